Context: an optimization exercise on an open-source flow, tuned for small area, a short achievable clock period and few clock cycles per item. The choices shown serve that exercise and are no tape-out recipe. RTL that was checked went through simulation tests only; none was proved equivalent to the original. Order is by start time. A run may have started before the one above it ended, and the first run may already hold edits. The series may have gaps, and a smaller design here may also do less where the tests do not look. The RTL of runs 4, 5, 8 to 10 and 12 was laid out without a check of its function.

[flow/design.v]
module ela_stream_deinterlacer #(
  parameter int unsigned IMG_W  = 128,
  parameter int unsigned IMG_H  = 64,
  parameter int unsigned PIX_W  = 8,
  parameter int unsigned ADDR_W = 13
) (
  input  logic              clk,
  input  logic              rst,
  input  logic              ready,
  input  logic [1:0]        mode,
  input  logic [PIX_W-1:0]  in_data,
  output logic              req,
  output logic              wen,
  output logic [ADDR_W-1:0] addr,
  output logic [PIX_W-1:0]  data_wr,
  output logic              busy,
  output logic              done
);
  localparam int unsigned ColW = (IMG_W > 1) ? $clog2(IMG_W) : 1;
  localparam int unsigned RowW = $clog2(IMG_H);
  localparam logic [ColW-1:0] ColLast     = IMG_W - 1;
  localparam logic [RowW-1:0] RowLastEven = IMG_H - 2;
  localparam logic [RowW-1:0] RowLast     = IMG_H - 1;
  typedef enum logic [2:0] {StIdle, StReq, StRecv, StInterp, StLast, StDone} state_e;
  state_e          state_q;
  logic [RowW-1:0] row_q;    
  logic [ColW-1:0] col_q;
  logic [1:0]      mode_q;
  logic            sel_q;    
  logic [PIX_W-1:0] lbuf [0:1][0:IMG_W-1];
  function automatic logic [ADDR_W-1:0] pix_addr(input logic [RowW-1:0] r,
                                                 input logic [ColW-1:0] c);
    logic [ADDR_W-1:0] rr, cc;
    rr = r;
    cc = c;
    pix_addr = rr * IMG_W + cc;
  endfunction
  function automatic logic [PIX_W-1:0] avg2(input logic [PIX_W-1:0] a, input logic [PIX_W-1:0] b);
    logic [PIX_W:0] s;
    s = {1'b0, a} + {1'b0, b};
    avg2 = s[PIX_W:1];
  endfunction
  function automatic logic [PIX_W-1:0] absdiff(input logic [PIX_W-1:0] a,
                                               input logic [PIX_W-1:0] b);
    absdiff = (a > b) ? (a - b) : (b - a);
  endfunction
  logic [ColW-1:0]  col_m1, col_p1;
  logic [PIX_W-1:0] u_m1, u_c, u_p1, d_m1, d_c, d_p1;
  logic [PIX_W-1:0] dif_1, dif_2, dif_3;
  logic [PIX_W-1:0] vert_pix, ela_pix, interp_pix;
  logic             edge_col;
  assign col_m1 = (col_q == '0) ? col_q : col_q - 1'b1;
  assign col_p1 = (col_q == ColLast) ? col_q : col_q + 1'b1;
  assign u_m1 = lbuf[~sel_q][col_m1];
  assign u_c  = lbuf[~sel_q][col_q];
  assign u_p1 = lbuf[~sel_q][col_p1];
  assign d_m1 = lbuf[sel_q][col_m1];
  assign d_c  = lbuf[sel_q][col_q];
  assign d_p1 = lbuf[sel_q][col_p1];
  always_comb begin
    dif_1    = absdiff(u_m1, d_p1);
    dif_2    = absdiff(u_c, d_c);
    dif_3    = absdiff(u_p1, d_m1);
    edge_col = (col_q == '0) || (col_q == ColLast);
    vert_pix = avg2(u_c, d_c);
    ela_pix  = vert_pix;
    if (!((dif_2 <= dif_1) && (dif_2 <= dif_3))) begin
      ela_pix = (dif_1 <= dif_3) ? avg2(u_m1, d_p1) : avg2(u_p1, d_m1);
    end
    case (mode_q)
      2'd1:    interp_pix = edge_col ? vert_pix : ela_pix;
      2'd2:    interp_pix = u_c;
      default: interp_pix = vert_pix;
    endcase
  end
  always_ff @(posedge clk) begin
    if (!rst && ready && (state_q == StRecv)) begin
      lbuf[sel_q][col_q] <= in_data;
    end
  end
  always_ff @(posedge clk) begin
    if (rst) begin
      state_q <= StIdle;
      row_q   <= '0;
      col_q   <= '0;
      mode_q  <= 2'd0;
      sel_q   <= 1'b0;
      req     <= 1'b0;
      wen     <= 1'b0;
      addr    <= '0;
      data_wr <= '0;
      busy    <= 1'b0;
      done    <= 1'b0;
    end else if (!ready) begin
      req <= 1'b0;
      wen <= 1'b0;
    end else begin
      case (state_q)
        StIdle: begin
          mode_q  <= mode;
          busy    <= 1'b1;
          row_q   <= '0;
          col_q   <= '0;
          req     <= 1'b1;
          wen     <= 1'b0;
          state_q <= StReq;
        end
        StReq: begin
          wen <= 1'b0;
          if (req) begin
            req     <= 1'b0;
            col_q   <= '0;
            state_q <= StRecv;
          end else begin
            req <= 1'b1;
          end
        end
        StRecv: begin
          wen     <= 1'b1;
          addr    <= pix_addr(row_q, col_q);
          data_wr <= in_data;
          if (col_q == ColLast) begin
            col_q <= '0;
            if (row_q == '0) begin
              row_q   <= 2;
              sel_q   <= ~sel_q;
              req     <= 1'b1;
              state_q <= StReq;
            end else begin
              state_q <= StInterp;
            end
          end else begin
            col_q <= col_q + 1'b1;
          end
        end
        StInterp: begin
          wen     <= 1'b1;
          addr    <= pix_addr(row_q - 1'b1, col_q);
          data_wr <= interp_pix;
          if (col_q == ColLast) begin
            col_q <= '0;
            sel_q <= ~sel_q;
            if (row_q == RowLastEven) begin
              state_q <= StLast;
            end else begin
              row_q   <= row_q + 2'd2;
              req     <= 1'b1;
              state_q <= StReq;
            end
          end else begin
            col_q <= col_q + 1'b1;
          end
        end
        StLast: begin
          wen     <= 1'b1;
          addr    <= pix_addr(RowLast, col_q);
          data_wr <= u_c;
          if (col_q == ColLast) begin
            col_q   <= '0;
            state_q <= StDone;
          end else begin
            col_q <= col_q + 1'b1;
          end
        end
        StDone: begin
          req  <= 1'b0;
          wen  <= 1'b0;
          busy <= 1'b0;
          done <= 1'b1;
        end
        default: state_q <= StIdle;
      endcase
    end
  end
endmodule
[flow/run.sh]
#!/bin/bash
# synth_recipe.tcl (not shown) runs the flow's synth.tcl, then flattens the netlist and writes it again
# the make line also repeats each setting of config.mk as NAME=value (left out here)
make -C /OpenROAD-flow-scripts/flow DESIGN_CONFIG=/design/flow/config.mk WORK_HOME=/design/flow/orfs CLKGATE_MAP_FILE= SYNTH_SCRIPT=/design/flow/synth_recipe.tcl finish
[flow/config.mk]
export PLATFORM = sky130hd
export DESIGN_NAME = ela_stream_deinterlacer
export DESIGN_NICKNAME = ela_stream_deinterlacer
export VERILOG_FILES = /design/flow/design.v
export SDC_FILE = /design/flow/constraint.sdc
export NUM_CORES = 4
export LEC_CHECK = 0
export CAP_MARGIN = 20
export CORE_MARGIN = 2
export CORE_UTILIZATION = 45
export SETUP_SLACK_MARGIN = 0.5
export SLEW_MARGIN = 20
[flow/constraint.sdc]
create_clock -name core_clock -period 12.0 [get_ports {clk}]
set_input_delay 2.4000 -clock core_clock [delete_from_list [all_inputs] [get_ports {clk}]]
set_output_delay 2.4000 -clock core_clock [all_outputs]
set_load 0.01 [all_outputs]
==> flow_summary.toml, run 1 <==
[outcome]
outcome = "timing/DRC/antenna clean"

[floorplanning]
rows = 190
die_x_um = 522
coreArea_mm2 = 0.268
io_pins = 38
dieArea_mm2 = 0.273
die_h_um = 522
initial_utilization_pct = 45.2

[global_routing]
grt_pass1_wl_mm = 732
track_usage_pct = 39.0
overflow = 0
antenna_found_initial = 51
grt_pass1_vias = 86200
grt_max_degree = 146

[cells_and_area]
num-fill-cells = 22400
register_area_mm2 = 0.0624
final_util_pct = 50.2
multi_input_area_mm2 = 0.0549
layout-drive-gt1-share_pct = 25.4
synthToLayoutAreaGrowth_pct = 11.1
finalNetCount = 8615

[worst_setup_path]
crit_path_max_fanout = 73
rr_startpoint = "col_q[0]$_SDFFE_PP0P_"
end_kind = "flop"
crit_path_top_delay_cell = "nand3_1"
cp-start-kind = "flop"
crit_family = "compound AO/OA/AOI/OAI gates"
rr_endpoint = "data_wr[0]$_SDFFE_PP0P_"
path_class = "reg -> reg"
crit_arrival_ps = 12220
critPathLaunch = "col_q[0]$_SDFFE_PP0P_"
worst-path-buf-inv = 6
rrSetupSlack_ps = 560
max_stage_delay_ps = 790
required_ps = 12780
r2r_cells = 37

[detailed_routing]
ant_nets = 0
via_per_inst = 7.53
vias = 92500
route.detailed.drc = 0
initialDrtViolationCount = 16100
dr.pass1.iters = 6
wl_per_cell_um = 44.1
drt-total-wl_mm = 541

[clocking]
cts_buffers = 230
clk_latency_ps = 960
root_buffer = "clkbuf_16"
max-clock-path-buffers = 4
htreeDepth = 4
clock_sinks = 2091
clk_pin_slew_ps = 70
cts_tree = "built"

[synthesis]
syn-num-nets = 8689
synth_cells = 8567
yosys_warnings = 1
ys_types = 94
synth_edf_count = 2048
ys_ff_latch = 2091
seq_area_frac_synth_pct = 51.6
async_flop_share_pct = 0
synth.avg_cell_area_um2 = 14.1
synthFlopType = "edfxtp_1"
synth_area_mm2 = 0.121

[worst_hold_path]
whs_path_depth = 2
hp-class = "reg -> reg"
whs_endpoint = "addr[0]$_SDFFE_PP0P_"
hold_start = "addr[0]$_SDFFE_PP0P_"

[timing]
period_share_pct = 95.3
setup_viol = 0
tightest_slew_ps = 1340
relSlewSlack_pct = 10.5
finalSetupTns_ps = 0
skew_ps = 55.8
final_hold_viol_count = 0
grt_setup_unrepaired = "false"
min_period_ps = 11440
slew_viol_final = 0
fmax_mhz = 87.4

[placed_design]
port_buffers = 37
hpwl_mm = 370
gp_congestion = 1.07

[flow_run]
drv_cap = 0
==> routing by layer <==
layer	GRT usage (%)	wire, um	vias to the layer above
li1	-	-	34900
met1	48.1	180000	47200
met2	55.6	227000	8441
met3	15.3	82700	1871
met4	28.8	50500	42
met5	0.246	361	-
==> worst max-delay path by stage <==
stage                              endpoint  slack (ps)  cells after the start
detailed placement  data_wr[0]$_SDFFE_PP0P_        1110                     35
CTS                 data_wr[0]$_SDFFE_PP0P_        1050                     35
floorplan           data_wr[0]$_SDFFE_PP0P_        2930                     38
global placement    data_wr[5]$_SDFFE_PP0P_         770                     35
finish              data_wr[0]$_SDFFE_PP0P_         560                     37
global route        data_wr[0]$_SDFFE_PP0P_         510                     35
==> cell families after synthesis <==
logic type      count (synthesis)  share of synthesized area, %
flops                        2091                          51.6
fa+ha+maj                     110                          1.19
mux                          1495                          25.0
xor+xnor                       44                         0.350
simple gates                 2401                          8.98
compound gates               1595                          9.53
buf+inv                       831                          3.38
==> Yosys cell counts (22+ instances only) <==
cell	n	area, um2
edfxtp_1	2048	61500
mux4_2	1211	27300
nand2_1	1193	4480
nor2_1	422	1580
a211oi_1	415	3120
a311oi_1	320	2800
buf_2	293	1470
clkbuf_1	292	1100
nor2b_1	277	1730
mux2i_1	226	2260
o21ai_0	191	956
a21oi_1	140	701
a22oi_1	138	1040
and2_1	137	857
nand3_1	115	576
a31oi_1	114	713
ha_1	100	1250
nor3_1	71	355
nand4_1	69	432
buf_4	68	510
buf_1	64	240
inv_1	62	233
o22ai_1	58	363
mux2_2	57	642
a221oi_1	53	464
dfxtp_1	43	861
buf_6	40	450
xnor2_1	29	254
and2_0	22	138
==> final cells by class <==
| class | count | share of cell area [%] |
|---|---|---|
| sequential | 2091 | 46.4 |
| multi-input combinational | 5645 | 40.9 |
| clock buffer | 247 | 4.36 |
| timing repair buffer | 461 | 3.32 |
| tap | 3552 | 3.31 |
| clock inverter | 177 | 1.43 |
| inverter | 64 | 0.179 |
| antenna | 36 | 0.0671 |
==> flip-flops by register name, summed over array words and instances, names as in the netlist <==
signal / count
mode_q: 2
busy: 1
sel_q: 1
data_wr: 8
done: 1
state_q: 3
row_q: 5
col_q: 7
req: 1
lbuf: 2048
addr: 13
wen: 1
==> per-stage QoR <==
stage / cells / worst slack, ps / instance area (um2) / hold WS (ps)
floorplan: 8567 / 2930 / 121000 / 478
global placement: 11800 / 768 / 126000 / 445
detailed placement: 11800 / 1110 / 126000 / 453
CTS: 12200 / 1050 / 134000 / 461
global route: 12200 / 512 / 134000 / 484
finish: 12300 / 559 / 134000 / 456
==> placed cells by master, fill, tap and decap left out, types with 34 or more instances in the layout <==
cell type / instances
nor2_2: 49
a211oi_1: 413
nand3_1: 115
nor2_1: 367
clkinv_1: 48
a311oi_1: 320
dfxtp_1: 36
o21ai_0: 187
and2_1: 134
ha_1: 99
o22ai_1: 58
diode_2: 36
a31oi_1: 113
bufinv_16: 34
a22oi_1: 138
mux2_2: 57
nor3_1: 65
inv_1: 62
nand4_1: 69
clkbuf_16: 231
mux2i_1: 225
a21oi_1: 139
mux4_2: 1211
buf_4: 351
a221oi_1: 52
edfxtp_1: 2048
nand2_1: 1177
nor2b_1: 272
clkinv_2: 49
buf_12: 65
==> what timing repair did <==
item,in CTS,in global routing
setup buffers,0,7
hold buffers,0,0
resized for setup,0,2
endpoints found under the hold margin,0,0
setup endpoints to repair,0,6
==> worst register-to-register path: cells and delay by family, from the launching register on <==
family                     cells  cell delay (ps)
muxes                          4             1670
AOI/OAI and AO/OA             14             3510
and+or+nand+nor                9             2390
buffers and inverters          6             2070
DFF                            1              360
xor gates and xnor gates       1              180
adders and majority gates      3             1100
Testbench counts, summed over its fixed seeds: cycles 263,264, frames 32.
Power of run 1 is not shown: the default activity estimate is doubtful for this run.
==> run 2: changes to the inputs <==
==> flow/design.v (replaced) <==
module ela_stream_deinterlacer #(
  parameter int unsigned IMG_W  = 128,
  parameter int unsigned IMG_H  = 64,
  parameter int unsigned PIX_W  = 8,
  parameter int unsigned ADDR_W = 13
) (
  input  logic              clk,
  input  logic              rst,
  input  logic              ready,
  input  logic [1:0]        mode,
  input  logic [PIX_W-1:0]  in_data,
  output logic              req,
  output logic              wen,
  output logic [ADDR_W-1:0] addr,
  output logic [PIX_W-1:0]  data_wr,
  output logic              busy,
  output logic              done
);
  localparam int unsigned PW  = PIX_W;
  localparam int unsigned NW  = IMG_W;           
  localparam int unsigned TP  = NW - 3;          
  localparam int unsigned TI  = NW - 1;          
  localparam int unsigned M0  = 2;               
  localparam int unsigned SA  = TP - M0;         
  localparam logic [6:0]  D0  = 7'(128 - M0);    
  localparam int unsigned QN  = 8;               
  localparam logic [3:0]  TH  = 4'd6;            
  localparam logic [3:0]  THR = 4'd4;            
  localparam logic [2:0] S_INIT = 3'd0, S_RECV = 3'd1, S_XFER = 3'd2, S_B = 3'd3, S_L = 3'd4,
                         S_END = 3'd5;
  logic [2:0] st;
  logic [4:0] rin;           
  logic [6:0] kin;           
  logic       deliv;
  logic [6:0] kq;            
  logic       arr_q;
  logic [PW-1:0] in_q;
  logic       reqwant, committed, bad0, ins_last;
  logic [6:0] col, dph;
  logic [3:0] cnt;
  logic [1:0] mode_q;
  logic [PW*NW-1:0]     frg;    
  logic [PW*(NW+1)-1:0] rch;    
  logic [PW*QN-1:0] qf;
  logic [3:0]       wp, rp;
  logic          v1, ela1;
  logic [PW-1:0] a1, s1a, s3a, df1, df2, df3;
  function automatic logic [PW-1:0] avg2(input logic [PW-1:0] a, input logic [PW-1:0] b);
    logic [PW:0] s;
    s = {1'b0, a} + {1'b0, b};
    avg2 = s[PW:1];
  endfunction
  function automatic logic [PW-1:0] absdiff(input logic [PW-1:0] a, input logic [PW-1:0] b);
    absdiff = (a > b) ? (a - b) : (b - a);
  endfunction
  logic [PW-1:0] um1, uc, up1, dm1, dc, dp1;
  assign up1 = frg[PW*(TP-1) +: PW];
  assign uc  = frg[PW*TP +: PW];
  assign um1 = frg[PW*(TP+1) +: PW];
  assign dp1 = rch[PW*(NW-2) +: PW];
  assign dc  = rch[PW*(NW-1) +: PW];
  assign dm1 = rch[PW*NW +: PW];
  logic phase_ok, ev_x, ev_b, ev_l, ev, sh, ins, item, a0ins, accept, set_req, reqwant_n, pop;
  assign phase_ok = (dph == 7'd0);
  assign ev_x  = (st == S_XFER) && phase_ok;
  assign ev_b  = (st == S_B) && phase_ok && (committed || (cnt <= TH));
  assign ev_l  = (st == S_L) && phase_ok && (cnt <= TH);
  assign ev    = ev_x | ev_b | ev_l;
  assign sh    = arr_q | ev_x | ev_b;
  assign ins   = ((ev_x | ev_b) && (col != 7'd0)) || ins_last;
  assign item  = arr_q | ev_b | ev_l;
  assign a0ins = arr_q && (rin == 5'd0);
  assign accept = req && ready;
  assign pop   = ready && (wp != rp);
  always_comb begin
    set_req = 1'b0;
    if (st == S_INIT) set_req = 1'b1;
    if (arr_q && (kq == 7'd127) && (rin == 5'd0) && !bad0) set_req = 1'b1;
    if (ev_x && (col == 7'd127)) set_req = 1'b1;
    if (ev_b && (col == 7'd125) && (rin != 5'd31) && (cnt <= THR)) set_req = 1'b1;
    if (ev_b && (col == 7'd127) && (rin != 5'd31) && !committed) set_req = 1'b1;
  end
  assign reqwant_n = (reqwant && !accept) || set_req;
  always_ff @(posedge clk) begin
    for (int i = 0; i < NW; i++) begin
      if (i == 0)
        frg[PW*i +: PW] <= frg[PW*(NW-1) +: PW];
      else if (i == TI && ins)
        frg[PW*i +: PW] <= dm1;
      else if (i == SA && a0ins)
        frg[PW*i +: PW] <= in_q;
      else
        frg[PW*i +: PW] <= frg[PW*(i-1) +: PW];
    end
  end
  always_ff @(posedge clk) begin
    if (sh) rch <= {rch[PW*NW-1:0], in_q};
  end
  always_ff @(posedge clk) begin
    mode_q <= mode;
    in_q   <= in_data;
  end
  always_ff @(posedge clk) begin
    if (arr_q) a1 <= in_q;
    else if (ev_l || (mode_q == 2'd2)) a1 <= uc;
    else a1 <= avg2(uc, dc);
    ela1 <= ev_b && (mode_q == 2'd1) && (col != 7'd0) && (col != 7'd127);
    df1  <= absdiff(um1, dp1);
    df2  <= absdiff(uc, dc);
    df3  <= absdiff(up1, dm1);
    s1a  <= avg2(um1, dp1);
    s3a  <= avg2(up1, dm1);
  end
  logic [PW-1:0] res;
  always_comb begin
    res = a1;
    if (ela1 && !((df2 <= df1) && (df2 <= df3))) res = (df1 <= df3) ? s1a : s3a;
  end
  always_ff @(posedge clk) begin
    if (v1) qf[PW*wp[2:0] +: PW] <= res;
    data_wr <= qf[PW*rp[2:0] +: PW];
  end
  logic [ADDR_W-1:0] addr_n;
  always_comb begin
    addr_n = addr + 1'b1;
    if (addr[6:0] == 7'd127) begin
      if (addr[12:7] == 6'd0) addr_n = {6'd2, 7'd0};
      else if (!addr[7]) addr_n = {addr[12:7] - 6'd1, 7'd0};
      else if (addr[12:7] == 6'd61) addr_n = {6'd63, 7'd0};
      else addr_n = {addr[12:7] + 6'd3, 7'd0};
    end
  end
  always_ff @(posedge clk) begin
    if (rst) begin
      st        <= S_INIT;
      rin       <= '0;
      kin       <= '0;
      deliv     <= 1'b0;
      kq        <= '0;
      arr_q     <= 1'b0;
      reqwant   <= 1'b0;
      committed <= 1'b0;
      bad0      <= 1'b0;
      ins_last  <= 1'b0;
      col       <= '0;
      dph       <= '0;
      cnt       <= '0;
      wp        <= '0;
      rp        <= '0;
      v1        <= 1'b0;
      req       <= 1'b0;
      wen       <= 1'b0;
      addr      <= '0;
      busy      <= 1'b0;
      done      <= 1'b0;
    end else begin
      reqwant <= reqwant_n;
      req     <= reqwant_n && ready;
      arr_q   <= deliv && ready;
      if (accept) begin
        deliv <= 1'b1;
        kin   <= '0;
      end else if (deliv && ready) begin
        kin <= kin + 1'b1;
        if (kin == 7'd127) deliv <= 1'b0;
      end
      if (deliv && !ready && (kin != 7'd0) && (rin == 5'd0)) bad0 <= 1'b1;
      v1  <= item;
      cnt <= cnt + {3'd0, item} - {3'd0, pop};
      if (v1) wp <= wp + 1'b1;
      if (pop) rp <= rp + 1'b1;
      wen <= pop;
      if (wen) addr <= addr_n;
      if (wen && (addr == 13'd8191)) begin
        done <= 1'b1;
        busy <= 1'b0;
      end
      if (a0ins && (kq == 7'd0)) dph <= D0;
      else if (!ev) dph <= dph + 1'b1;
      if (ev) col <= col + 1'b1;
      ins_last <= (ev_x || ev_b) && (col == 7'd127);
      case (st)
        S_INIT: begin
          busy <= 1'b1;
          st   <= S_RECV;
        end
        S_RECV: begin
          if (arr_q) begin
            kq <= kq + 1'b1;
            if (kq == 7'd127) begin
              if (rin == 5'd0) begin
                if (bad0) st <= S_XFER;
                else rin <= 5'd1;
              end else begin
                st <= S_B;
              end
            end
          end
        end
        S_XFER: begin
          if (ev_x && (col == 7'd127)) begin
            st  <= S_RECV;
            rin <= 5'd1;
          end
        end
        S_B: begin
          if (ev_b && (col == 7'd125) && (rin != 5'd31) && (cnt <= THR)) committed <= 1'b1;
          if (ev_b && (col == 7'd127)) begin
            committed <= 1'b0;
            if (rin == 5'd31) begin
              st <= S_L;
            end else begin
              st  <= S_RECV;
              rin <= rin + 1'b1;
            end
          end
        end
        S_L: begin
          if (ev_l && (col == 7'd127)) st <= S_END;
        end
        default: ;
      endcase
    end
  end
endmodule
==> run 2 against run 1 <==
Routed wire length decreased by 83%. Via count decreased by 70%. Utilization increased by 1.8 points. Die area decreased by 46%. First-iteration DRC count decreased by 85%. Maximum frequency increased by 150%.
==> flow_summary.toml, run 2 <==
[outcome]
outcome = "timing/DRC/antenna clean"

[global_routing]
track_usage_pct = 12.7
grt_max_degree = 211
grt_pass1_vias = 26600
overflow = 0
antenna_found_initial = 4
grt_pass1_wl_mm = 148

[detailed_routing]
drt-total-wl_mm = 93.5
dr.pass1.iters = 5
route.detailed.drc = 0
ant_nets = 0
via_per_inst = 4.74
wl_per_cell_um = 16.2
initialDrtViolationCount = 2348
vias = 27400

[worst_setup_path]
crit_path_top_delay_cell = "clkdlybuf4s50_1"
crit_family = "buffers and inverters"
crit_path_max_fanout = 12
end_kind = "output port"
rrSetupSlack_ps = 7900
rr_startpoint = "dph[2]$_SDFFE_PP0P_"
max_stage_delay_ps = 720
worst-path-buf-inv = 1
crit_chain = "clkdlybuf4s50_1"
r2r_cells = 6
crit_arrival_ps = 2190
rr_endpoint = "rch[603]$_DFFE_PP_"
path_class = "reg -> out"
required_ps = 9600
cp-start-kind = "flop"

[cells_and_area]
antennaDiodeCount = 0
final_cell_mix = "dfxtp_1 (1160), edfxtp_1 (1096), clkbuf_16 (223)"
finalNetCount = 3849
layout-drive-gt1-share_pct = 10.6
layout_commonest_cell = "dfxtp_1"
register_area_mm2 = 0.0562
synthToLayoutAreaGrowth_pct = 14.8
num-fill-cells = 11400
multi_input_area_mm2 = 0.00798
largest_reg_flops = 1032
largest_register = "rch"

[floorplanning]
initial_utilization_pct = 45.3
die_h_um = 384
coreArea_mm2 = 0.143
die_x_um = 384
rows = 139
dieArea_mm2 = 0.147
io_pins = 38

[worst_hold_path]
hold_start = "frg[25]$_DFF_P_"
whs_endpoint = "frg[33]$_DFF_P_"
whs_path_depth = 0
hp-class = "reg -> reg"

[synthesis]
synth.avg_cell_area_um2 = 18.4
ys_ff_latch = 2259
syn-num-nets = 3671
seq_area_frac_synth_pct = 86.5
yosys_warnings = 1
synth_area_mm2 = 0.0650
synth_top_area_share_pct = 50.7
synth.most_common_cell = "dfxtp_1"
synthFlopType = "dfxtp_1"
synth_area_leader_cell = "edfxtp_1"
synth_edf_count = 1096
synth_cells = 3522
ys_types = 66
async_flop_share_pct = 0
synth_common_cells = "dfxtp_1 (1163), edfxtp_1 (1096), ha_1 (126), inv_1 (126), nor2_1 (91)"
netlist_top_cells_area = "edfxtp_1 (51%), dfxtp_1 (36%), ha_1 (2.4%)"

[placed_design]
hpwl_mm = 48.9
port_buffers = 37
gp_congestion = 0.837

[clocking]
max-clock-path-buffers = 3
clk_pin_slew_ps = 60
clock_sinks = 2259
cts.hold.buffers_added = 0
cts_buffers = 206
post_cts_buffers = 0
cts_tree = "built"
clk_latency_ps = 810
cts.repair.resized = 0
htreeDepth = 4
root_buffer = "clkbuf_16"

[timing]
finalSetupTns_ps = 0
slew_viol_final = 0
final_hold_viol_count = 0
tightest_slew_ps = 1050
relSlewSlack_pct = 30.3
skew_ps = 36.0
period_share_pct = 38.3
setup_viol = 0
grt_setup_unrepaired = "false"
min_period_ps = 4590
fmax_mhz = 218

[flow_run]
drv_cap = 0
==> run 2: cells by family after synthesis <==
family,after synthesis,synth area share (%)
DFF,2259,86.5
and+or+nand+nor,412,3.34
AOI/OAI and AO/OA,361,3.78
buffers and inverters,212,1.24
adders and majority gates,136,2.74
xor gates and xnor gates,75,1.01
muxes,67,1.37
==> run 2: worst max-delay path by stage <==
stage,startpoint,end,slack (ps),cells after the start
after floorplan,dph[6]$_SDFFE_PP0P_,rch[0]$_DFFE_PP_,3140,4
after global placement,ready,cnt[2]$_SDFF_PP0_,7400,10
after detailed placement,ready,cnt[2]$_SDFF_PP0_,7430,10
after CTS,wen$_SDFF_PP0_,wen,7270,1
after global routing,wen$_SDFF_PP0_,wen,7270,1
final,wen$_SDFF_PP0_,wen,7410,1
==> run 2: layer usage <==
layer / part of all wire (%) / vias to the layer above / track usage [%]
met5: 0 / - / 0
met4: 3.1 / 0 / 5.49
met3: 5.4 / 216 / 3.00
met2: 42 / 620 / 17.2
met1: 50 / 13400 / 19.3
li1: - / 13100 / -
==> run 2: metrics by stage <==
stage	hold slack (ps)	area, um2	util, %	setup WS [ps]	cells
after global placement	310	67600	47.1	7400	5395
after CTS	306	74600	52.0	7270	5781
after global routing	319	74600	52.0	7270	5781
final	300	74600	52.0	7410	5781
after floorplan	310	65000	-	3140	3522
after detailed placement	312	67600	47.1	7430	5395
==> run 2: area by class of cell <==
cell class	count	share of cell area, %
Clock buffer	292	8.25
Clock inverter	94	1.11
Inverter	126	0.634
Multi-Input combinational cell	1051	10.7
Sequential cell	2259	75.4
Tap cell	1903	3.19
Timing Repair Buffer	56	0.753
Testbench counts for the RTL of run 2, summed over its fixed seeds: cycles 262,464, frames 32.
Power of run 2 is not shown: the default activity estimate is doubtful for this run.
==> run 3: changes to the inputs <==
--- a/flow/config.mk
+++ b/flow/config.mk
@@ -8,5 +8,6 @@
 export CAP_MARGIN = 20
 export CORE_MARGIN = 2
-export CORE_UTILIZATION = 45
+export CORE_UTILIZATION = 65
+export CTS_BUF_LIST = sky130_fd_sc_hd__clkbuf_8
 export SETUP_SLACK_MARGIN = 0.5
 export SLEW_MARGIN = 20
==> run 3 against run 2 <==
Sequential share of layout area up 1.3 points. Largest cell class unchanged. Non-clock buffer count increased by 3. Critical path depth did not move. Setup slack better by 40 ps. Utilization increased by 22 points.
==> flow_summary.toml, run 3 <==
[detailed_routing]
vias = 28400
ant_nets = 0
wl_per_cell_um = 19.5
via_per_inst = 5.28
drt-total-wl_mm = 105
route.detailed.drc = 0
dr.pass1.iters = 7
initialDrtViolationCount = 2233

[worst_setup_path]
cp.depth = 1
max_stage_delay_ps = 640
end_kind = "output port"
rr_startpoint = "dph[2]$_SDFFE_PP0P_"
crit_arrival_ps = 2150
rr_endpoint = "rch[921]$_DFFE_PP_"
crit_path_top_delay_cell = "clkdlybuf4s50_1"
path_class = "reg -> out"
crit_path_max_fanout = 12
rrSetupSlack_ps = 7570
crit_family = "buffers and inverters"
required_ps = 9600
r2r_cells = 6
cp-start-kind = "flop"
worst-path-buf-inv = 1
crit_chain = "clkdlybuf4s50_1"

[synthesis]
synth_edf_count = 1096
ys_types = 66
yosys_warnings = 1
synth_area_mm2 = 0.0650
seq_area_frac_synth_pct = 86.5
synth_common_cells = "dfxtp_1 (1163), edfxtp_1 (1096), ha_1 (126), inv_1 (126), nor2_1 (91)"
async_flop_share_pct = 0
synth.most_common_cell = "dfxtp_1"
ys_ff_latch = 2259
synth_area_leader_cell = "edfxtp_1"
syn-num-nets = 3671
synthFlopType = "dfxtp_1"
synth_top_area_share_pct = 50.7
synth.avg_cell_area_um2 = 18.4
netlist_top_cells_area = "edfxtp_1 (51%), dfxtp_1 (36%), ha_1 (2.4%)"
synth_cells = 3522

[placed_design]
gp_congestion = 0.867
port_buffers = 37
hpwl_mm = 55.9

[cells_and_area]
largest_register = "rch"
layout_commonest_cell = "dfxtp_1"
synthToLayoutAreaGrowth_pct = 12.9
num-fill-cells = 5401
final_cell_mix = "dfxtp_1 (1161), edfxtp_1 (1096), clkbuf_8 (394)"
layout-drive-gt1-share_pct = 13.0
finalNetCount = 3980
largest_reg_flops = 1032

[floorplanning]
die_x_um = 320
dieArea_mm2 = 0.102
coreArea_mm2 = 0.0987
die_h_um = 320
rows = 115
io_pins = 38
initial_utilization_pct = 65.8

[flow_run]
drv_cap = 0

[global_routing]
grt_pass1_vias = 29500
grt_pass1_wl_mm = 165
overflow = 0
track_usage_pct = 20.9
antenna_found_initial = 5
grt_max_degree = 202

[timing]
fmax_mhz = 220
final_hold_viol_count = 0
grt_setup_unrepaired = "false"
finalSetupTns_ps = 0
tightest_slew_ps = 1060
min_period_ps = 4550
setup_viol = 0
period_share_pct = 37.9
skew_ps = 72.5
slew_viol_final = 0
relSlewSlack_pct = 29.2

[clocking]
cts_buffers = 334
cts_tree = "built"
clock_sinks = 2259
clk_latency_ps = 950
htreeDepth = 5
cts.hold.buffers_added = 0
post_cts_buffers = 0
cts.repair.resized = 0
clk_pin_slew_ps = 70
max-clock-path-buffers = 4
root_buffer = "clkbuf_8"

[worst_hold_path]
hp-class = "reg -> reg"
whs_endpoint = "frg[168]$_DFF_P_"
whs_path_depth = 0
hold_start = "frg[160]$_DFF_P_"

[outcome]
outcome = "timing/DRC/antenna clean"
## run 3: layer usage
metal | vias to the layer above | wire length, um | global-route usage (%)
met1 | 14000 | 47400 | 29.0
met4 | 2 | 3170 | 9.54
li1 | 13400 | - | -
met3 | 240 | 4710 | 4.02
met2 | 750 | 49400 | 32.4
met5 | - | 13 | 0
## run 3: how the worst max path moves through the flow
| stage | end | slack [ps] | from |
|---|---|---|---|
| 2_1_floorplan | rch[0]$_DFFE_PP_ | 3140 | dph[6]$_SDFFE_PP0P_ |
| 3_3_place_gp | cnt[3]$_SDFF_PP0_ | 7500 | ready |
| 3_5_place_dp | rch[374]$_DFFE_PP_ | 7440 | dph[2]$_SDFFE_PP0P_ |
| 4_1_cts | addr[7] | 7330 | addr[7]$_SDFFE_PP0P_ |
| 5_1_grt | rch[881]$_DFFE_PP_ | 7190 | dph[2]$_SDFFE_PP0P_ |
| 6_report | wen | 7450 | wen$_SDFF_PP0_ |
## run 3: area by class of cell
class / instances / area (um2) / share of cell area [%]
flip-flops and latches: 2259 / 56200 / 76.6
multi-input cells: 1051 / 7980 / 10.9
clock buffers: 394 / 5420 / 7.39
well taps: 1287 / 1610 / 2.20
clock inverters: 195 / 1080 / 1.48
repair buffers: 59 / 576 / 0.785
inverters: 126 / 473 / 0.645
diodes: 2 / 5.00 / 0.00682
## run 3: logic make-up after synthesis
logic type,after synthesis,share of synthesized area [%]
AOI/OAI and AO/OA,361,3.78
xor gates and xnor gates,75,1.01
adders and majority gates,136,2.74
buffers and inverters,212,1.24
DFF,2259,86.5
muxes,67,1.37
and+or+nand+nor,412,3.34
## run 3: metrics by stage
stage / std cells / hold WS (ps) / util (%) / worst slack, ps / cell area, um2
2_1_floorplan: 3522 / 310 / - / 3140 / 65000
3_3_place_gp: 4782 / 310 / 67.7 / 7500 / 66800
3_5_place_dp: 4782 / 312 / 67.7 / 7440 / 66800
4_1_cts: 5371 / 250 / 74.3 / 7330 / 73300
5_1_grt: 5373 / 266 / 74.3 / 7190 / 73300
6_report: 5373 / 265 / 74.3 / 7450 / 73300
Power of run 3 is not shown: the default activity estimate is doubtful for this run.
==> run 4: changes to the inputs <==
--- a/flow/design.v
+++ b/flow/design.v
@@ -24,7 +24,8 @@
   localparam int unsigned SA  = TP - M0;         
   localparam logic [6:0]  D0  = 7'(128 - M0);    
-  localparam int unsigned QN  = 8;               
-  localparam logic [3:0]  TH  = 4'd6;            
-  localparam logic [3:0]  THR = 4'd4;            
+  localparam int unsigned QB  = 3;               
+  localparam int unsigned QN  = 1 << QB;
+  localparam logic [3:0]  TH  = 4'(QN - 1);      
+  localparam logic [3:0]  THR = 4'(QN - 2);      
   localparam logic [2:0] S_INIT = 3'd0, S_RECV = 3'd1, S_XFER = 3'd2, S_B = 3'd3, S_L = 3'd4,
                          S_END = 3'd5;
@@ -33,8 +34,10 @@
   logic [6:0] kin;           
   logic       deliv;
-  logic [6:0] kq;            
   logic       arr_q;
   logic [PW-1:0] in_q;
   logic       reqwant, committed, bad0, ins_last;
+  logic       req_i;         
+  logic       lastw;         
+  logic [ADDR_W-1:0] addr_c;   
   logic [6:0] col, dph;
   logic [3:0] cnt;
@@ -43,5 +46,5 @@
   logic [PW*(NW+1)-1:0] rch;    
   logic [PW*QN-1:0] qf;
-  logic [3:0]       wp, rp;
+  logic [QB:0]      wp, rp;
   logic          v1, ela1;
   logic [PW-1:0] a1, s1a, s3a, df1, df2, df3;
@@ -71,10 +74,10 @@
   assign item  = arr_q | ev_b | ev_l;
   assign a0ins = arr_q && (rin == 5'd0);
-  assign accept = req && ready;
+  assign accept = req_i && ready;
   assign pop   = ready && (wp != rp);
   always_comb begin
     set_req = 1'b0;
     if (st == S_INIT) set_req = 1'b1;
-    if (arr_q && (kq == 7'd127) && (rin == 5'd0) && !bad0) set_req = 1'b1;
+    if (arr_q && !deliv && (rin == 5'd0) && !bad0) set_req = 1'b1;
     if (ev_x && (col == 7'd127)) set_req = 1'b1;
     if (ev_b && (col == 7'd125) && (rin != 5'd31) && (cnt <= THR)) set_req = 1'b1;
@@ -118,15 +121,16 @@
   end
   always_ff @(posedge clk) begin
-    if (v1) qf[PW*wp[2:0] +: PW] <= res;
-    data_wr <= qf[PW*rp[2:0] +: PW];
+    if (v1) qf[PW*wp[QB-1:0] +: PW] <= res;
+    data_wr <= qf[PW*rp[QB-1:0] +: PW];
+    addr    <= addr_c;
   end
   logic [ADDR_W-1:0] addr_n;
   always_comb begin
-    addr_n = addr + 1'b1;
-    if (addr[6:0] == 7'd127) begin
-      if (addr[12:7] == 6'd0) addr_n = {6'd2, 7'd0};
-      else if (!addr[7]) addr_n = {addr[12:7] - 6'd1, 7'd0};
-      else if (addr[12:7] == 6'd61) addr_n = {6'd63, 7'd0};
-      else addr_n = {addr[12:7] + 6'd3, 7'd0};
+    addr_n = addr_c + 1'b1;
+    if (addr_c[6:0] == 7'd127) begin
+      if (addr_c[12:7] == 6'd0) addr_n = {6'd2, 7'd0};
+      else if (!addr_c[7]) addr_n = {addr_c[12:7] - 6'd1, 7'd0};
+      else if (addr_c[12:7] == 6'd61) addr_n = {6'd63, 7'd0};
+      else addr_n = {addr_c[12:7] + 6'd3, 7'd0};
     end
   end
@@ -137,5 +141,4 @@
       kin       <= '0;
       deliv     <= 1'b0;
-      kq        <= '0;
       arr_q     <= 1'b0;
       reqwant   <= 1'b0;
@@ -150,6 +153,8 @@
       v1        <= 1'b0;
       req       <= 1'b0;
+      req_i     <= 1'b0;
       wen       <= 1'b0;
-      addr      <= '0;
+      addr_c    <= '0;
+      lastw     <= 1'b0;
       busy      <= 1'b0;
       done      <= 1'b0;
@@ -157,4 +162,5 @@
       reqwant <= reqwant_n;
       req     <= reqwant_n && ready;
+      req_i   <= reqwant_n && ready;
       arr_q   <= deliv && ready;
       if (accept) begin
@@ -170,11 +176,12 @@
       if (v1) wp <= wp + 1'b1;
       if (pop) rp <= rp + 1'b1;
-      wen <= pop;
-      if (wen) addr <= addr_n;
-      if (wen && (addr == 13'd8191)) begin
+      wen   <= pop;
+      if (pop) addr_c <= addr_n;
+      lastw <= pop && (addr_c == 13'd8191);
+      if (lastw) begin
         done <= 1'b1;
         busy <= 1'b0;
       end
-      if (a0ins && (kq == 7'd0)) dph <= D0;
+      if (a0ins && (kin == 7'd1)) dph <= D0;
       else if (!ev) dph <= dph + 1'b1;
       if (ev) col <= col + 1'b1;
@@ -187,6 +194,5 @@
         S_RECV: begin
           if (arr_q) begin
-            kq <= kq + 1'b1;
-            if (kq == 7'd127) begin
+            if (!deliv) begin
               if (rin == 5'd0) begin
                 if (bad0) st <= S_XFER;
--- a/flow/config.mk
+++ b/flow/config.mk
@@ -6,8 +6,11 @@
 export NUM_CORES = 4
 export LEC_CHECK = 0
+export ABC_AREA = 1
 export CAP_MARGIN = 20
 export CORE_MARGIN = 2
-export CORE_UTILIZATION = 65
-export CTS_BUF_LIST = sky130_fd_sc_hd__clkbuf_8
+export CORE_UTILIZATION = 70
+export CTS_BUF_LIST = sky130_fd_sc_hd__clkbuf_16 sky130_fd_sc_hd__clkbuf_8
+export CTS_CLUSTER_DIAMETER = 60
+export CTS_CLUSTER_SIZE = 30
 export SETUP_SLACK_MARGIN = 0.5
 export SLEW_MARGIN = 20
==> run 4 against run 3 <==
Final cell count fell by 5.2%. Critical path type is now reg -> reg. Still clean on timing, DRC and antenna. Routed wire length grew 22%. Synthesized area down 0.76%. Utilization grew 2.5 points. Critical path depth up 8. Setup slack worse by 520 ps. Register-to-register slack lost 650 ps. Sequential cell count rose by 7. Sequential share of layout area up 3.5 points. Count of clock-buffer cells in the layout shrank 268. First-iteration DRC count up 51%. Via count up 2.1%.
==> flow_summary.toml, run 4 <==
[synthesis]
ys_types = 51
synth.avg_cell_area_um2 = 17.4
ys_ff_latch = 2266
yosys_warnings = 1
synth_top_area_share_pct = 51.1
seq_area_frac_synth_pct = 87.4
synth_edf_count = 1096
async_flop_share_pct = 0
synth_cells = 3709
synth_common_cells = "dfxtp_1 (1170), edfxtp_1 (1096), nand2_1 (349)"
syn-num-nets = 3855
netlist_top_cells_area = "edfxtp_1 (51%), dfxtp_1 (36%), ha_1 (2.4%)"
synth_area_leader_cell = "edfxtp_1"
synth.most_common_cell = "dfxtp_1"
synth_area_mm2 = 0.0645
synthFlopType = "dfxtp_1"

[worst_setup_path]
crit_path_top_delay_cell = "nor2_1"
crit_chain = "buf_4 -> clkinv_1 -> ha_1 -> ha_1 -> clkinv_1 -> nor2_1 -> nand3_1 -> nand2_1 -> o21ai_1"
end_kind = "flop"
crit_path_max_fanout = 41
max_stage_delay_ps = 810
cp-start-kind = "flop"
crit_arrival_ps = 5530
path_class = "reg -> reg"
rrSetupSlack_ps = 6920
required_ps = 12450

[clocking]
cts.hold.buffers_added = 0
htreeDepth = 3
cts_tree = "built"
clk_latency_ps = 760
cts.repair.resized = 0
cts_buffers = 111
root_buffer = "clkbuf_16"
post_cts_buffers = 0
clk_pin_slew_ps = 100
max-clock-path-buffers = 3
clock_sinks = 2266

[global_routing]
busiest_layer = "met2"
track_usage_pct = 27.5
use_met1_pct = 37.3
grt_pass1_vias = 29300
overflow = 0
grt_max_degree = 224
grt_util_met3_pct = 4.54
grt_pass1_wl_mm = 191
use_met2_pct = 45.7
antenna_found_initial = 4

[detailed_routing]
dr.pass1.iters = 5
wl_per_cell_um = 25.2
drt-total-wl_mm = 128
vias = 29000
initialDrtViolationCount = 3369
ant_nets = 0
route.detailed.drc = 0
via_per_inst = 5.69

[timing]
setup_viol = 0
period_share_pct = 42.3
grt_setup_unrepaired = "false"
skew_ps = 59.8
relSlewSlack_pct = 24.2
fmax_mhz = 197
min_period_ps = 5080
finalSetupTns_ps = 0
final_hold_viol_count = 0
tightest_slew_ps = 1140
slew_viol_final = 0

[cells_and_area]
synthToLayoutAreaGrowth_pct = 9.10
layout_commonest_cell = "dfxtp_1"
final_cell_mix = "dfxtp_1 (1169), edfxtp_1 (1096), nand2_1 (348)"
num-fill-cells = 4596
antennaDiodeCount = 0
layout-drive-gt1-share_pct = 6.80
largest_register = "rch"
largest_reg_flops = 1032
finalNetCount = 3964

[placed_design]
hpwl_mm = 65.7
gp_congestion = 0.862
port_buffers = 37

[floorplanning]
initial_utilization_pct = 70.4
dieArea_mm2 = 0.0945
die_x_um = 307
die_h_um = 307
io_pins = 38
rows = 111
coreArea_mm2 = 0.0915

[outcome]
outcome = "timing/DRC/antenna clean"

[worst_hold_path]
hp-class = "reg -> reg"

[flow_run]
drv_cap = 0
-- run 4: cell types whose count changed after synthesis, moves of 23 or more --
cell / change
xnor2_1: -24
nor2_1: +35
inv_1: +79
nor2b_1: -23
a21oi_1: +25
clkbuf_1: -36
nand2_1: +268
a22oi_1: -65
o211ai_1: -64
mux2i_1: -34
o21ai_0: +93
nand4_1: -24
a21o_1: -25
-- run 4: worst max-delay path: cells and delay by family, from the launching register on --
| kind | cells | cell delay (ps) |
|---|---|---|
| adders and majority gates | 2 | 1190 |
| AOI/OAI and AO/OA | 1 | 80 |
| buffers and inverters | 3 | 1760 |
| and+or+nand+nor | 3 | 1450 |
| DFF | 1 | 310 |
-- run 4: through the flow --
step                      cells  area [um2]  hold slack [ps]  worst slack, ps  util, %
after floorplan            3709       64500              310             3350        -
after global placement     4890       66200              310             7070     72.3
after detailed placement   4890       66200              312             7010     72.3
after CTS                  5095       70300              309             7010     76.8
after global routing       5096       70300              318             6550     76.8
final                      5096       70300              315             6920     76.8
-- run 4: metal layers --
| layer | vias to the layer above | part of all wire (%) |
|---|---|---|
| li1 | 13000 | - |
| met1 | 14400 | 40 |
| met2 | 1252 | 49 |
| met3 | 341 | 6.0 |
| met4 | 2 | 4.3 |
| met5 | - | 0.064 |
-- run 4: cell families (layout without fill, tap and decap cells) --
| family | after synthesis | count (layout) | share of synthesized area (%) |
|---|---|---|---|
| AND/OR/NAND/NOR | 653 | 653 | 4.62 |
| XOR/XNOR | 60 | 60 | 0.815 |
| adder cells (fa/ha/maj) | 133 | 133 | 2.70 |
| buffers and inverters | 275 | 476 | 1.69 |
| flip-flops | 2266 | 2266 | 87.4 |
| AO/OA/AOI/OAI | 322 | 322 | 2.79 |
-- run 4: worst paths after layout --
| check | start | endpoint | cells after the start |
|---|---|---|---|
| setup / recovery | wp[0]$_SDFFE_PP0P_ | qf[35]$_DFFE_PP_ | 9 |
| hold / removal | frg[25]$_DFF_P_ | frg[33]$_DFF_P_ | 0 |
| setup reg to reg | wp[0]$_SDFFE_PP0P_ | qf[35]$_DFFE_PP_ | 9 |
| hold reg to reg | frg[25]$_DFF_P_ | frg[33]$_DFF_P_ | 0 |
-- run 4: cell type report --
cell class | instances | area [um2] | area share, %
tap | 1186 | 1480 | 2.11
inverter | 220 | 826 | 1.17
clock inverter | 79 | 1040 | 1.48
multi-input combinational | 1168 | 7060 | 10.0
clock buffer | 126 | 3050 | 4.34
sequential | 2266 | 56300 | 80.1
timing repair buffer | 51 | 528 | 0.751
Power of run 4 is not shown: the default activity estimate is doubtful for this run.
==> run 5: changes to the inputs <==
--- a/flow/design.v
+++ b/flow/design.v
@@ -26,6 +26,6 @@
   localparam int unsigned QB  = 3;               
   localparam int unsigned QN  = 1 << QB;
-  localparam logic [3:0]  TH  = 4'(QN - 1);      
-  localparam logic [3:0]  THR = 4'(QN - 2);      
+  localparam logic [QB:0] TH  = (QB+1)'(QN - 1);   
+  localparam logic [QB:0] THR = (QB+1)'(QN - 3);   
   localparam logic [2:0] S_INIT = 3'd0, S_RECV = 3'd1, S_XFER = 3'd2, S_B = 3'd3, S_L = 3'd4,
                          S_END = 3'd5;
@@ -41,5 +41,5 @@
   logic [ADDR_W-1:0] addr_c;   
   logic [6:0] col, dph;
-  logic [3:0] cnt;
+  logic [QB:0] cnt;
   logic [1:0] mode_q;
   logic [PW*NW-1:0]     frg;    
@@ -47,6 +47,4 @@
   logic [PW*QN-1:0] qf;
   logic [QB:0]      wp, rp;
-  logic          v1, ela1;
-  logic [PW-1:0] a1, s1a, s3a, df1, df2, df3;
   function automatic logic [PW-1:0] avg2(input logic [PW-1:0] a, input logic [PW-1:0] b);
     logic [PW:0] s;
@@ -104,22 +102,19 @@
     in_q   <= in_data;
   end
-  always_ff @(posedge clk) begin
-    if (arr_q) a1 <= in_q;
-    else if (ev_l || (mode_q == 2'd2)) a1 <= uc;
-    else a1 <= avg2(uc, dc);
-    ela1 <= ev_b && (mode_q == 2'd1) && (col != 7'd0) && (col != 7'd127);
-    df1  <= absdiff(um1, dp1);
-    df2  <= absdiff(uc, dc);
-    df3  <= absdiff(up1, dm1);
-    s1a  <= avg2(um1, dp1);
-    s3a  <= avg2(up1, dm1);
-  end
-  logic [PW-1:0] res;
+  logic [PW-1:0] df1, df2, df3, res;
+  logic          ela;
   always_comb begin
-    res = a1;
-    if (ela1 && !((df2 <= df1) && (df2 <= df3))) res = (df1 <= df3) ? s1a : s3a;
-  end
-  always_ff @(posedge clk) begin
-    if (v1) qf[PW*wp[QB-1:0] +: PW] <= res;
+    df1 = absdiff(um1, dp1);
+    df2 = absdiff(uc, dc);
+    df3 = absdiff(up1, dm1);
+    ela = (st == S_B) && (mode_q == 2'd1) && (col != 7'd0) && (col != 7'd127);
+    if (arr_q) res = in_q;
+    else if ((st == S_L) || (mode_q == 2'd2)) res = uc;
+    else if (ela && !((df2 <= df1) && (df2 <= df3))) res = (df1 <= df3) ? avg2(um1, dp1) : avg2(up1, dm1);
+    else res = avg2(uc, dc);
+  end
+  assign cnt = wp - rp;
+  always_ff @(posedge clk) begin
+    if (item) qf[PW*wp[QB-1:0] +: PW] <= res;
     data_wr <= qf[PW*rp[QB-1:0] +: PW];
     addr    <= addr_c;
@@ -148,8 +143,6 @@
       col       <= '0;
       dph       <= '0;
-      cnt       <= '0;
       wp        <= '0;
       rp        <= '0;
-      v1        <= 1'b0;
       req       <= 1'b0;
       req_i     <= 1'b0;
@@ -172,7 +165,5 @@
       end
       if (deliv && !ready && (kin != 7'd0) && (rin == 5'd0)) bad0 <= 1'b1;
-      v1  <= item;
-      cnt <= cnt + {3'd0, item} - {3'd0, pop};
-      if (v1) wp <= wp + 1'b1;
+      if (item) wp <= wp + 1'b1;
       if (pop) rp <= rp + 1'b1;
       wen   <= pop;
==> flow/flow/run.sh (new file) <==
#!/bin/bash
set -euo pipefail
MARGIN=$(cat flow/margin.txt 2>/dev/null || echo 8)
bash standard.sh SETUP_SLACK_MARGIN="$MARGIN" \
  "BUFFER_PORTS_ARGS=-buffer_cell sky130_fd_sc_hd__buf_2" finish > flow_make.log 2>&1
==> flow/flow/margin.txt (new file) <==
8.2
==> flow/standard.sh (new file) <==
#!/bin/bash
# synth_recipe.tcl (not shown) runs the flow's synth.tcl, then flattens the netlist and writes it again
# the make line also repeats each setting of config.mk as NAME=value (left out here)
make -C /OpenROAD-flow-scripts/flow DESIGN_CONFIG=/design/flow/config.mk WORK_HOME=/design/flow/orfs CLKGATE_MAP_FILE= SYNTH_SCRIPT=/design/flow/synth_recipe.tcl "${@:-finish}"
--- a/flow/config.mk
+++ b/flow/config.mk
@@ -11,6 +11,5 @@
 export CORE_UTILIZATION = 70
 export CTS_BUF_LIST = sky130_fd_sc_hd__clkbuf_16 sky130_fd_sc_hd__clkbuf_8
-export CTS_CLUSTER_DIAMETER = 60
-export CTS_CLUSTER_SIZE = 30
-export SETUP_SLACK_MARGIN = 0.5
+export CTS_CLUSTER_DIAMETER = 50
+export CTS_CLUSTER_SIZE = 25
 export SLEW_MARGIN = 20
removed: flow/run.sh
==> run 5 against run 4 <==
Via count is 1.5% lower. Utilization increased by 2.4 points. Critical path depth increased by 22. First-iteration DRC count is 3.9% lower. Synthesized cell count down 2.5%.
==> flow_summary.toml, run 5 <==
[timing]
slew_viol_final = 0
final_hold_viol_count = 0
skew_ps = 62.3
tightest_slew_ps = 938
grt_setup_unrepaired = "true"
setup_viol = 0
min_period_ps = 4800
fmax_mhz = 208
period_share_pct = 40.0
relSlewSlack_pct = 37.4
finalSetupTns_ps = 0

[cells_and_area]
synthToLayoutAreaGrowth_pct = 12.5
largest_reg_flops = 1032
num-fill-cells = 4485
largest_register = "rch"
layout_commonest_cell = "dfxtp_1"
finalNetCount = 3984
layout-drive-gt1-share_pct = 14.8
final_cell_mix = "dfxtp_1 (1107), edfxtp_1 (1096), nand2_1 (300)"

[worst_hold_path]
hp-class = "reg -> reg"

[clocking]
clk_latency_ps = 790
htreeDepth = 4
cts.hold.buffers_added = 0
clock_sinks = 2212
max-clock-path-buffers = 3
cts_tree = "built"
root_buffer = "clkbuf_16"
cts_buffers = 135
clk_pin_slew_ps = 90

[worst_setup_path]
max_stage_delay_ps = 440
required_ps = 12600
crit_top_cell = "nand2_2"
worst-path-buf-inv = 4
end_kind = "flop"
crit_path_max_fanout = 6
crit_path_top_delay_cell = "edfxtp_1"
crit_arrival_ps = 5400
crit_family = "simple AND/OR/NAND/NOR gates"
path_class = "reg -> reg"
cp-start-kind = "flop"

[global_routing]
grt_pass1_wl_mm = 179
antenna_found_initial = 6
grt_pass1_vias = 29200
grt_max_degree = 219
track_usage_pct = 25.9
overflow = 0

[detailed_routing]
route.detailed.drc = 0
via_per_inst = 5.57
vias = 28600
initialDrtViolationCount = 3236
ant_nets = 0
drt-total-wl_mm = 123
wl_per_cell_um = 23.9
dr.pass1.iters = 6

[placed_design]
hpwl_mm = 55.1
port_buffers = 37
gp_congestion = 0.869

[synthesis]
synth_cells = 3616
synth_area_mm2 = 0.0633
synth_area_leader_cell = "edfxtp_1"
netlist_top_cells_area = "edfxtp_1 (52%), dfxtp_1 (35%), ha_1 (2.3%)"
synth_top_area_share_pct = 52.0
synth_common_cells = "dfxtp_1 (1116), edfxtp_1 (1096), nand2_1 (325)"
synth_compound_area_share_pct = 2.51
seq_area_frac_synth_pct = 87.3
async_flop_share_pct = 0
syn-num-nets = 3755
yosys_warnings = 1
ys_types = 54
synth_mux_area_share_pct = 0.0633
synth_comb_area_leader = "simple AND/OR/NAND/NOR gates"
synth-xor-area-share_pct = 0.733
synth_fa_ha_area_share_pct = 2.61
synth_simple_gate_area_share_pct = 5.06
synthFlopType = "dfxtp_1"
synth_edf_count = 1096
synth.avg_cell_area_um2 = 17.5
synth.most_common_cell = "dfxtp_1"
ys_ff_latch = 2212

[outcome]
outcome = "timing/DRC/antenna clean"

[floorplanning]
initial_utilization_pct = 70.4
dieArea_mm2 = 0.0928
coreArea_mm2 = 0.0899
io_pins = 38
die_x_um = 305
rows = 110
die_h_um = 305

[flow_run]
drv_cap = 0
-- run 5: cell types whose count changed after synthesis, moves of 13 or more --
cell	previous run	this run
nand3_1	35	93
dfxtp_1	1170	1116
nand4_1	63	19
o21ai_0	132	93
nand2_1	349	325
nor2_4	0	19
inv_1	205	221
nand2_2	11	26
nor2_1	126	112
nor2_2	14	1
-- run 5: cell families (layout without fill, tap and decap cells) --
kind of cell	after synthesis	in the layout
xor gates and xnor gates	53	53
AOI/OAI and AO/OA	280	280
buffers and inverters	274	606
other	0	3
adders and majority gates	126	126
DFF	2212	2212
muxes	4	4
and+or+nand+nor	667	668
-- run 5: worst reg2reg max path, delay by kind of cell (launching register included) --
family	cells	cell delay [ps]
DFF	1	440
buffers and inverters	4	430
AOI/OAI and AO/OA	4	600
xor gates and xnor gates	1	270
and+or+nand+nor	18	1780
muxes	1	270
adders and majority gates	3	840
-- run 5: final timing paths --
path	start	end	slack, ps	cells past startpoint
max	rch[1016]$_DFFE_PP_	qf[60]$_DFFE_PP_	7200	31
max reg2reg	rch[1016]$_DFFE_PP_	qf[60]$_DFFE_PP_	7200	31
min	frg[519]$_DFF_P_	frg[527]$_DFF_P_	310	0
min reg2reg	frg[519]$_DFF_P_	frg[527]$_DFF_P_	310	0
-- run 5: final cells by class --
class / count / area [um2] / area share, %
Tap cell: 1176 / 1470 / 2.07
Clock buffer: 149 / 3670 / 5.16
Timing Repair inverter: 1 / 5.00 / 0.00703
Multi-Input combinational cell: 1131 / 7700 / 10.8
Antenna cell: 3 / 7.51 / 0.0105
Sequential cell: 2212 / 55300 / 77.6
Clock inverter: 92 / 1020 / 1.44
Inverter: 229 / 881 / 1.24
Timing Repair Buffer: 135 / 1170 / 1.64
-- run 5: repair_timing --
action | 4_1_cts | 5_1_grt
pin swaps | 63 | 61
gates cloned | 3 | 2
setup buffers | 67 | 17
endpoints found under the setup margin | 1170 | 874
gates resized for setup | 109 | 55
-- run 5: metal layers --
metal / global-route usage, % / part of all wire (%) / vias up
li1: - / - / 12900
met1: 34.9 / 41 / 14300
met2: 43.5 / 51 / 1082
met3: 4.33 / 5.7 / 229
met4: 8.48 / 2.6 / 6
met5: 0 / 0.027 / -
-- run 5: through the flow --
step / instances / hold slack (ps) / worst slack, ps / area (um2) / utilization, %
2_1_floorplan: 3616 / 310 / 5920 / 63500 / -
3_3_place_gp: 4794 / 309 / 6400 / 65000 / 72.3
3_5_place_dp: 4794 / 312 / 6220 / 65000 / 72.3
4_1_cts: 5105 / 293 / 7320 / 70700 / 78.7
5_1_grt: 5126 / 305 / 7000 / 71200 / 79.2
6_report: 5128 / 309 / 7200 / 71200 / 79.2
Power of run 5 is not shown: the default activity estimate is doubtful for this run.
==> run 6: changes to the inputs <==
--- a/flow/design.v
+++ b/flow/design.v
@@ -26,6 +26,6 @@
   localparam int unsigned QB  = 3;               
   localparam int unsigned QN  = 1 << QB;
-  localparam logic [QB:0] TH  = (QB+1)'(QN - 1);   
-  localparam logic [QB:0] THR = (QB+1)'(QN - 3);   
+  localparam logic [3:0]  TH  = 4'(QN - 1);      
+  localparam logic [3:0]  THR = 4'(QN - 2);      
   localparam logic [2:0] S_INIT = 3'd0, S_RECV = 3'd1, S_XFER = 3'd2, S_B = 3'd3, S_L = 3'd4,
                          S_END = 3'd5;
@@ -41,5 +41,7 @@
   logic [ADDR_W-1:0] addr_c;   
   logic [6:0] col, dph;
-  logic [QB:0] cnt;
+  logic [3:0] cnt, cnt_n;
+  logic       ok_q, okr_q, ph0;    
+  logic [6:0] dph_n;
   logic [1:0] mode_q;
   logic [PW*NW-1:0]     frg;    
@@ -47,11 +49,49 @@
   logic [PW*QN-1:0] qf;
   logic [QB:0]      wp, rp;
+  logic          v1, dg1, d11;
+  logic [PW-1:0] a1, s1a, s3a;
+  function automatic logic [PW:0] padd(input logic [PW-1:0] a, input logic [PW-1:0] b,
+                                       input logic ci);
+    logic [PW-1:0] g, p, g1, p1, g2, p2, g3;
+    logic [PW:0]   c;
+    g = a & b;
+    p = a ^ b;
+    g1 = g;
+    p1 = p;
+    for (int i = 1; i < PW; i++) begin
+      g1[i] = g[i] | (p[i] & g[i-1]);
+      p1[i] = p[i] & p[i-1];
+    end
+    g2 = g1;
+    p2 = p1;
+    for (int i = 2; i < PW; i++) begin
+      g2[i] = g1[i] | (p1[i] & g1[i-2]);
+      p2[i] = p1[i] & p1[i-2];
+    end
+    g3 = g2;
+    for (int i = 4; i < PW; i++) begin
+      g3[i] = g2[i] | (p2[i] & g2[i-4]);
+    end
+    c[0] = ci;
+    for (int i = 0; i < PW; i++) begin
+      c[i+1] = g3[i] | (((i < 4) ? p2[i] : (p2[i] & p2[(i < 4) ? 0 : i-4])) & ci);
+    end
+    padd = {c[PW], p ^ c[PW-1:0]};
+  endfunction
   function automatic logic [PW-1:0] avg2(input logic [PW-1:0] a, input logic [PW-1:0] b);
     logic [PW:0] s;
-    s = {1'b0, a} + {1'b0, b};
+    s = padd(a, b, 1'b0);
     avg2 = s[PW:1];
   endfunction
   function automatic logic [PW-1:0] absdiff(input logic [PW-1:0] a, input logic [PW-1:0] b);
-    absdiff = (a > b) ? (a - b) : (b - a);
+    logic [PW:0] ab, ba;
+    ab = padd(a, ~b, 1'b1);    
+    ba = padd(b, ~a, 1'b1);    
+    absdiff = ab[PW] ? ab[PW-1:0] : ba[PW-1:0];
+  endfunction
+  function automatic logic le(input logic [PW-1:0] x, input logic [PW-1:0] y);
+    logic [PW:0] t;
+    t = padd(y, ~x, 1'b1);
+    le = t[PW];
   endfunction
   logic [PW-1:0] um1, uc, up1, dm1, dc, dp1;
@@ -63,8 +103,8 @@
   assign dm1 = rch[PW*NW +: PW];
   logic phase_ok, ev_x, ev_b, ev_l, ev, sh, ins, item, a0ins, accept, set_req, reqwant_n, pop;
-  assign phase_ok = (dph == 7'd0);
+  assign phase_ok = ph0;
   assign ev_x  = (st == S_XFER) && phase_ok;
-  assign ev_b  = (st == S_B) && phase_ok && (committed || (cnt <= TH));
-  assign ev_l  = (st == S_L) && phase_ok && (cnt <= TH);
+  assign ev_b  = (st == S_B) && phase_ok && (committed || ok_q);
+  assign ev_l  = (st == S_L) && phase_ok && ok_q;
   assign ev    = ev_x | ev_b | ev_l;
   assign sh    = arr_q | ev_x | ev_b;
@@ -79,8 +119,14 @@
     if (arr_q && !deliv && (rin == 5'd0) && !bad0) set_req = 1'b1;
     if (ev_x && (col == 7'd127)) set_req = 1'b1;
-    if (ev_b && (col == 7'd125) && (rin != 5'd31) && (cnt <= THR)) set_req = 1'b1;
+    if (ev_b && (col == 7'd125) && (rin != 5'd31) && okr_q) set_req = 1'b1;
     if (ev_b && (col == 7'd127) && (rin != 5'd31) && !committed) set_req = 1'b1;
   end
   assign reqwant_n = (reqwant && !accept) || set_req;
+  assign cnt_n = cnt + {3'd0, item} - {3'd0, pop};
+  always_comb begin
+    if (a0ins && (kin == 7'd1)) dph_n = D0;
+    else if (!ev) dph_n = dph + 1'b1;
+    else dph_n = dph;
+  end
   always_ff @(posedge clk) begin
     for (int i = 0; i < NW; i++) begin
@@ -102,20 +148,33 @@
     in_q   <= in_data;
   end
-  logic [PW-1:0] df1, df2, df3, res;
-  logic          ela;
+  logic [PW-1:0] df1, df2, df3;
   always_comb begin
     df1 = absdiff(um1, dp1);
     df2 = absdiff(uc, dc);
     df3 = absdiff(up1, dm1);
-    ela = (st == S_B) && (mode_q == 2'd1) && (col != 7'd0) && (col != 7'd127);
-    if (arr_q) res = in_q;
-    else if ((st == S_L) || (mode_q == 2'd2)) res = uc;
-    else if (ela && !((df2 <= df1) && (df2 <= df3))) res = (df1 <= df3) ? avg2(um1, dp1) : avg2(up1, dm1);
-    else res = avg2(uc, dc);
-  end
-  assign cnt = wp - rp;
-  always_ff @(posedge clk) begin
-    if (item) qf[PW*wp[QB-1:0] +: PW] <= res;
-    data_wr <= qf[PW*rp[QB-1:0] +: PW];
+  end
+  always_ff @(posedge clk) begin
+    if (arr_q) a1 <= in_q;
+    else if (ev_l || (mode_q == 2'd2)) a1 <= uc;
+    else a1 <= avg2(uc, dc);
+    dg1 <= ev_b && (mode_q == 2'd1) && (col != 7'd0) && (col != 7'd127) &&
+           !(le(df2, df1) && le(df2, df3));
+    d11 <= le(df1, df3);
+    s1a <= avg2(um1, dp1);
+    s3a <= avg2(up1, dm1);
+  end
+  logic [PW-1:0] res, rd;
+  always_comb begin
+    res = dg1 ? (d11 ? s1a : s3a) : a1;
+    rd = qf[PW-1:0];
+    for (int i = 1; i < QN; i++) begin
+      if (rp[QB-1:0] == i) rd = qf[PW*i +: PW];
+    end
+  end
+  always_ff @(posedge clk) begin
+    for (int i = 0; i < QN; i++) begin
+      if (v1 && (wp[QB-1:0] == i)) qf[PW*i +: PW] <= res;
+    end
+    data_wr <= rd;
     addr    <= addr_c;
   end
@@ -143,6 +202,11 @@
       col       <= '0;
       dph       <= '0;
+      cnt       <= '0;
+      ok_q      <= 1'b1;
+      okr_q     <= 1'b1;
+      ph0       <= 1'b1;
       wp        <= '0;
       rp        <= '0;
+      v1        <= 1'b0;
       req       <= 1'b0;
       req_i     <= 1'b0;
@@ -165,5 +229,9 @@
       end
       if (deliv && !ready && (kin != 7'd0) && (rin == 5'd0)) bad0 <= 1'b1;
-      if (item) wp <= wp + 1'b1;
+      v1  <= item;
+      cnt   <= cnt_n;
+      ok_q  <= (cnt_n <= TH);
+      okr_q <= (cnt_n <= THR);
+      if (v1) wp <= wp + 1'b1;
       if (pop) rp <= rp + 1'b1;
       wen   <= pop;
@@ -174,6 +242,6 @@
         busy <= 1'b0;
       end
-      if (a0ins && (kin == 7'd1)) dph <= D0;
-      else if (!ev) dph <= dph + 1'b1;
+      dph <= dph_n;
+      ph0 <= (dph_n == 7'd0);
       if (ev) col <= col + 1'b1;
       ins_last <= (ev_x || ev_b) && (col == 7'd127);
@@ -202,5 +270,5 @@
         end
         S_B: begin
-          if (ev_b && (col == 7'd125) && (rin != 5'd31) && (cnt <= THR)) committed <= 1'b1;
+          if (ev_b && (col == 7'd125) && (rin != 5'd31) && okr_q) committed <= 1'b1;
           if (ev_b && (col == 7'd127)) begin
             committed <= 1'b0;
==> flow/run.sh (new file) <==
#!/bin/bash
# synth_recipe.tcl (not shown) runs the flow's synth.tcl, then flattens the netlist and writes it again
# the make line also repeats each setting of config.mk as NAME=value (left out here)
make -C /OpenROAD-flow-scripts/flow DESIGN_CONFIG=/design/flow/config.mk WORK_HOME=/design/flow/orfs CLKGATE_MAP_FILE= SYNTH_SCRIPT=/design/flow/synth_recipe.tcl finish
--- a/flow/config.mk
+++ b/flow/config.mk
@@ -6,10 +6,9 @@
 export NUM_CORES = 4
 export LEC_CHECK = 0
-export ABC_AREA = 1
 export CAP_MARGIN = 20
 export CORE_MARGIN = 2
 export CORE_UTILIZATION = 70
-export CTS_BUF_LIST = sky130_fd_sc_hd__clkbuf_16 sky130_fd_sc_hd__clkbuf_8
+export CTS_BUF_LIST = sky130_fd_sc_hd__clkbuf_16
 export CTS_CLUSTER_DIAMETER = 50
-export CTS_CLUSTER_SIZE = 25
+export CTS_CLUSTER_SIZE = 20
 export SLEW_MARGIN = 20
removed: flow/flow/run.sh
removed: flow/flow/margin.txt
removed: flow/standard.sh
==> run 6 against run 5 <==
Still clean. Die area fell by 1.2%. Sequential share of layout area rose by 3.6 points. Synthesized cell count fell by 10%. Utilization fell by 1.3 points. Clock skew fell by 24 ps. Sequential cell count rose by 34. Critical path depth fell by 20. Global-route usage fell by 4.2 points. Worst hold slack improved by 4.8 ps. Final cell count fell by 9.0%.
==> flow_summary.toml, run 6 <==
[cells_and_area]
final_area_mm2 = 0.0689
num-fill-cells = 4529
layout-drive-gt1-share_pct = 7.19
final_util_pct = 77.9
finalNetCount = 3537
layout_commonest_cell = "dfxtp_1"
synthToLayoutAreaGrowth_pct = 10.2
antennaDiodeCount = 0
register_area_mm2 = 0.0559
final_cell_mix = "dfxtp_1 (1150), edfxtp_1 (1096), inv_1 (158)"
largest_register = "rch"
largest_reg_flops = 1032
multi_input_area_mm2 = 0.00597

[worst_setup_path]
rr_endpoint = "rch[488]$_DFFE_PP_"
crit_path_top_delay_cell = "clkinv_1"
max_stage_delay_ps = 700
rr_startpoint = "st[1]$_SDFFE_PP0P_"
end_kind = "flop"
cp-start-kind = "primary input"
crit_chain = "clkdlybuf4s50_1 -> o41ai_2 -> clkinv_1 -> ha_1 -> inv_1 -> ha_1 -> inv_1 -> fa_1 -> xor2_1 -> nor3_1 -> a21oi_1"
required_ps = 12620
path_class = "in -> reg"
crit_arrival_ps = 5480
crit_path_max_fanout = 18
r2r_cells = 6
rrSetupSlack_ps = 7660

[synthesis]
synth_top_area_share_pct = 52.7
synth.avg_cell_area_um2 = 19.3
synth_area_mm2 = 0.0625
ys_types = 73
synth_edf_count = 1096
synth_cells = 3240
ys_ff_latch = 2246
yosys_warnings = 1
synthFlopType = "dfxtp_1"
synth_area_leader_cell = "edfxtp_1"
syn-num-nets = 3383
synth.most_common_cell = "dfxtp_1"
netlist_top_cells_area = "edfxtp_1 (53%), dfxtp_1 (37%), ha_1 (2.5%)"
seq_area_frac_synth_pct = 89.5
async_flop_share_pct = 0
synth_common_cells = "dfxtp_1 (1150), edfxtp_1 (1096), ha_1 (126)"

[detailed_routing]
wl_per_cell_um = 21.6
drt-total-wl_mm = 101
dr.pass1.iters = 8
via_per_inst = 5.34
ant_nets = 0
vias = 24900
route.detailed.drc = 0
initialDrtViolationCount = 2311

[timing]
relSlewSlack_pct = 24.4
skew_ps = 38.1
finalSetupTns_ps = 0
final_hold_viol_count = 0
period_share_pct = 40.5
grt_setup_unrepaired = "false"
fmax_mhz = 206
tightest_slew_ps = 1130
min_period_ps = 4860
setup_viol = 0
slew_viol_final = 0

[clocking]
cts_tree = "built"
clk_pin_slew_ps = 80
clock_sinks = 2246
clk_latency_ps = 770
cts.hold.buffers_added = 0
max-clock-path-buffers = 3
htreeDepth = 4
root_buffer = "clkbuf_16"
cts.repair.resized = 0
cts_buffers = 146
post_cts_buffers = 0

[floorplanning]
coreArea_mm2 = 0.0884
dieArea_mm2 = 0.0917
die_x_um = 303
io_pins = 38
initial_utilization_pct = 70.7
die_h_um = 303
rows = 109

[global_routing]
grt_pass1_vias = 25400
overflow = 0
track_usage_pct = 21.7
antenna_found_initial = 5
use_met2_pct = 35.0
grt_max_degree = 227
use_met1_pct = 31.2
grt_pass1_wl_mm = 148
grt_util_met3_pct = 3.44
busiest_layer = "met2"

[placed_design]
dpl_cell_area_mm2 = 0.0643
port_buffers = 37
hpwl_mm = 46.0
gp_congestion = 0.831

[flow_run]
drv_cap = 0

[worst_hold_path]
whs_path_depth = 0
hold_start = "frg[599]$_DFF_P_"
hp-class = "reg -> reg"
whs_endpoint = "frg[607]$_DFF_P_"

[outcome]
outcome = "timing/DRC/antenna clean"
[run 6: cells by family (layout without fill, tap and decap cells)]
logic type,count (synthesis),after routing,share of synthesized area [%]
adders and majority gates,132,132,2.68
AOI/OAI and AO/OA,273,273,2.68
DFF,2246,2246,89.5
and+or+nand+nor,324,324,2.50
buffers and inverters,155,419,0.951
xor gates and xnor gates,69,69,0.979
muxes,41,41,0.691
[run 6: final cells by class]
cell class	count	share of cell area [%]
Sequential cell	2246	81.2
Multi-Input combinational cell	839	8.67
Clock buffer	151	5.49
Tap cell	1165	2.12
Clock inverter	107	1.15
Timing Repair Buffer	51	0.777
Inverter	110	0.599
[run 6: stage by stage]
step                      setup WS [ps]  instances  hold slack, ps
after CTS                          7200       4668             311
after floorplan                    2820       3240             310
final                              7140       4669             314
after global routing               6890       4669             312
after global placement             6510       4410             310
after detailed placement           6410       4410             312
[run 6: worst max-delay path, delay by kind of cell]
family	cells	cell delay, ps
buffers and inverters	4	1360
xor gates and xnor gates	1	170
AOI/OAI and AO/OA	2	320
and+or+nand+nor	1	190
adders and majority gates	3	1020
[run 6: worst max path at each step]
stage | startpoint | endpoint | slack (ps) | depth (start not counted)
after global placement | ready | okr_q$_SDFF_PP1_ | 6510 | 11
final | ready | okr_q$_SDFF_PP1_ | 7140 | 11
after global routing | ready | okr_q$_SDFF_PP1_ | 6890 | 11
after floorplan | st[1]$_SDFFE_PP0P_ | rch[0]$_DFFE_PP_ | 2820 | 5
after detailed placement | ready | okr_q$_SDFF_PP1_ | 6410 | 11
after CTS | ready | okr_q$_SDFF_PP1_ | 7200 | 11
[run 6: metal layers]
| metal | wire, um | vias to the layer above |
|---|---|---|
| li1 | - | 11800 |
| met1 | 44800 | 12500 |
| met2 | 50400 | 553 |
| met3 | 3930 | 119 |
| met4 | 1670 | 0 |
| met5 | 0 | - |
Testbench counts for the RTL of run 6, summed over its fixed seeds: cycles 262,464, frames 32.
Power of run 6 is not shown: the default activity estimate is doubtful for this run.
==> run 7: changes to the inputs <==
==> flow/flow/run.sh (new file) <==
#!/bin/bash
set -euo pipefail
MARGIN=$(cat flow/margin.txt 2>/dev/null || echo 8)
bash standard.sh SETUP_SLACK_MARGIN="$MARGIN" \
  "BUFFER_PORTS_ARGS=-buffer_cell sky130_fd_sc_hd__buf_2" finish > flow_make.log 2>&1
==> flow/flow/margin.txt (new file) <==
8.2
==> flow/standard.sh (new file) <==
#!/bin/bash
# synth_recipe.tcl (not shown) runs the flow's synth.tcl, then flattens the netlist and writes it again
# the make line also repeats each setting of config.mk as NAME=value (left out here)
make -C /OpenROAD-flow-scripts/flow DESIGN_CONFIG=/design/flow/config.mk WORK_HOME=/design/flow/orfs CLKGATE_MAP_FILE= SYNTH_SCRIPT=/design/flow/synth_recipe.tcl "${@:-finish}"
removed: flow/run.sh
==> run 7 against run 6 <==
Sequential share of layout area is 0.24 points lower. First-iteration DRC count is 7.9% lower. Final cell count is 0.39% higher. Maximum frequency is 29% higher. Design area is 0.31% higher. Count of clock-buffer cells in the layout is 1 higher. Critical path type is now reg -> reg. Critical endpoint is now dg1$_DFF_P_. Largest cell class unchanged.
==> flow_summary.toml, run 7 <==
[outcome]
outcome = "timing/DRC/antenna clean"

[timing]
relSlewSlack_pct = 37.1
fin_ws_ps = 8250
final_hold_viol_count = 0
tightest_slew_ps = 943
period_share_pct = 31.3
grt_setup_unrepaired = "true"
finalSetupTns_ps = 0
skew_ps = 43.3
fmax_mhz = 266
setup_viol = 0
slew_viol_final = 0
min_period_ps = 3750

[flow_run]
drv_cap = 0

[worst_setup_path]
worst-path-buf-inv = 2
path_class = "reg -> reg"
crit_family = "compound AO/OA/AOI/OAI gates"
cp-start-kind = "flop"
rr_endpoint = "dg1$_DFF_P_"
rr_startpoint = "rch[1015]$_DFFE_PP_"
crit_path_top_delay_cell = "edfxtp_1"
rrSetupSlack_ps = 8250
crit_path_max_fanout = 7
required_ps = 12660
end_kind = "flop"
r2r_cells = 16
crit_arrival_ps = 4420
cp.depth = 16
crit_chain = "inv_1 -> ha_2 -> a21oi_1 -> o21ai_2 -> nor3_4 -> buf_6 -> mux2i_1 -> o221a_4 -> o21a_4 -> o21ai_4 -> xor2_1 -> ha_1 -> and3_4 -> a221o_1 -> a221oi_2 -> o21a_1"
max_stage_delay_ps = 440

[detailed_routing]
drt-total-wl_mm = 100
wl_per_cell_um = 21.4
vias = 25100
wl_met2_mm = 49.2
via_per_inst = 5.36
top_layer_used = "met4"
ant_nets = 0
route.detailed.drc = 0
met3_length_mm = 4.09
dr.pass1.iters = 5
initialDrtViolationCount = 2128
wl_met1_mm = 44.7

[global_routing]
grt_max_degree = 114
grt_pass1_vias = 25800
grt_pass1_wl_mm = 152
overflow = 0
track_usage_pct = 22.3
antenna_found_initial = 6

[synthesis]
ys_ff_latch = 2246
synth.most_common_cell = "dfxtp_1"
synth_common_cells = "dfxtp_1 (1150), edfxtp_1 (1096), ha_1 (126)"
synthFlopType = "dfxtp_1"
synth.avg_cell_area_um2 = 19.3
netlist_top_cells_area = "edfxtp_1 (53%), dfxtp_1 (37%), ha_1 (2.5%)"
synth_edf_count = 1096
async_flop_share_pct = 0
syn-num-nets = 3383
yosys_warnings = 1
synth_area_mm2 = 0.0625
synth_top_area_share_pct = 52.7
synth_area_leader_cell = "edfxtp_1"
synth_cells = 3240
seq_area_frac_synth_pct = 89.5
ys_types = 73

[cells_and_area]
final_area_mm2 = 0.0691
num-fill-cells = 4447
final_cell_mix = "dfxtp_1 (1144), edfxtp_1 (1096), inv_1 (160)"
largest_register = "rch"
largest_reg_flops = 1032
layout-drive-gt1-share_pct = 9.86
layout_commonest_cell = "dfxtp_1"
synthToLayoutAreaGrowth_pct = 10.6
finalNetCount = 3560
final_util_pct = 78.2

[clocking]
root_buffer = "clkbuf_16"
cts_buffers = 146
htreeDepth = 4
cts.hold.buffers_added = 0
clk_latency_ps = 760
clk_pin_slew_ps = 80
cts_tree = "built"
max-clock-path-buffers = 3
clock_sinks = 2246

[placed_design]
port_buffers = 37
pre_cts_slack_ps = 7410
hpwl_mm = 46.8
dpl_cell_area_mm2 = 0.0641
gp_congestion = 0.824

[floorplanning]
dieArea_mm2 = 0.0917
coreArea_mm2 = 0.0884
initial_utilization_pct = 70.7
die_x_um = 303
io_pins = 38
rows = 109
die_h_um = 303

[worst_hold_path]
hold_start = "frg[1018]$_DFF_P_"
whs_path_depth = 0
whs_endpoint = "frg[2]$_DFF_P_"
hp-class = "reg -> reg"
## run 7: cell counts after synthesis
No cell type changed its count.
## run 7: logic make-up (layout without fill, tap and decap cells)
family,Yosys count,after routing,synth area share (%)
flops,2246,2246,89.5
simple gates,324,325,2.50
compound gates,273,273,2.68
buf+inv,155,435,0.951
fa+ha+maj,132,132,2.68
xor+xnor,69,69,0.979
mux,41,41,0.691
other cells,0,1,0
## run 7: metrics by stage
step / std cells / hold WS (ps)
6_report: 4687 / 288
5_1_grt: 4686 / 288
4_1_cts: 4679 / 285
3_5_place_dp: 4412 / 312
3_3_place_gp: 4412 / 309
2_1_floorplan: 3240 / 310
## run 7: what timing repair did
item	4_1_cts	5_1_grt
pin swaps	5	12
gates resized for setup	28	29
gates cloned	1	1
endpoints found under the hold margin	0	0
setup buffers	14	6
endpoints found under the setup margin	272	349
## run 7: how the worst max path moves through the flow
stage | from | end | slack, ps
after floorplan | st[1]$_SDFFE_PP0P_ | rch[0]$_DFFE_PP_ | 3230
after global placement | ready | okr_q$_SDFF_PP1_ | 7410
after detailed placement | ready | okr_q$_SDFF_PP1_ | 7410
after CTS | rch[1008]$_DFFE_PP_ | dg1$_DFF_P_ | 8200
after global routing | rch[1023]$_DFFE_PP_ | dg1$_DFF_P_ | 8080
final | rch[1015]$_DFFE_PP_ | dg1$_DFF_P_ | 8250
## run 7: layer usage
metal,track usage [%],vias up
li1,-,11800
met1,31.7,12600
met2,36.3,552
met3,3.42,156
met4,6.71,0
met5,0,-
## run 7: final cells by class
type                    count  area, um2  share of cell area, %
diodes                      1       2.50                0.00362
clock buffers             152       3800                   5.50
clock inverters           100        702                   1.02
inverters                 110        427                  0.617
multi-input cells         840       6220                   9.00
flip-flops and latches   2246      55900                   81.0
well taps                1165       1460                   2.11
repair buffers             73        541                  0.782
Power of run 7 is not shown: the default activity estimate is doubtful for this run.
==> run 8: changes to the inputs <==
--- a/flow/design.v
+++ b/flow/design.v
@@ -49,6 +49,6 @@
   logic [PW*QN-1:0] qf;
   logic [QB:0]      wp, rp;
-  logic          v1, dg1, d11;
-  logic [PW-1:0] a1, s1a, s3a;
+  logic          v1, ela1;
+  logic [PW-1:0] a1, s1a, s3a, df1, df2, df3;
   function automatic logic [PW:0] padd(input logic [PW-1:0] a, input logic [PW-1:0] b,
                                        input logic ci);
@@ -85,8 +85,8 @@
   endfunction
   function automatic logic [PW-1:0] absdiff(input logic [PW-1:0] a, input logic [PW-1:0] b);
-    logic [PW:0] ab, ba;
-    ab = padd(a, ~b, 1'b1);    
-    ba = padd(b, ~a, 1'b1);    
-    absdiff = ab[PW] ? ab[PW-1:0] : ba[PW-1:0];
+    logic [PW:0] ab, am;
+    ab = padd(a, ~b, 1'b1);
+    am = padd(a, ~b, 1'b0);
+    absdiff = ab[PW] ? ab[PW-1:0] : ~am[PW-1:0];
   endfunction
   function automatic logic le(input logic [PW-1:0] x, input logic [PW-1:0] y);
@@ -123,5 +123,13 @@
   end
   assign reqwant_n = (reqwant && !accept) || set_req;
-  assign cnt_n = cnt + {3'd0, item} - {3'd0, pop};
+  logic [3:0] cnt_a, cnt_b;
+  logic       ok_a, ok_b, okr_a, okr_b;
+  assign cnt_a = cnt + {3'd0, item};
+  assign cnt_b = cnt + {3'd0, item} - 4'd1;
+  assign ok_a  = (cnt_a <= TH);
+  assign ok_b  = (cnt_b <= TH);
+  assign okr_a = (cnt_a <= THR);
+  assign okr_b = (cnt_b <= THR);
+  assign cnt_n = pop ? cnt_b : cnt_a;
   always_comb begin
     if (a0ins && (kin == 7'd1)) dph_n = D0;
@@ -148,23 +156,19 @@
     in_q   <= in_data;
   end
-  logic [PW-1:0] df1, df2, df3;
-  always_comb begin
-    df1 = absdiff(um1, dp1);
-    df2 = absdiff(uc, dc);
-    df3 = absdiff(up1, dm1);
-  end
   always_ff @(posedge clk) begin
     if (arr_q) a1 <= in_q;
     else if (ev_l || (mode_q == 2'd2)) a1 <= uc;
     else a1 <= avg2(uc, dc);
-    dg1 <= ev_b && (mode_q == 2'd1) && (col != 7'd0) && (col != 7'd127) &&
-           !(le(df2, df1) && le(df2, df3));
-    d11 <= le(df1, df3);
-    s1a <= avg2(um1, dp1);
-    s3a <= avg2(up1, dm1);
+    ela1 <= ev_b && (mode_q == 2'd1) && (col != 7'd0) && (col != 7'd127);
+    df1  <= absdiff(um1, dp1);
+    df2  <= absdiff(uc, dc);
+    df3  <= absdiff(up1, dm1);
+    s1a  <= avg2(um1, dp1);
+    s3a  <= avg2(up1, dm1);
   end
   logic [PW-1:0] res, rd;
   always_comb begin
-    res = dg1 ? (d11 ? s1a : s3a) : a1;
+    res = a1;
+    if (ela1 && !(le(df2, df1) && le(df2, df3))) res = le(df1, df3) ? s1a : s3a;
     rd = qf[PW-1:0];
     for (int i = 1; i < QN; i++) begin
@@ -231,6 +235,6 @@
       v1  <= item;
       cnt   <= cnt_n;
-      ok_q  <= (cnt_n <= TH);
-      okr_q <= (cnt_n <= THR);
+      ok_q  <= pop ? ok_b : ok_a;
+      okr_q <= pop ? okr_b : okr_a;
       if (v1) wp <= wp + 1'b1;
       if (pop) rp <= rp + 1'b1;
==> run 8 against run 7 <==
Still clean. Final cell count fell by 0.23%. First-iteration DRC count rose by 6.3%. Non-clock buffer count fell by 22. Sequential cell count rose by 23. Sequential share of layout area rose by 0.64 points. Maximum frequency rose by 2.8%. Global-route usage fell by 1.3 points. Routed wire length fell by 0.69%. Critical path depth fell by 15. Synthesized cell count rose by 0.77%. Highest routed layer unchanged.
==> flow_summary.toml, run 8 <==
[worst_setup_path]
end_kind = "output port"
cp.depth = 1
crit_chain = "buf_2"
rrSetupSlack_ps = 8390
required_ps = 9600
worst-path-buf-inv = 1
cp-start-kind = "flop"
crit_family = "flip-flops"
crit_path_max_fanout = 2
max_stage_delay_ps = 360
path_class = "reg -> out"
crit_path_top_delay_cell = "dfxtp_1"
crit_arrival_ps = 1250
r2r_cells = 7

[detailed_routing]
wl_per_cell_um = 21.3
initialDrtViolationCount = 2262
route.detailed.drc = 0
via_per_inst = 5.41
vias = 25300
ant_nets = 0
dr.pass1.iters = 6
drt-total-wl_mm = 99.5

[timing]
fmax_mhz = 274
period_share_pct = 30.4
tightest_slew_ps = 996
finalSetupTns_ps = 0
slew_viol_final = 0
skew_ps = 35.3
setup_viol = 0
relSlewSlack_pct = 33.3
grt_setup_unrepaired = "true"
final_hold_viol_count = 0
min_period_ps = 3650

[synthesis]
synth.avg_cell_area_um2 = 19.3
synth_area_mm2 = 0.0629
synth_top_area_share_pct = 52.3
netlist_top_cells_area = "edfxtp_1 (52%), dfxtp_1 (37%), ha_1 (2.1%)"
ys_types = 68
synth.most_common_cell = "dfxtp_1"
seq_area_frac_synth_pct = 89.6
synthFlopType = "dfxtp_1"
ys_ff_latch = 2269
synth_common_cells = "dfxtp_1 (1173), edfxtp_1 (1096), inv_1 (112)"
synth_edf_count = 1096
syn-num-nets = 3392
synth_area_leader_cell = "edfxtp_1"
async_flop_share_pct = 0
yosys_warnings = 1
synth_cells = 3265

[worst_hold_path]
whs_path_depth = 0
hp-class = "reg -> reg"

[cells_and_area]
finalNetCount = 3543
layout_commonest_cell = "dfxtp_1"
final_util_pct = 77.8
layout-drive-gt1-share_pct = 7.83
final_area_mm2 = 0.0691
num-fill-cells = 4564
synthToLayoutAreaGrowth_pct = 9.85
largest_reg_flops = 1032
largest_register = "rch"
final_cell_mix = "dfxtp_1 (1173), edfxtp_1 (1096), inv_1 (152)"

[global_routing]
grt_pass1_wl_mm = 149
track_usage_pct = 21.0
overflow = 0
grt_pass1_vias = 25900
antenna_found_initial = 6
grt_max_degree = 218

[flow_run]
drv_cap = 0

[floorplanning]
die_h_um = 304
dieArea_mm2 = 0.0923
initial_utilization_pct = 70.9
die_x_um = 304
rows = 109
io_pins = 38
coreArea_mm2 = 0.0888

[clocking]
post_cts_buffers = 0
max-clock-path-buffers = 3
clk_latency_ps = 780
clk_pin_slew_ps = 70
root_buffer = "clkbuf_16"
clock_sinks = 2269
htreeDepth = 4
cts_buffers = 146
cts.hold.buffers_added = 0
cts_tree = "built"

[placed_design]
dpl_cell_area_mm2 = 0.0645
port_buffers = 37
hpwl_mm = 44.6
gp_congestion = 0.836

[outcome]
outcome = "timing/DRC/antenna clean"
## run 8: cell families after synthesis
group	count (synthesis)	synth area share [%]
xor+xnor	72	1.00
flops	2269	89.6
simple gates	339	2.64
buf+inv	160	0.965
compound gates	266	2.64
mux	45	0.768
fa+ha+maj	114	2.34
## run 8: repair_timing
| item | in CTS | in global routing |
|---|---|---|
| cloned | 0 | 3 |
| setup endpoints to repair | 269 | 528 |
| gates resized for setup | 3 | 4 |
## run 8: area by class of cell
class,count,area [um2],share of cell area [%]
antenna,1,2.50,0.00362
clock inverter,94,777,1.12
clock buffer,148,3700,5.36
sequential,2269,56400,81.6
inverter,112,420,0.608
tap,1165,1460,2.11
timing repair buffer,51,410,0.594
multi-input combinational,836,5940,8.60
## run 8: metrics by stage
stage,std cells,setup slack (ps),hold WS [ps]
floorplan,3265,-5700,310
global placement,4429,7900,310
detailed placement,4429,7900,312
CTS,4671,8250,315
global route,4675,8120,324
finish,4676,8350,321
## run 8: worst paths after layout
check	from	end
worst max-delay path	req$_SDFF_PP0_	req
worst min-delay path	frg[233]$_DFF_P_	frg[241]$_DFF_P_
worst max register to register	st[1]$_SDFFE_PP0P_	rch[48]$_DFFE_PP_
worst min register to register	frg[233]$_DFF_P_	frg[241]$_DFF_P_
## run 8: routing by layer
layer | track usage [%] | share of wire (%) | vias to the layer above
met4 | 5.96 | 2.0 | 0
li1 | - | - | 11900
met2 | 34.0 | 49 | 584
met3 | 3.53 | 4.6 | 135
met1 | 30.0 | 44 | 12700
met5 | 0 | 0 | -
Power of run 8 is not shown: the default activity estimate is doubtful for this run.
==> run 9: changes to the inputs <==
==> flow/flow/margin.txt (replaced) <==
8.6
--- a/flow/config.mk
+++ b/flow/config.mk
@@ -10,5 +10,5 @@
 export CORE_UTILIZATION = 70
 export CTS_BUF_LIST = sky130_fd_sc_hd__clkbuf_16
-export CTS_CLUSTER_DIAMETER = 50
-export CTS_CLUSTER_SIZE = 20
+export CTS_CLUSTER_DIAMETER = 55
+export CTS_CLUSTER_SIZE = 26
 export SLEW_MARGIN = 20
==> run 9 against run 8 <==
First-iteration DRC count is 6.6% higher. Utilization increased by 0.25 points. Die area is the same. Design area grew 0.33%. Setup slack better by 63 ps. Critical path depth unchanged. Clock skew down 2.9 ps. Global-route usage increased by 0.94 points. Sequential share of layout area down 0.24 points. Routed wire length increased by 0.24%. Synthesized cell count unchanged. Highest routed layer unchanged.
==> flow_summary.toml, run 9 <==
[timing]
skew_ps = 32.4
period_share_pct = 29.9
grt_setup_unrepaired = "true"
final_hold_viol_count = 0
fmax_mhz = 279
setup_viol = 0
min_period_ps = 3590
tightest_slew_ps = 1020
timing.hold.ws_ps = 315
slew_viol_final = 0
relSlewSlack_pct = 31.6

[worst_setup_path]
max_stage_delay_ps = 360
endpoint = "req"
r2r_cells = 6
worst-path-buf-inv = 1
crit_arrival_ps = 1190
end_kind = "output port"
crit_path_top_delay_cell = "dfxtp_2"
critPathLaunch = "req$_SDFF_PP0_"
rrSetupSlack_ps = 8790
crit_chain = "buf_6"
crit_path_max_fanout = 2
path_class = "reg -> out"
rr_endpoint = "rch[1017]$_DFFE_PP_"
crit_family = "flip-flops"
cp.depth = 1
cp-start-kind = "flop"
rr_startpoint = "st[1]$_SDFFE_PP0P_"
required_ps = 9600

[global_routing]
track_usage_pct = 21.9
antenna_found_initial = 4
grt_max_degree = 214
grt_pass1_wl_mm = 154
overflow = 0
grt_pass1_vias = 25900

[synthesis]
yosys_warnings = 1
synth_area_mm2 = 0.0629
synth_common_cells = "dfxtp_1 (1173), edfxtp_1 (1096), inv_1 (112)"
synth-xor-area-share_pct = 1.00
synth_top_area_share_pct = 52.3
seq_area_frac_synth_pct = 89.6
synth_simple_gate_area_share_pct = 2.64
synth_comb_area_leader = "simple AND/OR/NAND/NOR gates"
netlist_top_cells_area = "edfxtp_1 (52%), dfxtp_1 (37%), ha_1 (2.1%)"
synth.avg_cell_area_um2 = 19.3
synth_fa_ha_area_share_pct = 2.34
ys_ff_latch = 2269
synth_area_leader_cell = "edfxtp_1"
synth_mux_area_share_pct = 0.768
synth_edf_count = 1096
synth.most_common_cell = "dfxtp_1"
syn-num-nets = 3392
ys_types = 68
synth_cells = 3265
synthFlopType = "dfxtp_1"
synth_compound_area_share_pct = 2.64
async_flop_share_pct = 0

[detailed_routing]
vias = 25200
initialDrtViolationCount = 2412
route.detailed.drc = 0
dr.pass1.iters = 5
wl_per_cell_um = 21.4
via_per_inst = 5.40
ant_nets = 0
drt-total-wl_mm = 99.7

[cells_and_area]
largest_register = "rch"
layout-drive-gt1-share_pct = 8.59
largest_reg_flops = 1032
final_area_mm2 = 0.0693
synthToLayoutAreaGrowth_pct = 10.2
final_cell_mix = "dfxtp_1 (1161), edfxtp_1 (1096), clkbuf_16 (145)"
finalNetCount = 3531
layout_commonest_cell = "dfxtp_1"

[outcome]
outcome = "timing/DRC/antenna clean"

[floorplanning]
io_pins = 38
die_x_um = 304
coreArea_mm2 = 0.0888
die_h_um = 304
dieArea_mm2 = 0.0923
rows = 109
initial_utilization_pct = 70.9

[clocking]
cts_tree = "built"
clk_latency_ps = 760
clk_pin_slew_ps = 100
clock_sinks = 2269
htreeDepth = 4
cts_buffers = 132
max-clock-path-buffers = 3
root_buffer = "clkbuf_16"

[placed_design]
port_buffers = 37
gp_congestion = 0.836
hpwl_mm = 44.6
dpl_cell_area_mm2 = 0.0645

[worst_hold_path]
hp-class = "reg -> reg"

[flow_run]
drv_cap = 0
-- run 9: per-layer routing --
layer	global-route usage [%]	part of all wire [%]	up-vias
li1	-	-	11800
met1	31.6	46	12700
met2	35.9	49	570
met3	3.27	3.7	106
met4	5.67	1.6	0
met5	0	0	-
-- run 9: stage by stage --
| stage | setup TNS, ps | setup WS [ps] | std cells | utilization, % |
|---|---|---|---|---|
| 2_1_floorplan | -5884140 | -5700 | 3265 | - |
| 6_report | 0 | 8410 | 4669 | 78.1 |
| 5_1_grt | 0 | 8350 | 4668 | 78.1 |
| 3_5_place_dp | 0 | 7900 | 4429 | 72.7 |
| 4_1_cts | 0 | 8340 | 4667 | 78.0 |
| 3_3_place_gp | 0 | 7900 | 4429 | 72.7 |
-- run 9: what timing repair did --
action	4_1_cts	5_1_grt
cloned	3	1
hold buffers	0	0
setup endpoints to repair	631	424
setup buffers	2	0
resized for setup	18	18
-- run 9: cells by family after synthesis --
logic type | count (synthesis)
AO/OA/AOI/OAI | 266
adder cells (fa/ha/maj) | 114
XOR/XNOR | 72
flip-flops | 2269
buffers and inverters | 160
AND/OR/NAND/NOR | 339
multiplexers | 45
-- run 9: layout make-up --
| class | count | area (um2) |
|---|---|---|
| flip-flops and latches | 2269 | 56400 |
| fillers | 4472 | 19400 |
| multi-input cells | 836 | 5950 |
| clock buffers | 144 | 3600 |
| well taps | 1165 | 1460 |
| clock inverters | 89 | 923 |
| repair buffers | 53 | 573 |
| inverters | 112 | 420 |
| diodes | 1 | 2.50 |
-- run 9: worst min-delay path by stage --
stage	startpoint	cells past startpoint	slack (ps)	to
final	frg[897]$_DFF_P_	0	320	frg[905]$_DFF_P_
after global routing	frg[897]$_DFF_P_	0	310	frg[905]$_DFF_P_
after CTS	frg[897]$_DFF_P_	0	320	frg[905]$_DFF_P_
after detailed placement	frg[234]$_DFF_P_	0	310	frg[242]$_DFF_P_
after global placement	frg[853]$_DFF_P_	0	310	frg[861]$_DFF_P_
after floorplan	frg[1016]$_DFF_P_	0	310	frg[0]$_DFF_P_
Power of run 9 is not shown: the default activity estimate is doubtful for this run.
==> run 10: changes to the inputs <==
--- a/flow/config.mk
+++ b/flow/config.mk
@@ -10,5 +10,5 @@
 export CORE_UTILIZATION = 70
 export CTS_BUF_LIST = sky130_fd_sc_hd__clkbuf_16
-export CTS_CLUSTER_DIAMETER = 55
-export CTS_CLUSTER_SIZE = 26
+export CTS_CLUSTER_DIAMETER = 50
+export CTS_CLUSTER_SIZE = 20
 export SLEW_MARGIN = 20
==> run 10 against run 9 <==
Still clean on timing, DRC and antenna. Utilization down 0.086 points. Synthesized area unchanged. Count of clock-buffer cells in the layout up 4. Sequential share of layout area is 0.092 points higher. Synthesized cell count is the same. Design area fell by 0.11%.
==> flow_summary.toml, run 10 <==
[outcome]
outcome = "timing/DRC/antenna clean"

[clocking]
clk_pin_slew_ps = 80
root_buffer = "clkbuf_16"
clock_sinks = 2269
max-clock-path-buffers = 3
htreeDepth = 4
clk_latency_ps = 790
cts.hold.buffers_added = 0
cts_tree = "built"
cts_buffers = 146

[detailed_routing]
via_per_inst = 5.43
wl_per_cell_um = 21.5
vias = 25400
initialDrtViolationCount = 2239
drt-total-wl_mm = 100
route.detailed.drc = 0
dr.pass1.iters = 5
ant_nets = 0

[global_routing]
grt_max_degree = 218
grt_pass1_vias = 25900
track_usage_pct = 21.1
grt_pass1_wl_mm = 150
overflow = 0
antenna_found_initial = 8

[synthesis]
seq_area_frac_synth_pct = 89.6
ys_types = 68
synth_cells = 3265
synth_area_leader_cell = "edfxtp_1"
synth_area_mm2 = 0.0629
async_flop_share_pct = 0
syn-num-nets = 3392
synth_common_cells = "dfxtp_1 (1173), edfxtp_1 (1096), inv_1 (112)"
synth.most_common_cell = "dfxtp_1"
synth_top_area_share_pct = 52.3
ys_ff_latch = 2269
yosys_warnings = 1
synth.avg_cell_area_um2 = 19.3
synth_edf_count = 1096
netlist_top_cells_area = "edfxtp_1 (52%), dfxtp_1 (37%), ha_1 (2.1%)"
synthFlopType = "dfxtp_1"

[floorplanning]
initial_utilization_pct = 70.9
coreArea_mm2 = 0.0888
die_x_um = 304
io_pins = 38
die_h_um = 304
dieArea_mm2 = 0.0923
rows = 109

[placed_design]
hpwl_mm = 44.6
gp_congestion = 0.836
pre_cts_slack_ps = 7900
port_buffers = 37

[timing]
finalSetupTns_ps = 0
grt_setup_unrepaired = "true"
timing.hold.ws_ps = 318
slew_viol_final = 0
relSlewSlack_pct = 17.2
fmax_mhz = 278
min_period_ps = 3600
final_hold_viol_count = 0
skew_ps = 46.4
setup_viol = 0
period_share_pct = 30.0
fin_ws_ps = 8400
tightest_slew_ps = 1240

[cells_and_area]
largest_reg_flops = 1032
final_util_pct = 78.0
synthToLayoutAreaGrowth_pct = 10.1
layout-drive-gt1-share_pct = 8.34
final_cell_mix = "dfxtp_1 (1160), edfxtp_1 (1096), inv_1 (152), clkbuf_16 (152), nand2_1 (109)"
largest_register = "rch"
finalNetCount = 3547
layout_commonest_cell = "dfxtp_1"
num-fill-cells = 4525

[worst_setup_path]
crit_arrival_ps = 1200
cp-start-kind = "flop"
crit_family = "flip-flops"
end_kind = "output port"
rrSetupSlack_ps = 8740
rr_endpoint = "rch[586]$_DFFE_PP_"
required_ps = 9600
path_class = "reg -> out"
max_stage_delay_ps = 350
crit_path_max_fanout = 2
r2r_cells = 6
crit_path_top_delay_cell = "dfxtp_2"
cp.depth = 1
rr_startpoint = "st[1]$_SDFFE_PP0P_"
worst-path-buf-inv = 1
crit_chain = "buf_6"

[worst_hold_path]
whs_endpoint = "frg[564]$_DFF_P_"
hp-class = "reg -> reg"
whs_path_depth = 0
hold_start = "frg[556]$_DFF_P_"

[flow_run]
drv_cap = 0
-- run 10: changes by cell type in the layout (fill, tap and decap cells not counted), moves of 4 or more --
cell | previous run | this run
buf_6 | 12 | 17
bufinv_16 | 6 | 1
clkbuf_16 | 145 | 152
clkinv_1 | 9 | 5
clkinv_2 | 6 | 2
clkinv_4 | 2 | 6
inv_1 | 128 | 152
inv_8 | 13 | 3
-- run 10: cells by family after synthesis --
logic type | Yosys count | share of synthesized area (%)
AOI/OAI and AO/OA | 266 | 2.64
buffers and inverters | 160 | 0.965
DFF | 2269 | 89.6
muxes | 45 | 0.768
xor gates and xnor gates | 72 | 1.00
adders and majority gates | 114 | 2.34
and+or+nand+nor | 339 | 2.64
-- run 10: metal layers --
layer  vias to the layer above  share of wire [%]  track usage (%)  wire (um)
met3                       132                4.7             3.54       4670
met5                         -                  0                0          0
met1                     12800                 45             30.3      44700
li1                      11900                  -                -          -
met2                       638                 49             34.0      49300
met4                         0                1.7             5.92       1740
-- run 10: how the worst max path moves through the flow --
stage,from,end,slack [ps]
3_3_place_gp,ready,addr_c[6]$_SDFFE_PP0P_,7900
3_5_place_dp,ready,addr_c[12]$_SDFFE_PP0P_,7900
2_1_floorplan,st[2]$_SDFFE_PP0P_,rch[0]$_DFFE_PP_,-5700
6_report,req$_SDFF_PP0_,req,8400
5_1_grt,req$_SDFF_PP0_,req,8330
4_1_cts,arr_q$_SDFF_PP0_,rch[620]$_DFFE_PP_,8330
-- run 10: timing repair --
item | 4_1_cts | 5_1_grt
resized for setup | 19 | 20
setup endpoints to repair | 631 | 633
setup buffers | 2 | 0
cloned | 0 | 6
-- run 10: layout make-up --
cell class	count	area, um2	area share [%]
Inverter	112	420	0.607
Multi-Input combinational cell	836	5950	8.58
Antenna cell	1	2.50	0.00361
Tap cell	1165	1460	2.10
Clock buffer	148	3700	5.35
Clock inverter	94	777	1.12
Sequential cell	2269	56400	81.4
Timing Repair Buffer	55	542	0.782
-- run 10: per-stage QoR --
| stage | instances | area (um2) |
|---|---|---|
| final | 4680 | 69300 |
| after global routing | 4679 | 69300 |
| after CTS | 4673 | 69100 |
| after detailed placement | 4429 | 64500 |
| after global placement | 4429 | 64500 |
| after floorplan | 3265 | 63000 |
Power of run 10 is not shown: the default activity estimate is doubtful for this run.
==> run 11: changes to the inputs <==
--- a/flow/design.v
+++ b/flow/design.v
@@ -21,7 +21,8 @@
   localparam int unsigned TP  = NW - 3;          
   localparam int unsigned TI  = NW - 1;          
-  localparam int unsigned M0  = 2;               
-  localparam int unsigned SA  = TP - M0;         
-  localparam logic [6:0]  D0  = 7'(128 - M0);    
+  localparam int unsigned SA  = TP;              
+  localparam int unsigned NI  = 66;              
+  localparam logic [6:0]  PH0 = 7'd126;          
+  localparam logic [6:0]  RPH = 7'd125;          
   localparam int unsigned QB  = 3;               
   localparam int unsigned QN  = 1 << QB;
@@ -46,5 +47,8 @@
   logic [1:0] mode_q;
   logic [PW*NW-1:0]     frg;    
-  logic [PW*(NW+1)-1:0] rch;    
+  logic [PW*NW-1:0]     rrg;    
+  logic [6:0]           ph;     
+  logic [6:0]           ins_q;  
+  logic                 r0acc;  
   logic [PW*QN-1:0] qf;
   logic [QB:0]      wp, rp;
@@ -99,8 +103,8 @@
   assign uc  = frg[PW*TP +: PW];
   assign um1 = frg[PW*(TP+1) +: PW];
-  assign dp1 = rch[PW*(NW-2) +: PW];
-  assign dc  = rch[PW*(NW-1) +: PW];
-  assign dm1 = rch[PW*NW +: PW];
-  logic phase_ok, ev_x, ev_b, ev_l, ev, sh, ins, item, a0ins, accept, set_req, reqwant_n, pop;
+  assign dp1 = rrg[PW*(TP-1) +: PW];
+  assign dc  = rrg[PW*TP +: PW];
+  assign dm1 = rrg[PW*(TP+1) +: PW];
+  logic phase_ok, ev_x, ev_b, ev_l, ev, ins, item, a0ins, accept, set_req, reqwant_n, pop;
   assign phase_ok = ph0;
   assign ev_x  = (st == S_XFER) && phase_ok;
@@ -108,5 +112,4 @@
   assign ev_l  = (st == S_L) && phase_ok && ok_q;
   assign ev    = ev_x | ev_b | ev_l;
-  assign sh    = arr_q | ev_x | ev_b;
   assign ins   = ((ev_x | ev_b) && (col != 7'd0)) || ins_last;
   assign item  = arr_q | ev_b | ev_l;
@@ -117,5 +120,5 @@
     set_req = 1'b0;
     if (st == S_INIT) set_req = 1'b1;
-    if (arr_q && !deliv && (rin == 5'd0) && !bad0) set_req = 1'b1;
+    if (deliv && ready && (kin == 7'd127) && (rin == 5'd0) && !bad0) set_req = 1'b1;
     if (ev_x && (col == 7'd127)) set_req = 1'b1;
     if (ev_b && (col == 7'd125) && (rin != 5'd31) && okr_q) set_req = 1'b1;
@@ -132,6 +135,8 @@
   assign okr_b = (cnt_b <= THR);
   assign cnt_n = pop ? cnt_b : cnt_a;
+  logic r0first;    
+  assign r0first = accept && !r0acc;
   always_comb begin
-    if (a0ins && (kin == 7'd1)) dph_n = D0;
+    if (r0first) dph_n = PH0;
     else if (!ev) dph_n = dph + 1'b1;
     else dph_n = dph;
@@ -150,5 +155,10 @@
   end
   always_ff @(posedge clk) begin
-    if (sh) rch <= {rch[PW*NW-1:0], in_q};
+    for (int i = 0; i < NW; i++) begin
+      if ((((i - TP + NW) % NW) < NI) && arr_q && (ins_q == 7'(i)))
+        rrg[PW*i +: PW] <= in_q;
+      else
+        rrg[PW*i +: PW] <= rrg[PW*((i + NW - 1) % NW) +: PW];
+    end
   end
   always_ff @(posedge clk) begin
@@ -215,4 +225,5 @@
       req       <= 1'b0;
       req_i     <= 1'b0;
+      r0acc     <= 1'b0;
       wen       <= 1'b0;
       addr_c    <= '0;
@@ -222,6 +233,9 @@
     end else begin
       reqwant <= reqwant_n;
-      req     <= reqwant_n && ready;
-      req_i   <= reqwant_n && ready;
+      req     <= reqwant_n && ready && (!r0acc || (ph == RPH));
+      req_i   <= reqwant_n && ready && (!r0acc || (ph == RPH));
+      if (accept) r0acc <= 1'b1;
+      ph      <= r0first ? PH0 : ph + 1'b1;
+      ins_q   <= 7'(TP + 2) + ph - kin;
       arr_q   <= deliv && ready;
       if (accept) begin
--- a/flow/config.mk
+++ b/flow/config.mk
@@ -10,5 +10,5 @@
 export CORE_UTILIZATION = 70
 export CTS_BUF_LIST = sky130_fd_sc_hd__clkbuf_16
-export CTS_CLUSTER_DIAMETER = 50
-export CTS_CLUSTER_SIZE = 20
+export CTS_CLUSTER_DIAMETER = 55
+export CTS_CLUSTER_SIZE = 26
 export SLEW_MARGIN = 20
==> run 11 against run 10 <==
Still clean on timing, DRC and antenna. Synthesized area is 4.3% lower. Final cell count is 13% higher. Via count is 10% higher. Non-clock buffer count is 4 lower. Sequential cell count is 7 higher. Clock skew is 7.2 ps lower. First-iteration DRC count is 31% lower. Die area is 4.3% lower. Worst hold slack worse by 6.3 ps. Synthesized cell count is 24% higher. Sequential share of layout area is 10 points lower. Critical path type unchanged.
==> flow_summary.toml, run 11 <==
[synthesis]
synth.avg_cell_area_um2 = 14.8
netlist_top_cells_area = "dfxtp_1 (73%), mux2_2 (9.9%), edfxtp_1 (3.9%)"
synth.most_common_cell = "dfxtp_1"
ys_ff_latch = 2276
synth_comb_area_leader = "multiplexers"
synth_fa_ha_area_share_pct = 2.62
synth_mux_area_share_pct = 10.4
synth_common_cells = "dfxtp_1 (2198), mux2_2 (529), nand2_1 (143)"
synth_area_leader_cell = "dfxtp_1"
synth_cells = 4062
synthFlopType = "dfxtp_1"
ys_types = 77
seq_area_frac_synth_pct = 77.0
synth-xor-area-share_pct = 1.19
yosys_warnings = 1
syn-num-nets = 4197
synth_edf_count = 78
async_flop_share_pct = 0
synth_area_mm2 = 0.0602
synth_top_area_share_pct = 73.1
synth_compound_area_share_pct = 3.12
synth_simple_gate_area_share_pct = 4.08

[detailed_routing]
via_per_inst = 5.28
drt-total-wl_mm = 107
route.detailed.drc = 0
dr.pass1.iters = 5
vias = 28000
initialDrtViolationCount = 1549
ant_nets = 0
wl_per_cell_um = 20.1

[worst_setup_path]
cp-start-kind = "flop"
crit_path_top_delay_cell = "dfxtp_2"
path_class = "reg -> out"
rrSetupSlack_ps = 8890
crit_arrival_ps = 1160
crit_family = "flip-flops"
crit_chain = "buf_6"
end_kind = "output port"
max_stage_delay_ps = 340
crit_path_max_fanout = 2
required_ps = 9600
worst-path-buf-inv = 1

[timing]
skew_ps = 39.2
min_period_ps = 3560
grt_setup_unrepaired = "true"
fmax_mhz = 281
tightest_slew_ps = 985
period_share_pct = 29.7
slew_viol_final = 0
finalSetupTns_ps = 0
relSlewSlack_pct = 34.3
final_hold_viol_count = 0
setup_viol = 0

[floorplanning]
io_pins = 38
rows = 107
die_h_um = 297
coreArea_mm2 = 0.0851
initial_utilization_pct = 70.7
die_x_um = 297
dieArea_mm2 = 0.0883

[cells_and_area]
synthToLayoutAreaGrowth_pct = 8.46
final_cell_mix = "dfxtp_1 (2175), mux2_2 (529), nand2_1 (143)"
multi_input_area_mm2 = 0.0129
layout_commonest_cell = "dfxtp_1"
num-fill-cells = 4763
finalNetCount = 4240
layout-drive-gt1-share_pct = 19.8
register_area_mm2 = 0.0464

[clocking]
root_buffer = "clkbuf_16"
cts.hold.buffers_added = 0
max-clock-path-buffers = 3
cts_buffers = 115
htreeDepth = 3
cts_tree = "built"
clk_pin_slew_ps = 110
clock_sinks = 2276
clk_latency_ps = 720

[global_routing]
grt_pass1_wl_mm = 169
grt_pass1_vias = 29900
overflow = 0
antenna_found_initial = 1
track_usage_pct = 24.3
grt_max_degree = 69

[placed_design]
port_buffers = 37
hpwl_mm = 58.4
gp_congestion = 0.843

[outcome]
outcome = "timing/DRC/antenna clean"

[worst_hold_path]
hp-class = "reg -> reg"

[flow_run]
drv_cap = 0
-- run 11: cells by family (layout without fill, tap and decap cells) --
family / count (synthesis) / in the layout
other cells: 0 / 1
simple gates: 493 / 493
fa+ha+maj: 122 / 122
xor+xnor: 82 / 82
compound gates: 293 / 293
flops: 2276 / 2276
buf+inv: 238 / 340
mux: 558 / 558
-- run 11: worst paths after layout --
check	from	to	depth (start not counted)
worst max-delay path	req$_SDFF_PP0_	req	1
worst max register to register	arr_q$_SDFF_PP0_	rrg[499]$_DFF_P_	5
worst min register to register	frg[41]$_DFF_P_	frg[49]$_DFF_P_	0
worst min-delay path	frg[41]$_DFF_P_	frg[49]$_DFF_P_	0
-- run 11: what timing repair did --
| item | in CTS | in global routing |
|---|---|---|
| pin swaps | 0 | 0 |
| setup buffers | 3 | 0 |
| setup endpoints to repair | 32 | 61 |
| gates resized for setup | 10 | 24 |
-- run 11: cell type report --
cell class | count | share of cell area, %
Inverter | 113 | 0.656
Antenna cell | 1 | 0.00383
Clock inverter | 59 | 1.22
Multi-Input combinational cell | 1548 | 19.8
Sequential cell | 2276 | 71.1
Timing Repair Buffer | 51 | 0.579
Clock buffer | 117 | 4.49
Tap cell | 1144 | 2.19
-- run 11: per-layer routing --
layer / share of wire, % / up-vias / routed length, um / track usage [%]
met1: 43 / 13800 / 45400 / 31.0
met2: 52 / 546 / 54900 / 43.6
met3: 3.3 / 180 / 3510 / 2.84
met5: 0 / - / 0 / 0
met4: 2.6 / 0 / 2750 / 7.24
li1: - / 13500 / - / -
-- run 11: metrics by stage --
stage	util, %	cell area (um2)	hold WS [ps]	std cells	setup slack (ps)
2_1_floorplan	-	60200	310	4062	8600
3_3_place_gp	72.1	61400	310	5129	7950
3_5_place_dp	72.1	61400	312	5129	7820
4_1_cts	76.6	65200	314	5308	8380
5_1_grt	76.7	65300	331	5308	8390
6_report	76.7	65300	312	5309	8440
Testbench counts for the RTL of run 11, summed over its fixed seeds: cycles 262,400, frames 32.
Power of run 11 is not shown: the default activity estimate is doubtful for this run.
==> run 12: changes to the inputs <==
--- a/flow/design.v
+++ b/flow/design.v
@@ -41,8 +41,8 @@
   logic       lastw;         
   logic [ADDR_W-1:0] addr_c;   
-  logic [6:0] col, dph;
+  logic [6:0] col;
   logic [3:0] cnt, cnt_n;
   logic       ok_q, okr_q, ph0;    
-  logic [6:0] dph_n;
+  logic [6:0] ph_n, col_n;
   logic [1:0] mode_q;
   logic [PW*NW-1:0]     frg;    
@@ -50,4 +50,9 @@
   logic [6:0]           ph;     
   logic [6:0]           ins_q;  
+  logic [6:0]           dins_q;  
+  logic                 dly_q;  
+  logic [PW-1:0]        in_qq;  
+  logic [6:0]           eidx;   
+  logic [PW-1:0]        edat;   
   logic                 r0acc;  
   logic [PW*QN-1:0] qf;
@@ -137,9 +142,6 @@
   logic r0first;    
   assign r0first = accept && !r0acc;
-  always_comb begin
-    if (r0first) dph_n = PH0;
-    else if (!ev) dph_n = dph + 1'b1;
-    else dph_n = dph;
-  end
+  assign ph_n  = r0first ? PH0 : ph + 1'b1;
+  assign col_n = ev ? col + 1'b1 : col;
   always_ff @(posedge clk) begin
     for (int i = 0; i < NW; i++) begin
@@ -154,8 +156,11 @@
     end
   end
+  assign eidx = dly_q ? dins_q : ins_q;
+  assign edat = dly_q ? in_qq : in_q;
   always_ff @(posedge clk) begin
     for (int i = 0; i < NW; i++) begin
-      if ((((i - TP + NW) % NW) < NI) && arr_q && (ins_q == 7'(i)))
-        rrg[PW*i +: PW] <= in_q;
+      if ((((i - TP + NW) % NW) < NI) && ((((i - TP + NW) % NW) % 2) == 1) &&
+          (arr_q || dly_q) && (eidx == 7'(i)))
+        rrg[PW*i +: PW] <= edat;
       else
         rrg[PW*i +: PW] <= rrg[PW*((i + NW - 1) % NW) +: PW];
@@ -165,4 +170,6 @@
     mode_q <= mode;
     in_q   <= in_data;
+    in_qq  <= in_q;
+    dins_q <= ins_q + 1'b1;
   end
   always_ff @(posedge clk) begin
@@ -210,4 +217,5 @@
       deliv     <= 1'b0;
       arr_q     <= 1'b0;
+      dly_q     <= 1'b0;
       reqwant   <= 1'b0;
       committed <= 1'b0;
@@ -215,5 +223,4 @@
       ins_last  <= 1'b0;
       col       <= '0;
-      dph       <= '0;
       cnt       <= '0;
       ok_q      <= 1'b1;
@@ -236,6 +243,7 @@
       req_i   <= reqwant_n && ready && (!r0acc || (ph == RPH));
       if (accept) r0acc <= 1'b1;
-      ph      <= r0first ? PH0 : ph + 1'b1;
+      ph      <= ph_n;
       ins_q   <= 7'(TP + 2) + ph - kin;
+      dly_q   <= arr_q && (ins_q[0] == TP[0]);
       arr_q   <= deliv && ready;
       if (accept) begin
@@ -260,7 +268,6 @@
         busy <= 1'b0;
       end
-      dph <= dph_n;
-      ph0 <= (dph_n == 7'd0);
-      if (ev) col <= col + 1'b1;
+      ph0 <= (ph_n == col_n);
+      col <= col_n;
       ins_last <= (ev_x || ev_b) && (col == 7'd127);
       case (st)
==> run 12 against run 11 <==
Worst hold slack gained 2.5 ps. Global-route usage shrank 1.0 points. Design area shrank 4.6%. Non-clock buffer count shrank 4. Sequential cell count grew 9. Sequential share of layout area grew 3.7 points. Count of clock-buffer cells in the layout grew 17. Synthesized area shrank 6.0%. Critical path depth is the same.
==> flow_summary.toml, run 12 <==
[synthesis]
synth_comb_area_leader = "simple AND/OR/NAND/NOR gates"
synth_top_area_share_pct = 78.1
synth.most_common_cell = "dfxtp_1"
synth_area_leader_cell = "dfxtp_1"
yosys_warnings = 1
synthFlopType = "dfxtp_1"
async_flop_share_pct = 0
syn-num-nets = 4029
ys_types = 69
synth_common_cells = "dfxtp_1 (2207), nor2_1 (294), a21oi_1 (278)"
seq_area_frac_synth_pct = 82.2
synth_mux_area_share_pct = 2.63
synth_simple_gate_area_share_pct = 4.81
synth.avg_cell_area_um2 = 14.5
synth_area_mm2 = 0.0566
ys_ff_latch = 2285
netlist_top_cells_area = "dfxtp_1 (78%), edfxtp_1 (4.1%), ha_1 (2.5%)"
synth_compound_area_share_pct = 4.74
synth_fa_ha_area_share_pct = 2.79
synth_edf_count = 78
synth_cells = 3894
synth-xor-area-share_pct = 1.38

[global_routing]
grt_max_degree = 52
track_usage_pct = 23.3
grt_pass1_wl_mm = 150
antenna_found_initial = 5
overflow = 0
grt_pass1_vias = 27300

[floorplanning]
die_x_um = 288
coreArea_mm2 = 0.0803
die_h_um = 288
io_pins = 38
dieArea_mm2 = 0.0831
rows = 104
initial_utilization_pct = 70.5

[detailed_routing]
wl_per_cell_um = 18.7
ant_nets = 0
route.detailed.drc = 0
initialDrtViolationCount = 1571
drt-total-wl_mm = 95.7
via_per_inst = 5.14
vias = 26300
dr.pass1.iters = 5

[placed_design]
hpwl_mm = 52.8
placed_cells = 4910
port_buffers = 37
gp_congestion = 0.884

[worst_setup_path]
crit_family = "flip-flops"
crit_chain = "buf_6"
critPathLaunch = "data_wr[0]$_DFF_P_"
rrSetupSlack_ps = 8870
crit_path_top_delay_cell = "dfxtp_2"
end_kind = "output port"
crit_arrival_ps = 1170
rr_startpoint = "st[2]$_SDFFE_PP0P_"
worst-path-buf-inv = 1
crit_path_max_fanout = 1
cp-start-kind = "flop"
required_ps = 9600
path_class = "reg -> out"
max_stage_delay_ps = 330

[cells_and_area]
final_cell_mix = "dfxtp_1 (2192), nor2_1 (294), a21oi_1 (278)"
multi_input_area_mm2 = 0.00932
layout_commonest_cell = "dfxtp_1"
num-fill-cells = 4244
layout-drive-gt1-share_pct = 10.2
finalNetCount = 4118
antennaDiodeCount = 0
synthToLayoutAreaGrowth_pct = 10.0
stdcell_count = 5128
register_area_mm2 = 0.0465

[timing]
finalSetupTns_ps = 0
period_share_pct = 29.7
skew_ps = 46.1
grt_setup_unrepaired = "true"
setup_viol = 0
final_hold_viol_count = 0
min_period_ps = 3570
fmax_mhz = 280
slew_viol_final = 0
tightest_slew_ps = 1070
relSlewSlack_pct = 27.1

[clocking]
root_buffer = "clkbuf_16"
clock_sinks = 2285
cts_buffers = 130
cts_tree = "built"
clk_pin_slew_ps = 90
cts.hold.buffers_added = 0
clk_latency_ps = 740
htreeDepth = 4
max-clock-path-buffers = 3

[worst_hold_path]
hold_start = "rrg[311]$_DFF_P_"
hp-class = "reg -> reg"

[flow_run]
drv_cap = 0

[outcome]
outcome = "timing/DRC/antenna clean"
-- run 12: changes by cell type after synthesis, sizes merged, moves of 10 or more --
cell / before / now
nor2: 141 / 321
clkbuf: 110 / 57
o211ai: 3 / 16
mux2: 529 / 103
nand2: 146 / 122
a21oi: 76 / 279
buf: 15 / 33
xnor2: 44 / 56
nand4: 20 / 10
nand3: 56 / 31
-- run 12: path summary, 6_finish.rpt --
kind / endpoint / cells past startpoint
worst max-delay path: data_wr[0] / 1
worst min-delay path: rrg[319]$_DFF_P_ / 0
worst max register to register: okr_q$_SDFF_PP1_ / 11
worst min register to register: rrg[319]$_DFF_P_ / 0
-- run 12: cells by family after synthesis --
family,after synthesis
DFF,2285
AOI/OAI and AO/OA,467
adders and majority gates,122
buffers and inverters,201
and+or+nand+nor,594
muxes,136
xor gates and xnor gates,89
-- run 12: metal layers --
metal | vias up | wire length (um) | global-route usage, %
li1 | 12900 | - | -
met3 | 191 | 4510 | 4.09
met5 | - | 0 | 0
met4 | 0 | 2530 | 7.63
met1 | 12700 | 42500 | 31.2
met2 | 607 | 46200 | 38.8
-- run 12: cell type report --
cell class | instances | share of cell area [%]
timing repair buffer | 47 | 0.563
sequential | 2285 | 74.8
multi-input combinational | 1408 | 15.0
inverter | 111 | 0.669
tap | 1060 | 2.13
clock buffer | 134 | 5.39
clock inverter | 83 | 1.52
-- run 12: timing repair --
item | 4_1_cts | 5_1_grt
setup endpoints to repair | 45 | 26
setup buffers | 1 | 0
gates cloned | 0 | 0
resized for setup | 12 | 19
-- run 12: per-stage QoR --
stage | hold slack, ps | util (%) | worst slack, ps | instance area, um2
3_3_place_gp | 310 | 72.0 | 7760 | 57800
6_report | 315 | 77.5 | 8430 | 62300
3_5_place_dp | 312 | 72.0 | 7620 | 57800
4_1_cts | 306 | 77.4 | 8370 | 62200
5_1_grt | 321 | 77.5 | 8370 | 62300
2_1_floorplan | 310 | - | 8600 | 56600
Power of run 12 is not shown: the default activity estimate is doubtful for this run.
==> run 13: changes to the inputs <==
--- a/flow/design.v
+++ b/flow/design.v
@@ -41,8 +41,8 @@
   logic       lastw;         
   logic [ADDR_W-1:0] addr_c;   
-  logic [6:0] col;
+  logic [6:0] col, dph;
   logic [3:0] cnt, cnt_n;
   logic       ok_q, okr_q, ph0;    
-  logic [6:0] ph_n, col_n;
+  logic [6:0] dph_n;
   logic [1:0] mode_q;
   logic [PW*NW-1:0]     frg;    
@@ -142,6 +142,9 @@
   logic r0first;    
   assign r0first = accept && !r0acc;
-  assign ph_n  = r0first ? PH0 : ph + 1'b1;
-  assign col_n = ev ? col + 1'b1 : col;
+  always_comb begin
+    if (r0first) dph_n = PH0;
+    else if (!ev) dph_n = dph + 1'b1;
+    else dph_n = dph;
+  end
   always_ff @(posedge clk) begin
     for (int i = 0; i < NW; i++) begin
@@ -223,4 +226,5 @@
       ins_last  <= 1'b0;
       col       <= '0;
+      dph       <= '0;
       cnt       <= '0;
       ok_q      <= 1'b1;
@@ -243,5 +247,5 @@
       req_i   <= reqwant_n && ready && (!r0acc || (ph == RPH));
       if (accept) r0acc <= 1'b1;
-      ph      <= ph_n;
+      ph      <= r0first ? PH0 : ph + 1'b1;
       ins_q   <= 7'(TP + 2) + ph - kin;
       dly_q   <= arr_q && (ins_q[0] == TP[0]);
@@ -268,6 +272,7 @@
         busy <= 1'b0;
       end
-      ph0 <= (ph_n == col_n);
-      col <= col_n;
+      dph <= dph_n;
+      ph0 <= (dph_n == 7'd0);
+      if (ev) col <= col + 1'b1;
       ins_last <= (ev_x || ev_b) && (col == 7'd127);
       case (st)
==> run 13 against run 12 <==
Still clean. Synthesized cell count grew 1.6%. Sequential share of layout area grew 0.46 points. Critical endpoint is now data_wr[2]. Largest cell class unchanged. Maximum frequency grew 0.88%.
==> flow_summary.toml, run 13 <==
[placed_design]
port_buffers = 37
hpwl_mm = 55.5
gp_congestion = 0.841

[timing]
setup_viol = 0
period_share_pct = 29.5
slew_viol_final = 0
tightest_slew_ps = 1100
grt_setup_unrepaired = "true"
finalSetupTns_ps = 0
relSlewSlack_pct = 25.2
skew_ps = 56.3
fmax_mhz = 283
final_hold_viol_count = 0
min_period_ps = 3540

[worst_setup_path]
path_class = "reg -> out"
worst-path-buf-inv = 1
cp-start-kind = "flop"
crit_arrival_ps = 1140
rr_startpoint = "st[2]$_SDFFE_PP0P_"
required_ps = 9600
crit_family = "flip-flops"
crit_path_top_delay_cell = "dfxtp_2"
crit_path_max_fanout = 1
crit_chain = "buf_6"
critPathLaunch = "data_wr[2]$_DFF_P_"
end_kind = "output port"
max_stage_delay_ps = 330

[cells_and_area]
final_cell_mix = "dfxtp_1 (2198), nor2_1 (248), a21oi_1 (245)"
num-fill-cells = 4323
synthToLayoutAreaGrowth_pct = 8.86
finalNetCount = 4163
layout-drive-gt1-share_pct = 9.46
layout_commonest_cell = "dfxtp_1"

[synthesis]
synthFlopType = "dfxtp_1"
synth_comb_area_leader = "simple AND/OR/NAND/NOR gates"
syn-num-nets = 4093
synth_compound_area_share_pct = 4.99
synth_fa_ha_area_share_pct = 2.79
synth_cells = 3957
yosys_warnings = 1
synth_simple_gate_area_share_pct = 5.05
async_flop_share_pct = 0
synth_top_area_share_pct = 77.7
ys_ff_latch = 2292
netlist_top_cells_area = "dfxtp_1 (78%), edfxtp_1 (4.1%), ha_1 (2.5%)"
synth_area_mm2 = 0.0570
synth-xor-area-share_pct = 1.29
ys_types = 79
synth.avg_cell_area_um2 = 14.4
synth_mux_area_share_pct = 2.50
seq_area_frac_synth_pct = 81.8
synth.most_common_cell = "dfxtp_1"
synth_edf_count = 78
synth_area_leader_cell = "dfxtp_1"
synth_common_cells = "dfxtp_1 (2214), nor2_1 (248), a21oi_1 (245)"

[clocking]
clock_sinks = 2292
cts.hold.buffers_added = 0
max-clock-path-buffers = 3
cts_buffers = 116
root_buffer = "clkbuf_16"
clk_latency_ps = 720
clk_pin_slew_ps = 90
htreeDepth = 3
cts_tree = "built"

[floorplanning]
initial_utilization_pct = 70.8
dieArea_mm2 = 0.0838
die_x_um = 289
io_pins = 38
rows = 104
coreArea_mm2 = 0.0805
die_h_um = 289

[worst_hold_path]
hold_start = "rrg[5]$_DFF_P_"
hp-class = "reg -> reg"

[detailed_routing]
wl_per_cell_um = 19.6
ant_nets = 0
via_per_inst = 5.22
vias = 26900
met3_length_mm = 3.90
top_layer_used = "met4"
wl_met1_mm = 42.1
drt-total-wl_mm = 101
route.detailed.drc = 0
dr.pass1.iters = 5
wl_met2_mm = 51.7
initialDrtViolationCount = 1669

[global_routing]
track_usage_pct = 24.4
antenna_found_initial = 4
overflow = 0
grt_pass1_vias = 28800
grt_max_degree = 59
grt_pass1_wl_mm = 158

[flow_run]
drv_cap = 0

[outcome]
outcome = "timing/DRC/antenna clean"
## run 13: worst paths after layout
check                     endpoint  slack (ps)  cells past startpoint
setup reg to reg  okr_q$_SDFF_PP1_        9150                     10
hold reg to reg    rrg[13]$_DFF_P_         310                      0
hold / removal     rrg[13]$_DFF_P_         310                      0
setup / recovery        data_wr[2]        8460                      1
## run 13: area by class of cell
cell class / instances / area (um2) / area share (%)
Inverter: 122 / 462 / 0.744
Timing Repair inverter: 1 / 7.51 / 0.0121
Antenna cell: 1 / 2.50 / 0.00403
Tap cell: 1060 / 1330 / 2.14
Clock buffer: 118 / 2950 / 4.76
Timing Repair Buffer: 49 / 373 / 0.601
Multi-Input combinational cell: 1445 / 9530 / 15.4
Clock inverter: 63 / 728 / 1.17
Sequential cell: 2292 / 46700 / 75.2
## run 13: metrics by stage
step	hold slack [ps]	utilization (%)	area (um2)	instances	setup WS [ps]
finish	306	77.1	62100	5151	8460
global route	316	77.1	62100	5150	8400
CTS	304	76.9	62000	5149	8400
detailed placement	312	72.3	58200	4966	7780
global placement	310	72.3	58200	4966	7830
floorplan	310	-	57000	3957	8600
## run 13: cell families (layout without fill, tap and decap cells)
family | Yosys count | in the layout
AND/OR/NAND/NOR | 622 | 622
XOR/XNOR | 84 | 84
flip-flops | 2292 | 2292
adder cells (fa/ha/maj) | 123 | 123
buffers and inverters | 220 | 353
AO/OA/AOI/OAI | 486 | 486
other | 0 | 1
multiplexers | 130 | 130
## run 13: metal layers
metal  vias up  global-route usage [%]
li1      13000                       -
met1     13000                    30.0
met2       639                    43.5
met3       234                    3.63
met4         0                    9.28
met5         -                       0
## run 13: repair_timing
item | CTS | global route
setup buffers | 1 | 1
gates resized for setup | 10 | 25
pin swaps | 0 | 0
gates cloned | 1 | 0
endpoints found under the hold margin | 0 | 0
endpoints found under the setup margin | 32 | 49
Testbench counts for the RTL of run 13, summed over its fixed seeds: cycles 262,400, frames 32.
Power of run 13 is not shown: the default activity estimate is doubtful for this run.
==> run 14: changes to the inputs <==
==> flow/flow/margin.txt (replaced) <==
9.0
--- a/flow/config.mk
+++ b/flow/config.mk
@@ -8,7 +8,7 @@
 export CAP_MARGIN = 20
 export CORE_MARGIN = 2
-export CORE_UTILIZATION = 70
+export CORE_UTILIZATION = 75
 export CTS_BUF_LIST = sky130_fd_sc_hd__clkbuf_16
-export CTS_CLUSTER_DIAMETER = 55
-export CTS_CLUSTER_SIZE = 26
+export CTS_CLUSTER_DIAMETER = 50
+export CTS_CLUSTER_SIZE = 28
 export SLEW_MARGIN = 20
==> run 14 against run 13 <==
Worst hold slack improved by 6.3 ps. Final cell count fell by 0.43%. Sequential share of layout area fell by 1.3 points. Maximum frequency fell by 1.9%. First-iteration DRC count rose by 79%. Via count rose by 10%. Synthesized area did not move. Routed wire length rose by 26%. Global-route usage rose by 7.2 points. Non-clock buffer count fell by 2.
==> flow_summary.toml, run 14 <==
[synthesis]
synth_area_leader_cell = "dfxtp_1"
syn-num-nets = 4093
ys_ff_latch = 2292
netlist_top_cells_area = "dfxtp_1 (78%), edfxtp_1 (4.1%), ha_1 (2.5%)"
synth_common_cells = "dfxtp_1 (2214), nor2_1 (248), a21oi_1 (245)"
yosys_warnings = 1
synth_cells = 3957
async_flop_share_pct = 0
ys_types = 79
synth.avg_cell_area_um2 = 14.4
synth_top_area_share_pct = 77.7
synthFlopType = "dfxtp_1"
synth_edf_count = 78
synth_area_mm2 = 0.0570
seq_area_frac_synth_pct = 81.8
synth.most_common_cell = "dfxtp_1"

[worst_setup_path]
path_class = "reg -> out"
crit_arrival_ps = 1200
end_kind = "output port"
crit_chain = "buf_6"
rrSetupSlack_ps = 8940
worst-path-buf-inv = 1
r2r_cells = 6
crit_path_max_fanout = 2
required_ps = 9600
crit_family = "flip-flops"
cp-start-kind = "flop"
rr_endpoint = "rrg[306]$_DFF_P_"
max_stage_delay_ps = 350
rr_startpoint = "ins_q[0]$_DFFE_PN_"
crit_path_top_delay_cell = "dfxtp_4"

[timing]
tightest_slew_ps = 1310
min_period_ps = 3600
period_share_pct = 30.0
relSlewSlack_pct = 11.7
grt_setup_unrepaired = "true"
finalSetupTns_ps = 0
slew_viol_final = 0
setup_viol = 0
skew_ps = 57.9
fmax_mhz = 277
final_hold_viol_count = 0

[placed_design]
gp_congestion = 0.900
placed_cells = 4878
hpwl_mm = 61.8
port_buffers = 37

[worst_hold_path]
whs_endpoint = "frg[732]$_DFF_P_"
whs_path_depth = 0
hold_start = "frg[724]$_DFF_P_"
hp-class = "reg -> reg"

[outcome]
outcome = "timing/DRC/antenna clean"

[cells_and_area]
finalNetCount = 4179
layout-drive-gt1-share_pct = 11.2
layout_commonest_cell = "dfxtp_1"
synthToLayoutAreaGrowth_pct = 10.7
final_util_pct = 83.5
stdcell_count = 5129
final_cell_mix = "dfxtp_1 (2203), nor2_1 (245), a21oi_1 (242)"

[global_routing]
overflow = 0
grt_max_degree = 59
antenna_found_initial = 6
grt_pass1_vias = 30900
grt_pass1_wl_mm = 187
track_usage_pct = 31.6

[floorplanning]
initial_utilization_pct = 75.4
io_pins = 38
dieArea_mm2 = 0.0782
coreArea_mm2 = 0.0756
die_x_um = 280
die_h_um = 280
rows = 101

[detailed_routing]
vias = 29600
wl_per_cell_um = 24.9
ant_nets = 0
via_per_inst = 5.77
dr.pass1.iters = 5
drt-total-wl_mm = 128
initialDrtViolationCount = 2987
route.detailed.drc = 0

[clocking]
root_buffer = "clkbuf_16"
clk_latency_ps = 780
cts_buffers = 134
clk_pin_slew_ps = 90
cts_tree = "built"
clock_sinks = 2292
max-clock-path-buffers = 3
htreeDepth = 4

[flow_run]
drv_cap = 0
run 14: cell count changes in the layout (fill, tap and decap cells not counted), sizes merged:
| cell | change |
|---|---|
| clkinv | +15 |
| buf | -3 |
| clkbuf | +20 |
| inv | +13 |
| bufinv | +7 |
| clkinvlp | +8 |
run 14: final cells by class:
type	instances	area [um2]
well taps	978	1220
multi-input cells	1445	9760
diodes	1	2.50
repair buffers	47	368
flip-flops and latches	2292	46700
clock inverters	106	1200
repair inverters	1	7.51
inverters	122	462
clock buffers	137	3430
fillers	3155	12400
run 14: per-stage QoR:
step	cell area [um2]	hold slack (ps)	setup WS (ps)
floorplan	57200	310	8730
global placement	58200	310	7870
detailed placement	58200	312	7770
CTS	63000	310	8370
global route	63100	317	8360
finish	63100	312	8400
run 14: kinds of logic (layout without fill, tap and decap cells):
kind of cell               Yosys count  in the layout  synth area share [%]
other                                0              1                     0
buffers and inverters              220            413                  1.54
AOI/OAI and AO/OA                  486            486                  4.99
DFF                               2292           2292                  81.8
adders and majority gates          123            123                  2.79
xor gates and xnor gates            84             84                  1.29
and+or+nand+nor                    622            622                  5.05
muxes                              130            130                  2.50
run 14: worst max path at each step:
stage,depth (start not counted),startpoint,slack [ps],end
after floorplan,6,ready,8730,ph0$_SDFF_PP1_
after global placement,5,rst,7870,kin[4]$_SDFFE_PP0P_
after detailed placement,5,rst,7770,kin[3]$_SDFFE_PP0P_
after CTS,1,req$_SDFF_PP0_,8370,req
after global routing,1,req$_SDFF_PP0_,8360,req
final,1,req$_SDFF_PP0_,8400,req
run 14: metal layers:
metal | GRT usage (%) | vias up | share of wire, %
met5 | 0 | - | 0.031
met4 | 14.6 | 6 | 5.0
met3 | 5.54 | 507 | 6.4
met2 | 54.4 | 1598 | 50
met1 | 39.2 | 14400 | 38
li1 | - | 13100 | -
run 14: timing repair:
item / CTS / global route
setup endpoints to repair: 118 / 100
pin swaps: 0 / 0
gates cloned: 1 / 0
setup buffers: 4 / 0
resized for setup: 21 / 29
hold buffers: 0 / 0
Power of run 14 is not shown: the default activity estimate is doubtful for this run.
==> run 15: changes to the inputs <==
==> flow/flow/margin.txt (replaced) <==
8.6
--- a/flow/config.mk
+++ b/flow/config.mk
@@ -8,7 +8,7 @@
 export CAP_MARGIN = 20
 export CORE_MARGIN = 2
-export CORE_UTILIZATION = 75
-export CTS_BUF_LIST = sky130_fd_sc_hd__clkbuf_16
-export CTS_CLUSTER_DIAMETER = 50
-export CTS_CLUSTER_SIZE = 28
+export CORE_UTILIZATION = 70
+export CTS_BUF_LIST = sky130_fd_sc_hd__clkbuf_8
+export CTS_CLUSTER_DIAMETER = 40
+export CTS_CLUSTER_SIZE = 14
 export SLEW_MARGIN = 20
==> run 15 against run 14 <==
Via count fell by 11%. Critical path type unchanged. Sequential cell count is the same. Still clean. Design area shrank 2.1%. Sequential share of layout area increased by 1.6 points. Clock skew decreased by 19 ps. Highest routed layer is now met4. Register-to-register slack better by 140 ps. Synthesized cell count unchanged. Die area is 7.0% higher. Routed wire length fell by 30%. Global-route usage down 10 points.
==> flow_summary.toml, run 15 <==
[global_routing]
grt_pass1_vias = 27600
grt_max_degree = 58
track_usage_pct = 21.4
overflow = 0
grt_pass1_wl_mm = 141
antenna_found_initial = 3

[floorplanning]
dieArea_mm2 = 0.0838
die_x_um = 289
coreArea_mm2 = 0.0805
die_h_um = 289
io_pins = 38
initial_utilization_pct = 70.8
rows = 104

[synthesis]
synthFlopType = "dfxtp_1"
synth_cells = 3957
seq_area_frac_synth_pct = 81.8
synth_common_cells = "dfxtp_1 (2214), nor2_1 (248), a21oi_1 (245)"
synth_edf_count = 78
synth.avg_cell_area_um2 = 14.4
synth.most_common_cell = "dfxtp_1"
syn-num-nets = 4093
synth_area_mm2 = 0.0570
ys_ff_latch = 2292
synth_top_area_share_pct = 77.7
async_flop_share_pct = 0
synth_area_leader_cell = "dfxtp_1"
ys_types = 79
yosys_warnings = 1
netlist_top_cells_area = "dfxtp_1 (78%), edfxtp_1 (4.1%), ha_1 (2.5%)"

[flow_run]
drv_cap = 0

[detailed_routing]
ant_nets = 0
drt-total-wl_mm = 88.9
vias = 26500
wl_per_cell_um = 17.0
dr.pass1.iters = 5
route.detailed.drc = 0
via_per_inst = 5.05
initialDrtViolationCount = 1370

[clocking]
cts_tree = "built"
clk_latency_ps = 870
cts_buffers = 200
htreeDepth = 4
cts.hold.buffers_added = 0
max-clock-path-buffers = 3
root_buffer = "clkbuf_8"
clock_sinks = 2292
clk_pin_slew_ps = 80

[worst_setup_path]
crit_arrival_ps = 1310
crit_chain = "buf_6"
end_kind = "output port"
max_stage_delay_ps = 330
rrSetupSlack_ps = 9080
worst-path-buf-inv = 1
required_ps = 9600
crit_family = "flip-flops"
path_class = "reg -> out"
crit_path_max_fanout = 1
crit_path_top_delay_cell = "dfxtp_2"
cp-start-kind = "flop"

[cells_and_area]
synthToLayoutAreaGrowth_pct = 8.36
final_cell_mix = "dfxtp_1 (2199), nor2_1 (248), a21oi_1 (245)"
register_area_mm2 = 0.0467
layout-drive-gt1-share_pct = 11.4
num-fill-cells = 4435
multi_input_area_mm2 = 0.00953
finalNetCount = 4246
layout_commonest_cell = "dfxtp_1"

[timing]
setup_viol = 0
final_hold_viol_count = 0
finalSetupTns_ps = 0
fmax_mhz = 270
relSlewSlack_pct = 28.3
skew_ps = 38.8
grt_setup_unrepaired = "true"
period_share_pct = 30.9
tightest_slew_ps = 1050
slew_viol_final = 0
min_period_ps = 3710

[outcome]
outcome = "timing/DRC/antenna clean"

[worst_hold_path]
hp-class = "reg -> reg"

[placed_design]
hpwl_mm = 55.5
gp_congestion = 0.841
port_buffers = 37
## run 15: cell count changes in the layout (fill, tap and decap cells not counted), sizes merged
| cell | previous run | this run |
|---|---|---|
| clkbuf | 138 | 204 |
| clkinv | 39 | 15 |
| inv | 170 | 156 |
| bufinv | 9 | 3 |
| diode | 1 | 5 |
| buf | 46 | 48 |
| clkinvlp | 11 | 9 |
## run 15: cell families (layout without fill, tap and decap cells)
kind of cell             after synthesis  after routing  share of synthesized area [%]
AO/OA/AOI/OAI                        486            486                           4.99
buffers and inverters                220            435                           1.54
AND/OR/NAND/NOR                      622            622                           5.05
XOR/XNOR                              84             84                           1.29
other                                  0              5                              0
adder cells (fa/ha/maj)              123            123                           2.79
multiplexers                         130            130                           2.50
flip-flops                          2292           2292                           81.8
## run 15: worst reg2reg max path: stages, from the launching register on
cell and delay, ps:
dfxtp_1 1020, a31oi_1 380, or2_2 440, nor2_1 740
nor2_1 120, a21oi_1 160
## run 15: timing repair
item / in CTS / in global routing
gates resized for setup: 10 / 22
gates cloned: 0 / 1
setup buffers: 1 / 0
setup endpoints to repair: 25 / 34
## run 15: cell type report
cell class / count / area share, %
multi-input combinational: 1445 / 15.4
timing repair buffer: 48 / 0.585
inverter: 122 / 0.747
tap: 1060 / 2.15
clock inverter: 60 / 0.964
antenna: 5 / 0.0203
timing repair inverter: 1 / 0.00810
clock buffer: 204 / 4.54
sequential: 2292 / 75.6
## run 15: metal layers
layer	global-route usage (%)	wire length (um)	vias up
met2	35.6	42700	509
met3	3.81	3390	146
li1	-	-	13200
met1	28.5	41000	12600
met4	7.71	1860	0
met5	0	0	-
## run 15: final timing paths
check	cells after the start	from	endpoint
max	1	addr[4]$_DFF_P_	addr[4]
min	0	rrg[975]$_DFF_P_	rrg[983]$_DFF_P_
max reg2reg	5	arr_q$_SDFF_PP0_	rrg[211]$_DFF_P_
min reg2reg	0	rrg[975]$_DFF_P_	rrg[983]$_DFF_P_
## run 15: through the flow
| step | cells | hold WS (ps) | utilization, % | setup WS [ps] | cell area, um2 |
|---|---|---|---|---|---|
| 2_1_floorplan | 3957 | 310 | - | 8600 | 57000 |
| 3_3_place_gp | 4966 | 310 | 72.3 | 7830 | 58200 |
| 3_5_place_dp | 4966 | 312 | 72.3 | 7780 | 58200 |
| 4_1_cts | 5231 | 311 | 76.6 | 8190 | 61700 |
| 5_1_grt | 5233 | 308 | 76.7 | 8200 | 61800 |
| 6_report | 5237 | 310 | 76.7 | 8290 | 61800 |
Power of run 15 is not shown: the default activity estimate is doubtful for this run.
==> run 16: changes to the inputs <==
--- a/flow/config.mk
+++ b/flow/config.mk
@@ -8,7 +8,8 @@
 export CAP_MARGIN = 20
 export CORE_MARGIN = 2
-export CORE_UTILIZATION = 70
-export CTS_BUF_LIST = sky130_fd_sc_hd__clkbuf_8
-export CTS_CLUSTER_DIAMETER = 40
-export CTS_CLUSTER_SIZE = 14
+export CORE_UTILIZATION = 80
+export CTS_BUF_LIST = sky130_fd_sc_hd__clkbuf_16
+export CTS_CLUSTER_DIAMETER = 55
+export CTS_CLUSTER_SIZE = 26
+export PLACE_DENSITY = 0.85
 export SLEW_MARGIN = 20
==> run 16 against run 15 <==
Synthesized area did not move. Count of clock-buffer cells in the layout down 93. Sequential cell count stayed put. Design area decreased by 0.13%. Register-to-register slack worse by 1400 ps. Clock skew grew 6.7 ps. Sequential share of layout area is 0.11 points higher. Die area fell by 12%. Still clean. Final cell count decreased by 4.0%. Routed wire length grew 58%. Critical endpoint is now okr_q$_SDFF_PP1_. Global-route usage is 16 points higher.
==> flow_summary.toml, run 16 <==
[outcome]
outcome = "timing/DRC/antenna clean"

[detailed_routing]
dr.pass1.iters = 8
vias = 30900
initialDrtViolationCount = 4354
ant_nets = 0
drt-total-wl_mm = 140
via_per_inst = 6.15
wl_per_cell_um = 27.9
route.detailed.drc = 0

[timing]
grt_setup_unrepaired = "true"
relSlewSlack_pct = 19.1
min_period_ps = 4300
finalSetupTns_ps = 0
tightest_slew_ps = 1200
slew_viol_final = 0
setup_viol = 0
final_hold_viol_count = 0
skew_ps = 45.5
fmax_mhz = 233
period_share_pct = 35.8

[clocking]
clk_pin_slew_ps = 100
max-clock-path-buffers = 3
htreeDepth = 3
clock_sinks = 2292
cts_tree = "built"
cts.hold.buffers_added = 0
cts_buffers = 110
root_buffer = "clkbuf_16"
clk_latency_ps = 740

[synthesis]
synth_cells = 3957
synth_edf_count = 78
synthFlopType = "dfxtp_1"
syn-num-nets = 4093
ys_ff_latch = 2292
yosys_warnings = 1
ys_types = 79
synth.avg_cell_area_um2 = 14.4
synth.most_common_cell = "dfxtp_1"
synth_area_leader_cell = "dfxtp_1"
synth_area_mm2 = 0.0570
async_flop_share_pct = 0
seq_area_frac_synth_pct = 81.8
netlist_top_cells_area = "dfxtp_1 (78%), edfxtp_1 (4.1%), ha_1 (2.5%)"
synth_top_area_share_pct = 77.7
synth_common_cells = "dfxtp_1 (2214), nor2_1 (248), a21oi_1 (245)"

[worst_hold_path]
hp-class = "reg -> reg"
whs_path_depth = 0
hold_start = "rrg[53]$_DFF_P_"
whs_endpoint = "rrg[61]$_DFF_P_"

[worst_setup_path]
rr_startpoint = "st[2]$_SDFFE_PP0P_"
rr_endpoint = "okr_q$_SDFF_PP1_"
crit_arrival_ps = 4890
cp-start-kind = "flop"
crit_path_max_fanout = 9
r2r_cells = 10
required_ps = 12590
end_kind = "flop"
path_class = "reg -> reg"
rrSetupSlack_ps = 7700

[placed_design]
hpwl_mm = 60.8
port_buffers = 37
gp_congestion = 0.860
placed_cells = 4848

[global_routing]
overflow = 0
grt_max_degree = 59
antenna_found_initial = 9
grt_pass1_vias = 32000
track_usage_pct = 37.0
grt_pass1_wl_mm = 203

[flow_run]
drv_cap = 0

[floorplanning]
die_h_um = 271
initial_utilization_pct = 81.1
die_x_um = 271
io_pins = 38
dieArea_mm2 = 0.0734
rows = 97
coreArea_mm2 = 0.0703

[cells_and_area]
final_cell_mix = "dfxtp_1 (2195), nor2_1 (245), a21oi_1 (245)"
num-fill-cells = 2408
layout_commonest_cell = "dfxtp_1"
stdcell_count = 5027
finalNetCount = 4161
layout-drive-gt1-share_pct = 9.58
synthToLayoutAreaGrowth_pct = 8.22
## run 16: cell counts after synthesis
No cell type changed its count.
## run 16: metrics by stage
stage | area (um2) | hold slack [ps] | setup WS [ps] | utilization (%)
3_5_place_dp | 58100 | 312 | 7730 | 82.7
6_report | 61700 | 316 | 7700 | 87.8
2_1_floorplan | 57000 | 310 | 8600 | -
3_3_place_gp | 58100 | 310 | 7820 | 82.7
5_1_grt | 61700 | 319 | 7700 | 87.8
4_1_cts | 61600 | 321 | 8410 | 87.7
## run 16: repair_timing
| action | CTS | global route |
|---|---|---|
| gates resized for setup | 34 | 15 |
| endpoints found under the hold margin | 0 | 0 |
| pin swaps | 0 | 1 |
| setup buffers | 2 | 2 |
| setup endpoints to repair | 41 | 42 |
| cloned | 1 | 0 |
## run 16: critical path, cell delays in order, from the launching register on
cell and delay [ps]:
dfxtp_1 640, nand3b_1 400, nor3b_1 540, or3_1 230
ha_1 270, ha_1 320, inv_1 150, ha_1 310
xnor2_1 650, nor3_1 150, o311ai_0 480
## run 16: final cells by class
cell class / instances / area [um2] / share of cell area [%]
Inverter: 122 / 462 / 0.748
Tap cell: 940 / 1180 / 1.91
Clock buffer: 111 / 2780 / 4.50
Sequential cell: 2292 / 46700 / 75.7
Clock inverter: 57 / 583 / 0.945
Antenna cell: 6 / 15.0 / 0.0243
Timing Repair inverter: 1 / 7.51 / 0.0122
Multi-Input combinational cell: 1445 / 9570 / 15.5
Timing Repair Buffer: 53 / 422 / 0.683
## run 16: routing by layer
layer / routed length [um] / vias to the layer above / global-route usage (%)
met5: 33 / - / 0.263
met4: 9450 / 6 / 19.9
met3: 12400 / 770 / 7.79
met2: 68300 / 2185 / 62.2
met1: 49900 / 15000 / 45.0
li1: - / 13000 / -
## run 16: logic make-up after synthesis
group                    share of synthesized area [%]
flip-flops                                        81.8
AO/OA/AOI/OAI                                     4.99
multiplexers                                      2.50
AND/OR/NAND/NOR                                   5.05
XOR/XNOR                                          1.29
adder cells (fa/ha/maj)                           2.79
buffers and inverters                             1.54
## run 16: worst max path at each step
stage	from	endpoint	slack, ps
2_1_floorplan	ready	req$_SDFF_PP0_	8600
3_3_place_gp	rst	kin[5]$_SDFFE_PP0P_	7820
3_5_place_dp	rst	kin[5]$_SDFFE_PP0P_	7730
4_1_cts	data_wr[1]$_DFF_P_	data_wr[1]	8410
5_1_grt	st[2]$_SDFFE_PP0P_	okr_q$_SDFF_PP1_	7700
6_report	st[2]$_SDFFE_PP0P_	okr_q$_SDFF_PP1_	7700
Power of run 16 is not shown: the default activity estimate is doubtful for this run.
==> run 17: changes to the inputs <==
--- a/flow/config.mk
+++ b/flow/config.mk
@@ -8,8 +8,7 @@
 export CAP_MARGIN = 20
 export CORE_MARGIN = 2
-export CORE_UTILIZATION = 80
+export CORE_UTILIZATION = 70
 export CTS_BUF_LIST = sky130_fd_sc_hd__clkbuf_16
-export CTS_CLUSTER_DIAMETER = 55
-export CTS_CLUSTER_SIZE = 26
-export PLACE_DENSITY = 0.85
+export CTS_CLUSTER_DIAMETER = 45
+export CTS_CLUSTER_SIZE = 22
 export SLEW_MARGIN = 20
==> run 17 against run 16 <==
Critical path type is now reg -> out. Non-clock buffer count fell by 5. Sequential cell count unchanged. Clock skew increased by 45 ps. Via count fell by 11%. Still clean on timing, DRC and antenna. Setup slack better by 720 ps.
==> flow_summary.toml, run 17 <==
[placed_design]
gp_congestion = 0.841
port_buffers = 37
pre_cts_slack_ps = 7780
dpl_cell_area_mm2 = 0.0582
hpwl_mm = 55.5

[cells_and_area]
multi_input_area_mm2 = 0.00953
finalNetCount = 4195
register_area_mm2 = 0.0467
synthToLayoutAreaGrowth_pct = 10.7
final_cell_mix = "dfxtp_1 (2200), nor2_1 (248), a21oi_1 (245)"
final_util_pct = 78.3
layout_commonest_cell = "dfxtp_1"
final_area_mm2 = 0.0631
layout-drive-gt1-share_pct = 10.4
num-fill-cells = 4131

[floorplanning]
dieArea_mm2 = 0.0838
io_pins = 38
die_h_um = 289
initial_utilization_pct = 70.8
rows = 104
die_x_um = 289
coreArea_mm2 = 0.0805

[synthesis]
synth_area_leader_cell = "dfxtp_1"
syn-num-nets = 4093
synth_edf_count = 78
async_flop_share_pct = 0
synth.avg_cell_area_um2 = 14.4
seq_area_frac_synth_pct = 81.8
synth_cells = 3957
synthFlopType = "dfxtp_1"
synth_common_cells = "dfxtp_1 (2214), nor2_1 (248), a21oi_1 (245)"
synth.most_common_cell = "dfxtp_1"
yosys_warnings = 1
ys_ff_latch = 2292
ys_types = 79
synth_top_area_share_pct = 77.7
synth_area_mm2 = 0.0570
netlist_top_cells_area = "dfxtp_1 (78%), edfxtp_1 (4.1%), ha_1 (2.5%)"

[timing]
fin_ws_ps = 8420
skew_ps = 90.1
finalSetupTns_ps = 0
final_hold_viol_count = 0
setup_viol = 0
period_share_pct = 29.8
relSlewSlack_pct = 23.6
grt_setup_unrepaired = "true"
tightest_slew_ps = 1120
slew_viol_final = 0
fmax_mhz = 279
min_period_ps = 3580

[worst_setup_path]
crit_arrival_ps = 1180
r2r_cells = 5
rrSetupSlack_ps = 8960
crit_path_top_delay_cell = "dfxtp_2"
critPathLaunch = "req$_SDFF_PP0_"
required_ps = 9600
max_stage_delay_ps = 350
rr_endpoint = "rrg[1009]$_DFF_P_"
worst-path-buf-inv = 1
rr_startpoint = "arr_q$_SDFF_PP0_"
crit_chain = "buf_6"
end_kind = "output port"
crit_family = "flip-flops"
cp-start-kind = "flop"
path_class = "reg -> out"
crit_path_max_fanout = 2

[detailed_routing]
ant_nets = 0
vias = 27400
wl_per_cell_um = 20.6
via_per_inst = 5.27
route.detailed.drc = 0
drt-total-wl_mm = 107
initialDrtViolationCount = 1770
dr.pass1.iters = 6

[flow_run]
drv_cap = 0

[clocking]
clock_sinks = 2292
htreeDepth = 4
root_buffer = "clkbuf_16"
clk_pin_slew_ps = 80
cts_tree = "built"
cts_buffers = 149
clk_latency_ps = 770
max-clock-path-buffers = 3

[global_routing]
grt_pass1_vias = 29500
track_usage_pct = 25.9
grt_max_degree = 59
antenna_found_initial = 4
overflow = 0
grt_pass1_wl_mm = 165

[outcome]
outcome = "timing/DRC/antenna clean"

[worst_hold_path]
whs_path_depth = 0
hold_start = "frg[979]$_DFF_P_"
whs_endpoint = "frg[987]$_DFF_P_"
hp-class = "reg -> reg"
[run 17: cell counts after synthesis]
Identical to the previous run, type by type.
[run 17: per-stage QoR]
stage / hold slack [ps] / std cells
final: 261 / 5203
after global routing: 257 / 5202
after CTS: 257 / 5202
after detailed placement: 312 / 4966
after global placement: 310 / 4966
after floorplan: 310 / 3957
[run 17: repair_timing]
item / CTS / global route
hold buffers: 0 / 0
gates resized for setup: 11 / 21
endpoints found under the setup margin: 32 / 48
gates cloned: 1 / 0
setup buffers: 1 / 0
[run 17: per-layer routing]
metal,track usage [%],vias up,part of all wire (%)
met5,0,-,0.019
met4,10.2,4,3.4
met3,4.45,264,4.4
met2,46.4,770,52
met1,31.2,13300,40
li1,-,13100,-
[run 17: area by class of cell]
type                       count  area share (%)
antenna                        1         0.00397
clock buffer                 150            5.95
clock inverter                84            1.55
inverter                     122           0.732
multi-input combinational   1445            15.1
sequential                  2292            74.0
tap                         1060            2.10
timing repair buffer          48           0.569
timing repair inverter         1          0.0119
[run 17: worst max-delay path by stage]
stage                     endpoint  slack (ps)  cells past startpoint
6_report                       req        8420                      1
5_1_grt                 data_wr[3]        8370                      1
4_1_cts                    addr[3]        8370                      1
3_5_place_dp   kin[4]$_SDFFE_PP0P_        7780                      5
3_3_place_gp   kin[2]$_SDFFE_PP0P_        7830                      5
2_1_floorplan       req$_SDFF_PP0_        8600                      6
[run 17: logic make-up after synthesis]
kind of cell	count (synthesis)	share of synthesized area, %
AND/OR/NAND/NOR	622	5.05
flip-flops	2292	81.8
XOR/XNOR	84	1.29
adder cells (fa/ha/maj)	123	2.79
buffers and inverters	220	1.54
AO/OA/AOI/OAI	486	4.99
multiplexers	130	2.50
Power of run 17 is not shown: the default activity estimate is doubtful for this run.
==> run 18: changes to the inputs <==
--- a/flow/design.v
+++ b/flow/design.v
@@ -20,5 +20,5 @@
   localparam int unsigned NW  = IMG_W;           
   localparam int unsigned TP  = NW - 3;          
-  localparam int unsigned TI  = NW - 1;          
+  localparam int unsigned TI  = 0;               
   localparam int unsigned SA  = TP;              
   localparam int unsigned NI  = 66;              
@@ -37,5 +37,5 @@
   logic       arr_q;
   logic [PW-1:0] in_q;
-  logic       reqwant, committed, bad0, ins_last;
+  logic       reqwant, committed, bad0, ins_l1, ins_l2;
   logic       req_i;         
   logic       lastw;         
@@ -58,6 +58,6 @@
   logic [PW*QN-1:0] qf;
   logic [QB:0]      wp, rp;
-  logic          v1, ela1;
-  logic [PW-1:0] a1, s1a, s3a, df1, df2, df3;
+  logic          v1, pas1, cpy1, ela1;
+  logic [PW-1:0] df1, df2, df3;
   function automatic logic [PW:0] padd(input logic [PW-1:0] a, input logic [PW-1:0] b,
                                        input logic ci);
@@ -117,5 +117,5 @@
   assign ev_l  = (st == S_L) && phase_ok && ok_q;
   assign ev    = ev_x | ev_b | ev_l;
-  assign ins   = ((ev_x | ev_b) && (col != 7'd0)) || ins_last;
+  assign ins   = ((ev_x | ev_b) && (col >= 7'd2)) || ins_l1 || ins_l2;
   assign item  = arr_q | ev_b | ev_l;
   assign a0ins = arr_q && (rin == 5'd0);
@@ -149,8 +149,8 @@
   always_ff @(posedge clk) begin
     for (int i = 0; i < NW; i++) begin
-      if (i == 0)
+      if (i == TI && ins)
+        frg[PW*i +: PW] <= rrg[PW*(TP+2) +: PW];    
+      else if (i == 0)
         frg[PW*i +: PW] <= frg[PW*(NW-1) +: PW];
-      else if (i == TI && ins)
-        frg[PW*i +: PW] <= dm1;
       else if (i == SA && a0ins)
         frg[PW*i +: PW] <= in_q;
@@ -177,18 +177,25 @@
   end
   always_ff @(posedge clk) begin
-    if (arr_q) a1 <= in_q;
-    else if (ev_l || (mode_q == 2'd2)) a1 <= uc;
-    else a1 <= avg2(uc, dc);
+    pas1 <= arr_q;
+    cpy1 <= ev_l || (mode_q == 2'd2);
     ela1 <= ev_b && (mode_q == 2'd1) && (col != 7'd0) && (col != 7'd127);
     df1  <= absdiff(um1, dp1);
     df2  <= absdiff(uc, dc);
     df3  <= absdiff(up1, dm1);
-    s1a  <= avg2(um1, dp1);
-    s3a  <= avg2(up1, dm1);
   end
+  logic [PW-1:0] um1s, ucs, up1s, dm1s, dcs, dp1s;
+  assign up1s = frg[PW*TP +: PW];
+  assign ucs  = frg[PW*(TP+1) +: PW];
+  assign um1s = frg[PW*(TP+2) +: PW];
+  assign dp1s = rrg[PW*TP +: PW];
+  assign dcs  = rrg[PW*(TP+1) +: PW];
+  assign dm1s = rrg[PW*(TP+2) +: PW];
   logic [PW-1:0] res, rd;
   always_comb begin
-    res = a1;
-    if (ela1 && !(le(df2, df1) && le(df2, df3))) res = le(df1, df3) ? s1a : s3a;
+    if (pas1) res = in_qq;
+    else if (cpy1) res = ucs;
+    else if (ela1 && !(le(df2, df1) && le(df2, df3)))
+      res = le(df1, df3) ? avg2(um1s, dp1s) : avg2(up1s, dm1s);
+    else res = avg2(ucs, dcs);
     rd = qf[PW-1:0];
     for (int i = 1; i < QN; i++) begin
@@ -224,5 +231,6 @@
       committed <= 1'b0;
       bad0      <= 1'b0;
-      ins_last  <= 1'b0;
+      ins_l1    <= 1'b0;
+      ins_l2    <= 1'b0;
       col       <= '0;
       dph       <= '0;
@@ -275,5 +283,6 @@
       ph0 <= (dph_n == 7'd0);
       if (ev) col <= col + 1'b1;
-      ins_last <= (ev_x || ev_b) && (col == 7'd127);
+      ins_l1 <= (ev_x || ev_b) && (col == 7'd127);
+      ins_l2 <= ins_l1;
       case (st)
         S_INIT: begin
--- a/flow/config.mk
+++ b/flow/config.mk
@@ -10,5 +10,5 @@
 export CORE_UTILIZATION = 70
 export CTS_BUF_LIST = sky130_fd_sc_hd__clkbuf_16
-export CTS_CLUSTER_DIAMETER = 45
-export CTS_CLUSTER_SIZE = 22
+export CTS_CLUSTER_DIAMETER = 55
+export CTS_CLUSTER_SIZE = 26
 export SLEW_MARGIN = 20
==> run 18 against run 17 <==
Synthesized area shrank 0.54%. Sequential cell count fell by 21. Global-route usage fell by 1.1 points. Worst hold slack improved by 40 ps. Final cell count fell by 1.2%. Clock skew down 40 ps. Design area shrank 1.6%. Critical path type unchanged.
==> flow_summary.toml, run 18 <==
[clocking]
root_buffer = "clkbuf_16"
max-clock-path-buffers = 3
clk_pin_slew_ps = 90
htreeDepth = 3
clk_latency_ps = 720
cts_tree = "built"
cts_buffers = 119
clock_sinks = 2271

[synthesis]
synth.most_common_cell = "dfxtp_1"
synth_edf_count = 78
seq_area_frac_synth_pct = 81.5
synth_common_cells = "dfxtp_1 (2193), a21oi_1 (259), nor2_1 (258)"
synth_top_area_share_pct = 77.4
synth_area_leader_cell = "dfxtp_1"
synthFlopType = "dfxtp_1"
synth_area_mm2 = 0.0567
yosys_warnings = 1
async_flop_share_pct = 0
syn-num-nets = 4044
ys_types = 92
synth_cells = 3910
synth.avg_cell_area_um2 = 14.5
netlist_top_cells_area = "dfxtp_1 (77%), edfxtp_1 (4.1%), ha_1 (2.5%)"
ys_ff_latch = 2271

[global_routing]
grt_pass1_wl_mm = 161
grt_pass1_vias = 28100
overflow = 0
track_usage_pct = 24.9
grt_max_degree = 57
antenna_found_initial = 1

[floorplanning]
dieArea_mm2 = 0.0833
die_x_um = 289
coreArea_mm2 = 0.0804
io_pins = 38
rows = 104
die_h_um = 289
initial_utilization_pct = 70.5

[detailed_routing]
via_per_inst = 5.27
wl_per_cell_um = 20.0
route.detailed.drc = 0
vias = 27100
dr.pass1.iters = 5
initialDrtViolationCount = 1887
drt-total-wl_mm = 103
ant_nets = 0

[timing]
relSlewSlack_pct = 25.7
setup_viol = 0
fmax_mhz = 280
finalSetupTns_ps = 0
slew_viol_final = 0
min_period_ps = 3570
skew_ps = 50.2
period_share_pct = 29.8
final_hold_viol_count = 0
tightest_slew_ps = 1090
grt_setup_unrepaired = "true"

[worst_setup_path]
cp-start-kind = "flop"
required_ps = 9600
worst-path-buf-inv = 1
max_stage_delay_ps = 350
crit_arrival_ps = 1170
crit_path_top_delay_cell = "dfxtp_2"
crit_chain = "buf_6"
crit_path_max_fanout = 2
end_kind = "output port"
path_class = "reg -> out"
crit_family = "flip-flops"

[placed_design]
port_buffers = 37
gp_congestion = 0.861
hpwl_mm = 56.8

[worst_hold_path]
hp-class = "reg -> reg"

[cells_and_area]
synthToLayoutAreaGrowth_pct = 9.51
finalNetCount = 4130
layout-drive-gt1-share_pct = 10.1
final_cell_mix = "dfxtp_1 (2179), a21oi_1 (259), nor2_1 (258)"
layout_commonest_cell = "dfxtp_1"
antennaDiodeCount = 0

[outcome]
outcome = "timing/DRC/antenna clean"

[flow_run]
drv_cap = 0
==> run 18: logic make-up (layout without fill, tap and decap cells) <==
kind of cell | Yosys count | count (layout) | synth area share (%)
flip-flops | 2271 | 2271 | 81.5
AND/OR/NAND/NOR | 634 | 634 | 5.49
AO/OA/AOI/OAI | 507 | 507 | 5.39
buffers and inverters | 177 | 345 | 1.26
adder cells (fa/ha/maj) | 121 | 121 | 2.76
multiplexers | 119 | 119 | 2.30
XOR/XNOR | 81 | 81 | 1.25
==> run 18: path summary, 6_finish.rpt <==
path	to	startpoint	slack, ps	cells after the start
worst max-delay path	req	req$_SDFF_PP0_	8430	1
worst min-delay path	frg[690]$_DFF_P_	frg[682]$_DFF_P_	300	0
worst max register to register	qf[9]$_DFFE_PP_	df2[6]$_DFF_P_	8860	7
worst min register to register	frg[690]$_DFF_P_	frg[682]$_DFF_P_	300	0
==> run 18: metrics by stage <==
| step | setup slack [ps] | area [um2] | hold WS (ps) | instances | utilization, % |
|---|---|---|---|---|---|
| 6_report | 8430 | 62100 | 301 | 5138 | 77.2 |
| 5_1_grt | 8390 | 62100 | 319 | 5138 | 77.2 |
| 4_1_cts | 8390 | 62000 | 304 | 5137 | 77.2 |
| 3_5_place_dp | 7470 | 58000 | 312 | 4933 | 72.1 |
| 3_3_place_gp | 7520 | 58000 | 309 | 4933 | 72.1 |
| 2_1_floorplan | 8580 | 56700 | 310 | 3910 | - |
==> run 18: timing repair <==
| item | CTS | global route |
|---|---|---|
| hold buffers | 0 | 0 |
| setup buffers | 1 | 1 |
| gates resized for setup | 18 | 14 |
| endpoints found under the setup margin | 55 | 35 |
==> run 18: area by class of cell <==
class	instances	area, um2
flip-flops and latches	2271	46300
fillers	4341	18300
multi-input cells	1462	9860
clock buffers	120	3000
well taps	1060	1330
clock inverters	83	956
inverters	98	370
repair buffers	44	325
==> run 18: routing by layer <==
metal  track usage (%)  share of wire, %  up-vias
li1                  -                 -    13000
met4              7.63               2.9        0
met1              34.5                45    13100
met5                 0                 0        -
met3              2.91               3.8      235
met2              41.5                48      694
Testbench counts for the RTL of run 18, summed over its fixed seeds: cycles 262,400, frames 32.
Power of run 18 is not shown: the default activity estimate is doubtful for this run.
==> run 19: changes to the inputs <==
--- a/flow/design.v
+++ b/flow/design.v
@@ -20,5 +20,5 @@
   localparam int unsigned NW  = IMG_W;           
   localparam int unsigned TP  = NW - 3;          
-  localparam int unsigned TI  = 0;               
+  localparam int unsigned TI  = NW - 1;          
   localparam int unsigned SA  = TP;              
   localparam int unsigned NI  = 66;              
@@ -37,5 +37,5 @@
   logic       arr_q;
   logic [PW-1:0] in_q;
-  logic       reqwant, committed, bad0, ins_l1, ins_l2;
+  logic       reqwant, committed, bad0, ins_last;
   logic       req_i;         
   logic       lastw;         
@@ -58,6 +58,6 @@
   logic [PW*QN-1:0] qf;
   logic [QB:0]      wp, rp;
-  logic          v1, pas1, cpy1, ela1;
-  logic [PW-1:0] df1, df2, df3;
+  logic          v1, ela1;
+  logic [PW-1:0] a1, s1a, s3a, df1, df2, df3;
   function automatic logic [PW:0] padd(input logic [PW-1:0] a, input logic [PW-1:0] b,
                                        input logic ci);
@@ -117,5 +117,5 @@
   assign ev_l  = (st == S_L) && phase_ok && ok_q;
   assign ev    = ev_x | ev_b | ev_l;
-  assign ins   = ((ev_x | ev_b) && (col >= 7'd2)) || ins_l1 || ins_l2;
+  assign ins   = ((ev_x | ev_b) && (col != 7'd0)) || ins_last;
   assign item  = arr_q | ev_b | ev_l;
   assign a0ins = arr_q && (rin == 5'd0);
@@ -149,8 +149,8 @@
   always_ff @(posedge clk) begin
     for (int i = 0; i < NW; i++) begin
-      if (i == TI && ins)
-        frg[PW*i +: PW] <= rrg[PW*(TP+2) +: PW];    
-      else if (i == 0)
+      if (i == 0)
         frg[PW*i +: PW] <= frg[PW*(NW-1) +: PW];
+      else if (i == TI && ins)
+        frg[PW*i +: PW] <= dm1;
       else if (i == SA && a0ins)
         frg[PW*i +: PW] <= in_q;
@@ -177,25 +177,18 @@
   end
   always_ff @(posedge clk) begin
-    pas1 <= arr_q;
-    cpy1 <= ev_l || (mode_q == 2'd2);
+    if (arr_q) a1 <= in_q;
+    else if (ev_l || (mode_q == 2'd2)) a1 <= uc;
+    else a1 <= avg2(uc, dc);
     ela1 <= ev_b && (mode_q == 2'd1) && (col != 7'd0) && (col != 7'd127);
     df1  <= absdiff(um1, dp1);
     df2  <= absdiff(uc, dc);
     df3  <= absdiff(up1, dm1);
+    s1a  <= avg2(um1, dp1);
+    s3a  <= avg2(up1, dm1);
   end
-  logic [PW-1:0] um1s, ucs, up1s, dm1s, dcs, dp1s;
-  assign up1s = frg[PW*TP +: PW];
-  assign ucs  = frg[PW*(TP+1) +: PW];
-  assign um1s = frg[PW*(TP+2) +: PW];
-  assign dp1s = rrg[PW*TP +: PW];
-  assign dcs  = rrg[PW*(TP+1) +: PW];
-  assign dm1s = rrg[PW*(TP+2) +: PW];
   logic [PW-1:0] res, rd;
   always_comb begin
-    if (pas1) res = in_qq;
-    else if (cpy1) res = ucs;
-    else if (ela1 && !(le(df2, df1) && le(df2, df3)))
-      res = le(df1, df3) ? avg2(um1s, dp1s) : avg2(up1s, dm1s);
-    else res = avg2(ucs, dcs);
+    res = a1;
+    if (ela1 && !(le(df2, df1) && le(df2, df3))) res = le(df1, df3) ? s1a : s3a;
     rd = qf[PW-1:0];
     for (int i = 1; i < QN; i++) begin
@@ -231,6 +224,5 @@
       committed <= 1'b0;
       bad0      <= 1'b0;
-      ins_l1    <= 1'b0;
-      ins_l2    <= 1'b0;
+      ins_last  <= 1'b0;
       col       <= '0;
       dph       <= '0;
@@ -266,5 +258,5 @@
         if (kin == 7'd127) deliv <= 1'b0;
       end
-      if (deliv && !ready && (kin != 7'd0) && (rin == 5'd0)) bad0 <= 1'b1;
+      if (deliv && !ready && (rin == 5'd0)) bad0 <= 1'b1;
       v1  <= item;
       cnt   <= cnt_n;
@@ -283,6 +275,5 @@
       ph0 <= (dph_n == 7'd0);
       if (ev) col <= col + 1'b1;
-      ins_l1 <= (ev_x || ev_b) && (col == 7'd127);
-      ins_l2 <= ins_l1;
+      ins_last <= (ev_x || ev_b) && (col == 7'd127);
       case (st)
         S_INIT: begin
==> run 19 against run 18 <==
Maximum frequency up 0.52%. Die area up 0.69%. Worst hold slack better by 14 ps. Via count down 1.2%. Sequential share of layout area up 0.43 points. Synthesized area up 0.71%. Critical endpoint unchanged.
==> flow_summary.toml, run 19 <==
[worst_setup_path]
crit_chain = "buf_6"
end_kind = "output port"
cp-start-kind = "flop"
required_ps = 9600
crit_path_top_delay_cell = "dfxtp_2"
crit_path_max_fanout = 2
crit_arrival_ps = 1160
crit_family = "flip-flops"
max_stage_delay_ps = 360
worst-path-buf-inv = 1
path_class = "reg -> out"

[synthesis]
async_flop_share_pct = 0
seq_area_frac_synth_pct = 81.7
netlist_top_cells_area = "dfxtp_1 (78%), edfxtp_1 (4.1%), ha_1 (2.5%)"
synth_cells = 3906
syn-num-nets = 4041
yosys_warnings = 1
synth_mux_area_share_pct = 3.37
synth_top_area_share_pct = 77.6
synth.avg_cell_area_um2 = 14.6
ys_ff_latch = 2292
synth-xor-area-share_pct = 1.35
synth_common_cells = "dfxtp_1 (2214), a21oi_1 (240), nor2_1 (238)"
synthFlopType = "dfxtp_1"
synth_area_leader_cell = "dfxtp_1"
synth_compound_area_share_pct = 4.55
ys_types = 81
synth_fa_ha_area_share_pct = 2.76
synth.most_common_cell = "dfxtp_1"
synth_edf_count = 78
synth_simple_gate_area_share_pct = 4.67
synth_comb_area_leader = "simple AND/OR/NAND/NOR gates"
synth_area_mm2 = 0.0571

[placed_design]
gp_congestion = 0.849
port_buffers = 37
hpwl_mm = 57.6

[timing]
timing.hold.ws_ps = 315
finalSetupTns_ps = 0
relSlewSlack_pct = 30.3
setup_viol = 0
fmax_mhz = 281
period_share_pct = 29.6
min_period_ps = 3560
grt_setup_unrepaired = "true"
tightest_slew_ps = 1040
final_hold_viol_count = 0
skew_ps = 35.8
slew_viol_final = 0

[global_routing]
grt_pass1_wl_mm = 163
use_met1_pct = 33.1
track_usage_pct = 25.5
grt_util_met3_pct = 3.49
antenna_found_initial = 4
grt_max_degree = 58
busiest_layer = "met2"
use_met2_pct = 44.7
grt_pass1_vias = 28000
overflow = 0

[detailed_routing]
initialDrtViolationCount = 1874
dr.pass1.iters = 7
ant_nets = 0
route.detailed.drc = 0
wl_per_cell_um = 20.6
vias = 26800
via_per_inst = 5.24
drt-total-wl_mm = 105

[clocking]
root_buffer = "clkbuf_16"
clk_latency_ps = 720
max-clock-path-buffers = 3
cts.hold.buffers_added = 0
clock_sinks = 2292
cts_tree = "built"
htreeDepth = 3
cts_buffers = 118
clk_pin_slew_ps = 100

[cells_and_area]
final_cell_mix = "dfxtp_1 (2194), a21oi_1 (240), nor2_1 (237)"
layout-drive-gt1-share_pct = 10.3
layout_commonest_cell = "dfxtp_1"
final_util_pct = 77.2
finalNetCount = 4109
num-fill-cells = 4350
synthToLayoutAreaGrowth_pct = 9.11

[floorplanning]
rows = 104
dieArea_mm2 = 0.0839
initial_utilization_pct = 70.8
die_h_um = 290
coreArea_mm2 = 0.0807
die_x_um = 290
io_pins = 38

[worst_hold_path]
hp-class = "reg -> reg"

[flow_run]
drv_cap = 0

[outcome]
outcome = "timing/DRC/antenna clean"
run 19: cell types whose count changed in the layout (fill, tap and decap cells not counted), moves of 18 or more:
cell	before	now
o21ai_0	100	60
mux2_2	82	121
inv_1	105	137
nand2_1	149	123
nor2_1	258	237
a21oi_1	259	240
nor2_4	20	2
run 19: layout make-up:
cell class | count | area (um2) | area share [%]
Sequential cell | 2292 | 46700 | 74.9
Tap cell | 1060 | 1330 | 2.13
Timing Repair Buffer | 49 | 403 | 0.647
Multi-Input combinational cell | 1387 | 9600 | 15.4
Clock inverter | 68 | 788 | 1.26
Inverter | 125 | 473 | 0.759
Antenna cell | 1 | 2.50 | 0.00402
Clock buffer | 121 | 3030 | 4.86
Timing Repair inverter | 1 | 5.00 | 0.00803
run 19: repair_timing:
action                                  4_1_cts  5_1_grt
cloned                                        0        1
endpoints found under the setup margin       53       36
gates resized for setup                      16       30
setup buffers                                 2        0
run 19: through the flow:
step | cell area (um2) | cells | setup WS, ps
after floorplan | 57100 | 3906 | 8600
after global placement | 58300 | 4911 | 7590
after detailed placement | 58300 | 4911 | 7470
after CTS | 62200 | 5102 | 8390
after global routing | 62300 | 5103 | 8400
final | 62300 | 5104 | 8440
run 19: logic make-up after synthesis:
kind of cell,after synthesis
xor gates and xnor gates,88
buffers and inverters,227
AOI/OAI and AO/OA,436
DFF,2292
adders and majority gates,122
and+or+nand+nor,566
muxes,175
run 19: worst paths after layout:
check	startpoint	to	slack, ps	depth (start not counted)
setup / recovery	req$_SDFF_PP0_	req	8440	1
hold / removal	rrg[390]$_DFF_P_	rrg[398]$_DFF_P_	310	0
setup reg to reg	st[1]$_SDFFE_PP0P_	ok_q$_SDFF_PP1_	8870	11
hold reg to reg	rrg[390]$_DFF_P_	rrg[398]$_DFF_P_	310	0
run 19: layer usage:
layer,share of wire (%),routed length (um),up-vias
li1,-,-,12900
met1,43,45000,13000
met2,51,53200,681
met3,3.9,4090,180
met4,2.6,2770,0
met5,0,0,-
Testbench counts for the RTL of run 19, summed over its fixed seeds: cycles 262,400, frames 32.
Power of run 19 is not shown: the default activity estimate is doubtful for this run.

[separate check: timing with driven ports]
The flow's constraints put no driver on any port. The routed layouts listed below were extracted and timed again, unchanged, in two steps.
Step 1: set_driving_cell puts a clkbuf_16 on clk and a buf_2 on each other input, an assumption about the parent block.
Step 2, shift: input delay + t, output delay - t, t = (earliest + latest rising clock arrival at the registers) / 2. This alone moves slack from input paths to output paths.
a / b / c = ideal ports / drivers / drivers and shift; a / b = the first two.
run	t, ns	setup slack, ns	worst slew at a driven data input, ns	cell pins on the clock port's net
run 1	1.032	0.559 / 0.559 / 0.559	0.05	1
run 2	0.861	7.407 / 7.334 / 7.366	0.07	1
run 3	0.973	7.448 / 7.380 / 7.348	0.07	1
run 4	0.803	6.924 / 6.924 / 6.852	0.08	1
run 5	0.839	7.201 / 7.201 / 7.201	0.04	1
run 6	0.816	7.145 / 7.187 / 6.372	0.06	1
run 7	0.812	8.247 / 8.247 / 7.571	0.05	1
run 8	0.820	8.348 / 8.281 / 7.861	0.15	1
run 9	0.811	8.411 / 8.344 / 8.135	0.15	1
run 10	0.826	8.398 / 8.329 / 8.172	0.15	1
run 11	0.777	8.437 / 8.364 / 8.102	0.06	1
run 12	0.782	8.432 / 8.364 / 7.984	0.05	1
run 13	0.762	8.463 / 8.396 / 8.007	0.03	1
run 14	0.822	8.396 / 8.319 / 8.253	0.06	1
run 15	0.911	8.290 / 8.226 / 7.763	0.03	1
run 16	0.790	7.702 / 7.702 / 7.702	0.07	1
run 17	0.795	8.421 / 8.356 / 8.053	0.04	1
run 18	0.778	8.426 / 8.356 / 7.982	0.04	1
run 19	0.769	8.445 / 8.377 / 7.942	0.05	1
After both steps setup and hold are still met in every run listed. For run 6, which loses most, drivers alone change the setup slack by +0.042 ns; drivers and shift together by -0.773 ns.
